Source: an optimization exercise on an open RTL-to-GDS flow (aim: small area). Production flows keep margins and buffers that such runs may drop. Where RTL was checked, it was by simulation tests only, not by an equivalence proof against the original. Runs are listed by start time; runs that overlapped did not see each other's results, and the first one shown may already differ from the original design. The series may have gaps, and a smaller design here may also do less where the tests do not look. The RTL of runs 3 and 4 was laid out without a check of its function. In runs 25 to 28 the design's own scripts or RTL, not TritonCTS, make the clock network. The clock input has no modelled driver; a real chip could not lean on it and would need a root buffer or a full tree. Power figures rest on the tool's default switching activity, not on a simulated workload.

==> flow/config.mk <==
export PLATFORM = sky130hd
export DESIGN_NAME = spiMemorySlave
export DESIGN_NICKNAME = spiMemorySlave
export VERILOG_FILES = /design/flow/design.v
export SDC_FILE = /design/flow/constraint.sdc
export NUM_CORES = 4
export LEC_CHECK = 0
export CAP_MARGIN = 20
export CORE_MARGIN = 2
export CORE_UTILIZATION = 40
export SLEW_MARGIN = 20
==> flow/design.v <==
package spiProtoPkg;
    typedef logic [7:0] spiByte;
    typedef logic [2:0] bitCount;
    typedef enum logic [2:0] {
        idle,
        getAddr,
        decode,
        readLoad,
        readShift,
        writeShift,
        writeCommit,
        waitCsHigh
    } spiState;
    localparam logic rwReadBit = 1'b1;
endpackage
package memMapPkg;
    localparam int memAddrWidth = 7;
    localparam int memDepth = 128;
    typedef logic [memAddrWidth-1:0] memAddr;
    typedef logic [7:0] memData;
endpackage
module inputConditioner #(
    parameter int waitTime = 3,
    parameter logic resetLevel = 1'b0
) (
    input  logic clk,
    input  logic arstN,
    input  logic noisy,
    output logic conditioned,
    output logic risingEdge,
    output logic fallingEdge
);
    localparam int cntWidth = (waitTime < 1) ? 1 : $clog2(waitTime + 1);
    logic syncMeta;
    logic syncOut;
    logic [cntWidth-1:0] stableCnt;
    always_ff @(posedge clk or negedge arstN) begin
        if (!arstN) begin
            syncMeta <= resetLevel;
            syncOut  <= resetLevel;
        end else begin
            syncMeta <= noisy;
            syncOut  <= syncMeta;
        end
    end
    always_ff @(posedge clk or negedge arstN) begin
        if (!arstN) begin
            stableCnt   <= '0;
            conditioned <= resetLevel;
            risingEdge  <= 1'b0;
            fallingEdge <= 1'b0;
        end else begin
            risingEdge  <= 1'b0;
            fallingEdge <= 1'b0;
            if (syncOut == conditioned) begin
                stableCnt <= '0;
            end else if (stableCnt == cntWidth'(waitTime)) begin
                stableCnt   <= '0;
                conditioned <= syncOut;
                risingEdge  <= syncOut;
                fallingEdge <= !syncOut;
            end else begin
                stableCnt <= stableCnt + 1'b1;
            end
        end
    end
endmodule
module shiftRegister
(
    input  logic   clk,
    input  logic   arstN,
    input  logic   shiftEn,
    input  logic   serialIn,
    input  logic   srLoad,
    input  memMapPkg::memData parallelIn,
    output spiProtoPkg::spiByte parallelOut,
    output logic   serialOut
);
    spiProtoPkg::spiByte shiftReg;
    always_ff @(posedge clk or negedge arstN) begin
        if (!arstN) begin
            shiftReg <= '0;
        end else if (srLoad) begin
            shiftReg <= parallelIn;
        end else if (shiftEn) begin
            shiftReg <= {shiftReg[8-2:0], serialIn};
        end
    end
    assign parallelOut = shiftReg;
    assign serialOut = shiftReg[8-1];
endmodule
module dataMemory
(
    input  logic              clk,
    input  logic              arstN,
    input  logic              memWe,
    input  memMapPkg::memAddr memAddr,
    input  memMapPkg::memData writeData,
    output memMapPkg::memData readData
);
    memMapPkg::memData mem [memMapPkg::memDepth];
    always_ff @(posedge clk or negedge arstN) begin
        if (!arstN) begin
            for (int i = 0; i < memMapPkg::memDepth; i++) begin
                mem[i] <= '0;
            end
        end else if (memWe) begin
            mem[memAddr] <= writeData;
        end
    end
    assign readData = mem[memAddr];
endmodule
module spiTransactionFsm
(
    input  logic              clk,
    input  logic              arstN,
    input  logic              csN,
    input  logic              sclkRise,
    input  logic              sclkFall,
    input  spiProtoPkg::spiByte parallelOut,
    input  logic              serialOut,
    output logic              shiftEn,
    output logic              srLoad,
    output memMapPkg::memAddr memAddr,
    output logic              memWe,
    output logic              miso,
    output logic              misoOe
);
    spiProtoPkg::spiState state;
    spiProtoPkg::bitCount bitCnt;
    logic    lastBit;
    assign shiftEn = sclkRise &&
                     ((state == spiProtoPkg::getAddr) || (state == spiProtoPkg::writeShift) || (state == spiProtoPkg::readShift));
    assign lastBit = shiftEn && (bitCnt == 3'd7);
    assign srLoad = (state == spiProtoPkg::readLoad);
    assign memWe  = (state == spiProtoPkg::writeCommit);
    always_ff @(posedge clk or negedge arstN) begin
        if (!arstN) begin
            state <= spiProtoPkg::idle;
        end else if (csN) begin
            state <= spiProtoPkg::idle;
        end else begin
            case (state)
                spiProtoPkg::idle: begin
                    state <= spiProtoPkg::getAddr;
                end
                spiProtoPkg::getAddr: begin
                    if (lastBit) begin
                        state <= spiProtoPkg::decode;
                    end
                end
                spiProtoPkg::decode: begin
                    if (parallelOut[0] == spiProtoPkg::rwReadBit) begin
                        state <= spiProtoPkg::readLoad;
                    end else begin
                        state <= spiProtoPkg::writeShift;
                    end
                end
                spiProtoPkg::readLoad: begin
                    state <= spiProtoPkg::readShift;
                end
                spiProtoPkg::readShift: begin
                    if (lastBit) begin
                        state <= spiProtoPkg::waitCsHigh;
                    end
                end
                spiProtoPkg::writeShift: begin
                    if (lastBit) begin
                        state <= spiProtoPkg::writeCommit;
                    end
                end
                spiProtoPkg::writeCommit: begin
                    state <= spiProtoPkg::waitCsHigh;
                end
                spiProtoPkg::waitCsHigh: begin
                    state <= spiProtoPkg::waitCsHigh;
                end
                default: begin
                    state <= spiProtoPkg::idle;
                end
            endcase
        end
    end
    always_ff @(posedge clk or negedge arstN) begin
        if (!arstN) begin
            bitCnt <= '0;
        end else if (csN || (state == spiProtoPkg::idle)) begin
            bitCnt <= '0;
        end else if (shiftEn) begin
            bitCnt <= bitCnt + 1'b1;
        end
    end
    always_ff @(posedge clk or negedge arstN) begin
        if (!arstN) begin
            memAddr <= '0;
        end else if (state == spiProtoPkg::decode) begin
            memAddr <= parallelOut[8-1 -: memMapPkg::memAddrWidth];
        end
    end
    always_ff @(posedge clk or negedge arstN) begin
        if (!arstN) begin
            miso   <= 1'b0;
            misoOe <= 1'b0;
        end else if (csN) begin
            miso   <= 1'b0;
            misoOe <= 1'b0;
        end else if (sclkFall) begin
            if (state == spiProtoPkg::readShift) begin
                miso   <= serialOut;
                misoOe <= 1'b1;
            end else begin
                miso   <= 1'b0;
                misoOe <= 1'b0;
            end
        end
    end
endmodule
module spiMemorySlave
#(
    parameter int waitTime = 3
) (
    input  logic clk,
    input  logic arstN,
    input  logic sclk,
    input  logic csN,
    input  logic mosi,
    output logic miso,
    output logic misoOe
);
    logic   csClean;
    logic   sclkRise;
    logic   sclkFall;
    logic   mosiClean;
    logic   shiftEn;
    logic   srLoad;
    logic   memWe;
    logic   serialOut;
    memMapPkg::memAddr addr;
    spiProtoPkg::spiByte parallelOut;
    memMapPkg::memData readData;
    inputConditioner #(
        .waitTime  (waitTime),
        .resetLevel(1'b1)
    ) csCond (
        .clk        (clk),
        .arstN      (arstN),
        .noisy      (csN),
        .conditioned(csClean),
        .risingEdge (),
        .fallingEdge()
    );
    inputConditioner #(
        .waitTime  (waitTime),
        .resetLevel(1'b0)
    ) sclkCond (
        .clk        (clk),
        .arstN      (arstN),
        .noisy      (sclk),
        .conditioned(),
        .risingEdge (sclkRise),
        .fallingEdge(sclkFall)
    );
    inputConditioner #(
        .waitTime  (waitTime),
        .resetLevel(1'b0)
    ) mosiCond (
        .clk        (clk),
        .arstN      (arstN),
        .noisy      (mosi),
        .conditioned(mosiClean),
        .risingEdge (),
        .fallingEdge()
    );
    shiftRegister shiftReg (
        .clk        (clk),
        .arstN      (arstN),
        .shiftEn    (shiftEn),
        .serialIn   (mosiClean),
        .srLoad     (srLoad),
        .parallelIn (readData),
        .parallelOut(parallelOut),
        .serialOut  (serialOut)
    );
    dataMemory dataMem (
        .clk      (clk),
        .arstN    (arstN),
        .memWe    (memWe),
        .memAddr  (addr),
        .writeData(parallelOut),
        .readData (readData)
    );
    spiTransactionFsm txnFsm (
        .clk        (clk),
        .arstN      (arstN),
        .csN        (csClean),
        .sclkRise   (sclkRise),
        .sclkFall   (sclkFall),
        .parallelOut(parallelOut),
        .serialOut  (serialOut),
        .shiftEn    (shiftEn),
        .srLoad     (srLoad),
        .memAddr    (addr),
        .memWe      (memWe),
        .miso       (miso),
        .misoOe     (misoOe)
    );
endmodule
==> flow/run.sh <==
#!/bin/bash
# synth_recipe.tcl (not shown) runs the flow's synth.tcl, then flattens the netlist and writes it again
# the make line also repeats each setting of config.mk as NAME=value (left out here)
make -C /OpenROAD-flow-scripts/flow DESIGN_CONFIG=/design/flow/config.mk WORK_HOME=/design/flow/orfs CLKGATE_MAP_FILE= SYNTH_SCRIPT=/design/flow/synth_recipe.tcl finish
==> flow/constraint.sdc <==
create_clock -name core_clock -period 8.0 [get_ports {clk}]
set_input_delay 1.6000 -clock core_clock [delete_from_list [all_inputs] [get_ports {clk}]]
set_output_delay 1.6000 -clock core_clock [all_outputs]
set_load 0.01 [all_outputs]
==> impl_metrics.env, run 1 <==
export IMPL_status="complete, no violations"
export IMPL_row_count=126
export IMPL_hold_viol=0
export IMPL_overflow=0
export IMPL_post_drt_wl_per_cell_um=38.4
export IMPL_crit_chain="buf_4, nor3_4, buf_4, nand2_1, nor2_2, mux2_2"
export IMPL_grt_start_max_net_pins=156
export IMPL_fp_coreArea_mm2=0.118
export IMPL_cts_tree="done"
export IMPL_clk_latency_ns=0.73
export IMPL_clkSinkCount=1064
export IMPL_finalSetupTns_ns=0
export IMPL_fp_dieH_um=349
export IMPL_p_leak_nw=24.5
export IMPL_yosysMostFrequentCell="dfrtp_1"
export IMPL_synth_top_cell_area_share=0.556
export IMPL_drv_cap=0
export IMPL_comb_power_share=0.053
export IMPL_cts_buffers=113
export IMPL_cp_arrival_ns=5.30
export IMPL_gp_congestion=1.09
export IMPL_synthArstFlopShare=1.00
export IMPL_critPathSlowestCell="nor2_2"
export IMPL_die_w_um=349
export IMPL_cpPeakStageDelay_ns=1.27
export IMPL_cts_resized=0
export IMPL_ys_ff_latch=1064
export IMPL_yosysSeqAreaShare=0.558
export IMPL_initial_core_util=0.404
export IMPL_grt_pass1_wl_mm=279
export IMPL_syn_nets=3638
export IMPL_tightest_slew_ns=1.34
export IMPL_clock_skew_ns=0.0362
export IMPL_track_usage=0.326
export IMPL_htreeDepth=3
export IMPL_required_ns=8.59
export IMPL_p_switching_mw=2.99
export IMPL_die_area_mm2=0.122
export IMPL_slew_violations=0
export IMPL_power_density_mw_per_mm2=219
export IMPL_cp_max_fo=31
export IMPL_setup_viol=0
export IMPL_worst_hold_path_type="flip-flop to flip-flop"
export IMPL_fin_crit_sh=0.588
export IMPL_root_buffer="clkbuf_16"
export IMPL_synth_cell_type_count=69
export IMPL_cts_buffer_depth=3
export IMPL_synth_edf_count=0
export IMPL_ir_worst_vdd_mv=0.156
export IMPL_fin_total_pwr_mw=11.8
export IMPL_cts_clk_slew_worst_paths_ns=0.07
export IMPL_drc=0
export IMPL_fin_nets=3599
export IMPL_holdBufCountCts=0
export IMPL_post_route_util=0.454
export IMPL_drt_pass1_iter_count=9
export IMPL_period_needed_ns=4.71
export IMPL_drive_above_1_share=0.407
export IMPL_vias_per_cell=6.75
export IMPL_area_growth_pct=12.4
export IMPL_ant_nets=0
export IMPL_critPathBufInv=2
export IMPL_drt_iter0_markers=5168
export IMPL_fmax_ghz=0.213
export IMPL_rsz0062_at_grt="false"
export IMPL_critPathKind="flip-flop to flip-flop"
export IMPL_synth_area_mm2=0.0477
export IMPL_p_int_mw=8.79
export IMPL_first_global_vias=33883
export IMPL_dp_hpwl_mm=129
export IMPL_slew_headroom=0.106
export IMPL_num_io_pins=7
export IMPL_synth_top_cells_by_area="dfrtp_1, mux2_2, a22oi_1"
export IMPL_port_buffers=6
export IMPL_crit_path_end_kind="flip-flop"
export IMPL_critPathTopFamily="simple AND/OR/NAND/NOR gates"
export IMPL_wirelength_mm=200
export IMPL_vias=35243
export IMPL_fin_area_mm2=0.0537
export IMPL_crit_path_start_kind="flip-flop"
export IMPL_syn_avg_cell_area_um2=13.2
export IMPL_synth_top_area_cell="dfrtp_1"
export IMPL_p_sw_frac=0.253
export IMPL_place_area_mm2=0.0497
export IMPL_synth_top_flop_cell="dfrtp_1"
export IMPL_pwr_share_seq=0.472
export IMPL_p_clk_frac=0.475
export IMPL_crit_top_cell="buf_4"
export IMPL_antenna_found_initial=15
export IMPL_cts_setup_buffers=0
export IMPL_synth_warning_count=6
export IMPL_synthCells=3628
export IMPL_ys_top_cells_by_count="dfrtp_1, mux2_2, a22oi_1"
==> registers in the layout, indices dropped and copies added (netlist names), 2 cells and up <==
signal / count
txnFsm.bitCnt: 3
dataMem.mem: 1024
csCond.stableCnt: 2
txnFsm.memAddr: 7
sclkCond.stableCnt: 2
shiftReg.shiftReg: 8
txnFsm.state: 3
mosiCond.stableCnt: 2
==> layer usage <==
metal | routed length, um | GRT usage
met5 | 225 | 0.00392
met4 | 16300 | 0.217
met3 | 27600 | 0.139
met2 | 80100 | 0.440
met1 | 76300 | 0.421
==> path summary, 6_finish.rpt <==
kind,to,cells past startpoint,start,slack [ns]
worst max-delay path,dataMem.mem[9][7],6,txnFsm.memAddr[5],3.29
worst min-delay path,sclkCond.syncOut,0,sclkCond.syncMeta,0.36
worst max register to register,dataMem.mem[9][7],6,txnFsm.memAddr[5],3.29
worst min register to register,sclkCond.syncOut,0,sclkCond.syncMeta,0.36
max in group asynchronous,dataMem.mem[77][7],3,arstN,5.14
min in group asynchronous,dataMem.mem[51][0],1,arstN,0.95
==> logic make-up (layout without fill, tap and decap cells) <==
| group | count (synthesis) | count (layout) | share of synthesized area |
|---|---|---|---|
| buffers and inverters | 304 | 361 | 0.0279 |
| AO/OA/AOI/OAI | 637 | 637 | 0.100 |
| XOR/XNOR | 3 | 3 | 0.000550 |
| AND/OR/NAND/NOR | 557 | 557 | 0.0633 |
| adder cells (fa/ha/maj) | 5 | 5 | 0.00131 |
| multiplexers | 1058 | 1058 | 0.249 |
| flip-flops | 1064 | 1064 | 0.558 |
| other | 0 | 2 | 0 |
==> layout make-up <==
type                            count  area (um2)
Multi-Input combinational cell   2260       20000
Fill cell                       10689       64600
Sequential cell                  1064       26700
Antenna cell                        2        5.00
Tap cell                         1536        1920
Clock inverter                     48         539
Timing Repair Buffer              146        1180
Inverter                            4        15.0
Clock buffer                      163        3390
==> cells in the final DEF (no fill, tap or decap), drive strengths merged, types with 8 or more instances in the layout <==
cell	netlist	final
nand3	109	109
nand2b	8	8
o22ai	68	68
a2111oi	9	9
nand2	72	72
and3	16	16
nor2	198	198
clkbuf	173	164
nand4	32	32
a222oi	18	18
nor2b	9	9
nor3	11	11
a21oi	56	56
bufinv	0	11
nor4	28	28
a32oi	75	75
a32o	8	8
or4	17	17
mux2	1043	1043
clkinv	0	32
a22oi	230	230
a221oi	48	48
buf	127	140
a22o	49	49
dfrtp	1061	1061
mux2i	15	15
o21ai	40	40
==> power by group through the flow <==
stage | clock (mW) | combinational, mW | sequential (mW)
2_1_floorplan | 0 | 0.313 | 5.54
3_3_place_gp | 0 | 0.599 | 5.65
3_5_place_dp | 0 | 0.601 | 5.65
4_1_cts | 5.63 | 0.602 | 5.55
5_1_grt | 5.84 | 0.650 | 5.56
6_report | 5.59 | 0.627 | 5.56
==> per-stage QoR <==
stage	hold WS, ns	cells	setup WS (ns)
finish	0.355	5223	3.29
global route	0.359	5222	3.38
CTS	0.361	5218	3.56
detailed placement	0.338	5007	3.56
global placement	0.344	5006	3.53
floorplan	0.331	3628	5.53
==> run 2, diff against run 1 <==
==> flow/design.v (replaced) <==
module inputConditioner #(
    parameter int waitTime = 3,
    parameter logic resetLevel = 1'b0
) (
    input  logic clk,
    input  logic arstN,
    input  logic noisy,
    output logic conditioned,
    output logic risingEdge,
    output logic fallingEdge
);
    localparam int cntWidth = (waitTime < 1) ? 1 : $clog2(waitTime + 1);
    logic syncMeta;
    logic syncOut;
    logic [cntWidth-1:0] stableCnt;
    always_ff @(posedge clk or negedge arstN) begin
        if (!arstN) begin
            syncMeta <= resetLevel;
            syncOut  <= resetLevel;
        end else begin
            syncMeta <= noisy;
            syncOut  <= syncMeta;
        end
    end
    always_ff @(posedge clk or negedge arstN) begin
        if (!arstN) begin
            stableCnt   <= '0;
            conditioned <= resetLevel;
            risingEdge  <= 1'b0;
            fallingEdge <= 1'b0;
        end else begin
            risingEdge  <= 1'b0;
            fallingEdge <= 1'b0;
            if (syncOut == conditioned) begin
                stableCnt <= '0;
            end else if (stableCnt == cntWidth'(waitTime)) begin
                stableCnt   <= '0;
                conditioned <= syncOut;
                risingEdge  <= syncOut;
                fallingEdge <= !syncOut;
            end else begin
                stableCnt <= stableCnt + 1'b1;
            end
        end
    end
endmodule
module spiMemorySlave
#(
    parameter int waitTime = 3
) (
    input  logic clk,
    input  logic arstN,
    input  logic sclk,
    input  logic csN,
    input  logic mosi,
    output logic miso,
    output logic misoOe
);
    localparam logic [2:0] stIdle      = 3'd0;
    localparam logic [2:0] stGetAddr   = 3'd1;
    localparam logic [2:0] stReadShift = 3'd2;
    localparam logic [2:0] stWrShift   = 3'd3;
    localparam logic [2:0] stWaitCs    = 3'd4;
    logic csClean;
    logic sclkRise;
    logic sclkFall;
    logic mosiClean;
    inputConditioner #(
        .waitTime  (waitTime),
        .resetLevel(1'b1)
    ) csCond (
        .clk        (clk),
        .arstN      (arstN),
        .noisy      (csN),
        .conditioned(csClean),
        .risingEdge (),
        .fallingEdge()
    );
    inputConditioner #(
        .waitTime  (waitTime),
        .resetLevel(1'b0)
    ) sclkCond (
        .clk        (clk),
        .arstN      (arstN),
        .noisy      (sclk),
        .conditioned(),
        .risingEdge (sclkRise),
        .fallingEdge(sclkFall)
    );
    inputConditioner #(
        .waitTime  (waitTime),
        .resetLevel(1'b0)
    ) mosiCond (
        .clk        (clk),
        .arstN      (arstN),
        .noisy      (mosi),
        .conditioned(mosiClean),
        .risingEdge (),
        .fallingEdge()
    );
    logic [2:0] state;
    logic [2:0] bitCnt;
    logic       shiftEn;
    logic       lastBit;
    assign shiftEn = sclkRise &&
                     ((state == stGetAddr) || (state == stWrShift) || (state == stReadShift));
    assign lastBit = shiftEn && (bitCnt == 3'd7);
    logic [6:0] addr;
    logic [7:0] dataReg;
    logic [2:0] wAddrHi;
    logic       wPending;
    logic [4:0]    phase;
    logic          clearing;
    logic [1023:0] mem;
    logic [1023:0] memNext;
    logic [3:0]    ins;
    logic [7:0]    insData;
    logic          wIns;
    logic [6:0]    wAddr;
    always_ff @(posedge clk or negedge arstN) begin
        if (!arstN) begin
            state    <= stIdle;
            wPending <= 1'b0;
        end else begin
            if (wIns) begin
                wPending <= 1'b0;
            end
            if (csClean) begin
                state <= stIdle;
            end else begin
                case (state)
                    stIdle: begin
                        state <= stGetAddr;
                    end
                    stGetAddr: begin
                        if (lastBit) begin
                            state <= mosiClean ? stReadShift : stWrShift;
                        end
                    end
                    stReadShift: begin
                        if (lastBit) begin
                            state <= stWaitCs;
                        end
                    end
                    stWrShift: begin
                        if (lastBit) begin
                            state    <= stWaitCs;
                            wPending <= 1'b1;
                        end
                    end
                    stWaitCs: begin
                        state <= stWaitCs;
                    end
                    default: begin
                        state <= stIdle;
                    end
                endcase
            end
        end
    end
    always_ff @(posedge clk or negedge arstN) begin
        if (!arstN) begin
            bitCnt <= '0;
        end else if (csClean || (state == stIdle)) begin
            bitCnt <= '0;
        end else if (shiftEn) begin
            bitCnt <= bitCnt + 1'b1;
        end
    end
    always_ff @(posedge clk) begin
        for (int i = 0; i < 7; i++) begin
            if (shiftEn && (state == stGetAddr) && (bitCnt == 3'(6 - i))) begin
                addr[i] <= mosiClean;
            end
        end
        if (lastBit && (state == stWrShift)) begin
            wAddrHi <= addr[6:4];
        end
    end
    always_ff @(posedge clk or negedge arstN) begin
        if (!arstN) begin
            phase    <= '0;
            clearing <= 1'b1;
        end else begin
            phase <= phase + 1'b1;
            if (phase == 5'd31) begin
                clearing <= 1'b0;
            end
        end
    end
    assign wAddr   = {wAddrHi, addr[3:0]};
    assign wIns    = wPending && (phase == ~wAddr[4:0]);
    assign insData = clearing ? 8'h00 : dataReg;
    for (genvar r = 0; r < 4; r++) begin : gRing
        assign ins[r] = clearing || (wIns && (wAddr[6:5] == 2'(r)));
        assign memNext[(r*32)*8 +: 8] = ins[r] ? insData : mem[(r*32+31)*8 +: 8];
        for (genvar k = 1; k < 32; k++) begin : gSlot
            assign memNext[(r*32+k)*8 +: 8] = mem[(r*32+k-1)*8 +: 8];
        end
    end
    always_ff @(posedge clk) begin
        mem <= memNext;
    end
    logic [15:0] tap7;
    logic [7:0]  tap6;
    logic [7:0]  tap5;
    logic [19:0] tapLow;
    logic [4:0]  slot;
    logic        rdEn;
    for (genvar r = 0; r < 4; r++) begin : gTap
        for (genvar j = 0; j < 4; j++) begin : gT7
            assign tap7[r*4+j] = mem[(r*32+8*j)*8 + 7];
        end
        for (genvar j = 0; j < 2; j++) begin : gT65
            assign tap6[r*2+j] = mem[(r*32+16*j)*8 + 6];
            assign tap5[r*2+j] = mem[(r*32+16*j)*8 + 5];
        end
        for (genvar b = 0; b < 5; b++) begin : gTL
            assign tapLow[b*4+r] = mem[(r*32)*8 + b];
        end
    end
    assign slot = addr[4:0] + phase;
    assign rdEn = ((state == stGetAddr) && (bitCnt == 3'd7)) || (state == stReadShift);
    always_ff @(posedge clk) begin
        if (shiftEn && (state == stWrShift)) begin
            dataReg <= {dataReg[6:0], mosiClean};
        end else if (rdEn) begin
            if (slot[2:0] == 3'd0) begin
                dataReg[7] <= tap7[{addr[6:5], slot[4:3]}];
            end
            if (slot[3:0] == 4'd0) begin
                dataReg[6] <= tap6[{addr[6:5], slot[4]}];
                dataReg[5] <= tap5[{addr[6:5], slot[4]}];
            end
            if (slot == 5'd0) begin
                for (int b = 0; b < 5; b++) begin
                    dataReg[b] <= tapLow[b*4 + addr[6:5]];
                end
            end
        end
    end
    always_ff @(posedge clk or negedge arstN) begin
        if (!arstN) begin
            miso   <= 1'b0;
            misoOe <= 1'b0;
        end else if (csClean) begin
            miso   <= 1'b0;
            misoOe <= 1'b0;
        end else if (sclkFall) begin
            if (state == stReadShift) begin
                miso   <= dataReg[~bitCnt];
                misoOe <= 1'b1;
            end else begin
                miso   <= 1'b0;
                misoOe <= 1'b0;
            end
        end
    end
endmodule
==> run 2 against run 1 <==
  * Setup slack better by 1.6 ns
  * Hold slack worse by 0.039 ns
  * Non-clock buffer count down 138
  * Final cell count down 56%
  * Flip-flop and latch count is 10 higher
  * Highest routed layer is now met4
==> impl_metrics.env, run 2 <==
export IMPL_overflow=0
export IMPL_p_clk_frac=0.437
export IMPL_final_common_cell="dfxtp_1"
export IMPL_ff2ff_path_depth=6
export IMPL_die_w_um=249
export IMPL_track_usage=0.0948
export IMPL_vias=9217
export IMPL_largest_reg_flops=1024
export IMPL_ant_nets=0
export IMPL_tightest_slew_ns=0.852
export IMPL_crit_chain="clkdlybuf4s50_1"
export IMPL_route_met2_wl_mm=11.2
export IMPL_cp_depth=1
export IMPL_synth_edf_count=18
export IMPL_wirelength_mm=28.5
export IMPL_synth_cell_type_count=56
export IMPL_reg_largest_list="mem: 1024 flops, dataReg: 8 flops, addr: 7 flops"
export IMPL_port_buffers=6
export IMPL_slew_violations=0
export IMPL_fp_coreArea_mm2=0.0590
export IMPL_cp_max_fo=2
export IMPL_critPathKind="flip-flop to primary output"
export IMPL_rsz0062_at_grt="false"
export IMPL_fin_total_pwr_mw=9.75
export IMPL_hold_viol=0
export IMPL_period_needed_ns=3.08
export IMPL_p_sw_frac=0.191
export IMPL_yosysSeqAreaShare=0.913
export IMPL_ir_worst_vdd_mv=0.334
export IMPL_pwr_share_seq=0.557
export IMPL_cts_setup_buffers=0
export IMPL_drt_pass1_iter_count=4
export IMPL_dp_hpwl_mm=15.8
export IMPL_cpPeakStageDelay_ns=0.53
export IMPL_area_growth_pct=16.5
export IMPL_syn_nets=1385
export IMPL_synth_top_flop_cell="dfxtp_1"
export IMPL_grt_start_max_net_pins=34
export IMPL_cts_clk_slew_worst_paths_ns=0.06
export IMPL_yosysMostFrequentCell="dfxtp_1"
export IMPL_fin_cells=2294
export IMPL_initial_core_util=0.405
export IMPL_synth_top_cells_by_area="dfxtp_1, dfrtp_1, edfxtp_1"
export IMPL_ys_top_cells_by_count="dfxtp_1, nor2_1, nand2_1"
export IMPL_crit_path_start_kind="flip-flop"
export IMPL_finalSetupTns_ns=0
export IMPL_fp_dieH_um=249
export IMPL_p_int_mw=7.89
export IMPL_synth_area_mm2=0.0239
export IMPL_r2r_setup_slack_ns=5.14
export IMPL_drive_above_1_share=0.115
export IMPL_drt_met1_wl_mm=15.1
export IMPL_htreeDepth=3
export IMPL_antenna_found_initial=1
export IMPL_clk_latency_ns=0.62
export IMPL_die_area_mm2=0.0618
export IMPL_slew_headroom=0.432
export IMPL_most_common_layout_cells="dfxtp_1, clkbuf_16, nor2_1"
export IMPL_worst_hold_path_type="flip-flop to flip-flop"
export IMPL_clkSinkCount=1074
export IMPL_topRoutingLayerUsed="met4"
export IMPL_syn_avg_cell_area_um2=17.5
export IMPL_status="complete, no violations"
export IMPL_root_buffer="clkbuf_16"
export IMPL_synthArstFlopShare=0.0298
export IMPL_vias_per_cell=4.02
export IMPL_post_place_cells=2127
export IMPL_cts_buffer_depth=3
export IMPL_comb_power_share=0.006
export IMPL_clock_skew_ns=0.0165
export IMPL_fin_crit_sh=0.385
export IMPL_synth_top_cell_area_share=0.857
export IMPL_required_ns=6.40
export IMPL_fin_nets=1466
export IMPL_regMostFlops="mem"
export IMPL_drt_iter0_markers=409
export IMPL_cts_tree="done"
export IMPL_fmax_ghz=0.324
export IMPL_critPathBufInv=1
export IMPL_gp_congestion=0.751
export IMPL_synthCells=1364
export IMPL_critPathTopFamily="buffers and inverters"
export IMPL_critPathSlowestCell="clkdlybuf4s50_1"
export IMPL_cts_buffers=89
export IMPL_holdPathStages=0
export IMPL_p_switching_mw=1.86
export IMPL_holdBufCountCts=0
export IMPL_ys_ff_latch=1074
export IMPL_setup_viol=0
export IMPL_num_io_pins=7
export IMPL_power_density_mw_per_mm2=350
export IMPL_first_global_vias=9249
export IMPL_post_drt_wl_per_cell_um=12.4
export IMPL_p_leak_nw=11.2
export IMPL_crit_path_end_kind="primary output"
export IMPL_synth_warning_count=3
export IMPL_row_count=89
export IMPL_cts_resized=0
export IMPL_cp_arrival_ns=1.48
export IMPL_drv_cap=0
export IMPL_drc=0
export IMPL_wl_met3_mm=1.16
export IMPL_synth_top_area_cell="dfxtp_1"
export IMPL_grt_pass1_wl_mm=47.1
[run 2: final timing paths]
| check | to | from |
|---|---|---|
| worst min register to register | mem[253] | mem[245] |
| worst max register to register | dataReg[1] | phase[3] |
| min in group asynchronous | mosiCond.stableCnt[1] | arstN |
| max in group asynchronous | csCond.syncOut | arstN |
| worst max-delay path | miso | miso |
| worst min-delay path | mem[253] | mem[245] |
[run 2: power by group through the flow]
| stage | clock (mW) | combinational [mW] | sequential (mW) |
|---|---|---|---|
| after global placement | 0 | 0.0564 | 5.55 |
| after floorplan | 0 | 0.0582 | 5.53 |
| final | 4.26 | 0.0600 | 5.43 |
| after global routing | 4.60 | 0.0702 | 5.43 |
| after detailed placement | 0 | 0.0615 | 5.55 |
| after CTS | 4.39 | 0.0614 | 5.43 |
[run 2: area by class of cell]
cell class                      instances  area, um2
Sequential cell                      1074      21800
Fill cell                            4983      31200
Tap cell                              773        967
Timing Repair Buffer                    8       75.1
Inverter                               11       41.3
Antenna cell                            5       12.5
Clock buffer                          132       2670
Multi-Input combinational cell        261       1940
Clock inverter                         30        315
[run 2: routing by layer]
metal	vias to the layer above	track usage
met5	-	0
li1	4570	-
met3	84	0.0278
met4	0	0.0429
met2	151	0.129
met1	4412	0.138
[run 2: stage by stage]
step	utilization	hold slack (ns)	setup slack [ns]	cell area [um2]
final	0.472	0.316	4.92	27900
after global routing	0.472	0.325	4.84	27900
after CTS	0.472	0.318	4.86	27900
after detailed placement	0.421	0.312	5.18	24900
after global placement	0.421	0.310	5.38	24900
after floorplan	-	0.310	5.63	23900
[run 2: logic make-up (layout without fill, tap and decap cells)]
group,Yosys count,after routing,synth area share
AOI/OAI and AO/OA,49,49,0.0135
xor gates and xnor gates,8,8,0.00293
adders and majority gates,16,16,0.00868
buffers and inverters,29,181,0.00581
DFF,1074,1074,0.913
muxes,50,50,0.0268
other,0,5,0
and+or+nand+nor,138,138,0.0290
==> run 3, diff against run 2 <==
--- a/flow/design.v
+++ b/flow/design.v
@@ -23,13 +23,12 @@
         end
     end
+    logic accepted;
     always_ff @(posedge clk or negedge arstN) begin
         if (!arstN) begin
             stableCnt   <= '0;
             conditioned <= resetLevel;
-            risingEdge  <= 1'b0;
-            fallingEdge <= 1'b0;
-        end else begin
-            risingEdge  <= 1'b0;
-            fallingEdge <= 1'b0;
+            accepted    <= 1'b0;
+        end else begin
+            accepted <= 1'b0;
             if (syncOut == conditioned) begin
                 stableCnt <= '0;
@@ -37,6 +36,5 @@
                 stableCnt   <= '0;
                 conditioned <= syncOut;
-                risingEdge  <= syncOut;
-                fallingEdge <= !syncOut;
+                accepted    <= 1'b1;
             end else begin
                 stableCnt <= stableCnt + 1'b1;
@@ -44,4 +42,6 @@
         end
     end
+    assign risingEdge  = accepted && conditioned;
+    assign fallingEdge = accepted && !conditioned;
 endmodule
 module spiMemorySlave
@@ -118,4 +118,6 @@
     logic          wIns;
     logic [6:0]    wAddr;
+    logic          eq3;
+    logic          eq4;
     always_ff @(posedge clk or negedge arstN) begin
         if (!arstN) begin
@@ -190,5 +192,7 @@
     end
     assign wAddr   = {wAddrHi, addr[3:0]};
-    assign wIns    = wPending && (phase == ~wAddr[4:0]);
+    assign eq3     = (phase[2:0] == addr[2:0]);
+    assign eq4     = eq3 && (phase[3] == addr[3]);
+    assign wIns    = wPending && eq4 && (phase[4] == wAddrHi[0]);
     assign insData = clearing ? 8'h00 : dataReg;
     for (genvar r = 0; r < 4; r++) begin : gRing
@@ -206,19 +210,21 @@
     logic [7:0]  tap5;
     logic [19:0] tapLow;
-    logic [4:0]  slot;
+    logic [1:0]  sel7;
+    logic        sel65;
     logic        rdEn;
     for (genvar r = 0; r < 4; r++) begin : gTap
         for (genvar j = 0; j < 4; j++) begin : gT7
-            assign tap7[r*4+j] = mem[(r*32+8*j)*8 + 7];
+            assign tap7[r*4+j] = mem[(r*32+8*j+7)*8 + 7];
         end
         for (genvar j = 0; j < 2; j++) begin : gT65
-            assign tap6[r*2+j] = mem[(r*32+16*j)*8 + 6];
-            assign tap5[r*2+j] = mem[(r*32+16*j)*8 + 5];
+            assign tap6[r*2+j] = mem[(r*32+16*j+15)*8 + 6];
+            assign tap5[r*2+j] = mem[(r*32+16*j+15)*8 + 5];
         end
         for (genvar b = 0; b < 5; b++) begin : gTL
-            assign tapLow[b*4+r] = mem[(r*32)*8 + b];
-        end
-    end
-    assign slot = addr[4:0] + phase;
+            assign tapLow[b*4+r] = mem[(r*32+31)*8 + b];
+        end
+    end
+    assign sel7  = phase[4:3] - addr[4:3] - 2'd1;
+    assign sel65 = ~(phase[4] ^ addr[4]);
     assign rdEn = ((state == stGetAddr) && (bitCnt == 3'd7)) || (state == stReadShift);
     always_ff @(posedge clk) begin
@@ -226,12 +232,12 @@
             dataReg <= {dataReg[6:0], mosiClean};
         end else if (rdEn) begin
-            if (slot[2:0] == 3'd0) begin
-                dataReg[7] <= tap7[{addr[6:5], slot[4:3]}];
-            end
-            if (slot[3:0] == 4'd0) begin
-                dataReg[6] <= tap6[{addr[6:5], slot[4]}];
-                dataReg[5] <= tap5[{addr[6:5], slot[4]}];
-            end
-            if (slot == 5'd0) begin
+            if (eq3) begin
+                dataReg[7] <= tap7[{addr[6:5], sel7}];
+            end
+            if (eq4) begin
+                dataReg[6] <= tap6[{addr[6:5], sel65}];
+                dataReg[5] <= tap5[{addr[6:5], sel65}];
+            end
+            if (eq4 && (phase[4] == addr[4])) begin
                 for (int b = 0; b < 5; b++) begin
                     dataReg[b] <= tapLow[b*4 + addr[6:5]];
--- a/flow/config.mk
+++ b/flow/config.mk
@@ -8,4 +8,7 @@
 export CAP_MARGIN = 20
 export CORE_MARGIN = 2
-export CORE_UTILIZATION = 40
+export CORE_UTILIZATION = 60
+export CTS_BUF_LIST = sky130_fd_sc_hd__clkbuf_16
+export CTS_CLUSTER_DIAMETER = 40
+export CTS_CLUSTER_SIZE = 30
 export SLEW_MARGIN = 20
==> run 3 against run 2 <==
  * Final cell count down 15%
  * Synthesized cell count is 5.1% lower
  * Non-clock buffer count fell by 1
  * Critical path depth unchanged
  * Power increased by 0.38%
  * Largest cell class unchanged
  * Highest routed layer unchanged
==> impl_metrics.env, run 3 <==
export IMPL_crit_path_start_kind="flip-flop"
export IMPL_drt_pass1_iter_count=4
export IMPL_wirelength_mm=27.5
export IMPL_track_usage=0.141
export IMPL_setup_viol=0
export IMPL_drt_iter0_markers=309
export IMPL_vias=8613
export IMPL_row_count=72
export IMPL_cp_arrival_ns=1.48
export IMPL_cts_setup_buffers=0
export IMPL_synth_top_cells_by_area="dfxtp_1, dfrtp_1, edfxtp_1"
export IMPL_cts_buffer_depth=3
export IMPL_multi_input_area_mm2=0.00175
export IMPL_crit_path_end_kind="primary output"
export IMPL_p_leak_nw=11.2
export IMPL_clkSinkCount=1073
export IMPL_drv_cap=0
export IMPL_route_met2_wl_mm=11.0
export IMPL_synthCells=1294
export IMPL_cts_clk_slew_worst_paths_ns=0.08
export IMPL_ys_ff_latch=1073
export IMPL_synth_cell_type_count=39
export IMPL_synth_top_area_cell="dfxtp_1"
export IMPL_overflow=0
export IMPL_synth_top_cell_area_share=0.866
export IMPL_fp_dieH_um=203
export IMPL_critPathTopFamily="buffers and inverters"
export IMPL_port_buffers=6
export IMPL_cts_tree="done"
export IMPL_hold_viol=0
export IMPL_min_from="mem[743]"
export IMPL_cts_resized=0
export IMPL_yosysMostFrequentCell="dfxtp_1"
export IMPL_worst_hold_path_type="flip-flop to flip-flop"
export IMPL_clk_latency_ns=0.60
export IMPL_wl_met3_mm=1.38
export IMPL_cp_max_fo=2
export IMPL_crit_chain="clkdlybuf4s50_1"
export IMPL_syn_nets=1311
export IMPL_period_needed_ns=3.08
export IMPL_slew_violations=0
export IMPL_synth_area_mm2=0.0237
export IMPL_ir_worst_vdd_mv=0.284
export IMPL_most_common_layout_cells="dfxtp_1, clkbuf_16, nand2b_1"
export IMPL_critPathBufInv=1
export IMPL_reg_largest_list="mem: 1024 flops, dataReg: 8 flops, addr: 7 flops"
export IMPL_rsz0062_at_grt="false"
export IMPL_register_area_mm2=0.0218
export IMPL_holdBufCountCts=0
export IMPL_fin_total_pwr_mw=9.79
export IMPL_startpoint="miso"
export IMPL_synth_edf_count=18
export IMPL_finalSetupTns_ns=0
export IMPL_area_growth_pct=15.5
export IMPL_drc=0
export IMPL_synthArstFlopShare=0.0289
export IMPL_fin_cells=1958
export IMPL_holdWs_ns=0.304
export IMPL_synth_warning_count=3
export IMPL_gp_congestion=0.743
export IMPL_topRoutingLayerUsed="met4"
export IMPL_cts_buffers=85
export IMPL_fin_crit_sh=0.385
export IMPL_power_density_mw_per_mm2=358
export IMPL_fmax_ghz=0.325
export IMPL_first_global_vias=8585
export IMPL_grt_pass1_wl_mm=44.7
export IMPL_vias_per_cell=4.40
export IMPL_cpPeakStageDelay_ns=0.54
export IMPL_critPathKind="flip-flop to primary output"
export IMPL_synth_top_flop_cell="dfxtp_1"
export IMPL_num_antenna_cells=0
export IMPL_grt_start_max_net_pins=42
export IMPL_dp_hpwl_mm=15.5
export IMPL_syn_avg_cell_area_um2=18.3
export IMPL_slew_headroom=0.516
export IMPL_num_io_pins=7
export IMPL_regMostFlops="mem"
export IMPL_fp_coreArea_mm2=0.0388
export IMPL_ys_top_cells_by_count="dfxtp_1, nand2b_1, mux2i_1"
export IMPL_yosysSeqAreaShare=0.922
export IMPL_ant_nets=0
export IMPL_critPathSlowestCell="clkdlybuf4s50_1"
export IMPL_die_area_mm2=0.0410
export IMPL_antenna_found_initial=1
export IMPL_required_ns=6.40
export IMPL_post_place_cells=1803
export IMPL_htreeDepth=3
export IMPL_clock_skew_ns=0.0233
export IMPL_status="complete, no violations"
export IMPL_die_w_um=203
export IMPL_initial_core_util=0.609
export IMPL_final_common_cell="dfxtp_1"
export IMPL_post_drt_wl_per_cell_um=14.0
export IMPL_r2r_start="phase[0]"
export IMPL_n_fill_cell=2504
export IMPL_drive_above_1_share=0.122
export IMPL_fin_nets=1389
export IMPL_root_buffer="clkbuf_16"
export IMPL_drt_met1_wl_mm=14.4
export IMPL_largest_reg_flops=1024
export IMPL_tightest_slew_ns=0.718
## run 3: cell types whose count changed after synthesis, moves of 4 or more
cell      previous run  this run
nand3_1              7         3
a21oi_1             15         7
nand2b_1             6        41
o21ai_0             11         5
nand2_1             39        10
nor2_1              41         9
mux2_2               3         7
and2_1               3         7
inv_1               11         7
## run 3: report_power, final
part / switching [mW] / internal [mW] / leakage (nW) / total (mW)
sequential: 0.0309 / 5.38 / 8.80 / 5.41
clock: 2.06 / 2.25 / 1.48 / 4.31
combinational: 0.0328 / 0.0335 / 0.882 / 0.0664
## run 3: final timing paths
check	slack (ns)	depth (start not counted)	to
worst max-delay path	4.92	1	miso
min in group asynchronous	1.41	2	sclkCond.syncMeta
worst max register to register	5.57	4	dataReg[0]
worst min-delay path	0.30	0	mem[751]
worst min register to register	0.30	0	mem[751]
max in group asynchronous	6.26	2	clearing
## run 3: kinds of logic after synthesis
group,Yosys count,synth area share
flops,1073,0.922
fa+ha+maj,12,0.00634
buf+inv,23,0.00402
simple gates,98,0.0244
xor+xnor,12,0.00508
compound gates,16,0.00402
mux,60,0.0340
## run 3: through the flow
stage	setup slack [ns]	area [um2]	util
6_report	4.92	27300	0.704
5_1_grt	4.85	27300	0.704
4_1_cts	4.88	27300	0.704
3_5_place_dp	5.53	24300	0.626
3_3_place_gp	5.54	24300	0.626
2_1_floorplan	5.71	23700	-
## run 3: layout make-up
| cell class | instances | share of cell area |
|---|---|---|
| Sequential cell | 1073 | 0.798 |
| Clock buffer | 87 | 0.0796 |
| Multi-Input combinational cell | 198 | 0.0639 |
| Clock inverter | 68 | 0.0309 |
| Tap cell | 518 | 0.0237 |
| Timing Repair Buffer | 7 | 0.00247 |
| Inverter | 7 | 0.000961 |
## run 3: per-layer routing
layer  vias to the layer above  global-route usage
met5                         -                   0
met1                      4119               0.212
met3                        66              0.0350
met4                         0              0.0644
li1                       4310                   -
met2                       118               0.193
==> run 4, diff against run 3 <==
--- a/flow/config.mk
+++ b/flow/config.mk
@@ -8,7 +8,7 @@
 export CAP_MARGIN = 20
 export CORE_MARGIN = 2
-export CORE_UTILIZATION = 60
+export CORE_UTILIZATION = 40
 export CTS_BUF_LIST = sky130_fd_sc_hd__clkbuf_16
-export CTS_CLUSTER_DIAMETER = 40
-export CTS_CLUSTER_SIZE = 30
+export CTS_CLUSTER_DIAMETER = 50
+export CTS_CLUSTER_SIZE = 24
 export SLEW_MARGIN = 20
==> run 4 against run 3 <==
  * Still clean on timing, DRC and antenna
  * Via count shrank 2.2%
  * Maximum frequency decreased by 1.9%
  * Clock skew is 0.010 ns higher
  * Area after synthesis stayed put
  * Power decreased by 10%
  * Clock power shrank 24%
  * Setup slack got worse by 0.060 ns
  * Final cell count increased by 10%
  * Critical path type unchanged
  * Largest power group unchanged
==> impl_metrics.env, run 4 <==
export IMPL_cts_tree="done"
export IMPL_hold_viol=0
export IMPL_grt_start_max_net_pins=42
export IMPL_pwr_share_seq=0.618
export IMPL_synth_top_area_cell="dfxtp_1"
export IMPL_num_io_pins=7
export IMPL_clk_latency_ns=0.64
export IMPL_yosysSeqAreaShare=0.922
export IMPL_gp_congestion=0.758
export IMPL_synth_warning_count=3
export IMPL_status="complete, no violations"
export IMPL_synth_area_mm2=0.0237
export IMPL_post_route_util=0.453
export IMPL_drt_met1_wl_mm=14.1
export IMPL_final_common_cell="dfxtp_1"
export IMPL_cts_setup_buffers=0
export IMPL_synthArstFlopShare=0.0289
export IMPL_ys_ff_latch=1073
export IMPL_root_buffer="clkbuf_16"
export IMPL_synth_cell_type_count=39
export IMPL_drc=0
export IMPL_cts_buffer_depth=3
export IMPL_synth_comb_area_leader="multiplexers"
export IMPL_yosysMostFrequentCell="dfxtp_1"
export IMPL_critPathBufInv=1
export IMPL_cp_max_fo=2
export IMPL_clkSinkCount=1073
export IMPL_cts_resized=0
export IMPL_critPathKind="flip-flop to primary output"
export IMPL_p_switching_mw=1.79
export IMPL_slew_violations=0
export IMPL_r2r_setup_slack_ns=5.55
export IMPL_ys_top_cells_by_count="dfxtp_1, nand2b_1, mux2i_1"
export IMPL_tightest_slew_ns=0.786
export IMPL_crit_path_end_kind="primary output"
export IMPL_cp_arrival_ns=1.54
export IMPL_rsz0062_at_grt="false"
export IMPL_dp_slack_ns=5.53
export IMPL_regMostFlops="mem"
export IMPL_comb_power_share=0.008
export IMPL_synthCells=1294
export IMPL_crit_path_start_kind="flip-flop"
export IMPL_synth_edf_count=18
export IMPL_worst_hold_path_type="flip-flop to flip-flop"
export IMPL_cpPeakStageDelay_ns=0.54
export IMPL_synthXorXnorAreaFrac=0.00508
export IMPL_fp_coreArea_mm2=0.0588
export IMPL_setup_ws_ns=4.86
export IMPL_wirelength_mm=27.0
export IMPL_synth_top_cells_by_area="dfxtp_1, dfrtp_1, edfxtp_1"
export IMPL_r2r_start="phase[0]"
export IMPL_min_from="mem[54]"
export IMPL_vias=8426
export IMPL_fmax_ghz=0.319
export IMPL_setup_viol=0
export IMPL_ff2ff_path_depth=4
export IMPL_ir_worst_vdd_mv=0.196
export IMPL_r2r_end="dataReg[0]"
export IMPL_slew_headroom=0.476
export IMPL_syn_avg_cell_area_um2=18.3
export IMPL_synthMuxAreaShare=0.0340
export IMPL_antenna_found_initial=0
export IMPL_period_needed_ns=3.14
export IMPL_reg_largest_list="mem: 1024 flops, dataReg: 8 flops, addr: 7 flops"
export IMPL_topRoutingLayerUsed="met4"
export IMPL_synth_compound_area_share=0.00402
export IMPL_grt_pass1_wl_mm=44.6
export IMPL_fp_dieH_um=247
export IMPL_cts_buffers=61
export IMPL_clock_skew_ns=0.0335
export IMPL_drt_iter0_markers=471
export IMPL_ant_nets=0
export IMPL_holdPathStages=0
export IMPL_vias_per_cell=3.90
export IMPL_cp_depth=1
export IMPL_register_area_mm2=0.0218
export IMPL_cts_clk_slew_worst_paths_ns=0.09
export IMPL_syn_nets=1311
export IMPL_holdBufCountCts=0
export IMPL_largest_reg_flops=1024
export IMPL_fin_nets=1365
export IMPL_synth_simple_gate_area_frac=0.0244
export IMPL_p_leak_nw=10.7
export IMPL_wl_met3_mm=1.06
export IMPL_area_growth_pct=12.6
export IMPL_route_met2_wl_mm=10.9
export IMPL_drt_pass1_iter_count=4
export IMPL_htreeDepth=2
export IMPL_finalSetupTns_ns=0
export IMPL_die_area_mm2=0.0611
export IMPL_die_w_um=247
export IMPL_track_usage=0.0933
export IMPL_post_drt_wl_per_cell_um=12.5
export IMPL_crit_chain="clkdlybuf4s50_1"
export IMPL_synth_top_cell_area_share=0.866
export IMPL_synth_top_flop_cell="dfxtp_1"
export IMPL_critPathTopFamily="buffers and inverters"
export IMPL_drv_cap=0
export IMPL_row_count=89
export IMPL_drive_above_1_share=0.0853
export IMPL_fin_crit_sh=0.392
export IMPL_power_density_mw_per_mm2=329
export IMPL_required_ns=6.40
export IMPL_first_global_vias=8592
export IMPL_p_clk_frac=0.374
export IMPL_n_fill_cell=5023
export IMPL_min_to="mem[62]"
export IMPL_most_common_layout_cells="dfxtp_1, clkbuf_16, nand2b_1"
export IMPL_p_int_mw=6.97
export IMPL_multi_input_area_mm2=0.00175
export IMPL_port_buffers=6
export IMPL_dp_hpwl_mm=15.8
export IMPL_synthAdderAreaFrac=0.00634
export IMPL_initial_core_util=0.402
export IMPL_overflow=0
export IMPL_p_sw_frac=0.204
export IMPL_critPathSlowestCell="clkdlybuf4s50_1"
## run 4: changes by cell type in the layout (fill, tap and decap cells not counted), moves of 3 or more
| cell | previous run | this run |
|---|---|---|
| clkbuf_16 | 87 | 64 |
| inv_6 | 11 | 1 |
| clkinv_8 | 13 | 5 |
| inv_12 | 12 | 4 |
| inv_8 | 10 | 3 |
| clkinv_4 | 5 | 2 |
| inv_16 | 2 | 5 |
## run 4: cell families after synthesis
kind of cell,Yosys count
DFF,1073
and+or+nand+nor,98
muxes,60
buffers and inverters,23
AOI/OAI and AO/OA,16
xor gates and xnor gates,12
adders and majority gates,12
## run 4: layout make-up
type	count	share of cell area
Sequential cell	1073	0.819
Timing Repair Buffer	7	0.00254
Tap cell	773	0.0363
Inverter	7	0.000987
Clock inverter	35	0.0150
Multi-Input combinational cell	198	0.0656
Antenna cell	1	0.0000940
Clock buffer	64	0.0601
## run 4: how the worst max path moves through the flow
stage | from | end | slack [ns]
floorplan | phase[3] | dataReg[7] | 5.71
global route | miso | miso | 4.78
finish | misoOe | misoOe | 4.86
detailed placement | miso | miso | 5.53
global placement | miso | miso | 5.53
CTS | miso | miso | 4.81
## run 4: power by group through the flow
| stage | sequential [mW] | combinational [mW] | clock, mW |
|---|---|---|---|
| finish | 5.41 | 0.0676 | 3.28 |
| detailed placement | 5.54 | 0.0694 | 0 |
| global route | 5.42 | 0.0805 | 3.60 |
| global placement | 5.54 | 0.0631 | 0 |
| CTS | 5.41 | 0.0697 | 3.40 |
| floorplan | 5.52 | 0.0563 | 0 |
## run 4: worst register-to-register path: stages, from the launching register on
cell	delay, ns
dfrtp_1	0.43
xor2_1	0.17
nor3_1	0.59
nand4b_1	0.26
o21ai_0	0.64
## run 4: layer usage
metal  vias up  GRT usage
li1       4213          -
met1      4043      0.133
met2       100      0.132
met3        70     0.0221
met4         0     0.0454
met5         -          0
## run 4: stage by stage
| stage | instances | total power [mW] | hold WS [ns] | instance area, um2 |
|---|---|---|---|---|
| 2_1_floorplan | 1294 | 5.58 | 0.310 | 23700 |
| 3_3_place_gp | 2058 | 5.60 | 0.310 | 24600 |
| 3_5_place_dp | 2058 | 5.61 | 0.312 | 24600 |
| 4_1_cts | 2157 | 8.88 | 0.316 | 26600 |
| 5_1_grt | 2157 | 9.10 | 0.317 | 26600 |
| 6_report | 2158 | 8.76 | 0.315 | 26600 |
==> run 5, diff against run 4 <==
--- a/flow/design.v
+++ b/flow/design.v
@@ -195,5 +195,5 @@
     assign eq4     = eq3 && (phase[3] == addr[3]);
     assign wIns    = wPending && eq4 && (phase[4] == wAddrHi[0]);
-    assign insData = clearing ? 8'h00 : dataReg;
+    assign insData = dataReg;
     for (genvar r = 0; r < 4; r++) begin : gRing
         assign ins[r] = clearing || (wIns && (wAddr[6:5] == 2'(r)));
@@ -228,6 +228,8 @@
     assign sel65 = ~(phase[4] ^ addr[4]);
     assign rdEn = ((state == stGetAddr) && (bitCnt == 3'd7)) || (state == stReadShift);
-    always_ff @(posedge clk) begin
-        if (shiftEn && (state == stWrShift)) begin
+    always_ff @(posedge clk or negedge arstN) begin
+        if (!arstN) begin
+            dataReg <= '0;
+        end else if (shiftEn && (state == stWrShift)) begin
             dataReg <= {dataReg[6:0], mosiClean};
         end else if (rdEn) begin
--- a/flow/config.mk
+++ b/flow/config.mk
@@ -11,4 +11,4 @@
 export CTS_BUF_LIST = sky130_fd_sc_hd__clkbuf_16
 export CTS_CLUSTER_DIAMETER = 50
-export CTS_CLUSTER_SIZE = 24
+export CTS_CLUSTER_SIZE = 28
 export SLEW_MARGIN = 20
==> run 5 against run 4 <==
  * Die area down 0.34%
  * Area after synthesis down 0.34%
  * Sequential power about the same
  * Maximum frequency down 0.13%
  * Critical path type unchanged
==> impl_metrics.env, run 5 <==
export IMPL_pwr_share_seq=0.584
export IMPL_grt_pass1_wl_mm=43.3
export IMPL_slew_violations=0
export IMPL_rsz0062_at_grt="false"
export IMPL_startpoint="misoOe"
export IMPL_drc=0
export IMPL_synthCells=1262
export IMPL_fin_nets=1344
export IMPL_largest_reg_flops=1024
export IMPL_fp_coreArea_mm2=0.0587
export IMPL_crit_path_start_kind="flip-flop"
export IMPL_dp_slack_ns=5.50
export IMPL_post_place_cells=2032
export IMPL_area_growth_pct=14.6
export IMPL_num_antenna_cells=0
export IMPL_cts_tree="done"
export IMPL_yosysSeqAreaShare=0.924
export IMPL_crit_path_end_kind="primary output"
export IMPL_root_buffer="clkbuf_16"
export IMPL_r2r_setup_slack_ns=5.58
export IMPL_cts_resized=0
export IMPL_finalSetupTns_ns=0
export IMPL_initial_core_util=0.402
export IMPL_fin_total_pwr_mw=9.27
export IMPL_vias_per_cell=3.93
export IMPL_final_common_cell="dfxtp_1"
export IMPL_cts_buffers=66
export IMPL_synth_top_flop_cell="dfxtp_1"
export IMPL_tightest_slew_ns=0.900
export IMPL_synth_top_area_cell="dfxtp_1"
export IMPL_grt_start_max_net_pins=40
export IMPL_cts_clk_slew_worst_paths_ns=0.09
export IMPL_synthArstFlopShare=0.0363
export IMPL_p_sw_frac=0.216
export IMPL_fmax_ghz=0.318
export IMPL_critPathBufInv=1
export IMPL_fin_cells=2152
export IMPL_ys_top_cells_by_count="dfxtp_1, mux2_2, dfrtp_1"
export IMPL_cts_setup_buffers=0
export IMPL_critPathKind="flip-flop to primary output"
export IMPL_synth_edf_count=10
export IMPL_syn_avg_cell_area_um2=18.7
export IMPL_cp_depth=1
export IMPL_drt_iter0_markers=344
export IMPL_drt_pass1_iter_count=4
export IMPL_setup_ws_ns=4.86
export IMPL_synth_warning_count=3
export IMPL_r2r_end="mem[4]"
export IMPL_ff2ff_path_depth=4
export IMPL_die_w_um=247
export IMPL_clk_latency_ns=0.61
export IMPL_p_switching_mw=2.00
export IMPL_htreeDepth=3
export IMPL_drv_cap=0
export IMPL_most_common_layout_cells="dfxtp_1, clkbuf_16, mux2_2"
export IMPL_cts_buffer_depth=3
export IMPL_row_count=89
export IMPL_required_ns=6.40
export IMPL_power_density_mw_per_mm2=343
export IMPL_vias=8454
export IMPL_yosysMostFrequentCell="dfxtp_1"
export IMPL_clkSinkCount=1073
export IMPL_cpPeakStageDelay_ns=0.56
export IMPL_clock_skew_ns=0.0311
export IMPL_post_route_util=0.461
export IMPL_cp_max_fo=2
export IMPL_p_leak_nw=10.9
export IMPL_period_needed_ns=3.14
export IMPL_synth_area_mm2=0.0236
export IMPL_synth_top_cell_area_share=0.869
export IMPL_fin_crit_sh=0.393
export IMPL_die_area_mm2=0.0609
export IMPL_critPathTopFamily="buffers and inverters"
export IMPL_status="complete, no violations"
export IMPL_ant_nets=0
export IMPL_overflow=0
export IMPL_wirelength_mm=26.4
export IMPL_critPathSlowestCell="clkdlybuf4s50_1"
export IMPL_synth_top_cells_by_area="dfxtp_1, dfrtp_1, mux2_2"
export IMPL_n_fill_cell=4951
export IMPL_port_buffers=6
export IMPL_p_clk_frac=0.409
export IMPL_holdBufCountCts=0
export IMPL_fp_dieH_um=247
export IMPL_slew_headroom=0.400
export IMPL_dp_hpwl_mm=15.2
export IMPL_first_global_vias=8291
export IMPL_gp_congestion=0.730
export IMPL_post_drt_wl_per_cell_um=12.3
export IMPL_ys_ff_latch=1073
export IMPL_worst_hold_path_type="flip-flop to flip-flop"
export IMPL_r2r_start="phase[3]"
export IMPL_setup_viol=0
export IMPL_hold_viol=0
export IMPL_drive_above_1_share=0.132
export IMPL_track_usage=0.0916
export IMPL_comb_power_share=0.007
export IMPL_regMostFlops="mem"
export IMPL_crit_chain="clkdlybuf4s50_1"
export IMPL_cp_arrival_ns=1.54
export IMPL_antenna_found_initial=3
export IMPL_p_int_mw=7.27
export IMPL_syn_nets=1279
export IMPL_ir_worst_vdd_mv=0.220
export IMPL_synth_cell_type_count=46
export IMPL_critical_path_endpoint="misoOe"
export IMPL_num_io_pins=7
export IMPL_reg_largest_list="mem: 1024 flops, dataReg: 8 flops, addr: 7 flops"
==> run 5: cell count changes after synthesis, sizes merged, moves of 5 or more <==
cell / previous run / this run
edfxtp: 18 / 10
mux2i: 38 / 4
nand2b: 41 / 2
nand2: 10 / 5
mux2: 7 / 48
clkbuf: 14 / 3
dfrtp: 27 / 35
==> run 5: logic make-up (layout without fill, tap and decap cells) <==
family	Yosys count	after routing	synth area share
AO/OA/AOI/OAI	25	25	0.00923
XOR/XNOR	12	12	0.00541
adder cells (fa/ha/maj)	12	12	0.00637
buffers and inverters	19	136	0.00361
flip-flops	1073	1073	0.924
multiplexers	66	66	0.0386
AND/OR/NAND/NOR	55	55	0.0132
==> run 5: final cells by class <==
class | count | area, um2 | area share
clock inverter | 52 | 773 | 0.0286
tap | 773 | 967 | 0.0358
inverter | 10 | 37.5 | 0.00139
clock buffer | 68 | 1700 | 0.0629
timing repair buffer | 6 | 55.1 | 0.00204
multi-input combinational | 170 | 1720 | 0.0635
sequential | 1073 | 21800 | 0.806
==> run 5: per-stage QoR <==
| step | instance area, um2 | hold slack (ns) |
|---|---|---|
| finish | 27000 | 0.308 |
| floorplan | 23600 | 0.310 |
| global route | 27000 | 0.309 |
| detailed placement | 24600 | 0.312 |
| CTS | 27000 | 0.309 |
| global placement | 24600 | 0.310 |
==> run 5: worst register-to-register path, cell delays in order (launching register included) <==
cell	delay, ns
dfrtp_1	0.42
ha_1	0.52
nand4_2	0.25
o41ai_4	0.69
mux2_2	0.43
==> run 5: power by group through the flow <==
stage	combinational (mW)	sequential, mW	clock, mW
2_1_floorplan	0.0602	5.52	0
3_3_place_gp	0.0579	5.54	0
3_5_place_dp	0.0625	5.54	0
4_1_cts	0.0626	5.42	3.91
5_1_grt	0.0726	5.42	4.12
6_report	0.0612	5.42	3.80
==> run 5: worst min-delay path by stage <==
stage | startpoint | end | slack, ns | depth (start not counted)
finish | mem[954] | mem[962] | 0.31 | 0
global route | mem[954] | mem[962] | 0.31 | 0
CTS | mem[954] | mem[962] | 0.31 | 0
detailed placement | mem[619] | mem[627] | 0.31 | 0
global placement | mem[207] | mem[215] | 0.31 | 0
floorplan | mem[992] | mem[1000] | 0.31 | 0
==> run 5: per-layer routing <==
metal	vias up	global-route usage	wire length, um
li1	4183	-	-
met1	4075	0.133	14100
met2	120	0.125	10300
met3	76	0.0275	1120
met4	0	0.0409	908
met5	-	0	0
==> run 6, diff against run 5 <==
--- a/flow/config.mk
+++ b/flow/config.mk
@@ -10,5 +10,5 @@
 export CORE_UTILIZATION = 40
 export CTS_BUF_LIST = sky130_fd_sc_hd__clkbuf_16
-export CTS_CLUSTER_DIAMETER = 50
-export CTS_CLUSTER_SIZE = 28
+export CTS_CLUSTER_DIAMETER = 60
+export CTS_CLUSTER_SIZE = 32
 export SLEW_MARGIN = 20
==> run 6 against run 5 <==
  * Synthesized cell count is the same
  * Final cell count shrank 2.2%
  * Setup slack gained 0.026 ns
  * Power shrank 11%
  * Sequential power is essentially flat
  * Area after synthesis is the same
  * Die area is the same
  * Critical path depth is the same
  * Still clean on timing, DRC and antenna
  * Highest routed layer unchanged
==> impl_metrics.env, run 6 <==
export IMPL_clkSinkCount=1073
export IMPL_crit_path_end_kind="primary output"
export IMPL_dp_hpwl_mm=15.2
export IMPL_syn_nets=1279
export IMPL_startpoint="misoOe"
export IMPL_cp_depth=1
export IMPL_ir_worst_vdd_mv=0.201
export IMPL_drc=0
export IMPL_hold_viol=0
export IMPL_num_io_pins=7
export IMPL_ant_nets=0
export IMPL_clock_skew_ns=0.0285
export IMPL_slew_headroom=0.408
export IMPL_num_antenna_cells=0
export IMPL_area_growth_pct=10.5
export IMPL_drive_above_1_share=0.104
export IMPL_htreeDepth=2
export IMPL_final_common_cell="dfxtp_1"
export IMPL_fmax_ghz=0.321
export IMPL_drt_pass1_iter_count=4
export IMPL_most_common_layout_cells="dfxtp_1, mux2_2, clkbuf_16"
export IMPL_initial_core_util=0.402
export IMPL_synth_top_area_cell="dfxtp_1"
export IMPL_synth_cell_type_count=46
export IMPL_period_needed_ns=3.12
export IMPL_cp_arrival_ns=1.52
export IMPL_antenna_found_initial=3
export IMPL_r2r_setup_slack_ns=5.60
export IMPL_critical_path_endpoint="misoOe"
export IMPL_slew_violations=0
export IMPL_cts_buffers=45
export IMPL_die_area_mm2=0.0609
export IMPL_power_density_mw_per_mm2=317
export IMPL_track_usage=0.0878
export IMPL_drv_cap=0
export IMPL_cts_buffer_depth=3
export IMPL_vias=8211
export IMPL_regMostFlops="mem"
export IMPL_synth_edf_count=10
export IMPL_first_global_vias=8041
export IMPL_grt_start_max_net_pins=40
export IMPL_fp_dieH_um=247
export IMPL_p_leak_nw=10.4
export IMPL_finalSetupTns_ns=0
export IMPL_overflow=0
export IMPL_synth_warning_count=3
export IMPL_synthCells=1262
export IMPL_r2r_end="mem[4]"
export IMPL_tightest_slew_ns=0.887
export IMPL_critPathTopFamily="buffers and inverters"
export IMPL_required_ns=6.40
export IMPL_reg_largest_list="mem: 1024 flops, dataReg: 8 flops, addr: 7 flops"
export IMPL_cts_setup_buffers=0
export IMPL_wirelength_mm=25.8
export IMPL_critPathBufInv=1
export IMPL_largest_reg_flops=1024
export IMPL_drt_iter0_markers=345
export IMPL_synth_area_mm2=0.0236
export IMPL_clk_latency_ns=0.59
export IMPL_grt_pass1_wl_mm=42.0
export IMPL_critPathKind="flip-flop to primary output"
export IMPL_holdBufCountCts=0
export IMPL_cts_tree="done"
export IMPL_post_drt_wl_per_cell_um=12.3
export IMPL_die_w_um=247
export IMPL_row_count=89
export IMPL_port_buffers=6
export IMPL_synth_top_cell_area_share=0.869
export IMPL_setup_viol=0
export IMPL_crit_chain="clkdlybuf4s50_1"
export IMPL_synth_top_flop_cell="dfxtp_1"
export IMPL_cts_resized=0
export IMPL_fin_crit_sh=0.390
export IMPL_ff2ff_path_depth=4
export IMPL_cts_clk_slew_worst_paths_ns=0.10
export IMPL_syn_avg_cell_area_um2=18.7
export IMPL_yosysSeqAreaShare=0.924
export IMPL_root_buffer="clkbuf_16"
export IMPL_vias_per_cell=3.90
export IMPL_rsz0062_at_grt="false"
export IMPL_fin_nets=1323
export IMPL_r2r_start="phase[3]"
export IMPL_cpPeakStageDelay_ns=0.56
export IMPL_worst_hold_path_type="flip-flop to flip-flop"
export IMPL_ys_top_cells_by_count="dfxtp_1, mux2_2, dfrtp_1"
export IMPL_synthArstFlopShare=0.0363
export IMPL_cp_max_fo=2
export IMPL_ys_ff_latch=1073
export IMPL_gp_congestion=0.730
export IMPL_holdWs_ns=0.306
export IMPL_critPathSlowestCell="clkdlybuf4s50_1"
export IMPL_status="complete, no violations"
export IMPL_fp_coreArea_mm2=0.0587
export IMPL_yosysMostFrequentCell="dfxtp_1"
export IMPL_synth_top_cells_by_area="dfxtp_1, dfrtp_1, mux2_2"
export IMPL_crit_path_start_kind="flip-flop"
[run 6: cell counts after synthesis]
No cell type changed its count.
[run 6: worst min path at each step]
stage / start / end / slack [ns] / cells after the start
global route: mem[938] / mem[946] / 0.31 / 0
detailed placement: mem[619] / mem[627] / 0.31 / 0
floorplan: mem[992] / mem[1000] / 0.31 / 0
global placement: mem[207] / mem[215] / 0.31 / 0
CTS: mem[938] / mem[946] / 0.31 / 0
finish: mem[938] / mem[946] / 0.31 / 0
[run 6: through the flow]
stage	power [mW]	util	area, um2	setup WS (ns)	std cells
2_1_floorplan	5.58	-	23600	5.87	1262
3_3_place_gp	5.60	0.418	24600	5.53	2032
3_5_place_dp	5.60	0.418	24600	5.50	2032
4_1_cts	8.36	0.444	26100	4.82	2104
5_1_grt	8.57	0.444	26100	4.82	2104
6_report	8.26	0.444	26100	4.88	2104
[run 6: layer usage]
metal / global-route usage / routed length, um / vias to the layer above
li1: - / - / 4115
met1: 0.132 / 13900 / 3939
met2: 0.122 / 9990 / 100
met3: 0.0176 / 1080 / 57
met4: 0.0388 / 815 / 0
met5: 0 / 0 / -
[run 6: logic make-up after synthesis]
| logic type | synth area share |
|---|---|
| adders and majority gates | 0.00637 |
| DFF | 0.924 |
| buffers and inverters | 0.00361 |
| xor gates and xnor gates | 0.00541 |
| and+or+nand+nor | 0.0132 |
| AOI/OAI and AO/OA | 0.00923 |
| muxes | 0.0386 |
[run 6: area by class of cell]
class                      instances  area (um2)
multi-input combinational        170        1720
sequential                      1073       21800
fill                            5021       32600
clock buffer                      47        1180
clock inverter                    25         318
timing repair buffer               6        55.1
inverter                          10        37.5
tap                              773         967
[run 6: power by group]
| group | total, mW | switching (mW) | internal (mW) | leakage, nW |
|---|---|---|---|---|
| registers | 5.42 | 0.0374 | 5.38 | 8.83 |
| clock network | 2.78 | 1.58 | 1.20 | 0.726 |
| logic | 0.0608 | 0.0268 | 0.0341 | 0.837 |
| total | 8.26 | 1.64 | 6.61 | 10.4 |
==> run 7, diff against run 6 <==
--- a/flow/config.mk
+++ b/flow/config.mk
@@ -8,7 +8,7 @@
 export CAP_MARGIN = 20
 export CORE_MARGIN = 2
-export CORE_UTILIZATION = 40
+export CORE_UTILIZATION = 55
 export CTS_BUF_LIST = sky130_fd_sc_hd__clkbuf_16
-export CTS_CLUSTER_DIAMETER = 60
-export CTS_CLUSTER_SIZE = 32
+export CTS_CLUSTER_DIAMETER = 45
+export CTS_CLUSTER_SIZE = 28
 export SLEW_MARGIN = 20
==> run 7 against run 6 <==
  * Still clean
  * Global-route usage grew 3.9 points
  * Utilization grew 19 points
  * Largest power group unchanged
  * Hold slack better by 0.0047 ns
  * Sequential power about the same
  * Routed wire length up 4.9%
  * Synthesized cell count unchanged
  * Area after synthesis is the same
  * Register-to-register slack improved by 0.08 ns
  * Clock power rose by 29%
  * Final cell count is 8.8% lower
  * Count of clock-buffer cells in the layout rose by 23
==> impl_metrics.env, run 7 <==
export IMPL_status="complete, no violations"
export IMPL_cp_max_fo=2
export IMPL_topRoutingLayerUsed="met4"
export IMPL_critPathSlowestCell="clkdlybuf4s50_1"
export IMPL_r2r_setup_slack_ns=5.68
export IMPL_power_density_mw_per_mm2=341
export IMPL_cp_depth=1
export IMPL_n_fill_cell=3021
export IMPL_die_area_mm2=0.0446
export IMPL_startpoint="miso"
export IMPL_comb_power_share=0.007
export IMPL_required_ns=6.40
export IMPL_synth_top_cell_area_share=0.869
export IMPL_pwr_share_seq=0.597
export IMPL_register_area_mm2=0.0218
export IMPL_drv_cap=0
export IMPL_initial_core_util=0.560
export IMPL_period_needed_ns=3.05
export IMPL_cts_buffer_depth=3
export IMPL_synth_top_area_cell="dfxtp_1"
export IMPL_p_switching_mw=1.92
export IMPL_tightest_slew_ns=0.929
export IMPL_num_io_pins=7
export IMPL_setup_viol=0
export IMPL_rsz0062_at_grt="false"
export IMPL_synth_top_flop_cell="dfxtp_1"
export IMPL_fp_coreArea_mm2=0.0421
export IMPL_slew_violations=0
export IMPL_most_common_layout_cells="dfxtp_1, clkbuf_16, mux2_2"
export IMPL_wl_met3_um=952
export IMPL_synth_area_mm2=0.0236
export IMPL_hold_viol=0
export IMPL_p_leak_nw=10.8
export IMPL_synth_cell_type_count=46
export IMPL_clock_skew_ns=0.0351
export IMPL_crit_path_start_kind="flip-flop"
export IMPL_fin_total_pwr_mw=9.08
export IMPL_first_global_vias=8146
export IMPL_synth_edf_count=10
export IMPL_ys_top_cells_by_count="dfxtp_1, mux2_2, dfrtp_1"
export IMPL_vias_per_cell=4.32
export IMPL_reg_largest_list="mem: 1024 flops, dataReg: 8 flops, addr: 7 flops"
export IMPL_r2r_end="mem[0]"
export IMPL_clkSinkCount=1073
export IMPL_drt_iter0_markers=409
export IMPL_drc=0
export IMPL_wirelength_mm=27.1
export IMPL_root_buffer="clkbuf_16"
export IMPL_ir_worst_vdd_mv=0.249
export IMPL_num_antenna_cells=0
export IMPL_multi_input_area_mm2=0.00172
export IMPL_syn_avg_cell_area_um2=18.7
export IMPL_post_drt_wl_per_cell_um=14.1
export IMPL_critPathBufInv=1
export IMPL_yosysSeqAreaShare=0.924
export IMPL_clk_latency_ns=0.60
export IMPL_p_clk_frac=0.396
export IMPL_synth_warning_count=3
export IMPL_worst_hold_path_type="flip-flop to flip-flop"
export IMPL_grt_pass1_wl_mm=43.2
export IMPL_crit_path_end_kind="primary output"
export IMPL_holdPathStages=0
export IMPL_drt_pass1_iter_count=4
export IMPL_r2r_start="phase[3]"
export IMPL_route_met2_wl_mm=10.5
export IMPL_row_count=75
export IMPL_ff2ff_path_depth=4
export IMPL_slew_headroom=0.380
export IMPL_ys_ff_latch=1073
export IMPL_regMostFlops="mem"
export IMPL_htreeDepth=3
export IMPL_overflow=0
export IMPL_fp_dieH_um=211
export IMPL_synthCells=1262
export IMPL_cts_resized=0
export IMPL_antenna_found_initial=0
export IMPL_cts_setup_buffers=0
export IMPL_cts_clk_slew_worst_paths_ns=0.09
export IMPL_synthArstFlopShare=0.0363
export IMPL_cts_tree="done"
export IMPL_crit_chain="clkdlybuf4s50_1"
export IMPL_grt_start_max_net_pins=40
export IMPL_area_growth_pct=12.8
export IMPL_synth_top_cells_by_area="dfxtp_1, dfrtp_1, mux2_2"
export IMPL_critPathTopFamily="buffers and inverters"
export IMPL_syn_nets=1279
export IMPL_dp_hpwl_mm=15.4
export IMPL_die_w_um=211
export IMPL_largest_reg_flops=1024
export IMPL_vias=8290
export IMPL_cpPeakStageDelay_ns=0.53
export IMPL_fin_crit_sh=0.381
export IMPL_fmax_ghz=0.328
export IMPL_p_sw_frac=0.211
export IMPL_critPathKind="flip-flop to primary output"
export IMPL_finalSetupTns_ns=0
export IMPL_fin_nets=1345
export IMPL_p_int_mw=7.16
export IMPL_ant_nets=0
export IMPL_gp_congestion=0.764
export IMPL_yosysMostFrequentCell="dfxtp_1"
export IMPL_port_buffers=6
export IMPL_critical_path_endpoint="miso"
export IMPL_holdBufCountCts=0
export IMPL_final_common_cell="dfxtp_1"
export IMPL_track_usage=0.127
export IMPL_drt_met1_wl_mm=14.6
export IMPL_cp_arrival_ns=1.45
export IMPL_drive_above_1_share=0.134
export IMPL_cts_buffers=67
run 7: cell count changes in the layout (fill, tap and decap cells not counted):
cell        previous run  this run
bufinv_16              2         1
inv_6                  6        11
inv_16                 1         2
clkinv_2               1         2
clkinv_4               1         3
clkinv_1               1         3
clkinvlp_4             3         8
clkbuf_16             47        70
inv_8                  4         6
clkinv_8               1        10
run 7: how the worst min path moves through the flow:
stage                      to     start  slack (ns)
CTS                  mem[714]  mem[706]        0.30
floorplan           mem[1000]  mem[992]        0.31
global placement     mem[398]  mem[390]        0.31
global route         mem[714]  mem[706]        0.30
detailed placement  mem[1000]  mem[992]        0.31
finish               mem[714]  mem[706]        0.31
run 7: per-layer routing:
| metal | track usage | vias up |
|---|---|---|
| met5 | 0 | - |
| met4 | 0.0568 | 0 |
| met3 | 0.0379 | 70 |
| met2 | 0.172 | 92 |
| met1 | 0.188 | 3928 |
| li1 | - | 4200 |
run 7: worst reg2reg max path, stage by stage (launching register included):
cell     delay [ns]
dfrtp_1        0.40
ha_1           0.47
nand4_2        0.25
o41ai_4        0.70
mux2_2         0.41
run 7: area by class of cell:
| type | instances | share of cell area |
|---|---|---|
| Clock buffer | 70 | 0.0658 |
| Clock inverter | 51 | 0.0221 |
| Inverter | 10 | 0.00141 |
| Multi-Input combinational cell | 170 | 0.0646 |
| Sequential cell | 1073 | 0.819 |
| Tap cell | 539 | 0.0253 |
| Timing Repair Buffer | 6 | 0.00207 |
run 7: stage by stage:
step                      cell area, um2  setup WS [ns]  hold slack (ns)  instances  utilization
final                              26600           4.95            0.311       1919        0.631
after global routing               26600           4.87            0.305       1919        0.631
after CTS                          26600           4.90            0.305       1919        0.631
after detailed placement           24300           5.53            0.312       1798        0.576
after global placement             24300           5.54            0.310       1798        0.576
after floorplan                    23600           5.87            0.310       1262            -
run 7: kinds of logic (layout without fill, tap and decap cells):
| logic type | after synthesis | count (layout) | share of synthesized area |
|---|---|---|---|
| adders and majority gates | 12 | 12 | 0.00637 |
| DFF | 1073 | 1073 | 0.924 |
| muxes | 66 | 66 | 0.0386 |
| AOI/OAI and AO/OA | 25 | 25 | 0.00923 |
| and+or+nand+nor | 55 | 55 | 0.0132 |
| buffers and inverters | 19 | 137 | 0.00361 |
| xor gates and xnor gates | 12 | 12 | 0.00541 |
run 7: power by group through the flow:
stage                     combinational (mW)  sequential (mW)  clock (mW)
after global placement                0.0588             5.54           0
after detailed placement              0.0621             5.54           0
after floorplan                       0.0602             5.52           0
final                                 0.0604             5.42        3.60
after CTS                             0.0623             5.42        3.71
after global routing                  0.0713             5.42        3.91
==> run 8, diff against run 7 <==
--- a/flow/config.mk
+++ b/flow/config.mk
@@ -8,7 +8,7 @@
 export CAP_MARGIN = 20
 export CORE_MARGIN = 2
-export CORE_UTILIZATION = 55
+export CORE_UTILIZATION = 70
 export CTS_BUF_LIST = sky130_fd_sc_hd__clkbuf_16
-export CTS_CLUSTER_DIAMETER = 45
-export CTS_CLUSTER_SIZE = 28
+export CTS_CLUSTER_DIAMETER = 40
+export CTS_CLUSTER_SIZE = 32
 export SLEW_MARGIN = 20
==> run 8 against run 7 <==
  * Largest cell class unchanged
  * Sequential share of layout area decreased by 0.38 points
  * Utilization increased by 17 points
  * Clock skew decreased by 0.0071 ns
==> impl_metrics.env, run 8 <==
export IMPL_synthArstFlopShare=0.0363
export IMPL_fin_nets=1353
export IMPL_most_common_layout_cells="dfxtp_1, clkbuf_16, mux2_2"
export IMPL_critPathKind="flip-flop to primary output"
export IMPL_cts_buffer_depth=3
export IMPL_wirelength_mm=31.7
export IMPL_synth_warning_count=3
export IMPL_p_leak_nw=10.9
export IMPL_drt_met1_wl_mm=15.1
export IMPL_route_met2_wl_mm=14.9
export IMPL_cts_tree="done"
export IMPL_syn_avg_cell_area_um2=18.7
export IMPL_holdWs_ns=0.308
export IMPL_largest_reg_flops=1024
export IMPL_worst_hold_path_type="flip-flop to flip-flop"
export IMPL_r2r_start="bitCnt[0]"
export IMPL_topRoutingLayerUsed="met4"
export IMPL_startpoint="misoOe"
export IMPL_clkSinkCount=1073
export IMPL_grt_pass1_wl_mm=51.3
export IMPL_drive_above_1_share=0.138
export IMPL_post_drt_wl_per_cell_um=17.2
export IMPL_yosysSeqAreaShare=0.924
export IMPL_port_buffers=6
export IMPL_initial_core_util=0.707
export IMPL_setup_viol=0
export IMPL_final_common_cell="dfxtp_1"
export IMPL_ant_nets=0
export IMPL_synth_top_cell_area_share=0.869
export IMPL_required_ns=6.40
export IMPL_grt_start_max_net_pins=40
export IMPL_register_area_mm2=0.0218
export IMPL_ys_ff_latch=1073
export IMPL_multi_input_area_mm2=0.00172
export IMPL_fp_coreArea_mm2=0.0334
export IMPL_die_w_um=188
export IMPL_holdBufCountCts=0
export IMPL_gp_congestion=0.783
export IMPL_drt_pass1_iter_count=4
export IMPL_power_density_mw_per_mm2=351
export IMPL_synth_edf_count=10
export IMPL_crit_path_end_kind="primary output"
export IMPL_dp_hpwl_mm=15.8
export IMPL_drv_cap=0
export IMPL_antenna_found_initial=0
export IMPL_cp_arrival_ns=1.50
export IMPL_synth_top_flop_cell="dfxtp_1"
export IMPL_die_area_mm2=0.0352
export IMPL_rsz0062_at_grt="false"
export IMPL_crit_chain="clkdlybuf4s50_1"
export IMPL_vias=8584
export IMPL_ys_top_cells_by_count="dfxtp_1, mux2_2, dfrtp_1"
export IMPL_tightest_slew_ns=0.914
export IMPL_cp_max_fo=2
export IMPL_regMostFlops="mem"
export IMPL_synth_top_cells_by_area="dfxtp_1, dfrtp_1, mux2_2"
export IMPL_area_growth_pct=13.3
export IMPL_htreeDepth=3
export IMPL_critPathTopFamily="buffers and inverters"
export IMPL_status="complete, no violations"
export IMPL_critPathSlowestCell="clkdlybuf4s50_1"
export IMPL_slew_violations=0
export IMPL_num_io_pins=7
export IMPL_cts_resized=0
export IMPL_first_global_vias=9307
export IMPL_synth_area_mm2=0.0236
export IMPL_n_fill_cell=1698
export IMPL_critPathBufInv=1
export IMPL_crit_path_start_kind="flip-flop"
export IMPL_row_count=67
export IMPL_min_from="mem[794]"
export IMPL_synth_top_area_cell="dfxtp_1"
export IMPL_vias_per_cell=4.66
export IMPL_yosysMostFrequentCell="dfxtp_1"
export IMPL_hold_viol=0
export IMPL_cts_setup_buffers=0
export IMPL_drc=0
export IMPL_period_needed_ns=3.10
export IMPL_finalSetupTns_ns=0
export IMPL_drt_iter0_markers=416
export IMPL_fmax_ghz=0.322
export IMPL_fin_crit_sh=0.388
export IMPL_synth_cell_type_count=46
export IMPL_fp_dieH_um=188
export IMPL_wl_met3_um=958
export IMPL_syn_nets=1279
export IMPL_num_antenna_cells=0
export IMPL_track_usage=0.192
export IMPL_ir_worst_vdd_mv=0.283
export IMPL_clock_skew_ns=0.0280
export IMPL_overflow=0
export IMPL_synthCells=1262
export IMPL_root_buffer="clkbuf_16"
export IMPL_slew_headroom=0.390
export IMPL_cts_buffers=75
export IMPL_reg_largest_list="mem: 1024 flops, dataReg: 8 flops, addr: 7 flops"
export IMPL_cpPeakStageDelay_ns=0.55
export IMPL_clk_latency_ns=0.62
export IMPL_post_route_util=0.801
export IMPL_cts_clk_slew_worst_paths_ns=0.09
==> run 8: routing by layer <==
metal  global-route usage  up-vias
met5                    0        -
met4               0.0787        0
met3               0.0371       55
met2                0.304      106
met1                0.267     4212
li1                     -     4211
==> run 8: where the power goes <==
group / switching (mW) / internal (mW)
combinational: 0.0318 / 0.0348
sequential: 0.0404 / 5.38
clock: 1.89 / 2.02
==> run 8: final cells by class <==
cell class                      count  area share
Clock buffer                       76      0.0712
Clock inverter                     61      0.0253
Inverter                           10     0.00140
Multi-Input combinational cell    170      0.0643
Sequential cell                  1073       0.815
Tap cell                          448      0.0210
Timing Repair Buffer                6     0.00206
==> run 8: worst paths after layout <==
| path | end | slack, ns | cells past startpoint |
|---|---|---|---|
| max | misoOe | 4.90 | 1 |
| min | mem[802] | 0.31 | 0 |
| max reg2reg | dataReg[2] | 5.62 | 6 |
| min reg2reg | mem[802] | 0.31 | 0 |
| max in group asynchronous | dataReg[0] | 6.29 | 1 |
| min in group asynchronous | csCond.stableCnt[1] | 1.12 | 1 |
==> run 8: stage by stage <==
stage	instances	setup WS [ns]	area, um2	total power, mW
floorplan	1262	5.87	23600	5.58
global placement	1707	5.54	24200	5.60
detailed placement	1707	5.51	24200	5.61
CTS	1844	4.86	26700	9.50
global route	1844	4.85	26700	9.70
finish	1844	4.90	26700	9.40
==> run 8: logic make-up (layout without fill, tap and decap cells) <==
logic type | Yosys count | after routing | synth area share
DFF | 1073 | 1073 | 0.924
muxes | 66 | 66 | 0.0386
and+or+nand+nor | 55 | 55 | 0.0132
AOI/OAI and AO/OA | 25 | 25 | 0.00923
buffers and inverters | 19 | 153 | 0.00361
adders and majority gates | 12 | 12 | 0.00637
xor gates and xnor gates | 12 | 12 | 0.00541
==> run 9, diff against run 8 <==
==> flow/flow/run.sh (new file) <==
#!/bin/bash
# standard layout, with the clock tree built without dummy loads
set -euo pipefail
export CTS_ARGS="-sink_clustering_enable -repair_clock_nets -dont_use_dummy_load -buf_list sky130_fd_sc_hd__clkbuf_16 -sink_clustering_size 32 -sink_clustering_max_diameter 60"
bash standard.sh > standard_make.log 2>&1
==> flow/standard.sh (new file) <==
#!/bin/bash
# synth_recipe.tcl (not shown) runs the flow's synth.tcl, then flattens the netlist and writes it again
# the make line also repeats each setting of config.mk as NAME=value (left out here)
make -C /OpenROAD-flow-scripts/flow DESIGN_CONFIG=/design/flow/config.mk WORK_HOME=/design/flow/orfs CLKGATE_MAP_FILE= SYNTH_SCRIPT=/design/flow/synth_recipe.tcl "${@:-finish}"
--- a/flow/config.mk
+++ b/flow/config.mk
@@ -8,7 +8,4 @@
 export CAP_MARGIN = 20
 export CORE_MARGIN = 2
-export CORE_UTILIZATION = 70
-export CTS_BUF_LIST = sky130_fd_sc_hd__clkbuf_16
-export CTS_CLUSTER_DIAMETER = 40
-export CTS_CLUSTER_SIZE = 32
+export CORE_UTILIZATION = 40
 export SLEW_MARGIN = 20
removed: flow/run.sh
==> run 9 against run 8 <==
  * Power down 16%
  * Largest power group unchanged
  * Via count is 4.5% lower
  * Clock skew is 0.026 ns higher
  * Utilization is 36 points lower
  * Sequential power about the same
  * Routed wire length fell by 19%
  * Count of clock-buffer cells in the layout fell by 31
  * Flip-flop and latch count did not move
  * Critical path depth unchanged
  * Global-route usage down 10 points
  * Highest routed layer unchanged
  * Register-to-register slack worse by 0.03 ns
==> impl_metrics.env, run 9 <==
export IMPL_status="complete, no violations"
export IMPL_clkSinkCount=1073
export IMPL_post_drt_wl_per_cell_um=12.3
export IMPL_critPathTopFamily="buffers and inverters"
export IMPL_setup_viol=0
export IMPL_synth_edf_count=10
export IMPL_cts_setup_buffers=0
export IMPL_die_area_mm2=0.0609
export IMPL_required_ns=6.40
export IMPL_first_global_vias=8037
export IMPL_synth_top_cell_area_share=0.869
export IMPL_cts_buffers=45
export IMPL_cp_arrival_ns=1.48
export IMPL_synth_warning_count=3
export IMPL_vias_per_cell=3.95
export IMPL_fp_dieH_um=247
export IMPL_reg_largest_list="mem: 1024 flops, dataReg: 8 flops, addr: 7 flops"
export IMPL_period_needed_ns=3.08
export IMPL_multi_input_area_mm2=0.00172
export IMPL_drv_cap=0
export IMPL_fin_area_mm2=0.0257
export IMPL_row_count=89
export IMPL_ir_worst_vdd_mv=0.199
export IMPL_fmax_ghz=0.325
export IMPL_grt_pass1_wl_mm=41.9
export IMPL_final_common_cell="dfxtp_1"
export IMPL_p_leak_nw=10.2
export IMPL_port_buffers=6
export IMPL_track_usage=0.0879
export IMPL_wirelength_mm=25.6
export IMPL_drt_pass1_iter_count=4
export IMPL_synthCells=1262
export IMPL_critPathBufInv=1
export IMPL_ys_top_cells_by_count="dfxtp_1, mux2_2, dfrtp_1"
export IMPL_slew_violations=0
export IMPL_drc=0
export IMPL_dp_hpwl_mm=15.2
export IMPL_cts_clk_slew_worst_paths_ns=0.10
export IMPL_hold_viol=0
export IMPL_largest_reg_flops=1024
export IMPL_ant_nets=0
export IMPL_area_growth_pct=8.92
export IMPL_initial_core_util=0.402
export IMPL_crit_path_start_kind="flip-flop"
export IMPL_drt_iter0_markers=356
export IMPL_finalSetupTns_ns=0
export IMPL_synthArstFlopShare=0.0363
export IMPL_die_w_um=247
export IMPL_yosysSeqAreaShare=0.924
export IMPL_drive_above_1_share=0.0874
export IMPL_regMostFlops="mem"
export IMPL_critPathKind="flip-flop to primary output"
export IMPL_synth_top_flop_cell="dfxtp_1"
export IMPL_place_area_mm2=0.0246
export IMPL_root_buffer="clkbuf_16"
export IMPL_gp_congestion=0.730
export IMPL_dp_slack_ns=5.50
export IMPL_worst_hold_path_type="flip-flop to flip-flop"
export IMPL_tightest_slew_ns=0.900
export IMPL_setup_ws_ns=4.92
export IMPL_grt_start_max_net_pins=40
export IMPL_antenna_found_initial=3
export IMPL_crit_path_end_kind="primary output"
export IMPL_clk_latency_ns=0.58
export IMPL_cts_buffer_depth=3
export IMPL_power_density_mw_per_mm2=308
export IMPL_slew_headroom=0.400
export IMPL_most_common_layout_cells="dfxtp_1, mux2_2, clkbuf_16"
export IMPL_synth_cell_type_count=46
export IMPL_register_area_mm2=0.0218
export IMPL_fin_crit_sh=0.385
export IMPL_cpPeakStageDelay_ns=0.56
export IMPL_post_route_util=0.438
export IMPL_overflow=0
export IMPL_clock_skew_ns=0.0539
export IMPL_syn_nets=1279
export IMPL_crit_chain="clkdlybuf4s50_1"
export IMPL_fp_coreArea_mm2=0.0587
export IMPL_synth_top_area_cell="dfxtp_1"
export IMPL_fin_nets=1323
export IMPL_htreeDepth=2
export IMPL_syn_avg_cell_area_um2=18.7
export IMPL_critPathSlowestCell="clkdlybuf4s50_1"
export IMPL_ys_ff_latch=1073
export IMPL_cts_tree="done"
export IMPL_yosysMostFrequentCell="dfxtp_1"
export IMPL_synth_area_mm2=0.0236
export IMPL_rsz0062_at_grt="false"
export IMPL_cts_resized=0
export IMPL_n_fill_cell=5057
export IMPL_synth_top_cells_by_area="dfxtp_1, dfrtp_1, mux2_2"
export IMPL_num_io_pins=7
export IMPL_cp_max_fo=2
export IMPL_holdBufCountCts=0
export IMPL_vias=8199
[run 9: cell counts after synthesis]
No cell type changed its count.
[run 9: layout make-up]
| type | instances | share of cell area |
|---|---|---|
| inverters | 10 | 0.00146 |
| multi-input cells | 170 | 0.0669 |
| diodes | 1 | 0.0000974 |
| clock buffers | 45 | 0.0438 |
| repair buffers | 6 | 0.00214 |
| well taps | 773 | 0.0377 |
| flip-flops and latches | 1073 | 0.848 |
[run 9: cell families after synthesis]
group,Yosys count,synth area share
AOI/OAI and AO/OA,25,0.00923
adders and majority gates,12,0.00637
muxes,66,0.0386
buffers and inverters,19,0.00361
xor gates and xnor gates,12,0.00541
and+or+nand+nor,55,0.0132
DFF,1073,0.924
[run 9: power breakdown]
group          leakage [nW]  switching (mW)  internal, mW  total (mW)
sequential             8.83          0.0376          5.38        5.42
clock                 0.555            1.41          1.01        2.42
combinational         0.837          0.0268        0.0341      0.0609
total                  10.2            1.48          6.43        7.90
[run 9: path summary, 6_finish.rpt]
kind                            cells past startpoint                    end  slack (ns)  startpoint
worst max register to register                      4                 mem[4]        5.59    phase[3]
worst max-delay path                                1                 misoOe        4.92      misoOe
max in group asynchronous                           1  mosiCond.stableCnt[0]        6.27       arstN
worst min register to register                      0               mem[946]        0.26    mem[938]
worst min-delay path                                0               mem[946]        0.26    mem[938]
min in group asynchronous                           1      mosiCond.syncMeta        1.14       arstN
[run 9: routing by layer]
layer,part of all wire,track usage,vias to the layer above
li1,-,-,4086
met1,0.55,0.132,3968
met2,0.39,0.121,88
met3,0.033,0.0176,57
met4,0.032,0.0397,0
met5,0,0,-
[run 9: metrics by stage]
step,power [mW],std cells,hold WS (ns)
finish,7.90,2078,0.265
global route,8.22,2077,0.263
CTS,8.01,2077,0.266
detailed placement,5.60,2032,0.312
global placement,5.60,2032,0.310
floorplan,5.58,1262,0.310
==> run 10, diff against run 9 <==
==> flow/flow/run.sh (replaced) <==
#!/bin/bash
# standard layout, with the clock tree built without dummy loads
set -euo pipefail
export CTS_ARGS="-sink_clustering_enable -repair_clock_nets -dont_use_dummy_load -buf_list sky130_fd_sc_hd__clkbuf_8 -sink_clustering_size 18 -sink_clustering_max_diameter 40"
bash standard.sh > standard_make.log 2>&1
==> run 10 against run 9 <==
  * Register-to-register slack improved by 0.03 ns
  * Global-route usage rose by 0.36 points
  * Sequential power barely moved
  * Utilization rose by 0.29 points
  * Routed wire length rose by 2.6%
  * Sequential share of layout area fell by 0.55 points
  * Flip-flop and latch count did not move
  * Maximum frequency fell by 2.5%
==> impl_metrics.env, run 10 <==
export IMPL_synthMuxAreaShare=0.0386
export IMPL_p_int_mw=6.46
export IMPL_syn_avg_cell_area_um2=18.7
export IMPL_cts_tree="done"
export IMPL_startpoint="misoOe"
export IMPL_status="complete, no violations"
export IMPL_die_w_um=247
export IMPL_yosysSeqAreaShare=0.924
export IMPL_fin_nets=1372
export IMPL_p_clk_frac=0.314
export IMPL_synth_comb_area_leader="multiplexers"
export IMPL_period_needed_ns=3.16
export IMPL_worst_hold_path_type="flip-flop to flip-flop"
export IMPL_crit_path_start_kind="flip-flop"
export IMPL_n_fill_cell=5052
export IMPL_synthArstFlopShare=0.0363
export IMPL_vias=8470
export IMPL_critPathTopFamily="buffers and inverters"
export IMPL_yosysMostFrequentCell="dfxtp_1"
export IMPL_required_ns=6.40
export IMPL_cp_max_fo=2
export IMPL_drc=0
export IMPL_rsz0062_at_grt="false"
export IMPL_cts_buffers=94
export IMPL_cts_setup_buffers=0
export IMPL_pwr_share_seq=0.678
export IMPL_finalSetupTns_ns=0
export IMPL_cpPeakStageDelay_ns=0.56
export IMPL_dp_hpwl_mm=15.2
export IMPL_crit_path_end_kind="primary output"
export IMPL_port_buffers=6
export IMPL_critPathKind="flip-flop to primary output"
export IMPL_cp_arrival_ns=1.56
export IMPL_clk_latency_ns=0.65
export IMPL_p_switching_mw=1.53
export IMPL_synthCells=1262
export IMPL_comb_power_share=0.008
export IMPL_synthXorXnorAreaFrac=0.00541
export IMPL_synth_top_flop_cell="dfxtp_1"
export IMPL_drv_cap=0
export IMPL_fin_crit_sh=0.395
export IMPL_htreeDepth=3
export IMPL_regMostFlops="mem"
export IMPL_power_density_mw_per_mm2=309
export IMPL_num_io_pins=7
export IMPL_reg_largest_list="mem: 1024 flops, dataReg: 8 flops, addr: 7 flops"
export IMPL_post_drt_wl_per_cell_um=12.4
export IMPL_clock_skew_ns=0.0762
export IMPL_synth_top_cells_by_area="dfxtp_1, dfrtp_1, mux2_2"
export IMPL_ir_worst_vdd_mv=0.199
export IMPL_overflow=0
export IMPL_clkSinkCount=1073
export IMPL_drive_above_1_share=0.120
export IMPL_cp_depth=1
export IMPL_synth_warning_count=3
export IMPL_syn_nets=1279
export IMPL_track_usage=0.0915
export IMPL_synth_top_cell_area_share=0.869
export IMPL_cts_clk_slew_worst_paths_ns=0.09
export IMPL_holdBufCountCts=0
export IMPL_fin_area_mm2=0.0259
export IMPL_synth_top_area_cell="dfxtp_1"
export IMPL_cts_buffer_depth=3
export IMPL_root_buffer="clkbuf_8"
export IMPL_wirelength_mm=26.3
export IMPL_fmax_ghz=0.317
export IMPL_hold_viol=0
export IMPL_row_count=89
export IMPL_critPathSlowestCell="clkdlybuf4s50_1"
export IMPL_synth_edf_count=10
export IMPL_die_area_mm2=0.0609
export IMPL_synthAdderAreaFrac=0.00637
export IMPL_critical_path_endpoint="misoOe"
export IMPL_drt_iter0_markers=342
export IMPL_cts_resized=0
export IMPL_ys_top_cells_by_count="dfxtp_1, mux2_2, dfrtp_1"
export IMPL_initial_core_util=0.402
export IMPL_synth_cell_type_count=46
export IMPL_ant_nets=0
export IMPL_p_sw_frac=0.192
export IMPL_largest_reg_flops=1024
export IMPL_r2r_start="phase[3]"
export IMPL_fp_coreArea_mm2=0.0587
export IMPL_antenna_found_initial=3
export IMPL_dp_slack_ns=5.50
export IMPL_setup_viol=0
export IMPL_critPathBufInv=1
export IMPL_area_growth_pct=9.63
export IMPL_gp_congestion=0.730
export IMPL_synth_compound_area_share=0.00923
export IMPL_tightest_slew_ns=0.890
export IMPL_r2r_end="mem[514]"
export IMPL_fp_dieH_um=247
export IMPL_synth_area_mm2=0.0236
export IMPL_grt_start_max_net_pins=40
export IMPL_p_leak_nw=10.3
export IMPL_slew_headroom=0.407
export IMPL_ys_ff_latch=1073
export IMPL_setup_ws_ns=4.84
export IMPL_r2r_setup_slack_ns=5.62
export IMPL_slew_violations=0
export IMPL_drt_pass1_iter_count=4
export IMPL_vias_per_cell=3.98
export IMPL_final_common_cell="dfxtp_1"
export IMPL_grt_pass1_wl_mm=43.4
export IMPL_ff2ff_path_depth=4
export IMPL_most_common_layout_cells="dfxtp_1, clkbuf_8, mux2_2"
export IMPL_crit_chain="clkdlybuf4s50_1"
export IMPL_place_area_mm2=0.0246
export IMPL_first_global_vias=8459
export IMPL_synth_simple_gate_area_frac=0.0132
-- run 10: power by group through the flow --
stage | combinational (mW) | clock (mW) | sequential [mW]
2_1_floorplan | 0.0602 | 0 | 5.52
5_1_grt | 0.0724 | 2.84 | 5.42
3_5_place_dp | 0.0625 | 0 | 5.54
4_1_cts | 0.0624 | 2.63 | 5.42
6_report | 0.0608 | 2.51 | 5.42
3_3_place_gp | 0.0579 | 0 | 5.54
-- run 10: cell type report --
cell class / instances / area, um2 / share of cell area
multi-input cells: 170 / 1720 / 0.0664
flip-flops and latches: 1073 / 21800 / 0.842
clock buffers: 94 / 1290 / 0.0500
well taps: 773 / 967 / 0.0374
repair buffers: 6 / 55.1 / 0.00213
diodes: 1 / 2.50 / 0.0000968
inverters: 10 / 37.5 / 0.00145
-- run 10: per-stage QoR --
step           power (mW)   util  std cells  hold WS (ns)
2_1_floorplan        5.58      -       1262         0.310
3_3_place_gp         5.60  0.418       2032         0.310
3_5_place_dp         5.60  0.418       2032         0.312
4_1_cts              8.11  0.441       2126         0.258
5_1_grt              8.34  0.441       2126         0.266
6_report             7.99  0.441       2127         0.257
-- run 10: worst min path at each step --
stage,start,end,slack (ns),cells after the start
2_1_floorplan,mem[992],mem[1000],0.31,0
3_3_place_gp,mem[207],mem[215],0.31,0
3_5_place_dp,mem[619],mem[627],0.31,0
4_1_cts,mem[199],mem[207],0.26,0
5_1_grt,mem[947],mem[955],0.27,0
6_report,mem[947],mem[955],0.26,0
-- run 10: layer usage --
| metal | GRT usage | up-vias | part of all wire |
|---|---|---|---|
| li1 | - | 4171 | - |
| met1 | 0.132 | 4085 | 0.53 |
| met2 | 0.123 | 134 | 0.39 |
| met3 | 0.0288 | 80 | 0.044 |
| met4 | 0.0448 | 0 | 0.031 |
| met5 | 0 | - | 0 |
-- run 10: logic make-up (layout without fill, tap and decap cells) --
family	after synthesis	in the layout
flip-flops	1073	1073
multiplexers	66	66
AND/OR/NAND/NOR	55	55
AO/OA/AOI/OAI	25	25
buffers and inverters	19	110
adder cells (fa/ha/maj)	12	12
XOR/XNOR	12	12
other	0	1
==> run 11, diff against run 10 <==
==> flow/flow/run.sh (replaced) <==
#!/bin/bash
# standard layout, with the clock tree built without dummy loads
set -euo pipefail
export CTS_ARGS="-sink_clustering_enable -repair_clock_nets -dont_use_dummy_load -buf_list sky130_fd_sc_hd__clkbuf_16 -sink_clustering_size 36 -sink_clustering_max_diameter 80"
bash standard.sh > standard_make.log 2>&1
==> run 11 against run 10 <==
  * Utilization fell by 0.63 points
  * Power fell by 3.7%
  * First-iteration DRC count rose by 42%
  * Count of clock-buffer cells in the layout fell by 57
  * Clock power fell by 12%
  * Clock skew fell by 0.0093 ns
  * Final area fell by 1.4%
  * Flip-flop and latch count did not move
  * Hold slack improved by 0.0056 ns
  * Critical path type unchanged
  * Critical endpoint unchanged
  * Largest cell class unchanged
==> impl_metrics.env, run 11 <==
export IMPL_rsz0062_at_grt="false"
export IMPL_synth_top_cell_area_share=0.869
export IMPL_synth_top_cells_by_area="dfxtp_1, dfrtp_1, mux2_2"
export IMPL_drt_iter0_markers=487
export IMPL_port_buffers=6
export IMPL_synthArstFlopShare=0.0363
export IMPL_syn_nets=1279
export IMPL_worst_hold_path_type="flip-flop to flip-flop"
export IMPL_cp_arrival_ns=1.52
export IMPL_ys_ff_latch=1073
export IMPL_num_io_pins=7
export IMPL_status="complete, no violations"
export IMPL_clkSinkCount=1073
export IMPL_cpPeakStageDelay_ns=0.55
export IMPL_setup_viol=0
export IMPL_n_fill_cell=5077
export IMPL_largest_reg_flops=1024
export IMPL_track_usage=0.0876
export IMPL_grt_start_max_net_pins=40
export IMPL_fin_nets=1315
export IMPL_fin_total_pwr_mw=7.70
export IMPL_initial_core_util=0.402
export IMPL_synthCells=1262
export IMPL_post_drt_wl_per_cell_um=12.3
export IMPL_syn_avg_cell_area_um2=18.7
export IMPL_required_ns=6.40
export IMPL_reg_largest_list="mem: 1024 flops, dataReg: 8 flops, addr: 7 flops"
export IMPL_vias=8096
export IMPL_htreeDepth=2
export IMPL_fp_dieH_um=247
export IMPL_p_switching_mw=1.44
export IMPL_finalSetupTns_ns=0
export IMPL_p_leak_nw=10.1
export IMPL_overflow=0
export IMPL_pwr_share_seq=0.704
export IMPL_cts_buffer_depth=3
export IMPL_ir_worst_vdd_mv=0.233
export IMPL_fp_coreArea_mm2=0.0587
export IMPL_synth_top_flop_cell="dfxtp_1"
export IMPL_synth_cell_type_count=46
export IMPL_slew_headroom=0.416
export IMPL_synth_warning_count=3
export IMPL_holdWs_ns=0.263
export IMPL_cts_setup_buffers=0
export IMPL_p_clk_frac=0.288
export IMPL_fmax_ghz=0.321
export IMPL_tightest_slew_ns=0.876
export IMPL_antenna_found_initial=3
export IMPL_comb_power_share=0.008
export IMPL_critPathKind="flip-flop to primary output"
export IMPL_clock_skew_ns=0.0669
export IMPL_final_common_cell="dfxtp_1"
export IMPL_crit_path_start_kind="flip-flop"
export IMPL_gp_congestion=0.730
export IMPL_ys_top_cells_by_count="dfxtp_1, mux2_2, dfrtp_1"
export IMPL_ant_nets=0
export IMPL_fin_crit_sh=0.390
export IMPL_critPathBufInv=1
export IMPL_yosysMostFrequentCell="dfxtp_1"
export IMPL_synth_area_mm2=0.0236
export IMPL_regMostFlops="mem"
export IMPL_drv_cap=0
export IMPL_drc=0
export IMPL_crit_path_end_kind="primary output"
export IMPL_power_density_mw_per_mm2=302
export IMPL_critPathTopFamily="buffers and inverters"
export IMPL_grt_pass1_wl_mm=41.7
export IMPL_most_common_layout_cells="dfxtp_1, mux2_2, clkbuf_16"
export IMPL_die_w_um=247
export IMPL_dp_hpwl_mm=15.2
export IMPL_yosysSeqAreaShare=0.924
export IMPL_crit_chain="clkdlybuf4s50_1"
export IMPL_first_global_vias=7921
export IMPL_vias_per_cell=3.91
export IMPL_post_place_cells=2032
export IMPL_cp_max_fo=2
export IMPL_synth_top_area_cell="dfxtp_1"
export IMPL_cts_clk_slew_worst_paths_ns=0.12
export IMPL_wirelength_mm=25.5
export IMPL_synth_edf_count=10
export IMPL_period_needed_ns=3.12
export IMPL_cts_buffers=37
export IMPL_slew_violations=0
export IMPL_die_area_mm2=0.0609
export IMPL_cts_tree="done"
export IMPL_cts_resized=0
export IMPL_row_count=89
export IMPL_num_antenna_cells=0
export IMPL_drive_above_1_share=0.0818
export IMPL_hold_viol=0
export IMPL_holdBufCountCts=0
export IMPL_area_growth_pct=8.06
export IMPL_p_sw_frac=0.187
export IMPL_drt_pass1_iter_count=4
export IMPL_clk_latency_ns=0.60
export IMPL_critPathSlowestCell="clkdlybuf4s50_1"
export IMPL_root_buffer="clkbuf_16"
export IMPL_fin_cells=2069
export IMPL_p_int_mw=6.26
run 11: cell types whose count changed in the layout (fill, tap and decap cells not counted), sizes merged:
cell	previous run	this run
clkbuf	94	37
diode	1	0
run 11: path summary, 6_finish.rpt:
path	startpoint	to	slack, ns	cells after the start
min reg2reg	mem[104]	mem[112]	0.26	0
max	misoOe	misoOe	4.88	1
min in group asynchronous	arstN	bitCnt[0]	1.11	1
min	mem[104]	mem[112]	0.26	0
max in group asynchronous	arstN	phase[4]	6.31	1
max reg2reg	phase[3]	mem[4]	5.59	4
run 11: area by class of cell:
class	count	area (um2)	share of cell area
Clock buffer	37	926	0.0363
Inverter	10	37.5	0.00147
Multi-Input combinational cell	170	1720	0.0674
Sequential cell	1073	21800	0.855
Tap cell	773	967	0.0380
Timing Repair Buffer	6	55.1	0.00216
run 11: power groups by stage:
stage	registers, mW	logic, mW	clock network [mW]
floorplan	5.52	0.0602	0
global placement	5.54	0.0579	0
detailed placement	5.54	0.0625	0
CTS	5.42	0.0634	2.32
global route	5.43	0.0732	2.50
finish	5.42	0.0616	2.22
run 11: routing by layer:
metal | track usage | share of wire
met5 | 0 | 0
met1 | 0.132 | 0.55
met4 | 0.0326 | 0.028
met2 | 0.121 | 0.38
met3 | 0.0224 | 0.044
run 11: kinds of logic (layout without fill, tap and decap cells):
family / after synthesis / in the layout / share of synthesized area
AOI/OAI and AO/OA: 25 / 25 / 0.00923
xor gates and xnor gates: 12 / 12 / 0.00541
adders and majority gates: 12 / 12 / 0.00637
buffers and inverters: 19 / 53 / 0.00361
DFF: 1073 / 1073 / 0.924
muxes: 66 / 66 / 0.0386
and+or+nand+nor: 55 / 55 / 0.0132
run 11: per-stage QoR:
| stage | util | setup slack [ns] | cell area [um2] |
|---|---|---|---|
| global placement | 0.418 | 5.53 | 24600 |
| global route | 0.434 | 4.81 | 25500 |
| detailed placement | 0.418 | 5.50 | 24600 |
| floorplan | - | 5.87 | 23600 |
| finish | 0.434 | 4.88 | 25500 |
| CTS | 0.434 | 4.81 | 25500 |
==> run 12, diff against run 11 <==
--- a/flow/design.v
+++ b/flow/design.v
@@ -161,8 +161,6 @@
         end
     end
-    always_ff @(posedge clk or negedge arstN) begin
-        if (!arstN) begin
-            bitCnt <= '0;
-        end else if (csClean || (state == stIdle)) begin
+    always_ff @(posedge clk) begin
+        if (csClean || (state == stIdle)) begin
             bitCnt <= '0;
         end else if (shiftEn) begin
==> run 12 against run 11 <==
  * Power is 0.19% higher
  * Count of clock-buffer cells in the layout stayed put
  * Largest power group unchanged
  * Routed wire length decreased by 0.25%
==> impl_metrics.env, run 12 <==
export IMPL_status="complete, no violations"
export IMPL_crit_path_end_kind="primary output"
export IMPL_grt_start_max_net_pins=37
export IMPL_synthArstFlopShare=0.0336
export IMPL_fin_total_pwr_mw=7.72
export IMPL_r2r_setup_slack_ns=5.58
export IMPL_die_area_mm2=0.0606
export IMPL_hold_viol=0
export IMPL_synth_top_cells_by_area="dfxtp_1, dfrtp_1, mux2_2"
export IMPL_drt_pass1_iter_count=4
export IMPL_vias=8062
export IMPL_port_buffers=6
export IMPL_synth_edf_count=10
export IMPL_drive_above_1_share=0.0756
export IMPL_comb_power_share=0.008
export IMPL_setup_viol=0
export IMPL_cts_tree="done"
export IMPL_cts_setup_buffers=0
export IMPL_fin_crit_sh=0.384
export IMPL_post_place_cells=2025
export IMPL_rsz0062_at_grt="false"
export IMPL_pwr_share_seq=0.703
export IMPL_root_buffer="clkbuf_16"
export IMPL_critical_path_endpoint="miso"
export IMPL_fp_dieH_um=246
export IMPL_drv_cap=0
export IMPL_fin_cells=2063
export IMPL_regMostFlops="mem"
export IMPL_htreeDepth=2
export IMPL_largest_reg_flops=1024
export IMPL_cp_max_fo=2
export IMPL_startpoint="miso"
export IMPL_yosysMostFrequentCell="dfxtp_1"
export IMPL_fp_coreArea_mm2=0.0578
export IMPL_ys_ff_latch=1073
export IMPL_overflow=0
export IMPL_required_ns=6.40
export IMPL_critPathTopFamily="buffers and inverters"
export IMPL_most_common_layout_cells="dfxtp_1, mux2_2, clkbuf_16"
export IMPL_track_usage=0.0861
export IMPL_synth_top_flop_cell="dfxtp_1"
export IMPL_syn_avg_cell_area_um2=18.6
export IMPL_num_io_pins=7
export IMPL_grt_pass1_wl_mm=40.8
export IMPL_cp_arrival_ns=1.47
export IMPL_period_needed_ns=3.07
export IMPL_drt_iter0_markers=541
export IMPL_tightest_slew_ns=0.766
export IMPL_cp_depth=1
export IMPL_synthCells=1262
export IMPL_worst_hold_path_type="flip-flop to flip-flop"
export IMPL_first_global_vias=7653
export IMPL_fmax_ghz=0.325
export IMPL_critPathSlowestCell="clkdlybuf4s50_1"
export IMPL_min_from="mem[979]"
export IMPL_gp_congestion=0.726
export IMPL_ir_worst_vdd_mv=0.223
export IMPL_p_clk_frac=0.289
export IMPL_ys_top_cells_by_count="dfxtp_1, mux2_2, dfrtp_1"
export IMPL_final_common_cell="dfxtp_1"
export IMPL_p_int_mw=6.26
export IMPL_fin_nets=1316
export IMPL_vias_per_cell=3.91
export IMPL_cts_clk_slew_worst_paths_ns=0.11
export IMPL_p_leak_nw=10.0
export IMPL_area_growth_pct=8.20
export IMPL_clock_skew_ns=0.0760
export IMPL_synth_warning_count=3
export IMPL_p_switching_mw=1.45
export IMPL_r2r_start="state[2]"
export IMPL_ff2ff_path_depth=5
export IMPL_n_fill_cell=4978
export IMPL_cts_buffers=37
export IMPL_post_drt_wl_per_cell_um=12.4
export IMPL_synth_area_mm2=0.0235
export IMPL_critPathBufInv=1
export IMPL_crit_path_start_kind="flip-flop"
export IMPL_syn_nets=1279
export IMPL_drc=0
export IMPL_crit_chain="clkdlybuf4s50_1"
export IMPL_yosysSeqAreaShare=0.928
export IMPL_slew_violations=0
export IMPL_power_density_mw_per_mm2=304
export IMPL_die_w_um=246
export IMPL_wirelength_mm=25.5
export IMPL_cts_buffer_depth=3
export IMPL_holdBufCountCts=0
export IMPL_slew_headroom=0.490
export IMPL_antenna_found_initial=1
export IMPL_cpPeakStageDelay_ns=0.53
export IMPL_synth_top_cell_area_share=0.876
export IMPL_r2r_end="dataReg[3]"
export IMPL_critPathKind="flip-flop to primary output"
export IMPL_dp_hpwl_mm=14.9
export IMPL_clkSinkCount=1073
export IMPL_synth_cell_type_count=41
export IMPL_reg_largest_list="mem: 1024 flops, dataReg: 8 flops, addr: 7 flops"
export IMPL_row_count=88
export IMPL_synth_top_area_cell="dfxtp_1"
export IMPL_ant_nets=0
export IMPL_clk_latency_ns=0.58
export IMPL_cts_resized=0
export IMPL_initial_core_util=0.406
export IMPL_finalSetupTns_ns=0
export IMPL_p_sw_frac=0.188
export IMPL_post_route_util=0.439
## run 12: worst min-delay path by stage
stage | to | slack [ns] | depth (start not counted)
2_1_floorplan | mem[1000] | 0.31 | 0
3_3_place_gp | mem[375] | 0.31 | 0
3_5_place_dp | mem[1022] | 0.31 | 0
4_1_cts | mem[987] | 0.24 | 0
5_1_grt | mem[987] | 0.25 | 0
6_report | mem[987] | 0.25 | 0
## run 12: cells by family (layout without fill, tap and decap cells)
group                    after synthesis  in the layout  synth area share
AO/OA/AOI/OAI                         33             33           0.00928
flip-flops                          1073           1073             0.928
AND/OR/NAND/NOR                       54             54            0.0123
multiplexers                          62             62            0.0367
buffers and inverters                 16             51           0.00267
XOR/XNOR                              12             12           0.00507
adder cells (fa/ha/maj)               12             12           0.00640
other                                  0              1                 0
## run 12: final cells by class
| cell class | count | area [um2] | share of cell area |
|---|---|---|---|
| clock buffers | 37 | 926 | 0.0365 |
| inverters | 7 | 26.3 | 0.00103 |
| repair buffers | 7 | 67.6 | 0.00266 |
| diodes | 1 | 2.50 | 0.0000986 |
| multi-input cells | 173 | 1640 | 0.0648 |
| well taps | 765 | 957 | 0.0377 |
| flip-flops and latches | 1073 | 21800 | 0.857 |
## run 12: power by group through the flow
stage | Sequential, mW | Combinational, mW | Clock [mW]
floorplan | 5.52 | 0.0596 | 0
global placement | 5.54 | 0.0590 | 0
detailed placement | 5.54 | 0.0626 | 0
CTS | 5.42 | 0.0635 | 2.32
global route | 5.43 | 0.0728 | 2.50
finish | 5.42 | 0.0621 | 2.23
## run 12: stage by stage
step	hold slack, ns	setup slack (ns)	area [um2]
finish	0.253	4.93	25400
global route	0.247	4.86	25400
CTS	0.245	4.88	25400
detailed placement	0.312	5.48	24500
global placement	0.310	5.54	24500
floorplan	0.310	6.00	23500
## run 12: layer usage
layer	part of all wire	track usage	vias to the layer above	wire (um)
li1	-	-	4065	-
met1	0.55	0.131	3876	14100
met2	0.38	0.116	81	9780
met3	0.037	0.0193	40	949
met4	0.026	0.0358	0	675
met5	0	0	-	0
==> run 13, diff against run 12 <==
--- a/flow/flow/run.sh
+++ b/flow/flow/run.sh
@@ -3,3 +3,4 @@
 set -euo pipefail
 export CTS_ARGS="-sink_clustering_enable -repair_clock_nets -dont_use_dummy_load -buf_list sky130_fd_sc_hd__clkbuf_16 -sink_clustering_size 36 -sink_clustering_max_diameter 80"
+export BUFFER_PORTS_ARGS="-buffer_cell sky130_fd_sc_hd__buf_1"
 bash standard.sh > standard_make.log 2>&1
==> run 13 against run 12 <==
  * Still clean
  * Count of clock-buffer cells in the layout stayed put
  * Clock power barely moved
  * Die area did not move
  * Register-to-register slack is essentially flat
  * Critical path depth did not move
  * Area after synthesis did not move
  * Largest power group unchanged
==> impl_metrics.env, run 13 <==
export IMPL_power_density_mw_per_mm2=305
export IMPL_root_buffer="clkbuf_16"
export IMPL_initial_core_util=0.406
export IMPL_drt_iter0_markers=397
export IMPL_area_growth_pct=8.01
export IMPL_port_buffers=6
export IMPL_overflow=0
export IMPL_gp_congestion=0.760
export IMPL_clkSinkCount=1073
export IMPL_ir_worst_vdd_mv=0.218
export IMPL_min_to="mem[213]"
export IMPL_grt_pass1_wl_mm=42.1
export IMPL_vias_per_cell=3.93
export IMPL_rsz0062_at_grt="false"
export IMPL_fin_area_mm2=0.0253
export IMPL_syn_nets=1279
export IMPL_synthArstFlopShare=0.0336
export IMPL_critPathSlowestCell="dfrtp_1"
export IMPL_num_io_pins=7
export IMPL_drive_above_1_share=0.0756
export IMPL_reg_largest_list="mem: 1024 flops, dataReg: 8 flops, addr: 7 flops"
export IMPL_synth_top_cell_area_share=0.876
export IMPL_holdBufCountCts=0
export IMPL_cts_buffers=37
export IMPL_ys_top_cells_by_count="dfxtp_1, mux2_2, dfrtp_1"
export IMPL_drc=0
export IMPL_syn_avg_cell_area_um2=18.6
export IMPL_cp_arrival_ns=1.13
export IMPL_period_needed_ns=2.73
export IMPL_synth_top_area_cell="dfxtp_1"
export IMPL_status="complete, no violations"
export IMPL_fp_dieH_um=246
export IMPL_drt_pass1_iter_count=4
export IMPL_vias=8094
export IMPL_r2r_setup_slack_ns=5.58
export IMPL_wirelength_mm=26.2
export IMPL_most_common_layout_cells="dfxtp_1, mux2_2, clkbuf_16"
export IMPL_fin_nets=1315
export IMPL_required_ns=6.40
export IMPL_critPathBufInv=1
export IMPL_post_place_cells=2024
export IMPL_die_w_um=246
export IMPL_slew_headroom=0.408
export IMPL_synth_top_flop_cell="dfxtp_1"
export IMPL_synth_edf_count=10
export IMPL_post_drt_wl_per_cell_um=12.7
export IMPL_place_area_mm2=0.0244
export IMPL_tightest_slew_ns=0.888
export IMPL_post_route_util=0.438
export IMPL_yosysSeqAreaShare=0.928
export IMPL_first_global_vias=8076
export IMPL_synth_top_cells_by_area="dfxtp_1, dfrtp_1, mux2_2"
export IMPL_die_area_mm2=0.0606
export IMPL_antenna_found_initial=1
export IMPL_cts_clk_slew_worst_paths_ns=0.11
export IMPL_htreeDepth=2
export IMPL_fin_cells=2062
export IMPL_setup_viol=0
export IMPL_ff2ff_path_depth=5
export IMPL_crit_path_end_kind="primary output"
export IMPL_final_common_cell="dfxtp_1"
export IMPL_worst_hold_path_type="flip-flop to flip-flop"
export IMPL_fp_coreArea_mm2=0.0578
export IMPL_regMostFlops="mem"
export IMPL_grt_start_max_net_pins=37
export IMPL_finalSetupTns_ns=0
export IMPL_p_leak_nw=10.0
export IMPL_fin_crit_sh=0.341
export IMPL_synth_cell_type_count=41
export IMPL_cts_setup_buffers=0
export IMPL_min_from="mem[205]"
export IMPL_fin_total_pwr_mw=7.72
export IMPL_slew_violations=0
export IMPL_cp_max_fo=2
export IMPL_r2r_start="state[2]"
export IMPL_clock_skew_ns=0.0530
export IMPL_row_count=88
export IMPL_yosysMostFrequentCell="dfxtp_1"
export IMPL_r2r_end="dataReg[2]"
export IMPL_synth_area_mm2=0.0235
export IMPL_cpPeakStageDelay_ns=0.40
export IMPL_largest_reg_flops=1024
export IMPL_cts_buffer_depth=3
export IMPL_crit_chain="buf_1"
export IMPL_ys_ff_latch=1073
export IMPL_hold_viol=0
export IMPL_critPathTopFamily="flip-flops"
export IMPL_fmax_ghz=0.366
export IMPL_track_usage=0.0890
export IMPL_crit_path_start_kind="flip-flop"
export IMPL_cts_resized=0
export IMPL_cts_tree="done"
export IMPL_clk_latency_ns=0.59
export IMPL_dp_hpwl_mm=15.6
export IMPL_synth_warning_count=3
export IMPL_holdPathStages=0
export IMPL_ant_nets=0
export IMPL_critPathKind="flip-flop to primary output"
export IMPL_drv_cap=0
export IMPL_synthCells=1262
[run 13: routing by layer]
metal  track usage  up-vias  routed length [um]
met5             0        -                   0
met4        0.0328        0                 820
met3        0.0248       67                1030
met2         0.126       89               10200
met1         0.129     3873               14200
li1              -     4065                   -
[run 13: area by class of cell]
type,count,area (um2)
tap,765,957
fill,4962,32500
sequential,1073,21800
timing repair buffer,6,23.8
antenna,1,2.50
multi-input combinational,173,1640
clock buffer,37,926
inverter,7,26.3
[run 13: report_power, final]
group,leakage (nW),internal (mW),switching [mW]
clock network,0.456,0.844,1.40
registers,8.81,5.38,0.0378
logic,0.746,0.0331,0.0279
[run 13: per-stage QoR]
step	setup slack (ns)	hold slack, ns
floorplan	6.00	0.310
global placement	5.57	0.310
detailed placement	5.50	0.312
CTS	5.22	0.273
global route	5.18	0.272
finish	5.27	0.274
[run 13: logic make-up after synthesis]
family,count (synthesis),share of synthesized area
flops,1073,0.928
mux,62,0.0367
simple gates,54,0.0123
compound gates,33,0.00928
buf+inv,16,0.00267
xor+xnor,12,0.00507
fa+ha+maj,12,0.00640
[run 13: how the worst max path moves through the flow]
stage | start | endpoint | slack (ns) | depth (start not counted)
floorplan | phase[4] | dataReg[5] | 6.00 | 5
global placement | bitCnt[0] | dataReg[7] | 5.57 | 6
detailed placement | bitCnt[0] | dataReg[7] | 5.50 | 6
CTS | miso | miso | 5.22 | 1
global route | misoOe | misoOe | 5.18 | 1
finish | miso | miso | 5.27 | 1
==> run 14, diff against run 13 <==
==> flow/flow/run.sh (replaced) <==
#!/bin/bash
# standard layout, with the clock tree built without dummy loads
set -euo pipefail
export CTS_ARGS="-sink_clustering_enable -repair_clock_nets -dont_use_dummy_load -buf_list sky130_fd_sc_hd__clkbuf_16 -sink_clustering_size 36 -sink_clustering_max_diameter 80 -root_buf sky130_fd_sc_hd__clkbuf_8 -tree_buf sky130_fd_sc_hd__clkbuf_8 -sink_clustering_buffer sky130_fd_sc_hd__clkbuf_16"
export BUFFER_PORTS_ARGS="-buffer_cell sky130_fd_sc_hd__buf_1"
bash standard.sh > standard_make.log 2>&1
==> run 14 against run 13 <==
  * Sequential share of layout area is 0.19 points higher
  * Still clean on timing, DRC and antenna
  * Count of clock-buffer cells in the layout stayed put
  * Sequential power hardly changed
  * Via count hardly changed
  * Hold slack worse by 0.0011 ns
==> impl_metrics.env, run 14 <==
export IMPL_status="complete, no violations"
export IMPL_reg_largest_list="mem: 1024 flops, dataReg: 8 flops, addr: 7 flops"
export IMPL_hold_viol=0
export IMPL_dp_slack_ns=5.50
export IMPL_most_common_layout_cells="dfxtp_1, mux2_2, clkbuf_16, dfrtp_1, a21oi_1"
export IMPL_yosysSeqAreaShare=0.928
export IMPL_period_needed_ns=2.82
export IMPL_synthCells=1262
export IMPL_place_area_mm2=0.0244
export IMPL_wl_met3_um=901
export IMPL_cts_buffers=37
export IMPL_holdPathStages=0
export IMPL_critPathKind="flip-flop to primary output"
export IMPL_vias=8096
export IMPL_critPathSlowestCell="dfrtp_1"
export IMPL_synth_top_flop_cell="dfxtp_1"
export IMPL_final_common_cell="dfxtp_1"
export IMPL_ir_worst_vdd_mv=0.218
export IMPL_grt_pass1_wl_mm=42.1
export IMPL_fin_area_mm2=0.0253
export IMPL_min_from="mem[237]"
export IMPL_r2r_end="dataReg[2]"
export IMPL_cts_tree="done"
export IMPL_tightest_slew_ns=0.895
export IMPL_critPathBufInv=1
export IMPL_fin_crit_sh=0.352
export IMPL_clkSinkCount=1073
export IMPL_dp_hpwl_mm=15.6
export IMPL_synthXorXnorAreaFrac=0.00507
export IMPL_syn_avg_cell_area_um2=18.6
export IMPL_clock_skew_ns=0.0540
export IMPL_topRoutingLayerUsed="met4"
export IMPL_synth_area_mm2=0.0235
export IMPL_post_drt_wl_per_cell_um=12.7
export IMPL_setup_ws_ns=5.18
export IMPL_synthMuxAreaShare=0.0367
export IMPL_post_route_util=0.437
export IMPL_critPathTopFamily="flip-flops"
export IMPL_synth_top_area_cell="dfxtp_1"
export IMPL_synth_comb_area_leader="multiplexers"
export IMPL_gp_congestion=0.760
export IMPL_drc=0
export IMPL_drt_iter0_markers=401
export IMPL_antenna_found_initial=1
export IMPL_synth_warning_count=3
export IMPL_fmax_ghz=0.355
export IMPL_drive_above_1_share=0.0756
export IMPL_first_global_vias=8079
export IMPL_root_buffer="clkbuf_8"
export IMPL_yosysMostFrequentCell="dfxtp_1"
export IMPL_synth_top_cell_area_share=0.876
export IMPL_num_io_pins=7
export IMPL_synth_cell_type_count=41
export IMPL_fp_coreArea_mm2=0.0578
export IMPL_crit_path_start_kind="flip-flop"
export IMPL_synth_edf_count=10
export IMPL_ant_nets=0
export IMPL_grt_start_max_net_pins=37
export IMPL_port_buffers=6
export IMPL_wirelength_mm=26.2
export IMPL_synth_simple_gate_area_frac=0.0123
export IMPL_cts_clk_slew_worst_paths_ns=0.12
export IMPL_die_w_um=246
export IMPL_min_to="mem[245]"
export IMPL_synthArstFlopShare=0.0336
export IMPL_finalSetupTns_ns=0
export IMPL_cpPeakStageDelay_ns=0.40
export IMPL_cts_buffer_depth=3
export IMPL_row_count=88
export IMPL_post_place_cells=2024
export IMPL_syn_nets=1279
export IMPL_slew_violations=0
export IMPL_worst_hold_path_type="flip-flop to flip-flop"
export IMPL_die_area_mm2=0.0606
export IMPL_track_usage=0.0889
export IMPL_fp_dieH_um=246
export IMPL_required_ns=6.40
export IMPL_fin_cells=2062
export IMPL_p_leak_nw=9.99
export IMPL_clk_latency_ns=0.67
export IMPL_cp_arrival_ns=1.22
export IMPL_area_growth_pct=7.77
export IMPL_htreeDepth=2
export IMPL_overflow=0
export IMPL_r2r_setup_slack_ns=5.59
export IMPL_cp_max_fo=2
export IMPL_rsz0062_at_grt="false"
export IMPL_crit_chain="buf_1"
export IMPL_vias_per_cell=3.93
export IMPL_fin_nets=1315
export IMPL_synthAdderAreaFrac=0.00640
export IMPL_cts_setup_buffers=0
export IMPL_initial_core_util=0.406
export IMPL_regMostFlops="mem"
export IMPL_ys_top_cells_by_count="dfxtp_1, mux2_2, dfrtp_1"
export IMPL_synth_compound_area_share=0.00928
export IMPL_largest_reg_flops=1024
export IMPL_synth_top_cells_by_area="dfxtp_1, dfrtp_1, mux2_2"
export IMPL_holdBufCountCts=0
export IMPL_r2r_start="state[2]"
export IMPL_crit_path_end_kind="primary output"
export IMPL_ff2ff_path_depth=5
export IMPL_drt_pass1_iter_count=4
export IMPL_slew_headroom=0.403
export IMPL_drt_met1_wl_mm=14.2
export IMPL_route_met2_wl_mm=10.3
export IMPL_drv_cap=0
export IMPL_power_density_mw_per_mm2=303
export IMPL_setup_viol=0
export IMPL_cts_resized=0
export IMPL_ys_ff_latch=1073
-- run 14: cell counts after synthesis --
No cell type changed its count.
-- run 14: layout make-up --
class	count	area, um2
diodes	1	2.50
multi-input cells	173	1640
well taps	765	957
flip-flops and latches	1073	21800
fillers	4976	32500
clock buffers	37	870
inverters	7	26.3
repair buffers	6	23.8
-- run 14: layer usage --
layer	GRT usage	vias to the layer above
met5	0	-
met4	0.0405	0
met3	0.0199	54
met2	0.126	90
met1	0.129	3883
li1	-	4069
-- run 14: logic make-up after synthesis --
group | Yosys count
compound gates | 33
mux | 62
buf+inv | 16
xor+xnor | 12
simple gates | 54
fa+ha+maj | 12
flops | 1073
-- run 14: worst max-delay path by stage --
stage / from / to / slack (ns) / cells after the start
final: miso / miso / 5.18 / 1
after global routing: misoOe / misoOe / 5.08 / 1
after CTS: miso / miso / 5.10 / 1
after detailed placement: bitCnt[0] / dataReg[7] / 5.50 / 6
after global placement: bitCnt[0] / dataReg[7] / 5.57 / 6
after floorplan: phase[4] / dataReg[5] / 6.00 / 5
-- run 14: stage by stage --
step                total power [mW]  hold slack [ns]
finish                          7.65            0.273
global placement                5.59            0.310
floorplan                       5.58            0.310
CTS                             7.74            0.273
detailed placement              5.60            0.312
global route                    7.93            0.273
-- run 14: where the power goes --
group | switching [mW] | internal, mW
Sequential | 0.0379 | 5.38
Clock | 1.39 | 0.781
Combinational | 0.0271 | 0.0331
Total | 1.45 | 6.20
==> run 15, diff against run 14 <==
--- a/flow/design.v
+++ b/flow/design.v
@@ -26,18 +26,18 @@
     always_ff @(posedge clk or negedge arstN) begin
         if (!arstN) begin
-            stableCnt   <= '0;
             conditioned <= resetLevel;
-            accepted    <= 1'b0;
-        end else begin
-            accepted <= 1'b0;
-            if (syncOut == conditioned) begin
-                stableCnt <= '0;
-            end else if (stableCnt == cntWidth'(waitTime)) begin
-                stableCnt   <= '0;
-                conditioned <= syncOut;
-                accepted    <= 1'b1;
-            end else begin
-                stableCnt <= stableCnt + 1'b1;
-            end
+        end else if ((syncOut != conditioned) && (stableCnt == cntWidth'(waitTime))) begin
+            conditioned <= syncOut;
+        end
+    end
+    always_ff @(posedge clk) begin
+        accepted <= 1'b0;
+        if (syncOut == conditioned) begin
+            stableCnt <= '0;
+        end else if (stableCnt == cntWidth'(waitTime)) begin
+            stableCnt <= '0;
+            accepted  <= 1'b1;
+        end else begin
+            stableCnt <= stableCnt + 1'b1;
         end
     end
==> flow/flow/run.sh (replaced) <==
#!/bin/bash
# standard layout; the clock tree is built without dummy loads, with
# clkbuf_16 leaves and clkbuf_8 above them, and the ports get buf_1 buffers
set -euo pipefail
export CTS_ARGS="-sink_clustering_enable -repair_clock_nets -dont_use_dummy_load -buf_list sky130_fd_sc_hd__clkbuf_16 -sink_clustering_size 36 -sink_clustering_max_diameter 80 -root_buf sky130_fd_sc_hd__clkbuf_8 -tree_buf sky130_fd_sc_hd__clkbuf_8 -sink_clustering_buffer sky130_fd_sc_hd__clkbuf_16"
export BUFFER_PORTS_ARGS="-buffer_cell sky130_fd_sc_hd__buf_1"
bash standard.sh > standard_make.log 2>&1
==> run 15 against run 14 <==
  * Critical endpoint unchanged
  * Flip-flop and latch count stayed put
  * Register-to-register slack worse by 0.04 ns
  * Clock power about the same
  * Highest routed layer unchanged
  * Final cell count up 0.39%
  * Final area hardly changed
  * Non-clock buffer count unchanged
  * Synthesized cell count rose by 0.48%
  * Setup slack better by 0.034 ns
  * Hold slack improved by 0.0039 ns
  * Largest cell class unchanged
  * Maximum frequency is 1.2% higher
  * Critical path depth unchanged
  * Largest power group unchanged
  * Die area about the same
==> impl_metrics.env, run 15 <==
export IMPL_status="complete, no violations"
export IMPL_first_global_vias=8152
export IMPL_n_fill_cell=4938
export IMPL_period_needed_ns=2.78
export IMPL_fp_dieH_um=246
export IMPL_antenna_found_initial=3
export IMPL_required_ns=6.40
export IMPL_track_usage=0.0920
export IMPL_critPathKind="flip-flop to primary output"
export IMPL_slew_violations=0
export IMPL_row_count=88
export IMPL_ys_top_cells_by_count="dfxtp_1, mux2_2, dfrtp_1"
export IMPL_die_w_um=246
export IMPL_synth_area_mm2=0.0235
export IMPL_drv_cap=0
export IMPL_synth_simple_gate_area_frac=0.0155
export IMPL_crit_path_end_kind="primary output"
export IMPL_post_drt_wl_per_cell_um=13.1
export IMPL_synth_cell_type_count=40
export IMPL_ir_worst_vdd_mv=0.238
export IMPL_syn_avg_cell_area_um2=18.5
export IMPL_rsz0062_at_grt="false"
export IMPL_pwr_share_seq=0.708
export IMPL_synth_edf_count=10
export IMPL_ys_ff_latch=1073
export IMPL_drt_iter0_markers=409
export IMPL_final_common_cell="dfxtp_1"
export IMPL_synth_top_area_cell="dfxtp_1"
export IMPL_cts_tree="done"
export IMPL_crit_chain="buf_1"
export IMPL_synth_warning_count=3
export IMPL_synth_top_flop_cell="dfxtp_1"
export IMPL_startpoint="miso"
export IMPL_port_buffers=6
export IMPL_holdWs_ns=0.276
export IMPL_synth_compound_area_share=0.00864
export IMPL_synthXorXnorAreaFrac=0.00512
export IMPL_reg_largest_list="mem: 1024 flops, dataReg: 8 flops, addr: 7 flops"
export IMPL_synth_comb_area_leader="multiplexers"
export IMPL_min_from="mem[143]"
export IMPL_die_area_mm2=0.0606
export IMPL_p_sw_frac=0.190
export IMPL_finalSetupTns_ns=0
export IMPL_synthArstFlopShare=0.0270
export IMPL_wirelength_mm=27.2
export IMPL_synth_top_cells_by_area="dfxtp_1, dfrtp_1, mux2_2"
export IMPL_synth_top_cell_area_share=0.882
export IMPL_tightest_slew_ns=1.09
export IMPL_overflow=0
export IMPL_cp_max_fo=2
export IMPL_most_common_layout_cells="dfxtp_1, mux2_2, clkbuf_16"
export IMPL_clk_latency_ns=0.68
export IMPL_slew_headroom=0.273
export IMPL_gp_congestion=0.761
export IMPL_critPathSlowestCell="dfrtp_1"
export IMPL_synthCells=1268
export IMPL_vias=8174
export IMPL_critPathBufInv=1
export IMPL_setup_viol=0
export IMPL_yosysSeqAreaShare=0.926
export IMPL_drc=0
export IMPL_root_buffer="clkbuf_8"
export IMPL_p_leak_nw=9.97
export IMPL_synthMuxAreaShare=0.0350
export IMPL_syn_nets=1285
export IMPL_vias_per_cell=3.95
export IMPL_ant_nets=0
export IMPL_clkSinkCount=1073
export IMPL_htreeDepth=2
export IMPL_r2r_start="bitCnt[0]"
export IMPL_cts_clk_slew_worst_paths_ns=0.11
export IMPL_register_area_mm2=0.0217
export IMPL_largest_reg_flops=1024
export IMPL_drive_above_1_share=0.0699
export IMPL_fp_coreArea_mm2=0.0578
export IMPL_synthAdderAreaFrac=0.00640
export IMPL_yosysMostFrequentCell="dfxtp_1"
export IMPL_crit_path_start_kind="flip-flop"
export IMPL_area_growth_pct=7.76
export IMPL_cp_arrival_ns=1.18
export IMPL_p_clk_frac=0.283
export IMPL_worst_hold_path_type="flip-flop to flip-flop"
export IMPL_regMostFlops="mem"
export IMPL_critPathTopFamily="flip-flops"
export IMPL_fin_crit_sh=0.348
export IMPL_p_switching_mw=1.46
export IMPL_initial_core_util=0.406
export IMPL_power_density_mw_per_mm2=303
export IMPL_hold_viol=0
export IMPL_cpPeakStageDelay_ns=0.39
export IMPL_clock_skew_ns=0.0586
export IMPL_multi_input_area_mm2=0.00166
export IMPL_comb_power_share=0.009
export IMPL_fmax_ghz=0.359
export IMPL_drt_pass1_iter_count=4
export IMPL_grt_pass1_wl_mm=43.1
export IMPL_dp_hpwl_mm=16.5
export IMPL_cts_setup_buffers=0
export IMPL_fin_nets=1320
export IMPL_num_io_pins=7
export IMPL_cts_buffer_depth=3
export IMPL_p_int_mw=6.20
export IMPL_grt_start_max_net_pins=37
export IMPL_cts_resized=0
export IMPL_cts_buffers=37
export IMPL_holdBufCountCts=0
run 15: changes by cell type after synthesis, moves of 3 or more:
cell | previous run | this run
mux4_2 | 13 | 7
mux2i_1 | 10 | 6
mux4_1 | 2 | 8
nor4b_1 | 1 | 4
dfxtp_1 | 1027 | 1034
nor2_1 | 12 | 8
nand2_1 | 6 | 21
dfrtp_1 | 32 | 25
a31oi_1 | 5 | 2
a41oi_1 | 0 | 5
and3_1 | 7 | 10
a21oi_1 | 15 | 10
run 15: logic make-up (layout without fill, tap and decap cells):
family,after synthesis,in the layout
flip-flops,1073,1073
AND/OR/NAND/NOR,69,69
multiplexers,56,56
AO/OA/AOI/OAI,29,29
buffers and inverters,17,50
adder cells (fa/ha/maj),12,12
XOR/XNOR,12,12
other,0,4
run 15: per-layer routing:
layer | vias up | track usage | wire length [um]
met3 | 62 | 0.0253 | 1420
met1 | 3903 | 0.131 | 14200
met4 | 0 | 0.0422 | 924
met2 | 110 | 0.130 | 10700
li1 | 4099 | - | -
met5 | - | 0 | 0
run 15: area by class of cell:
type,count,share of cell area
sequential,1073,0.860
inverter,7,0.00104
antenna,4,0.000396
clock buffer,37,0.0344
multi-input combinational,178,0.0656
timing repair buffer,6,0.000941
tap,765,0.0379
run 15: stage by stage:
stage	power, mW	setup slack, ns	instance area, um2	instances	util
after floorplan	5.58	6.02	23500	1268	-
after global placement	5.60	5.78	24400	2029	0.422
after detailed placement	5.61	5.61	24400	2029	0.422
after CTS	7.74	5.14	25300	2066	0.437
after global routing	7.92	5.13	25300	2066	0.437
final	7.65	5.22	25300	2070	0.437
run 15: power by group through the flow:
stage | Sequential (mW) | Clock, mW | Combinational (mW)
finish | 5.42 | 2.17 | 0.0669
global route | 5.43 | 2.42 | 0.0785
CTS | 5.42 | 2.25 | 0.0677
detailed placement | 5.54 | 0 | 0.0670
global placement | 5.54 | 0 | 0.0603
floorplan | 5.52 | 0 | 0.0627
run 15: worst paths after layout:
| kind | slack [ns] | cells past startpoint | endpoint |
|---|---|---|---|
| min in group asynchronous | 0.96 | 1 | mosiCond.conditioned |
| max reg2reg | 5.55 | 6 | dataReg[5] |
| min reg2reg | 0.28 | 0 | mem[151] |
| max | 5.22 | 1 | miso |
| max in group asynchronous | 6.54 | 1 | dataReg[6] |
| min | 0.28 | 0 | mem[151] |
==> run 16, diff against run 15 <==
==> flow/flow/run.sh (replaced) <==
#!/bin/bash
# standard layout; the clock tree is built without dummy loads, with
# clkbuf_16 leaves and clkbuf_8 above them, then each leaf buffer is shrunk
# to the smallest clkbuf that keeps its clock-pin slew in margin; the ports
# get buf_1 buffers
set -euo pipefail
here=$(pwd)
export CTS_ARGS="-sink_clustering_enable -repair_clock_nets -dont_use_dummy_load -buf_list sky130_fd_sc_hd__clkbuf_16 -sink_clustering_size 36 -sink_clustering_max_diameter 80 -root_buf sky130_fd_sc_hd__clkbuf_8 -tree_buf sky130_fd_sc_hd__clkbuf_8 -sink_clustering_buffer sky130_fd_sc_hd__clkbuf_16"
export BUFFER_PORTS_ARGS="-buffer_cell sky130_fd_sc_hd__buf_1"
export POST_CTS_TCL="$here/flow/leaf_resize.tcl"
bash standard.sh > standard_make.log 2>&1
==> flow/flow/leaf_resize.tcl (new file) <==
# After clock tree synthesis: give each leaf clock buffer the smallest clkbuf
# that keeps the estimated slew at its flip-flop clock pins under a margin.
set leaf_slew_limit 0.110
set leaf_cells {sky130_fd_sc_hd__clkbuf_4 sky130_fd_sc_hd__clkbuf_8}
set block [ord::get_db_block]
estimate_parasitics -placement

proc leaf_worst_slew { inst } {
  set net [[$inst findITerm X] getNet]
  set worst 0
  foreach it [$net getITerms] {
    if { [$it isOutputSignal] } { continue }
    set p [get_pins "[[$it getInst] getName]/[[$it getMTerm] getName]"]
    set s [get_property $p slew_max]
    if { $s > $worst } { set worst $s }
  }
  return $worst
}

foreach inst [$block getInsts] {
  set orig [[$inst getMaster] getName]
  if { ![string match "clkbuf_leaf_*" [$inst getName]] } { continue }
  set done 0
  foreach cell $leaf_cells {
    replace_cell $inst $cell
    estimate_parasitics -placement
    set s [leaf_worst_slew $inst]
    if { $s <= $leaf_slew_limit } {
      puts "leaf_resize: [$inst getName] $orig -> $cell slew [format %.4f $s]"
      set done 1
      break
    }
  }
  if { !$done } {
    replace_cell $inst $orig
    estimate_parasitics -placement
    puts "leaf_resize: [$inst getName] keeps $orig slew [format %.4f [leaf_worst_slew $inst]]"
  }
}
==> run 16 against run 15 <==
  * The run now fails in 4_1_cts
  * Area after synthesis is the same
  * Synthesized cell count did not move
==> impl_metrics.env, run 16 <==
export IMPL_status="aborted with a tool error"
export IMPL_haltStage="4_1_cts"
export IMPL_error="[ERROR STA-0124] instance type 'odb__dbInst' is not an instance."
export IMPL_fp_dieH_um=246
export IMPL_place_area_mm2=0.0244
export IMPL_yosysMostFrequentCell="dfxtp_1"
export IMPL_clkSinkCount=1073
export IMPL_dp_hpwl_mm=16.5
export IMPL_initial_core_util=0.406
export IMPL_synth_area_mm2=0.0235
export IMPL_syn_avg_cell_area_um2=18.5
export IMPL_synth_top_cells_by_area="dfxtp_1, dfrtp_1, mux2_2"
export IMPL_synth_top_cell_area_share=0.882
export IMPL_syn_nets=1285
export IMPL_num_io_pins=7
export IMPL_ys_ff_latch=1073
export IMPL_die_w_um=246
export IMPL_yosysSeqAreaShare=0.926
export IMPL_synthArstFlopShare=0.0270
export IMPL_synth_cell_type_count=40
export IMPL_ys_top_cells_by_count="dfxtp_1, mux2_2, dfrtp_1"
export IMPL_synthCells=1268
export IMPL_port_buffers=6
export IMPL_row_count=88
export IMPL_post_place_cells=2029
export IMPL_synth_warning_count=3
export IMPL_synth_top_flop_cell="dfxtp_1"
export IMPL_gp_congestion=0.761
export IMPL_synth_edf_count=10
export IMPL_dp_slack_ns=5.61
export IMPL_synth_top_area_cell="dfxtp_1"
==> run 16: cell counts after synthesis <==
Identical to the previous run, type by type.
==> run 16: cell families after synthesis <==
family                     Yosys count  share of synthesized area
and+or+nand+nor                     69                     0.0155
xor gates and xnor gates            12                    0.00512
adders and majority gates           12                    0.00640
muxes                               56                     0.0350
DFF                               1073                      0.926
AOI/OAI and AO/OA                   29                    0.00864
buffers and inverters               17                    0.00288
==> run 16: worst min-delay path by stage <==
stage / slack, ns / from / to / depth (start not counted)
2_1_floorplan: 0.31 / mem[992] / mem[1000] / 0
3_3_place_gp: 0.31 / mem[934] / mem[942] / 0
3_5_place_dp: 0.31 / mem[391] / mem[399] / 0
==> run 16: power by group through the flow <==
| stage | clock network [mW] | registers [mW] | logic, mW |
|---|---|---|---|
| 2_1_floorplan | 0 | 5.52 | 0.0627 |
| 3_3_place_gp | 0 | 5.54 | 0.0603 |
| 3_5_place_dp | 0 | 5.54 | 0.0670 |
==> run 17, diff against run 16 <==
--- a/flow/flow/leaf_resize.tcl
+++ b/flow/flow/leaf_resize.tcl
@@ -23,5 +23,5 @@
   set done 0
   foreach cell $leaf_cells {
-    replace_cell $inst $cell
+    replace_cell [$inst getName] $cell
     estimate_parasitics -placement
     set s [leaf_worst_slew $inst]
@@ -33,5 +33,5 @@
   }
   if { !$done } {
-    replace_cell $inst $orig
+    replace_cell [$inst getName] $orig
     estimate_parasitics -placement
     puts "leaf_resize: [$inst getName] keeps $orig slew [format %.4f [leaf_worst_slew $inst]]"
==> run 17 against run 16 <==
  * The run now finishes clean
  * Area after synthesis unchanged
  * Synthesized cell count stayed put
==> impl_metrics.env, run 17 <==
export IMPL_post_route_util=0.437
export IMPL_fmax_ghz=0.360
export IMPL_setup_ws_ns=5.22
export IMPL_drt_iter0_markers=403
export IMPL_vias_per_cell=3.95
export IMPL_cp_arrival_ns=1.18
export IMPL_reg_largest_list="mem: 1024 flops, dataReg: 8 flops, addr: 7 flops"
export IMPL_ff2ff_path_depth=6
export IMPL_drt_pass1_iter_count=4
export IMPL_p_int_mw=6.19
export IMPL_post_drt_wl_per_cell_um=13.1
export IMPL_synth_edf_count=10
export IMPL_die_area_mm2=0.0606
export IMPL_fin_nets=1320
export IMPL_worst_hold_path_type="flip-flop to flip-flop"
export IMPL_cpPeakStageDelay_ns=0.39
export IMPL_drive_above_1_share=0.0699
export IMPL_critPathKind="flip-flop to primary output"
export IMPL_crit_chain="buf_1"
export IMPL_die_w_um=246
export IMPL_num_io_pins=7
export IMPL_critPathBufInv=1
export IMPL_wirelength_mm=27.2
export IMPL_synth_cell_type_count=40
export IMPL_clkSinkCount=1073
export IMPL_port_buffers=6
export IMPL_rsz0062_at_grt="false"
export IMPL_most_common_layout_cells="dfxtp_1, mux2_2, clkbuf_16"
export IMPL_synth_top_cells_by_area="dfxtp_1, dfrtp_1, mux2_2"
export IMPL_multi_input_area_mm2=0.00166
export IMPL_register_area_mm2=0.0217
export IMPL_first_global_vias=8153
export IMPL_area_growth_pct=7.71
export IMPL_slew_headroom=0.259
export IMPL_synth_top_area_cell="dfxtp_1"
export IMPL_ys_top_cells_by_count="dfxtp_1, mux2_2, dfrtp_1"
export IMPL_yosysSeqAreaShare=0.926
export IMPL_grt_start_max_net_pins=37
export IMPL_tightest_slew_ns=1.11
export IMPL_fp_dieH_um=246
export IMPL_grt_pass1_wl_mm=43.1
export IMPL_r2r_setup_slack_ns=5.53
export IMPL_required_ns=6.40
export IMPL_ir_worst_vdd_mv=0.238
export IMPL_synth_top_flop_cell="dfxtp_1"
export IMPL_fp_coreArea_mm2=0.0578
export IMPL_cts_tree="done"
export IMPL_critPathTopFamily="flip-flops"
export IMPL_crit_path_start_kind="flip-flop"
export IMPL_clock_skew_ns=0.0585
export IMPL_r2r_end="dataReg[5]"
export IMPL_pwr_share_seq=0.709
export IMPL_setup_viol=0
export IMPL_min_from="mem[345]"
export IMPL_r2r_start="bitCnt[0]"
export IMPL_cp_max_fo=2
export IMPL_vias=8176
export IMPL_yosysMostFrequentCell="dfxtp_1"
export IMPL_crit_path_end_kind="primary output"
export IMPL_track_usage=0.0920
export IMPL_ys_ff_latch=1073
export IMPL_antenna_found_initial=3
export IMPL_drc=0
export IMPL_p_switching_mw=1.45
export IMPL_syn_nets=1285
export IMPL_min_to="mem[353]"
export IMPL_initial_core_util=0.406
export IMPL_p_leak_nw=9.97
export IMPL_fin_crit_sh=0.347
export IMPL_ant_nets=0
export IMPL_p_sw_frac=0.190
export IMPL_synthCells=1268
export IMPL_slew_violations=0
export IMPL_dp_slack_ns=5.61
export IMPL_final_common_cell="dfxtp_1"
export IMPL_largest_reg_flops=1024
export IMPL_cts_clk_slew_worst_paths_ns=0.12
export IMPL_dp_hpwl_mm=16.5
export IMPL_synth_warning_count=3
export IMPL_hold_viol=0
export IMPL_gp_congestion=0.761
export IMPL_n_fill_cell=4939
export IMPL_finalSetupTns_ns=0
export IMPL_p_clk_frac=0.282
export IMPL_power_density_mw_per_mm2=302
export IMPL_overflow=0
export IMPL_syn_avg_cell_area_um2=18.5
export IMPL_synth_area_mm2=0.0235
export IMPL_synth_top_cell_area_share=0.882
export IMPL_holdPathStages=0
export IMPL_cp_depth=1
export IMPL_drv_cap=0
export IMPL_synthArstFlopShare=0.0270
export IMPL_critPathSlowestCell="dfrtp_1"
export IMPL_period_needed_ns=2.78
export IMPL_comb_power_share=0.009
export IMPL_row_count=88
export IMPL_clk_latency_ns=0.68
export IMPL_status="complete, no violations"
export IMPL_regMostFlops="mem"
==> run 17: cell counts after synthesis <==
No cell type changed its count.
==> run 17: kinds of logic (layout without fill, tap and decap cells) <==
family	after synthesis	after routing	synth area share
buffers and inverters	17	50	0.00288
muxes	56	56	0.0350
AOI/OAI and AO/OA	29	29	0.00864
DFF	1073	1073	0.926
xor gates and xnor gates	12	12	0.00512
adders and majority gates	12	12	0.00640
and+or+nand+nor	69	69	0.0155
other	0	4	0
==> run 17: power groups by stage <==
| stage | clock, mW | sequential (mW) | combinational [mW] |
|---|---|---|---|
| global route | 2.41 | 5.43 | 0.0785 |
| detailed placement | 0 | 5.54 | 0.0670 |
| finish | 2.15 | 5.42 | 0.0669 |
| floorplan | 0 | 5.52 | 0.0627 |
| global placement | 0 | 5.54 | 0.0603 |
==> run 17: routing by layer <==
layer | GRT usage | share of wire
met2 | 0.130 | 0.39
met4 | 0.0422 | 0.033
met1 | 0.131 | 0.52
met3 | 0.0253 | 0.054
met5 | 0 | 0
==> run 17: area by class of cell <==
type / instances / area share
flip-flops and latches: 1073 / 0.860
multi-input cells: 178 / 0.0657
well taps: 765 / 0.0379
clock buffers: 37 / 0.0340
inverters: 7 / 0.00104
repair buffers: 6 / 0.000941
diodes: 4 / 0.000396
==> run 17: worst max-delay path by stage <==
| stage | start | slack, ns | to |
|---|---|---|---|
| floorplan | miso | 6.02 | miso |
| global placement | bitCnt[0] | 5.78 | dataReg[6] |
| detailed placement | bitCnt[0] | 5.61 | dataReg[5] |
| global route | misoOe | 5.13 | misoOe |
| finish | miso | 5.22 | miso |
==> run 17: through the flow <==
stage / hold slack (ns) / cell area [um2] / cells / power [mW]
floorplan: 0.310 / 23500 / 1268 / 5.58
global placement: 0.310 / 24400 / 2029 / 5.60
detailed placement: 0.312 / 24400 / 2029 / 5.61
global route: 0.290 / 25300 / 2066 / 7.91
finish: 0.293 / 25300 / 2070 / 7.64
==> run 18, diff against run 17 <==
==> flow/flow/run.sh (replaced) <==
#!/bin/bash
# standard layout, with the clock tree built without dummy loads
set -euo pipefail
export CTS_ARGS="-sink_clustering_enable -repair_clock_nets -dont_use_dummy_load -buf_list sky130_fd_sc_hd__clkbuf_16 -root_buf sky130_fd_sc_hd__clkbuf_8 -tree_buf sky130_fd_sc_hd__clkbuf_8 -sink_clustering_buffer sky130_fd_sc_hd__clkbuf_16 -sink_clustering_size 40 -sink_clustering_max_diameter 60"
export BUFFER_PORTS_ARGS="-buffer_cell sky130_fd_sc_hd__buf_1"
bash standard.sh > standard_make.log 2>&1
removed: flow/flow/leaf_resize.tcl
==> run 18 against run 17 <==
  * Maximum frequency is 0.32% higher
  * Non-clock buffer count stayed put
  * Final cell count hardly changed
  * Clock skew is 0.021 ns higher
  * Critical path type unchanged
  * Largest cell class unchanged
==> impl_metrics.env, run 18 <==
export IMPL_htreeDepth=2
export IMPL_port_buffers=6
export IMPL_fin_nets=1323
export IMPL_slew_headroom=0.273
export IMPL_num_io_pins=7
export IMPL_gp_congestion=0.761
export IMPL_cpPeakStageDelay_ns=0.38
export IMPL_most_common_layout_cells="dfxtp_1, mux2_2, clkbuf_16"
export IMPL_cts_setup_buffers=0
export IMPL_die_w_um=246
export IMPL_dp_slack_ns=5.61
export IMPL_synthCells=1268
export IMPL_drt_pass1_iter_count=6
export IMPL_critPathKind="flip-flop to primary output"
export IMPL_syn_nets=1285
export IMPL_dp_hpwl_mm=16.5
export IMPL_post_place_cells=2029
export IMPL_ant_nets=0
export IMPL_reg_largest_list="mem: 1024 flops, dataReg: 8 flops, addr: 7 flops"
export IMPL_setup_viol=0
export IMPL_synth_cell_type_count=40
export IMPL_holdBufCountCts=0
export IMPL_n_fill_cell=4951
export IMPL_fp_coreArea_mm2=0.0578
export IMPL_cts_buffers=40
export IMPL_place_area_mm2=0.0244
export IMPL_critPathSlowestCell="dfrtp_1"
export IMPL_required_ns=6.40
export IMPL_min_from="mem[489]"
export IMPL_final_common_cell="dfxtp_1"
export IMPL_fp_dieH_um=246
export IMPL_synth_area_mm2=0.0235
export IMPL_crit_chain="buf_1"
export IMPL_r2r_start="bitCnt[0]"
export IMPL_largest_reg_flops=1024
export IMPL_row_count=88
export IMPL_crit_path_start_kind="flip-flop"
export IMPL_cts_tree="done"
export IMPL_initial_core_util=0.406
export IMPL_period_needed_ns=2.77
export IMPL_yosysMostFrequentCell="dfxtp_1"
export IMPL_cts_resized=0
export IMPL_cts_buffer_depth=3
export IMPL_tightest_slew_ns=1.09
export IMPL_syn_avg_cell_area_um2=18.5
export IMPL_drc=0
export IMPL_overflow=0
export IMPL_p_leak_nw=10.0
export IMPL_synthArstFlopShare=0.0270
export IMPL_status="complete, no violations"
export IMPL_clkSinkCount=1073
export IMPL_drv_cap=0
export IMPL_rsz0062_at_grt="false"
export IMPL_die_area_mm2=0.0606
export IMPL_first_global_vias=8105
export IMPL_vias=8183
export IMPL_ys_ff_latch=1073
export IMPL_synth_top_area_cell="dfxtp_1"
export IMPL_setup_ws_ns=5.23
export IMPL_area_growth_pct=8.06
export IMPL_drt_iter0_markers=409
export IMPL_synth_top_cells_by_area="dfxtp_1, dfrtp_1, mux2_2"
export IMPL_hold_viol=0
export IMPL_clk_latency_ns=0.69
export IMPL_fin_crit_sh=0.346
export IMPL_ys_top_cells_by_count="dfxtp_1, mux2_2, dfrtp_1"
export IMPL_grt_start_max_net_pins=41
export IMPL_cp_max_fo=2
export IMPL_critPathTopFamily="flip-flops"
export IMPL_synth_warning_count=3
export IMPL_antenna_found_initial=3
export IMPL_critPathBufInv=1
export IMPL_synth_edf_count=10
export IMPL_yosysSeqAreaShare=0.926
export IMPL_ir_worst_vdd_mv=0.206
export IMPL_fmax_ghz=0.361
export IMPL_crit_path_end_kind="primary output"
export IMPL_synth_top_flop_cell="dfxtp_1"
export IMPL_root_buffer="clkbuf_8"
export IMPL_post_drt_wl_per_cell_um=13.1
export IMPL_clock_skew_ns=0.0796
export IMPL_vias_per_cell=3.95
export IMPL_fin_cells=2072
export IMPL_startpoint="miso"
export IMPL_fin_area_mm2=0.0253
export IMPL_synth_top_cell_area_share=0.882
export IMPL_grt_pass1_wl_mm=43.1
export IMPL_cts_clk_slew_worst_paths_ns=0.10
export IMPL_track_usage=0.0919
export IMPL_regMostFlops="mem"
export IMPL_wirelength_mm=27.1
export IMPL_post_route_util=0.439
export IMPL_drive_above_1_share=0.0721
export IMPL_finalSetupTns_ns=0
export IMPL_cp_arrival_ns=1.17
export IMPL_power_density_mw_per_mm2=305
export IMPL_slew_violations=0
export IMPL_worst_hold_path_type="flip-flop to flip-flop"
[run 18: report_power, final]
part	internal [mW]	switching, mW	leakage [nW]
sequential	5.38	0.0349	8.78
clock	0.842	1.40	0.467
combinational	0.0340	0.0321	0.760
[run 18: path summary, 6_finish.rpt]
| path | depth (start not counted) | slack [ns] | end |
|---|---|---|---|
| max | 1 | 5.23 | miso |
| min | 0 | 0.27 | mem[497] |
| max reg2reg | 6 | 5.53 | dataReg[5] |
| min reg2reg | 0 | 0.27 | mem[497] |
| max in group asynchronous | 1 | 6.53 | dataReg[6] |
| min in group asynchronous | 1 | 0.95 | dataReg[0] |
[run 18: cells by family after synthesis]
| group | after synthesis | synth area share |
|---|---|---|
| mux | 56 | 0.0350 |
| xor+xnor | 12 | 0.00512 |
| buf+inv | 17 | 0.00288 |
| simple gates | 69 | 0.0155 |
| flops | 1073 | 0.926 |
| compound gates | 29 | 0.00864 |
| fa+ha+maj | 12 | 0.00640 |
[run 18: cell type report]
class                           count  area, um2  area share
Tap cell                          765        957      0.0378
Timing Repair Buffer                6       23.8    0.000938
Clock buffer                       40        945      0.0373
Sequential cell                  1073      21700       0.857
Multi-Input combinational cell    178       1660      0.0654
Inverter                            7       26.3     0.00104
Antenna cell                        3       7.51    0.000296
[run 18: stage by stage]
| stage | hold WS, ns | total power, mW |
|---|---|---|
| finish | 0.269 | 7.72 |
| global route | 0.274 | 8.00 |
| detailed placement | 0.312 | 5.61 |
| floorplan | 0.310 | 5.58 |
| global placement | 0.310 | 5.60 |
| CTS | 0.261 | 7.80 |
[run 18: metal layers]
| metal | share of wire | wire length [um] | vias up | track usage |
|---|---|---|---|---|
| met3 | 0.051 | 1380 | 68 | 0.0291 |
| li1 | - | - | 4094 | - |
| met5 | 0 | 0 | - | 0 |
| met2 | 0.39 | 10700 | 95 | 0.127 |
| met4 | 0.031 | 850 | 0 | 0.0344 |
| met1 | 0.52 | 14200 | 3926 | 0.133 |
==> run 19, diff against run 18 <==
==> flow/flow/run.sh (replaced) <==
#!/bin/bash
# standard layout, with the clock tree built without dummy loads
set -euo pipefail
export CTS_ARGS="-sink_clustering_enable -repair_clock_nets -dont_use_dummy_load -buf_list sky130_fd_sc_hd__clkbuf_16 -root_buf sky130_fd_sc_hd__clkbuf_8 -tree_buf sky130_fd_sc_hd__clkbuf_8 -sink_clustering_buffer sky130_fd_sc_hd__clkbuf_16 -sink_clustering_size 38 -sink_clustering_max_diameter 80"
export BUFFER_PORTS_ARGS="-buffer_cell sky130_fd_sc_hd__buf_1"
bash standard.sh > standard_make.log 2>&1
==> run 19 against run 18 <==
  * Still clean on timing, DRC and antenna
  * Critical path depth unchanged
  * Hold slack got worse by 0.019 ns
  * Critical path type unchanged
  * Final cell count decreased by 0.19%
==> impl_metrics.env, run 19 <==
export IMPL_status="complete, no violations"
export IMPL_synth_top_cells_by_area="dfxtp_1, dfrtp_1, mux2_2"
export IMPL_slew_headroom=0.285
export IMPL_critPathTopFamily="flip-flops"
export IMPL_p_sw_frac=0.190
export IMPL_most_common_layout_cells="dfxtp_1, mux2_2, clkbuf_16"
export IMPL_num_io_pins=7
export IMPL_startpoint="miso"
export IMPL_critPathBufInv=1
export IMPL_vias_per_cell=3.96
export IMPL_cts_clk_slew_worst_paths_ns=0.12
export IMPL_root_buffer="clkbuf_8"
export IMPL_slew_violations=0
export IMPL_crit_path_start_kind="flip-flop"
export IMPL_worst_hold_path_type="flip-flop to flip-flop"
export IMPL_critPathKind="flip-flop to primary output"
export IMPL_gp_congestion=0.761
export IMPL_yosysSeqAreaShare=0.926
export IMPL_setup_viol=0
export IMPL_min_from="mem[609]"
export IMPL_cts_setup_buffers=0
export IMPL_cts_tree="done"
export IMPL_tightest_slew_ns=1.07
export IMPL_die_area_mm2=0.0606
export IMPL_synth_top_area_cell="dfxtp_1"
export IMPL_synth_cell_type_count=40
export IMPL_required_ns=6.40
export IMPL_drt_pass1_iter_count=4
export IMPL_register_area_mm2=0.0217
export IMPL_antenna_found_initial=4
export IMPL_cpPeakStageDelay_ns=0.39
export IMPL_r2r_setup_slack_ns=5.57
export IMPL_fp_dieH_um=246
export IMPL_crit_path_end_kind="primary output"
export IMPL_fin_nets=1319
export IMPL_clock_skew_ns=0.0857
export IMPL_synthArstFlopShare=0.0270
export IMPL_cts_buffers=36
export IMPL_clkSinkCount=1073
export IMPL_finalSetupTns_ns=0
export IMPL_drive_above_1_share=0.0692
export IMPL_hold_viol=0
export IMPL_initial_core_util=0.406
export IMPL_dp_hpwl_mm=16.5
export IMPL_p_leak_nw=9.96
export IMPL_crit_chain="buf_1"
export IMPL_first_global_vias=8129
export IMPL_ir_worst_vdd_mv=0.214
export IMPL_ys_top_cells_by_count="dfxtp_1, mux2_2, dfrtp_1"
export IMPL_synth_top_flop_cell="dfxtp_1"
export IMPL_r2r_start="bitCnt[1]"
export IMPL_syn_nets=1285
export IMPL_ant_nets=0
export IMPL_fp_coreArea_mm2=0.0578
export IMPL_track_usage=0.0912
export IMPL_wirelength_mm=27.2
export IMPL_power_density_mw_per_mm2=302
export IMPL_fin_cells=2068
export IMPL_synth_top_cell_area_share=0.882
export IMPL_pwr_share_seq=0.711
export IMPL_area_growth_pct=7.64
export IMPL_grt_pass1_wl_mm=43.1
export IMPL_ys_ff_latch=1073
export IMPL_drc=0
export IMPL_htreeDepth=2
export IMPL_fmax_ghz=0.360
export IMPL_clk_latency_ns=0.66
export IMPL_p_switching_mw=1.45
export IMPL_critPathSlowestCell="dfrtp_1"
export IMPL_holdBufCountCts=0
export IMPL_synthCells=1268
export IMPL_post_drt_wl_per_cell_um=13.1
export IMPL_period_needed_ns=2.78
export IMPL_yosysMostFrequentCell="dfxtp_1"
export IMPL_comb_power_share=0.009
export IMPL_vias=8185
export IMPL_drv_cap=0
export IMPL_cp_max_fo=2
export IMPL_largest_reg_flops=1024
export IMPL_synth_warning_count=3
export IMPL_cts_buffer_depth=3
export IMPL_regMostFlops="mem"
export IMPL_die_w_um=246
export IMPL_p_clk_frac=0.280
export IMPL_multi_input_area_mm2=0.00166
export IMPL_rsz0062_at_grt="false"
export IMPL_reg_largest_list="mem: 1024 flops, dataReg: 8 flops, addr: 7 flops"
export IMPL_n_fill_cell=4958
export IMPL_final_common_cell="dfxtp_1"
export IMPL_overflow=0
export IMPL_port_buffers=6
export IMPL_fin_crit_sh=0.347
export IMPL_drt_iter0_markers=407
export IMPL_row_count=88
export IMPL_syn_avg_cell_area_um2=18.5
export IMPL_p_int_mw=6.18
export IMPL_cp_arrival_ns=1.18
export IMPL_grt_start_max_net_pins=39
export IMPL_cts_resized=0
export IMPL_synth_area_mm2=0.0235
export IMPL_synth_edf_count=10
export IMPL_post_place_cells=2029
-- run 19: worst paths after layout --
check,endpoint,cells past startpoint
worst max-delay path,miso,1
worst min-delay path,mem[617],0
worst max register to register,dataReg[5],6
worst min register to register,mem[617],0
max in group asynchronous,wPending,1
min in group asynchronous,mosiCond.conditioned,1
-- run 19: kinds of logic after synthesis --
family | after synthesis | share of synthesized area
multiplexers | 56 | 0.0350
XOR/XNOR | 12 | 0.00512
flip-flops | 1073 | 0.926
AND/OR/NAND/NOR | 69 | 0.0155
adder cells (fa/ha/maj) | 12 | 0.00640
AO/OA/AOI/OAI | 29 | 0.00864
buffers and inverters | 17 | 0.00288
-- run 19: layout make-up --
type                            count  area share
Inverter                            7     0.00104
Multi-Input combinational cell    178      0.0657
Tap cell                          765      0.0379
Antenna cell                        3    0.000297
Clock buffer                       36      0.0334
Timing Repair Buffer                6    0.000942
Sequential cell                  1073       0.861
-- run 19: layer usage --
metal	GRT usage	vias to the layer above	share of wire
met1	0.134	3928	0.52
met5	0	-	0
met3	0.0229	56	0.051
met2	0.131	112	0.40
li1	-	4089	-
met4	0.0303	0	0.023
-- run 19: power by group through the flow --
stage | clock network [mW] | logic (mW) | registers (mW)
global route | 2.39 | 0.0785 | 5.43
finish | 2.14 | 0.0669 | 5.42
floorplan | 0 | 0.0627 | 5.52
CTS | 2.22 | 0.0677 | 5.42
global placement | 0 | 0.0603 | 5.54
detailed placement | 0 | 0.0670 | 5.54
-- run 19: per-stage QoR --
step	util	cell area, um2	power, mW	hold WS [ns]	setup WS, ns
2_1_floorplan	-	23500	5.58	0.310	6.02
3_3_place_gp	0.422	24400	5.60	0.310	5.78
3_5_place_dp	0.422	24400	5.61	0.312	5.61
4_1_cts	0.437	25200	7.70	0.246	5.16
5_1_grt	0.437	25200	7.89	0.244	5.12
6_report	0.437	25200	7.63	0.249	5.22
==> run 20, diff against run 19 <==
==> flow/flow/run.sh (replaced) <==
#!/bin/bash
# standard layout, with the clock tree built without dummy loads
set -euo pipefail
export CTS_ARGS="-sink_clustering_enable -repair_clock_nets -dont_use_dummy_load -buf_list sky130_fd_sc_hd__clkbuf_16 -root_buf sky130_fd_sc_hd__clkbuf_8 -tree_buf sky130_fd_sc_hd__clkbuf_8 -sink_clustering_buffer sky130_fd_sc_hd__clkbuf_16 -sink_clustering_size 36 -sink_clustering_max_diameter 60"
export BUFFER_PORTS_ARGS="-buffer_cell sky130_fd_sc_hd__buf_1"
bash standard.sh > standard_make.log 2>&1
==> run 20 against run 19 <==
  * Still clean on timing, DRC and antenna
  * Final cell count rose by 0.24%
  * Maximum frequency rose by 0.78%
  * Count of clock-buffer cells in the layout rose by 5
  * Sequential power barely moved
  * Flip-flop and latch count did not move
  * Synthesized cell count did not move
  * Final area rose by 0.50%
  * Die area did not move
  * Clock skew rose by 0.0027 ns
  * Power rose by 1.5%
  * Critical path depth did not move
  * Critical endpoint unchanged
  * Highest routed layer unchanged
==> impl_metrics.env, run 20 <==
export IMPL_largest_reg_flops=1024
export IMPL_grt_start_max_net_pins=37
export IMPL_drc=0
export IMPL_track_usage=0.0922
export IMPL_row_count=88
export IMPL_ys_top_cells_by_count="dfxtp_1, mux2_2, dfrtp_1"
export IMPL_regMostFlops="mem"
export IMPL_root_buffer="clkbuf_8"
export IMPL_drt_pass1_iter_count=4
export IMPL_synthArstFlopShare=0.0270
export IMPL_syn_nets=1285
export IMPL_period_needed_ns=2.76
export IMPL_holdPathStages=0
export IMPL_crit_path_start_kind="flip-flop"
export IMPL_drt_met1_wl_mm=14.1
export IMPL_drv_cap=0
export IMPL_final_common_cell="dfxtp_1"
export IMPL_critPathKind="flip-flop to primary output"
export IMPL_fp_dieH_um=246
export IMPL_place_area_mm2=0.0244
export IMPL_synth_top_cells_by_area="dfxtp_1, dfrtp_1, mux2_2"
export IMPL_grt_pass1_wl_mm=43.3
export IMPL_fin_crit_sh=0.345
export IMPL_topRoutingLayerUsed="met4"
export IMPL_cts_tree="done"
export IMPL_drive_above_1_share=0.0728
export IMPL_register_area_mm2=0.0217
export IMPL_cp_max_fo=2
export IMPL_ys_ff_latch=1073
export IMPL_tightest_slew_ns=1.08
export IMPL_cts_clk_slew_worst_paths_ns=0.11
export IMPL_clkSinkCount=1073
export IMPL_drt_iter0_markers=393
export IMPL_synth_edf_count=10
export IMPL_synth_warning_count=3
export IMPL_num_io_pins=7
export IMPL_post_place_cells=2029
export IMPL_ff2ff_path_depth=6
export IMPL_die_w_um=246
export IMPL_cts_resized=0
export IMPL_power_density_mw_per_mm2=305
export IMPL_post_drt_wl_per_cell_um=13.1
export IMPL_ir_worst_vdd_mv=0.223
export IMPL_cts_buffer_depth=3
export IMPL_synth_top_cell_area_share=0.882
export IMPL_synth_top_flop_cell="dfxtp_1"
export IMPL_setup_viol=0
export IMPL_holdBufCountCts=0
export IMPL_critPathTopFamily="flip-flops"
export IMPL_multi_input_area_mm2=0.00166
export IMPL_vias=8213
export IMPL_clk_latency_ns=0.69
export IMPL_reg_largest_list="mem: 1024 flops, dataReg: 8 flops, addr: 7 flops"
export IMPL_fin_area_mm2=0.0254
export IMPL_n_fill_cell=4949
export IMPL_synthCells=1268
export IMPL_synth_top_area_cell="dfxtp_1"
export IMPL_critPathSlowestCell="dfrtp_1"
export IMPL_syn_avg_cell_area_um2=18.5
export IMPL_fmax_ghz=0.363
export IMPL_cts_buffers=41
export IMPL_cp_arrival_ns=1.16
export IMPL_cpPeakStageDelay_ns=0.38
export IMPL_crit_path_end_kind="primary output"
export IMPL_die_area_mm2=0.0606
export IMPL_overflow=0
export IMPL_post_route_util=0.439
export IMPL_wirelength_mm=27.2
export IMPL_area_growth_pct=8.17
export IMPL_hold_viol=0
export IMPL_synth_area_mm2=0.0235
export IMPL_required_ns=6.40
export IMPL_wl_met3_mm=1.53
export IMPL_first_global_vias=8219
export IMPL_cts_setup_buffers=0
export IMPL_yosysMostFrequentCell="dfxtp_1"
export IMPL_fin_total_pwr_mw=7.74
export IMPL_fp_coreArea_mm2=0.0578
export IMPL_vias_per_cell=3.96
export IMPL_synth_cell_type_count=40
export IMPL_rsz0062_at_grt="false"
export IMPL_worst_hold_path_type="flip-flop to flip-flop"
export IMPL_slew_violations=0
export IMPL_ant_nets=0
export IMPL_gp_congestion=0.761
export IMPL_critPathBufInv=1
export IMPL_p_leak_nw=10.0
export IMPL_cp_depth=1
export IMPL_htreeDepth=2
export IMPL_antenna_found_initial=3
export IMPL_most_common_layout_cells="dfxtp_1, clkbuf_16, mux2_2"
export IMPL_dp_hpwl_mm=16.5
export IMPL_port_buffers=6
export IMPL_fin_cells=2073
export IMPL_clock_skew_ns=0.0883
export IMPL_finalSetupTns_ns=0
export IMPL_fin_nets=1324
export IMPL_yosysSeqAreaShare=0.926
export IMPL_status="complete, no violations"
export IMPL_initial_core_util=0.406
export IMPL_slew_headroom=0.283
export IMPL_crit_chain="buf_1"
export IMPL_route_met2_wl_mm=10.7
-- run 20: stage by stage --
stage                     hold slack [ns]  setup WS, ns
final                               0.268          5.24
after global routing                0.269          5.15
after CTS                           0.265          5.16
after detailed placement            0.312          5.61
after global placement              0.310          5.78
after floorplan                     0.310          6.02
-- run 20: per-layer routing --
metal  vias to the layer above  track usage
met1                      3938        0.131
met4                         0       0.0412
met5                         -            0
met3                        62       0.0275
met2                       110        0.129
li1                       4103            -
-- run 20: cells by family after synthesis --
group,after synthesis,synth area share
DFF,1073,0.926
and+or+nand+nor,69,0.0155
muxes,56,0.0350
AOI/OAI and AO/OA,29,0.00864
buffers and inverters,17,0.00288
xor gates and xnor gates,12,0.00512
adders and majority gates,12,0.00640
-- run 20: worst register-to-register path: cells and delay by family (launching register included) --
kind                       cells  cell delay, ns
AOI/OAI and AO/OA              2            1.16
adders and majority gates      2            0.44
DFF                            1            0.47
and+or+nand+nor                2            0.23
-- run 20: cell type report --
cell class | count | area share
Antenna cell | 3 | 0.000296
Clock buffer | 41 | 0.0382
Inverter | 7 | 0.00104
Multi-Input combinational cell | 178 | 0.0654
Sequential cell | 1073 | 0.856
Tap cell | 765 | 0.0377
Timing Repair Buffer | 6 | 0.000937
-- run 20: report_power, final --
group / internal, mW / switching [mW] / total (mW)
logic: 0.0340 / 0.0319 / 0.0659
clock network: 0.863 / 1.40 / 2.26
registers: 5.38 / 0.0356 / 5.42
total: 6.28 / 1.46 / 7.74
-- run 20: final timing paths --
| path | from | slack [ns] | endpoint |
|---|---|---|---|
| max in group asynchronous | arstN | 6.53 | dataReg[6] |
| setup / recovery | miso | 5.24 | miso |
| setup reg to reg | bitCnt[0] | 5.55 | dataReg[5] |
| hold / removal | mem[897] | 0.27 | mem[905] |
| hold reg to reg | mem[897] | 0.27 | mem[905] |
| min in group asynchronous | arstN | 0.94 | dataReg[0] |
==> run 21, diff against run 20 <==
==> flow/flow/run.sh (replaced) <==
#!/bin/bash
# standard layout, with the clock tree built without dummy loads
set -euo pipefail
export CTS_ARGS="-sink_clustering_enable -repair_clock_nets -dont_use_dummy_load -buf_list sky130_fd_sc_hd__clkbuf_16 -root_buf sky130_fd_sc_hd__clkbuf_8 -tree_buf sky130_fd_sc_hd__clkbuf_8 -sink_clustering_buffer sky130_fd_sc_hd__clkbuf_16 -sink_clustering_size 36 -sink_clustering_max_diameter 80 -clustering_unbalance_ratio 1.0"
export BUFFER_PORTS_ARGS="-buffer_cell sky130_fd_sc_hd__buf_1"
bash standard.sh > standard_make.log 2>&1
==> run 21 against run 20 <==
  * Area after synthesis is the same
  * Flip-flop and latch count did not move
  * Die area is the same
  * Count of clock-buffer cells in the layout down 4
  * Via count is 0.47% lower
  * Critical path depth unchanged
  * Non-clock buffer count unchanged
  * Synthesized cell count unchanged
  * Utilization is 0.17 points lower
  * Critical endpoint unchanged
  * Highest routed layer unchanged
==> impl_metrics.env, run 21 <==
export IMPL_reg_largest_list="mem: 1024 flops, dataReg: 8 flops, addr: 7 flops"
export IMPL_critPathTopFamily="flip-flops"
export IMPL_n_fill_cell=4938
export IMPL_fin_nets=1320
export IMPL_fp_coreArea_mm2=0.0578
export IMPL_setup_ws_ns=5.22
export IMPL_status="complete, no violations"
export IMPL_finalSetupTns_ns=0
export IMPL_dp_hpwl_mm=16.5
export IMPL_worst_hold_path_type="flip-flop to flip-flop"
export IMPL_cts_tree="done"
export IMPL_port_buffers=6
export IMPL_required_ns=6.40
export IMPL_synth_edf_count=10
export IMPL_multi_input_area_mm2=0.00166
export IMPL_critPathSlowestCell="dfrtp_1"
export IMPL_crit_chain="buf_1"
export IMPL_post_drt_wl_per_cell_um=13.1
export IMPL_holdBufCountCts=0
export IMPL_yosysMostFrequentCell="dfxtp_1"
export IMPL_drv_cap=0
export IMPL_r2r_end="dataReg[5]"
export IMPL_vias_per_cell=3.95
export IMPL_regMostFlops="mem"
export IMPL_ff2ff_path_depth=6
export IMPL_drc=0
export IMPL_period_needed_ns=2.78
export IMPL_htreeDepth=2
export IMPL_cts_buffer_depth=3
export IMPL_antenna_found_initial=3
export IMPL_critPathBufInv=1
export IMPL_synth_area_mm2=0.0235
export IMPL_row_count=88
export IMPL_ant_nets=0
export IMPL_grt_pass1_wl_mm=43.1
export IMPL_die_w_um=246
export IMPL_synth_warning_count=3
export IMPL_fmax_ghz=0.359
export IMPL_ir_worst_vdd_mv=0.238
export IMPL_slew_violations=0
export IMPL_yosysSeqAreaShare=0.926
export IMPL_holdPathStages=0
export IMPL_cts_buffers=37
export IMPL_root_buffer="clkbuf_8"
export IMPL_p_clk_frac=0.283
export IMPL_num_io_pins=7
export IMPL_initial_core_util=0.406
export IMPL_synth_top_area_cell="dfxtp_1"
export IMPL_drt_iter0_markers=409
export IMPL_synthCells=1268
export IMPL_power_density_mw_per_mm2=303
export IMPL_vias=8174
export IMPL_synthArstFlopShare=0.0270
export IMPL_clk_latency_ns=0.68
export IMPL_comb_power_share=0.009
export IMPL_drt_pass1_iter_count=4
export IMPL_register_area_mm2=0.0217
export IMPL_synth_top_cell_area_share=0.882
export IMPL_first_global_vias=8152
export IMPL_die_area_mm2=0.0606
export IMPL_track_usage=0.0920
export IMPL_p_int_mw=6.20
export IMPL_cts_resized=0
export IMPL_ys_top_cells_by_count="dfxtp_1, mux2_2, dfrtp_1"
export IMPL_p_sw_frac=0.190
export IMPL_min_to="mem[151]"
export IMPL_post_route_util=0.437
export IMPL_crit_path_start_kind="flip-flop"
export IMPL_dp_slack_ns=5.61
export IMPL_min_from="mem[143]"
export IMPL_synth_cell_type_count=40
export IMPL_synth_top_cells_by_area="dfxtp_1, dfrtp_1, mux2_2"
export IMPL_crit_path_end_kind="primary output"
export IMPL_clkSinkCount=1073
export IMPL_syn_nets=1285
export IMPL_largest_reg_flops=1024
export IMPL_tightest_slew_ns=1.09
export IMPL_fp_dieH_um=246
export IMPL_area_growth_pct=7.76
export IMPL_cp_arrival_ns=1.18
export IMPL_gp_congestion=0.761
export IMPL_final_common_cell="dfxtp_1"
export IMPL_cpPeakStageDelay_ns=0.39
export IMPL_overflow=0
export IMPL_drive_above_1_share=0.0699
export IMPL_hold_viol=0
export IMPL_fin_crit_sh=0.348
export IMPL_syn_avg_cell_area_um2=18.5
export IMPL_p_switching_mw=1.46
export IMPL_cts_clk_slew_worst_paths_ns=0.11
export IMPL_rsz0062_at_grt="false"
export IMPL_most_common_layout_cells="dfxtp_1, mux2_2, clkbuf_16"
export IMPL_setup_viol=0
export IMPL_cp_max_fo=2
export IMPL_grt_start_max_net_pins=37
export IMPL_r2r_start="bitCnt[0]"
export IMPL_clock_skew_ns=0.0586
export IMPL_synth_top_flop_cell="dfxtp_1"
export IMPL_wirelength_mm=27.2
export IMPL_cts_setup_buffers=0
export IMPL_pwr_share_seq=0.708
export IMPL_ys_ff_latch=1073
export IMPL_critPathKind="flip-flop to primary output"
export IMPL_slew_headroom=0.273
export IMPL_r2r_setup_slack_ns=5.55
export IMPL_p_leak_nw=9.97
[run 21: cell counts after synthesis]
No cell type changed its count.
[run 21: cell type report]
class                      instances  share of cell area
antenna                            4            0.000396
sequential                      1073               0.860
multi-input combinational        178              0.0656
timing repair buffer               6            0.000941
clock buffer                      37              0.0344
inverter                           7             0.00104
tap                              765              0.0379
[run 21: metal layers]
layer / vias to the layer above / wire [um] / track usage
met2: 110 / 10700 / 0.130
met1: 3903 / 14200 / 0.131
met5: - / 0 / 0
li1: 4099 / - / -
met4: 0 / 924 / 0.0422
met3: 62 / 1420 / 0.0253
[run 21: kinds of logic after synthesis]
family,synth area share
XOR/XNOR,0.00512
AO/OA/AOI/OAI,0.00864
AND/OR/NAND/NOR,0.0155
buffers and inverters,0.00288
flip-flops,0.926
multiplexers,0.0350
adder cells (fa/ha/maj),0.00640
[run 21: worst max path at each step]
stage / start / endpoint / slack, ns / depth (start not counted)
floorplan: miso / miso / 6.02 / 0
global placement: bitCnt[0] / dataReg[6] / 5.78 / 6
detailed placement: bitCnt[0] / dataReg[5] / 5.61 / 6
CTS: miso / miso / 5.14 / 1
finish: miso / miso / 5.22 / 1
global route: misoOe / misoOe / 5.13 / 1
[run 21: power groups by stage]
stage / registers, mW / clock network [mW] / logic (mW)
global route: 5.43 / 2.42 / 0.0785
global placement: 5.54 / 0 / 0.0603
detailed placement: 5.54 / 0 / 0.0670
CTS: 5.42 / 2.25 / 0.0677
floorplan: 5.52 / 0 / 0.0627
finish: 5.42 / 2.17 / 0.0669
[run 21: per-stage QoR]
stage | hold WS, ns | instance area [um2] | total power [mW] | instances
4_1_cts | 0.278 | 25300 | 7.74 | 2066
6_report | 0.276 | 25300 | 7.65 | 2070
3_5_place_dp | 0.312 | 24400 | 5.61 | 2029
5_1_grt | 0.276 | 25300 | 7.92 | 2066
2_1_floorplan | 0.310 | 23500 | 5.58 | 1268
3_3_place_gp | 0.310 | 24400 | 5.60 | 2029
==> run 22, diff against run 21 <==
==> flow/flow/run.sh (replaced) <==
#!/bin/bash
# standard layout, with the clock tree built without dummy loads
set -euo pipefail
export CTS_ARGS="-sink_clustering_enable -repair_clock_nets -dont_use_dummy_load -buf_list sky130_fd_sc_hd__clkbuf_16 -root_buf sky130_fd_sc_hd__clkbuf_8 -tree_buf sky130_fd_sc_hd__clkbuf_8 -sink_clustering_buffer sky130_fd_sc_hd__clkbuf_16 -sink_clustering_size 36 -sink_clustering_max_diameter 80 -clustering_unbalance_ratio 0.2"
export BUFFER_PORTS_ARGS="-buffer_cell sky130_fd_sc_hd__buf_1"
bash standard.sh > standard_make.log 2>&1
==> run 22 against run 21 <==
  * Largest cell class unchanged
  * Highest routed layer unchanged
  * Final area is the same
  * Sequential share of layout area is the same
  * Critical path type unchanged
  * Clock power is essentially flat
  * Area after synthesis is the same
  * Power is essentially flat
  * Die area is the same
  * Register-to-register slack is essentially flat
==> impl_metrics.env, run 22 <==
export IMPL_reg_largest_list="mem: 1024 flops, dataReg: 8 flops, addr: 7 flops"
export IMPL_finalSetupTns_ns=0
export IMPL_r2r_end="dataReg[5]"
export IMPL_grt_pass1_wl_mm=43.3
export IMPL_synth_area_mm2=0.0235
export IMPL_p_leak_nw=9.97
export IMPL_clkSinkCount=1073
export IMPL_vias=8175
export IMPL_slew_headroom=0.277
export IMPL_synthArstFlopShare=0.0270
export IMPL_syn_avg_cell_area_um2=18.5
export IMPL_root_buffer="clkbuf_8"
export IMPL_fp_coreArea_mm2=0.0578
export IMPL_r2r_setup_slack_ns=5.55
export IMPL_synth_edf_count=10
export IMPL_critPathTopFamily="flip-flops"
export IMPL_wirelength_mm=27.2
export IMPL_holdPathStages=0
export IMPL_area_growth_pct=7.76
export IMPL_vias_per_cell=3.95
export IMPL_cts_buffer_depth=3
export IMPL_die_w_um=246
export IMPL_synth_top_cells_by_area="dfxtp_1, dfrtp_1, mux2_2"
export IMPL_cts_setup_buffers=0
export IMPL_dp_hpwl_mm=16.5
export IMPL_clk_latency_ns=0.80
export IMPL_syn_nets=1285
export IMPL_ir_worst_vdd_mv=0.237
export IMPL_gp_congestion=0.761
export IMPL_tightest_slew_ns=1.08
export IMPL_power_density_mw_per_mm2=303
export IMPL_antenna_found_initial=3
export IMPL_synth_warning_count=3
export IMPL_clock_skew_ns=0.217
export IMPL_drc=0
export IMPL_crit_chain="buf_1"
export IMPL_r2r_start="bitCnt[1]"
export IMPL_yosysSeqAreaShare=0.926
export IMPL_grt_use_met3=0.0256
export IMPL_status="complete, no violations"
export IMPL_grt_busiest_layer="met1"
export IMPL_worst_hold_path_type="flip-flop to flip-flop"
export IMPL_drt_pass1_iter_count=4
export IMPL_drive_above_1_share=0.0699
export IMPL_rsz0062_at_grt="false"
export IMPL_critPathSlowestCell="dfrtp_1"
export IMPL_period_needed_ns=2.91
export IMPL_holdBufCountCts=0
export IMPL_gr_usage_met1=0.131
export IMPL_ff2ff_path_depth=6
export IMPL_grt_start_max_net_pins=37
export IMPL_htreeDepth=2
export IMPL_dp_slack_ns=5.61
export IMPL_synthCells=1268
export IMPL_cts_resized=0
export IMPL_cts_buffers=37
export IMPL_crit_path_end_kind="primary output"
export IMPL_synth_top_area_cell="dfxtp_1"
export IMPL_fmax_ghz=0.344
export IMPL_crit_path_start_kind="flip-flop"
export IMPL_hold_viol=0
export IMPL_post_drt_wl_per_cell_um=13.2
export IMPL_track_usage=0.0921
export IMPL_fin_nets=1320
export IMPL_drv_cap=0
export IMPL_ys_top_cells_by_count="dfxtp_1, mux2_2, dfrtp_1"
export IMPL_setup_ws_ns=5.09
export IMPL_cp_max_fo=2
export IMPL_slew_violations=0
export IMPL_min_to="mem[528]"
export IMPL_num_io_pins=7
export IMPL_required_ns=6.40
export IMPL_first_global_vias=8155
export IMPL_die_area_mm2=0.0606
export IMPL_critPathKind="flip-flop to primary output"
export IMPL_port_buffers=6
export IMPL_largest_reg_flops=1024
export IMPL_fin_crit_sh=0.363
export IMPL_row_count=88
export IMPL_cpPeakStageDelay_ns=0.39
export IMPL_cts_tree="done"
export IMPL_drt_iter0_markers=452
export IMPL_regMostFlops="mem"
export IMPL_yosysMostFrequentCell="dfxtp_1"
export IMPL_use_met2=0.130
export IMPL_synth_top_cell_area_share=0.882
export IMPL_synth_cell_type_count=40
export IMPL_n_fill_cell=4938
export IMPL_ant_nets=0
export IMPL_initial_core_util=0.406
export IMPL_ys_ff_latch=1073
export IMPL_min_from="mem[520]"
export IMPL_final_common_cell="dfxtp_1"
export IMPL_critPathBufInv=1
export IMPL_cts_clk_slew_worst_paths_ns=0.12
export IMPL_setup_viol=0
export IMPL_most_common_layout_cells="dfxtp_1, mux2_2, clkbuf_16"
export IMPL_cp_arrival_ns=1.31
export IMPL_overflow=0
export IMPL_synth_top_flop_cell="dfxtp_1"
export IMPL_fp_dieH_um=246
==> run 22: cell counts after synthesis <==
Identical to the previous run, type by type.
==> run 22: cells by family (layout without fill, tap and decap cells) <==
group	after synthesis	count (layout)	share of synthesized area
other cells	0	4	0
xor+xnor	12	12	0.00512
buf+inv	17	50	0.00288
fa+ha+maj	12	12	0.00640
flops	1073	1073	0.926
mux	56	56	0.0350
compound gates	29	29	0.00864
simple gates	69	69	0.0155
==> run 22: cell type report <==
cell class | instances | area (um2) | area share
flip-flops and latches | 1073 | 21700 | 0.860
multi-input cells | 178 | 1660 | 0.0656
well taps | 765 | 957 | 0.0379
clock buffers | 37 | 870 | 0.0344
inverters | 7 | 26.3 | 0.00104
repair buffers | 6 | 23.8 | 0.000941
diodes | 4 | 10.0 | 0.000396
==> run 22: worst max-delay path by stage <==
stage | depth (start not counted) | endpoint | startpoint | slack (ns)
floorplan | 0 | miso | miso | 6.02
global placement | 6 | dataReg[6] | bitCnt[0] | 5.78
detailed placement | 6 | dataReg[5] | bitCnt[0] | 5.61
CTS | 1 | miso | miso | 5.00
global route | 1 | misoOe | misoOe | 4.99
finish | 1 | miso | miso | 5.09
==> run 22: through the flow <==
stage / cell area, um2 / cells / total power [mW] / util / hold slack (ns)
floorplan: 23500 / 1268 / 5.58 / - / 0.310
global placement: 24400 / 2029 / 5.60 / 0.422 / 0.310
detailed placement: 24400 / 2029 / 5.61 / 0.422 / 0.312
CTS: 25300 / 2066 / 7.75 / 0.437 / 0.0933
global route: 25300 / 2066 / 7.93 / 0.437 / 0.124
finish: 25300 / 2070 / 7.65 / 0.437 / 0.127
==> run 22: layer usage <==
metal / share of wire / wire, um
met1: 0.51 / 13900
met2: 0.39 / 10700
met3: 0.059 / 1610
met4: 0.037 / 1010
met5: 0 / 0
==> run 22: power breakdown <==
| part | switching, mW | internal [mW] | leakage [nW] |
|---|---|---|---|
| clock | 1.39 | 0.779 | 0.430 |
| combinational | 0.0329 | 0.0341 | 0.760 |
| sequential | 0.0360 | 5.38 | 8.78 |
==> run 23, diff against run 22 <==
==> flow/flow/run.sh (replaced) <==
#!/bin/bash
# standard layout, with the clock tree built without dummy loads
set -euo pipefail
export CTS_ARGS="-sink_clustering_enable -repair_clock_nets -dont_use_dummy_load -buf_list sky130_fd_sc_hd__clkbuf_16 -root_buf sky130_fd_sc_hd__clkbuf_8 -tree_buf sky130_fd_sc_hd__clkbuf_8 -sink_clustering_buffer sky130_fd_sc_hd__clkbuf_16 -sink_clustering_size 36 -sink_clustering_max_diameter 80 -clustering_exponent 2"
export BUFFER_PORTS_ARGS="-buffer_cell sky130_fd_sc_hd__buf_1"
bash standard.sh > standard_make.log 2>&1
==> run 23 against run 22 <==
  * Setup slack gained 0.12 ns
  * Clock power hardly changed
  * Still clean on timing, DRC and antenna
  * Clock skew fell by 0.16 ns
  * Count of clock-buffer cells in the layout is the same
==> impl_metrics.env, run 23 <==
export IMPL_slew_violations=0
export IMPL_synth_area_mm2=0.0235
export IMPL_place_area_mm2=0.0244
export IMPL_register_area_mm2=0.0217
export IMPL_critPathBufInv=1
export IMPL_num_io_pins=7
export IMPL_vias=8174
export IMPL_most_common_layout_cells="dfxtp_1, mux2_2, clkbuf_16"
export IMPL_regMostFlops="mem"
export IMPL_synth_top_cells_by_area="dfxtp_1, dfrtp_1, mux2_2"
export IMPL_ant_nets=0
export IMPL_die_w_um=246
export IMPL_cp_max_fo=2
export IMPL_cts_buffers=37
export IMPL_wirelength_mm=27.2
export IMPL_fin_nets=1320
export IMPL_status="complete, no violations"
export IMPL_dp_slack_ns=5.61
export IMPL_post_place_cells=2029
export IMPL_critPathKind="flip-flop to primary output"
export IMPL_final_common_cell="dfxtp_1"
export IMPL_critPathTopFamily="flip-flops"
export IMPL_fin_area_mm2=0.0253
export IMPL_synth_edf_count=10
export IMPL_crit_path_end_kind="primary output"
export IMPL_n_fill_cell=4938
export IMPL_fmax_ghz=0.359
export IMPL_drive_above_1_share=0.0699
export IMPL_syn_nets=1285
export IMPL_period_needed_ns=2.78
export IMPL_worst_hold_path_type="flip-flop to flip-flop"
export IMPL_grt_pass1_wl_mm=43.1
export IMPL_crit_chain="buf_1"
export IMPL_initial_core_util=0.406
export IMPL_crit_path_start_kind="flip-flop"
export IMPL_drt_iter0_markers=409
export IMPL_gp_congestion=0.761
export IMPL_synthCells=1268
export IMPL_required_ns=6.40
export IMPL_clock_skew_ns=0.0586
export IMPL_fp_coreArea_mm2=0.0578
export IMPL_drv_cap=0
export IMPL_ir_worst_vdd_mv=0.238
export IMPL_yosysSeqAreaShare=0.926
export IMPL_fp_dieH_um=246
export IMPL_multi_input_area_mm2=0.00166
export IMPL_rsz0062_at_grt="false"
export IMPL_cts_tree="done"
export IMPL_area_growth_pct=7.76
export IMPL_slew_headroom=0.273
export IMPL_post_drt_wl_per_cell_um=13.1
export IMPL_cp_arrival_ns=1.18
export IMPL_tightest_slew_ns=1.09
export IMPL_critPathSlowestCell="dfrtp_1"
export IMPL_first_global_vias=8152
export IMPL_finalSetupTns_ns=0
export IMPL_die_area_mm2=0.0606
export IMPL_setup_ws_ns=5.22
export IMPL_cpPeakStageDelay_ns=0.39
export IMPL_largest_reg_flops=1024
export IMPL_fin_total_pwr_mw=7.65
export IMPL_cts_setup_buffers=0
export IMPL_synth_top_flop_cell="dfxtp_1"
export IMPL_synth_warning_count=3
export IMPL_vias_per_cell=3.95
export IMPL_htreeDepth=2
export IMPL_post_route_util=0.437
export IMPL_syn_avg_cell_area_um2=18.5
export IMPL_cts_clk_slew_worst_paths_ns=0.11
export IMPL_antenna_found_initial=3
export IMPL_synth_top_cell_area_share=0.882
export IMPL_dp_hpwl_mm=16.5
export IMPL_p_leak_nw=9.97
export IMPL_yosysMostFrequentCell="dfxtp_1"
export IMPL_drt_pass1_iter_count=4
export IMPL_ys_ff_latch=1073
export IMPL_fin_cells=2070
export IMPL_cts_buffer_depth=3
export IMPL_synthArstFlopShare=0.0270
export IMPL_drc=0
export IMPL_power_density_mw_per_mm2=303
export IMPL_ys_top_cells_by_count="dfxtp_1, mux2_2, dfrtp_1"
export IMPL_clk_latency_ns=0.68
export IMPL_clkSinkCount=1073
export IMPL_root_buffer="clkbuf_8"
export IMPL_grt_start_max_net_pins=37
export IMPL_row_count=88
export IMPL_port_buffers=6
export IMPL_synth_cell_type_count=40
export IMPL_holdBufCountCts=0
export IMPL_track_usage=0.0920
export IMPL_holdWs_ns=0.276
export IMPL_synth_top_area_cell="dfxtp_1"
export IMPL_reg_largest_list="mem: 1024 flops, dataReg: 8 flops, addr: 7 flops"
export IMPL_overflow=0
export IMPL_cts_resized=0
export IMPL_fin_crit_sh=0.348
export IMPL_setup_viol=0
export IMPL_hold_viol=0
==> run 23: cell counts in the layout (fill, tap and decap cells not counted) <==
Identical to the previous run, type by type.
==> run 23: area by class of cell <==
type                            instances  area share
Sequential cell                      1073       0.860
Multi-Input combinational cell        178      0.0656
Tap cell                              765      0.0379
Clock buffer                           37      0.0344
Inverter                                7     0.00104
Timing Repair Buffer                    6    0.000941
Antenna cell                            4    0.000396
==> run 23: worst paths after layout <==
check	cells past startpoint	endpoint	slack, ns	start
min in group asynchronous	1	mosiCond.conditioned	0.96	arstN
max reg2reg	6	dataReg[5]	5.55	bitCnt[0]
max	1	miso	5.22	miso
min reg2reg	0	mem[151]	0.28	mem[143]
min	0	mem[151]	0.28	mem[143]
max in group asynchronous	1	dataReg[6]	6.54	arstN
==> run 23: per-layer routing <==
layer	vias to the layer above	track usage	wire, um	part of all wire
met3	62	0.0253	1420	0.052
met5	-	0	0	0
met4	0	0.0422	924	0.034
met2	110	0.130	10700	0.39
met1	3903	0.131	14200	0.52
li1	4099	-	-	-
==> run 23: cell families after synthesis <==
logic type	share of synthesized area
buffers and inverters	0.00288
and+or+nand+nor	0.0155
adders and majority gates	0.00640
AOI/OAI and AO/OA	0.00864
muxes	0.0350
DFF	0.926
xor gates and xnor gates	0.00512
==> run 23: report_power, final <==
| group | switching (mW) | total (mW) | internal, mW |
|---|---|---|---|
| Combinational | 0.0328 | 0.0669 | 0.0341 |
| Sequential | 0.0364 | 5.42 | 5.38 |
| Clock | 1.39 | 2.17 | 0.781 |
| Total | 1.46 | 7.65 | 6.20 |
==> run 24, diff against run 23 <==
==> flow/flow/run.sh (replaced) <==
#!/bin/bash
# standard layout, with the clock tree built without dummy loads
set -euo pipefail
export CTS_ARGS="-sink_clustering_enable -repair_clock_nets -dont_use_dummy_load -buf_list sky130_fd_sc_hd__clkbuf_16 -root_buf sky130_fd_sc_hd__clkbuf_8 -tree_buf sky130_fd_sc_hd__clkbuf_8 -sink_clustering_buffer sky130_fd_sc_hd__clkbuf_16 -sink_clustering_size 36 -sink_clustering_max_diameter 80 -clustering_exponent 6"
export BUFFER_PORTS_ARGS="-buffer_cell sky130_fd_sc_hd__buf_1"
bash standard.sh > standard_make.log 2>&1
==> run 24 against run 23 <==
  * Count of clock-buffer cells in the layout stayed put
  * Clock power hardly changed
  * Highest routed layer unchanged
  * Final area did not move
  * Still clean
  * Via count did not move
  * Largest cell class unchanged
  * Die area unchanged
  * Register-to-register slack is essentially flat
==> impl_metrics.env, run 24 <==
export IMPL_status="complete, no violations"
export IMPL_synthCells=1268
export IMPL_register_area_mm2=0.0217
export IMPL_most_common_layout_cells="dfxtp_1, mux2_2, clkbuf_16"
export IMPL_power_density_mw_per_mm2=303
export IMPL_tightest_slew_ns=1.09
export IMPL_cpPeakStageDelay_ns=0.39
export IMPL_cts_buffers=37
export IMPL_root_buffer="clkbuf_8"
export IMPL_period_needed_ns=2.78
export IMPL_vias=8174
export IMPL_wirelength_mm=27.2
export IMPL_track_usage=0.0920
export IMPL_synth_area_mm2=0.0235
export IMPL_htreeDepth=2
export IMPL_crit_path_start_kind="flip-flop"
export IMPL_hold_viol=0
export IMPL_fp_dieH_um=246
export IMPL_fin_nets=1320
export IMPL_syn_avg_cell_area_um2=18.5
export IMPL_ys_top_cells_by_count="dfxtp_1, mux2_2, dfrtp_1"
export IMPL_place_area_mm2=0.0244
export IMPL_holdPathStages=0
export IMPL_initial_core_util=0.406
export IMPL_area_growth_pct=7.76
export IMPL_num_io_pins=7
export IMPL_cp_max_fo=2
export IMPL_cts_tree="done"
export IMPL_synth_top_flop_cell="dfxtp_1"
export IMPL_clock_skew_ns=0.0586
export IMPL_ant_nets=0
export IMPL_cts_resized=0
export IMPL_worst_hold_path_type="flip-flop to flip-flop"
export IMPL_holdWs_ns=0.276
export IMPL_cts_setup_buffers=0
export IMPL_fp_coreArea_mm2=0.0578
export IMPL_r2r_setup_slack_ns=5.55
export IMPL_n_fill_cell=4938
export IMPL_slew_headroom=0.273
export IMPL_vias_per_cell=3.95
export IMPL_grt_start_max_net_pins=37
export IMPL_critPathKind="flip-flop to primary output"
export IMPL_syn_nets=1285
export IMPL_regMostFlops="mem"
export IMPL_die_w_um=246
export IMPL_ys_ff_latch=1073
export IMPL_die_area_mm2=0.0606
export IMPL_clk_latency_ns=0.68
export IMPL_synth_cell_type_count=40
export IMPL_overflow=0
export IMPL_reg_largest_list="mem: 1024 flops, dataReg: 8 flops, addr: 7 flops"
export IMPL_synth_top_cell_area_share=0.882
export IMPL_setup_viol=0
export IMPL_synthArstFlopShare=0.0270
export IMPL_drt_iter0_markers=409
export IMPL_ff2ff_path_depth=6
export IMPL_p_leak_nw=9.97
export IMPL_rsz0062_at_grt="false"
export IMPL_drive_above_1_share=0.0699
export IMPL_slew_violations=0
export IMPL_synth_warning_count=3
export IMPL_clkSinkCount=1073
export IMPL_synth_edf_count=10
export IMPL_fin_crit_sh=0.348
export IMPL_port_buffers=6
export IMPL_critPathSlowestCell="dfrtp_1"
export IMPL_critPathTopFamily="flip-flops"
export IMPL_critPathBufInv=1
export IMPL_drt_pass1_iter_count=4
export IMPL_yosysMostFrequentCell="dfxtp_1"
export IMPL_post_drt_wl_per_cell_um=13.1
export IMPL_fin_area_mm2=0.0253
export IMPL_cts_buffer_depth=3
export IMPL_cp_arrival_ns=1.18
export IMPL_crit_chain="buf_1"
export IMPL_required_ns=6.40
export IMPL_ir_worst_vdd_mv=0.238
export IMPL_finalSetupTns_ns=0
export IMPL_post_route_util=0.437
export IMPL_drv_cap=0
export IMPL_drc=0
export IMPL_gp_congestion=0.761
export IMPL_row_count=88
export IMPL_largest_reg_flops=1024
export IMPL_cts_clk_slew_worst_paths_ns=0.11
export IMPL_antenna_found_initial=3
export IMPL_cp_depth=1
export IMPL_first_global_vias=8152
export IMPL_multi_input_area_mm2=0.00166
export IMPL_yosysSeqAreaShare=0.926
export IMPL_fmax_ghz=0.359
export IMPL_synth_top_cells_by_area="dfxtp_1, dfrtp_1, mux2_2"
export IMPL_holdBufCountCts=0
export IMPL_grt_pass1_wl_mm=43.1
export IMPL_final_common_cell="dfxtp_1"
export IMPL_dp_hpwl_mm=16.5
export IMPL_crit_path_end_kind="primary output"
export IMPL_synth_top_area_cell="dfxtp_1"
run 24: through the flow:
step / total power, mW / instances / setup WS [ns]
floorplan: 5.58 / 1268 / 6.02
global placement: 5.60 / 2029 / 5.78
detailed placement: 5.61 / 2029 / 5.61
CTS: 7.74 / 2066 / 5.14
global route: 7.92 / 2066 / 5.13
finish: 7.65 / 2070 / 5.22
run 24: routing by layer:
layer | GRT usage | part of all wire | up-vias | wire length, um
met4 | 0.0422 | 0.034 | 0 | 924
li1 | - | - | 4099 | -
met1 | 0.131 | 0.52 | 3903 | 14200
met3 | 0.0253 | 0.052 | 62 | 1420
met2 | 0.130 | 0.39 | 110 | 10700
met5 | 0 | 0 | - | 0
run 24: cells by family (layout without fill, tap and decap cells):
group / after synthesis / after routing / share of synthesized area
AO/OA/AOI/OAI: 29 / 29 / 0.00864
XOR/XNOR: 12 / 12 / 0.00512
adder cells (fa/ha/maj): 12 / 12 / 0.00640
buffers and inverters: 17 / 50 / 0.00288
flip-flops: 1073 / 1073 / 0.926
multiplexers: 56 / 56 / 0.0350
other: 0 / 4 / 0
AND/OR/NAND/NOR: 69 / 69 / 0.0155
run 24: path summary, 6_finish.rpt:
| check | start | end |
|---|---|---|
| max in group asynchronous | arstN | dataReg[6] |
| setup / recovery | miso | miso |
| hold reg to reg | mem[143] | mem[151] |
| hold / removal | mem[143] | mem[151] |
| min in group asynchronous | arstN | mosiCond.conditioned |
| setup reg to reg | bitCnt[0] | dataReg[5] |
run 24: final cells by class:
cell class | count | share of cell area
sequential | 1073 | 0.860
multi-input combinational | 178 | 0.0656
tap | 765 | 0.0379
clock buffer | 37 | 0.0344
inverter | 7 | 0.00104
timing repair buffer | 6 | 0.000941
antenna | 4 | 0.000396
run 24: power by group:
| part | leakage (nW) | switching [mW] | internal (mW) |
|---|---|---|---|
| Combinational | 0.760 | 0.0328 | 0.0341 |
| Sequential | 8.78 | 0.0364 | 5.38 |
| Clock | 0.430 | 1.39 | 0.781 |
==> run 25, diff against run 24 <==
==> flow/flow/run.sh (replaced) <==
#!/bin/bash
# standard layout; the clock tree is built without dummy loads, then its
# last two buffer levels are swapped for inverters; the ports get buf_1 buffers
set -euo pipefail
here=$(pwd)
export CTS_ARGS="-sink_clustering_enable -repair_clock_nets -dont_use_dummy_load -buf_list sky130_fd_sc_hd__clkbuf_16 -sink_clustering_size 40 -sink_clustering_max_diameter 80 -root_buf sky130_fd_sc_hd__clkbuf_16 -tree_buf sky130_fd_sc_hd__clkbuf_8 -sink_clustering_buffer sky130_fd_sc_hd__clkbuf_16"
export BUFFER_PORTS_ARGS="-buffer_cell sky130_fd_sc_hd__buf_1"
export POST_CTS_TCL="$here/flow/clock_inverters.tcl"
bash standard.sh > standard_make.log 2>&1
==> flow/flow/clock_inverters.tcl (new file) <==
# After clock tree synthesis: turn the last two buffer levels of the clock
# tree into inverters (inverters drive more per area than buffers). Every
# flip-flop then sees two inversions, i.e. the clock with its own polarity.
set db [ord::get_db]
set block [ord::get_db_block]
set leaf_master [$db findMaster sky130_fd_sc_hd__inv_16]
set mid_master  [$db findMaster sky130_fd_sc_hd__inv_16]

proc clock_drivers_of { net } {
  # buffer instances driven by this net
  set res {}
  foreach it [$net getITerms] {
    if { [$it isOutputSignal] } { continue }
    set inst [$it getInst]
    if { [string match "*clkbuf*" [[$inst getMaster] getName]] } { lappend res $inst }
  }
  return $res
}

proc swap_to_inverter { block inst master } {
  set name [$inst getName]
  set in_net [[$inst findITerm A] getNet]
  set out_net [[$inst findITerm X] getNet]
  set loc [$inst getLocation]
  set orient [$inst getOrient]
  odb::dbInst_destroy $inst
  set new [odb::dbInst_create $block $master $name]
  $new setLocation [lindex $loc 0] [lindex $loc 1]
  $new setOrient $orient
  $new setPlacementStatus PLACED
  [$new findITerm A] connect $in_net
  [$new findITerm Y] connect $out_net
  return $new
}

# leaves: clock buffers whose output drives flip-flop clock pins only
set leaves {}
set mids {}
foreach inst [$block getInsts] {
  if { ![string match "*clkbuf*" [[$inst getMaster] getName]] } { continue }
  if { ![string match "clkbuf_leaf_*" [$inst getName]] } { continue }
  lappend leaves $inst
}
# the buffers that drive the leaves
foreach leaf $leaves {
  set drv [[[$leaf findITerm A] getNet] getFirstOutput]
  if { $drv == "NULL" } { error "leaf [$leaf getName] has no driver" }
  set d [$drv getInst]
  if { [lsearch -exact $mids $d] < 0 } { lappend mids $d }
}
# every leaf must hang directly under a mid buffer, and every mid buffer must
# drive leaves only, so each path has exactly two inversions
foreach m $mids {
  if { ![string match "*clkbuf*" [[$m getMaster] getName]] } { error "mid driver [$m getName] is not a clock buffer" }
  foreach it [[[$m findITerm X] getNet] getITerms] {
    if { [$it isOutputSignal] } { continue }
    if { ![string match "clkbuf_leaf_*" [[$it getInst] getName]] } { error "mid [$m getName] drives [[$it getInst] getName]" }
  }
}
puts "clock_inverters: [llength $leaves] leaves, [llength $mids] mid buffers"
foreach leaf $leaves { swap_to_inverter $block $leaf $leaf_master }
foreach m $mids { swap_to_inverter $block $m $mid_master }
set_propagated_clock [all_clocks]
estimate_parasitics -placement
report_check_types -max_slew -max_capacitance
==> run 25 against run 24 <==
  * Area after synthesis is the same
  * Clock skew increased by 0.0080 ns
  * Flip-flop and latch count unchanged
  * Power decreased by 1.8%
  * Global-route usage is 0.086 points lower
  * Critical path type unchanged
  * Critical endpoint unchanged
  * Largest cell class unchanged
  * Highest routed layer unchanged
==> impl_metrics.env, run 25 <==
export IMPL_largest_reg_flops=1024
export IMPL_most_common_layout_cells="dfxtp_1, mux2_2, inv_16"
export IMPL_r2r_setup_slack_ns=5.55
export IMPL_critPathSlowestCell="dfrtp_1"
export IMPL_syn_avg_cell_area_um2=18.5
export IMPL_synth_compound_area_share=0.00864
export IMPL_gp_congestion=0.761
export IMPL_clkSinkCount=1073
export IMPL_synthXorXnorAreaFrac=0.00512
export IMPL_reg_largest_list="mem: 1024 flops, dataReg: 8 flops, addr: 7 flops"
export IMPL_post_drt_wl_per_cell_um=13.1
export IMPL_antenna_found_initial=3
export IMPL_crit_path_end_kind="primary output"
export IMPL_regMostFlops="mem"
export IMPL_grt_pass1_wl_mm=42.7
export IMPL_synth_cell_type_count=40
export IMPL_p_leak_nw=9.88
export IMPL_synthAdderAreaFrac=0.00640
export IMPL_syn_nets=1285
export IMPL_critPathTopFamily="flip-flops"
export IMPL_r2r_start="bitCnt[0]"
export IMPL_critPathKind="flip-flop to primary output"
export IMPL_cp_arrival_ns=1.03
export IMPL_worst_hold_path_type="flip-flop to flip-flop"
export IMPL_synth_warning_count=3
export IMPL_vias_per_cell=3.96
export IMPL_overflow=0
export IMPL_fin_crit_sh=0.328
export IMPL_drive_above_1_share=0.0678
export IMPL_yosysMostFrequentCell="dfxtp_1"
export IMPL_min_to="mem[534]"
export IMPL_clock_skew_ns=0.0666
export IMPL_critPathBufInv=1
export IMPL_synth_top_cells_by_area="dfxtp_1, dfrtp_1, mux2_2"
export IMPL_clk_latency_ns=0.55
export IMPL_fp_coreArea_mm2=0.0578
export IMPL_min_from="mem[526]"
export IMPL_die_w_um=246
export IMPL_drv_cap=0
export IMPL_holdWs_ns=0.278
export IMPL_first_global_vias=8019
export IMPL_synth_area_mm2=0.0235
export IMPL_period_needed_ns=2.63
export IMPL_hold_viol=0
export IMPL_status="complete, no violations"
export IMPL_slew_violations=0
export IMPL_yosysSeqAreaShare=0.926
export IMPL_initial_core_util=0.406
export IMPL_tightest_slew_ns=1.10
export IMPL_fmax_ghz=0.381
export IMPL_rsz0062_at_grt="false"
export IMPL_synth_simple_gate_area_frac=0.0155
export IMPL_synthCells=1268
export IMPL_ir_worst_vdd_mv=0.210
export IMPL_holdPathStages=0
export IMPL_cts_clk_slew_worst_paths_ns=0.11
export IMPL_finalSetupTns_ns=0
export IMPL_ff2ff_path_depth=6
export IMPL_synth_top_area_cell="dfxtp_1"
export IMPL_synthArstFlopShare=0.0270
export IMPL_fin_nets=1317
export IMPL_drc=0
export IMPL_track_usage=0.0911
export IMPL_vias=8174
export IMPL_fp_dieH_um=246
export IMPL_port_buffers=6
export IMPL_ant_nets=0
export IMPL_power_density_mw_per_mm2=300
export IMPL_required_ns=6.40
export IMPL_synthMuxAreaShare=0.0350
export IMPL_drt_pass1_iter_count=4
export IMPL_cp_max_fo=2
export IMPL_drt_iter0_markers=364
export IMPL_num_io_pins=7
export IMPL_synth_comb_area_leader="multiplexers"
export IMPL_crit_path_start_kind="flip-flop"
export IMPL_crit_chain="buf_1"
export IMPL_synth_top_cell_area_share=0.882
export IMPL_area_growth_pct=6.96
export IMPL_die_area_mm2=0.0606
export IMPL_wirelength_mm=27.0
export IMPL_ys_ff_latch=1073
export IMPL_r2r_end="dataReg[5]"
export IMPL_dp_hpwl_mm=16.5
export IMPL_slew_headroom=0.266
export IMPL_grt_start_max_net_pins=41
export IMPL_cpPeakStageDelay_ns=0.39
export IMPL_synth_top_flop_cell="dfxtp_1"
export IMPL_final_common_cell="dfxtp_1"
export IMPL_row_count=88
export IMPL_ys_top_cells_by_count="dfxtp_1, mux2_2, dfrtp_1"
export IMPL_synth_edf_count=10
export IMPL_setup_viol=0
## run 25: cell count changes in the layout (fill, tap and decap cells not counted)
| cell | previous run | this run |
|---|---|---|
| clkbuf_16 | 32 | 1 |
| clkbuf_8 | 5 | 0 |
| diode_2 | 4 | 3 |
| inv_16 | 0 | 33 |
## run 25: final cells by class, clock buffers not listed
| cell class | instances | area [um2] |
|---|---|---|
| multi-input cells | 178 | 1660 |
| diodes | 3 | 7.51 |
| well taps | 765 | 957 |
| repair buffers | 6 | 23.8 |
| inverters | 40 | 687 |
| flip-flops and latches | 1073 | 21700 |
| fillers | 4965 | 32700 |
## run 25: per-layer routing
| metal | wire (um) | global-route usage | vias up |
|---|---|---|---|
| li1 | - | - | 4091 |
| met1 | 14100 | 0.133 | 3921 |
| met2 | 10600 | 0.127 | 101 |
| met3 | 1480 | 0.0272 | 61 |
| met4 | 797 | 0.0337 | 0 |
| met5 | 0 | 0 | - |
## run 25: through the flow
step	worst slack (ns)	power, mW	instances	area, um2	util
floorplan	6.02	5.58	1268	23500	-
global placement	5.78	5.60	2029	24400	0.422
detailed placement	5.61	5.61	2029	24400	0.422
global route	5.30	7.79	2063	25100	0.434
finish	5.37	7.52	2066	25100	0.434
## run 25: cell families after synthesis
group	Yosys count
adders and majority gates	12
muxes	56
and+or+nand+nor	69
DFF	1073
buffers and inverters	17
AOI/OAI and AO/OA	29
xor gates and xnor gates	12
## run 25: worst max-delay path by stage
stage | start | depth (start not counted) | to | slack (ns)
finish | miso | 1 | miso | 5.37
global route | misoOe | 1 | misoOe | 5.30
detailed placement | bitCnt[0] | 6 | dataReg[5] | 5.61
global placement | bitCnt[0] | 6 | dataReg[6] | 5.78
floorplan | miso | 0 | miso | 6.02
## run 25: power by group
part,internal [mW],switching [mW],leakage (nW),total (mW)
combinational,0.0341,0.0328,0.760,0.0669
clock,0.290,1.74,0.335,2.03
sequential,5.38,0.0356,8.78,5.42
total,5.71,1.81,9.88,7.52
==> run 26, diff against run 25 <==
--- a/flow/flow/clock_inverters.tcl
+++ b/flow/flow/clock_inverters.tcl
@@ -63,3 +63,39 @@
 set_propagated_clock [all_clocks]
 estimate_parasitics -placement
+
+# size each leaf inverter: the smallest whose estimated slew at its clock
+# pins stays under the limit
+set leaf_slew_limit 0.118
+set leaf_sizes {inv_4 inv_6 inv_8 inv_12 inv_16 clkinv_16}
+
+proc leaf_worst_slew { inst } {
+  set net [[$inst findITerm Y] getNet]
+  set worst 0
+  foreach it [$net getITerms] {
+    if { [$it isOutputSignal] } { continue }
+    set p [get_pins "[[$it getInst] getName]/[[$it getMTerm] getName]"]
+    set s [get_property $p slew_max]
+    if { $s > $worst } { set worst $s }
+  }
+  return $worst
+}
+
+foreach inst [$block getInsts] {
+  if { ![string match "clkbuf_leaf_*" [$inst getName]] } { continue }
+  set name [$inst getName]
+  set chosen ""
+  foreach size $leaf_sizes {
+    replace_cell $name sky130_fd_sc_hd__$size
+    estimate_parasitics -placement
+    set s [leaf_worst_slew $inst]
+    if { $s <= $leaf_slew_limit } {
+      set chosen $size
+      break
+    }
+  }
+  if { $chosen == "" } {
+    set chosen [lindex $leaf_sizes end]
+  }
+  puts "clock_inverters: $name -> $chosen slew [format %.4f $s]"
+}
 report_check_types -max_slew -max_capacitance
==> run 26 against run 25 <==
  * Maximum frequency about the same
  * Synthesized cell count unchanged
  * Via count about the same
  * Routed wire length is essentially flat
  * Largest cell class unchanged
  * Clock power shrank 2%
  * Area after synthesis is the same
  * Setup slack got worse by 0.0015 ns
  * Utilization is essentially flat
  * Sequential share of layout area is 0.095 points higher
  * Flip-flop and latch count unchanged
==> impl_metrics.env, run 26 <==
export IMPL_status="complete, no violations"
export IMPL_grt_start_max_net_pins=41
export IMPL_synthCells=1268
export IMPL_clkSinkCount=1073
export IMPL_setup_ws_ns=5.37
export IMPL_row_count=88
export IMPL_wirelength_mm=27.0
export IMPL_power_density_mw_per_mm2=298
export IMPL_first_global_vias=8014
export IMPL_cp_arrival_ns=1.03
export IMPL_crit_path_end_kind="primary output"
export IMPL_synth_top_area_cell="dfxtp_1"
export IMPL_drt_iter0_markers=388
export IMPL_slew_violations=0
export IMPL_finalSetupTns_ns=0
export IMPL_most_common_layout_cells="dfxtp_1, mux2_2, inv_16"
export IMPL_critPathTopFamily="flip-flops"
export IMPL_fin_cells=2066
export IMPL_largest_reg_flops=1024
export IMPL_synth_warning_count=3
export IMPL_ys_top_cells_by_count="dfxtp_1, mux2_2, dfrtp_1"
export IMPL_dp_hpwl_mm=16.5
export IMPL_p_leak_nw=9.86
export IMPL_slew_headroom=0.295
export IMPL_clk_latency_ns=0.54
export IMPL_overflow=0
export IMPL_period_needed_ns=2.63
export IMPL_die_area_mm2=0.0606
export IMPL_post_route_util=0.434
export IMPL_cts_clk_slew_worst_paths_ns=0.11
export IMPL_post_drt_wl_per_cell_um=13.1
export IMPL_cp_max_fo=2
export IMPL_cpPeakStageDelay_ns=0.39
export IMPL_clock_skew_ns=0.0485
export IMPL_track_usage=0.0911
export IMPL_critPathBufInv=1
export IMPL_n_fill_cell=4968
export IMPL_rsz0062_at_grt="false"
export IMPL_fmax_ghz=0.381
export IMPL_required_ns=6.40
export IMPL_synth_area_mm2=0.0235
export IMPL_synth_edf_count=10
export IMPL_syn_nets=1285
export IMPL_hold_viol=0
export IMPL_final_common_cell="dfxtp_1"
export IMPL_die_w_um=246
export IMPL_holdWs_ns=0.308
export IMPL_vias=8175
export IMPL_fin_crit_sh=0.328
export IMPL_ant_nets=0
export IMPL_critPathSlowestCell="dfrtp_1"
export IMPL_antenna_found_initial=3
export IMPL_synth_top_cell_area_share=0.882
export IMPL_initial_core_util=0.406
export IMPL_grt_pass1_wl_mm=42.7
export IMPL_vias_per_cell=3.96
export IMPL_reg_largest_list="mem: 1024 flops, dataReg: 8 flops, addr: 7 flops"
export IMPL_syn_avg_cell_area_um2=18.5
export IMPL_ir_worst_vdd_mv=0.210
export IMPL_crit_chain="buf_1"
export IMPL_drv_cap=0
export IMPL_post_place_cells=2029
export IMPL_fin_nets=1317
export IMPL_gp_congestion=0.761
export IMPL_regMostFlops="mem"
export IMPL_yosysMostFrequentCell="dfxtp_1"
export IMPL_fp_dieH_um=246
export IMPL_synthArstFlopShare=0.0270
export IMPL_fp_coreArea_mm2=0.0578
export IMPL_drive_above_1_share=0.0678
export IMPL_worst_hold_path_type="flip-flop to flip-flop"
export IMPL_setup_viol=0
export IMPL_drc=0
export IMPL_synth_top_cells_by_area="dfxtp_1, dfrtp_1, mux2_2"
export IMPL_tightest_slew_ns=1.06
export IMPL_ys_ff_latch=1073
export IMPL_drt_pass1_iter_count=4
export IMPL_dp_slack_ns=5.61
export IMPL_synth_cell_type_count=40
export IMPL_port_buffers=6
export IMPL_critPathKind="flip-flop to primary output"
export IMPL_num_io_pins=7
export IMPL_crit_path_start_kind="flip-flop"
export IMPL_yosysSeqAreaShare=0.926
export IMPL_area_growth_pct=6.84
export IMPL_synth_top_flop_cell="dfxtp_1"
-- run 26: cell count changes in the layout (fill, tap and decap cells not counted) --
| cell | previous run | this run |
|---|---|---|
| inv_16 | 33 | 26 |
| inv_12 | 0 | 4 |
| inv_6 | 0 | 2 |
| clkinv_16 | 0 | 1 |
-- run 26: cell families (layout without fill, tap and decap cells) --
logic type               Yosys count  after routing  synth area share
other                              0              3                 0
XOR/XNOR                          12             12           0.00512
adder cells (fa/ha/maj)           12             12           0.00640
multiplexers                      56             56            0.0350
flip-flops                      1073           1073             0.926
buffers and inverters             17             47           0.00288
AO/OA/AOI/OAI                     29             29           0.00864
AND/OR/NAND/NOR                   69             69            0.0155
-- run 26: final timing paths --
check	from	endpoint	slack, ns	depth (start not counted)
max in group asynchronous	arstN	wPending	6.40	1
worst min-delay path	mem[584]	mem[592]	0.31	0
worst max register to register	bitCnt[0]	dataReg[5]	5.58	6
min in group asynchronous	arstN	phase[4]	1.10	1
worst min register to register	mem[584]	mem[592]	0.31	0
worst max-delay path	miso	miso	5.37	1
-- run 26: worst reg2reg max path, delay by kind of cell, from the launching register on --
family | cells | cell delay, ns
DFF | 1 | 0.48
adders and majority gates | 2 | 0.46
and+or+nand+nor | 2 | 0.23
AOI/OAI and AO/OA | 2 | 1.15
-- run 26: power by group --
part / internal [mW] / leakage (nW) / switching [mW]
combinational: 0.0341 / 0.760 / 0.0325
clock: 0.276 / 0.316 / 1.71
sequential: 5.38 / 8.78 / 0.0360
-- run 26: stage by stage --
stage          total power [mW]  instance area (um2)
2_1_floorplan              5.58                23500
3_3_place_gp               5.60                24400
3_5_place_dp               5.61                24400
5_1_grt                    7.75                25100
6_report                   7.47                25100
-- run 26: layout make-up, clock buffers not listed --
type,count,area [um2],area share
multi-input cells,178,1660,0.0662
diodes,3,7.51,0.000300
well taps,765,957,0.0382
repair buffers,6,23.8,0.000949
flip-flops and latches,1073,21700,0.867
inverters,40,659,0.0263
-- run 26: layer usage --
metal / vias up / wire (um) / track usage
li1: 4089 / - / -
met1: 3950 / 14400 / 0.133
met2: 81 / 10700 / 0.127
met3: 55 / 1140 / 0.0272
met4: 0 / 760 / 0.0337
met5: - / 0 / 0
==> run 27, diff against run 26 <==
==> flow/flow/run.sh (replaced) <==
#!/bin/bash
# standard layout; the clock tree is built without dummy loads, then its
# last two buffer levels are swapped for inverters; the ports get buf_1 buffers
set -euo pipefail
here=$(pwd)
export CTS_ARGS="-sink_clustering_enable -repair_clock_nets -dont_use_dummy_load -buf_list sky130_fd_sc_hd__clkbuf_16 -sink_clustering_size 40 -sink_clustering_max_diameter 60 -root_buf sky130_fd_sc_hd__clkbuf_16 -tree_buf sky130_fd_sc_hd__clkbuf_8 -sink_clustering_buffer sky130_fd_sc_hd__clkbuf_16"
export BUFFER_PORTS_ARGS="-buffer_cell sky130_fd_sc_hd__buf_1"
export POST_CTS_TCL="$here/flow/clock_inverters.tcl"
bash standard.sh > standard_make.log 2>&1
==> run 27 against run 26 <==
  * Utilization is essentially flat
  * Maximum frequency grew 0.41%
  * Die area is the same
  * Final cell count grew 0.29%
  * Clock power is essentially flat
  * Final area grew 0.11%
  * Register-to-register slack is essentially flat
  * Routed wire length shrank 0.23%
  * Synthesized cell count is the same
  * Critical path type unchanged
  * Critical endpoint unchanged
  * Largest cell class unchanged
  * Largest power group unchanged
==> impl_metrics.env, run 27 <==
export IMPL_status="complete, no violations"
export IMPL_clock_skew_ns=0.0604
export IMPL_synthArstFlopShare=0.0270
export IMPL_first_global_vias=8115
export IMPL_port_buffers=6
export IMPL_die_w_um=246
export IMPL_power_density_mw_per_mm2=298
export IMPL_synth_top_cell_area_share=0.882
export IMPL_track_usage=0.0920
export IMPL_largest_reg_flops=1024
export IMPL_fin_crit_sh=0.327
export IMPL_fin_nets=1323
export IMPL_drt_pass1_iter_count=4
export IMPL_ys_ff_latch=1073
export IMPL_post_route_util=0.434
export IMPL_gp_congestion=0.761
export IMPL_drive_above_1_share=0.0721
export IMPL_crit_chain="buf_1"
export IMPL_crit_path_start_kind="flip-flop"
export IMPL_r2r_start="bitCnt[1]"
export IMPL_ant_nets=0
export IMPL_cts_clk_slew_worst_paths_ns=0.11
export IMPL_drv_cap=0
export IMPL_synth_compound_area_share=0.00864
export IMPL_overflow=0
export IMPL_post_drt_wl_per_cell_um=13.0
export IMPL_cpPeakStageDelay_ns=0.39
export IMPL_slew_violations=0
export IMPL_period_needed_ns=2.62
export IMPL_ir_worst_vdd_mv=0.247
export IMPL_synth_cell_type_count=40
export IMPL_syn_avg_cell_area_um2=18.5
export IMPL_tightest_slew_ns=1.08
export IMPL_yosysSeqAreaShare=0.926
export IMPL_r2r_setup_slack_ns=5.57
export IMPL_drt_iter0_markers=360
export IMPL_critPathSlowestCell="dfrtp_1"
export IMPL_cp_max_fo=2
export IMPL_die_area_mm2=0.0606
export IMPL_synthXorXnorAreaFrac=0.00512
export IMPL_synthCells=1268
export IMPL_reg_largest_list="mem: 1024 flops, dataReg: 8 flops, addr: 7 flops"
export IMPL_clk_latency_ns=0.55
export IMPL_fmax_ghz=0.382
export IMPL_cp_arrival_ns=1.02
export IMPL_finalSetupTns_ns=0
export IMPL_slew_headroom=0.282
export IMPL_critPathBufInv=1
export IMPL_synth_simple_gate_area_frac=0.0155
export IMPL_synthAdderAreaFrac=0.00640
export IMPL_fin_total_pwr_mw=7.48
export IMPL_wirelength_mm=26.9
export IMPL_antenna_found_initial=3
export IMPL_fp_dieH_um=246
export IMPL_min_from="mem[489]"
export IMPL_synth_warning_count=3
export IMPL_worst_hold_path_type="flip-flop to flip-flop"
export IMPL_drc=0
export IMPL_r2r_end="dataReg[5]"
export IMPL_crit_path_end_kind="primary output"
export IMPL_hold_viol=0
export IMPL_dp_hpwl_mm=16.5
export IMPL_holdWs_ns=0.290
export IMPL_most_common_layout_cells="dfxtp_1, mux2_2, dfrtp_1"
export IMPL_vias_per_cell=3.96
export IMPL_synth_edf_count=10
export IMPL_grt_start_max_net_pins=41
export IMPL_yosysMostFrequentCell="dfxtp_1"
export IMPL_critPathKind="flip-flop to primary output"
export IMPL_synth_top_area_cell="dfxtp_1"
export IMPL_fin_cells=2072
export IMPL_initial_core_util=0.406
export IMPL_clkSinkCount=1073
export IMPL_post_place_cells=2029
export IMPL_regMostFlops="mem"
export IMPL_synth_area_mm2=0.0235
export IMPL_syn_nets=1285
export IMPL_grt_pass1_wl_mm=43.1
export IMPL_row_count=88
export IMPL_required_ns=6.40
export IMPL_synth_top_cells_by_area="dfxtp_1, dfrtp_1, mux2_2"
export IMPL_synth_comb_area_leader="multiplexers"
export IMPL_final_common_cell="dfxtp_1"
export IMPL_holdPathStages=0
export IMPL_rsz0062_at_grt="false"
export IMPL_vias=8209
export IMPL_fp_coreArea_mm2=0.0578
export IMPL_p_leak_nw=9.87
export IMPL_synth_top_flop_cell="dfxtp_1"
export IMPL_setup_viol=0
export IMPL_ff2ff_path_depth=6
export IMPL_num_io_pins=7
export IMPL_critPathTopFamily="flip-flops"
export IMPL_area_growth_pct=6.96
export IMPL_min_to="mem[497]"
export IMPL_synthMuxAreaShare=0.0350
export IMPL_ys_top_cells_by_count="dfxtp_1, mux2_2, dfrtp_1"
==> run 27: cell counts after synthesis <==
No cell type changed its count.
==> run 27: layout make-up, clock buffers not listed <==
class	instances	area, um2
fill	4982	32700
sequential	1073	21700
multi-input combinational	178	1660
tap	765	957
inverter	46	687
timing repair buffer	6	23.8
antenna	3	7.51
==> run 27: cell families after synthesis <==
family,after synthesis
adder cells (fa/ha/maj),12
flip-flops,1073
AO/OA/AOI/OAI,29
XOR/XNOR,12
multiplexers,56
buffers and inverters,17
AND/OR/NAND/NOR,69
==> run 27: worst max-delay path by stage <==
stage	from	end	slack, ns	depth (start not counted)
floorplan	miso	miso	6.02	0
global placement	bitCnt[0]	dataReg[6]	5.78	6
detailed placement	bitCnt[0]	dataReg[5]	5.61	6
global route	misoOe	misoOe	5.30	1
finish	miso	miso	5.38	1
==> run 27: through the flow <==
step	cell area, um2	setup slack [ns]
after floorplan	23500	6.02
after global placement	24400	5.78
after detailed placement	24400	5.61
after global routing	25100	5.30
final	25100	5.38
==> run 27: power by group <==
group | switching [mW] | leakage (nW) | internal, mW
clock | 1.72 | 0.326 | 0.281
combinational | 0.0318 | 0.760 | 0.0340
sequential | 0.0357 | 8.78 | 5.38
total | 1.78 | 9.87 | 5.70
==> run 27: routing by layer <==
metal  vias to the layer above  wire length [um]  track usage
met5                         -                 0            0
met4                         0               728       0.0326
met3                        57              1550       0.0306
met2                       107             10700        0.128
met1                      3943             14000        0.133
li1                       4102                 -            -
==> run 28, diff against run 27 <==
==> flow/flow/run.sh (replaced) <==
#!/bin/bash
# standard layout; the clock tree is built without dummy loads, then its
# last two buffer levels are swapped for inverters; the ports get buf_1 buffers
set -euo pipefail
here=$(pwd)
export CTS_ARGS="-sink_clustering_enable -repair_clock_nets -dont_use_dummy_load -buf_list sky130_fd_sc_hd__clkbuf_16 -sink_clustering_size 38 -sink_clustering_max_diameter 80 -root_buf sky130_fd_sc_hd__clkbuf_16 -tree_buf sky130_fd_sc_hd__clkbuf_8 -sink_clustering_buffer sky130_fd_sc_hd__clkbuf_16"
export BUFFER_PORTS_ARGS="-buffer_cell sky130_fd_sc_hd__buf_1"
export POST_CTS_TCL="$here/flow/clock_inverters.tcl"
bash standard.sh > standard_make.log 2>&1
==> run 28 against run 27 <==
  * Clock power about the same
  * Critical endpoint unchanged
  * Synthesized cell count unchanged
  * Clock skew increased by 0.014 ns
  * Die area unchanged
  * Maximum frequency decreased by 0.44%
  * Largest power group unchanged
  * Final area about the same
  * Utilization about the same
  * Final cell count decreased by 0.14%
  * Sequential power about the same
==> impl_metrics.env, run 28 <==
export IMPL_fin_crit_sh=0.329
export IMPL_final_common_cell="dfxtp_1"
export IMPL_drive_above_1_share=0.0692
export IMPL_vias=8147
export IMPL_ir_worst_vdd_mv=0.242
export IMPL_synth_top_cells_by_area="dfxtp_1, dfrtp_1, mux2_2"
export IMPL_row_count=88
export IMPL_dp_slack_ns=5.61
export IMPL_synth_edf_count=10
export IMPL_post_route_util=0.434
export IMPL_n_fill_cell=4974
export IMPL_rsz0062_at_grt="false"
export IMPL_synth_warning_count=3
export IMPL_synthArstFlopShare=0.0270
export IMPL_cts_clk_slew_worst_paths_ns=0.12
export IMPL_cp_max_fo=2
export IMPL_dp_hpwl_mm=16.5
export IMPL_ant_nets=0
export IMPL_synth_top_flop_cell="dfxtp_1"
export IMPL_cp_arrival_ns=1.03
export IMPL_post_place_cells=2029
export IMPL_required_ns=6.40
export IMPL_synth_area_mm2=0.0235
export IMPL_fin_cells=2069
export IMPL_largest_reg_flops=1024
export IMPL_slew_headroom=0.286
export IMPL_critPathTopFamily="flip-flops"
export IMPL_syn_nets=1285
export IMPL_drt_iter0_markers=395
export IMPL_drc=0
export IMPL_r2r_start="bitCnt[0]"
export IMPL_post_drt_wl_per_cell_um=13.1
export IMPL_setup_viol=0
export IMPL_slew_violations=0
export IMPL_yosysMostFrequentCell="dfxtp_1"
export IMPL_p_leak_nw=9.87
export IMPL_num_io_pins=7
export IMPL_startpoint="miso"
export IMPL_critPathBufInv=1
export IMPL_worst_hold_path_type="flip-flop to flip-flop"
export IMPL_fmax_ghz=0.380
export IMPL_hold_viol=0
export IMPL_drt_pass1_iter_count=4
export IMPL_holdWs_ns=0.280
export IMPL_wl_met3_mm=1.46
export IMPL_power_density_mw_per_mm2=299
export IMPL_synth_cell_type_count=40
export IMPL_fp_dieH_um=246
export IMPL_syn_avg_cell_area_um2=18.5
export IMPL_die_w_um=246
export IMPL_fin_nets=1319
export IMPL_synth_top_cell_area_share=0.882
export IMPL_grt_start_max_net_pins=39
export IMPL_reg_largest_list="mem: 1024 flops, dataReg: 8 flops, addr: 7 flops"
export IMPL_drt_met1_wl_mm=14.1
export IMPL_fp_coreArea_mm2=0.0578
export IMPL_setup_ws_ns=5.37
export IMPL_most_common_layout_cells="dfxtp_1, mux2_2, inv_16"
export IMPL_wirelength_mm=27.2
export IMPL_critPathKind="flip-flop to primary output"
export IMPL_antenna_found_initial=4
export IMPL_overflow=0
export IMPL_clkSinkCount=1073
export IMPL_vias_per_cell=3.94
export IMPL_r2r_setup_slack_ns=5.57
export IMPL_grt_pass1_wl_mm=43.1
export IMPL_finalSetupTns_ns=0
export IMPL_cpPeakStageDelay_ns=0.39
export IMPL_track_usage=0.0911
export IMPL_yosysSeqAreaShare=0.926
export IMPL_route_met2_wl_mm=10.8
export IMPL_crit_path_end_kind="primary output"
export IMPL_gp_congestion=0.761
export IMPL_area_growth_pct=6.94
export IMPL_synthCells=1268
export IMPL_drv_cap=0
export IMPL_topRoutingLayerUsed="met4"
export IMPL_clock_skew_ns=0.0747
export IMPL_ys_top_cells_by_count="dfxtp_1, mux2_2, dfrtp_1"
export IMPL_tightest_slew_ns=1.07
export IMPL_crit_path_start_kind="flip-flop"
export IMPL_port_buffers=6
export IMPL_crit_chain="buf_1"
export IMPL_regMostFlops="mem"
export IMPL_min_from="mem[304]"
export IMPL_critPathSlowestCell="dfrtp_1"
export IMPL_status="complete, no violations"
export IMPL_die_area_mm2=0.0606
export IMPL_initial_core_util=0.406
export IMPL_period_needed_ns=2.63
export IMPL_first_global_vias=8087
export IMPL_ys_ff_latch=1073
export IMPL_synth_top_area_cell="dfxtp_1"
export IMPL_clk_latency_ns=0.54
-- run 28: cell counts after synthesis --
Identical to the previous run, type by type.
-- run 28: worst paths after layout --
check / end / depth (start not counted)
setup / recovery: miso / 1
hold / removal: mem[312] / 0
setup reg to reg: dataReg[5] / 6
hold reg to reg: mem[312] / 0
max in group asynchronous: wPending / 1
min in group asynchronous: mosiCond.conditioned / 1
-- run 28: logic make-up after synthesis --
group,Yosys count,synth area share
AO/OA/AOI/OAI,29,0.00864
XOR/XNOR,12,0.00512
AND/OR/NAND/NOR,69,0.0155
flip-flops,1073,0.926
buffers and inverters,17,0.00288
adder cells (fa/ha/maj),12,0.00640
multiplexers,56,0.0350
-- run 28: final cells by class, clock buffers not listed --
type	instances	area, um2	area share
Antenna cell	4	10.0	0.000399
Inverter	42	679	0.0271
Multi-Input combinational cell	178	1660	0.0661
Sequential cell	1073	21700	0.866
Tap cell	765	957	0.0382
Timing Repair Buffer	6	23.8	0.000948
-- run 28: stage by stage --
step / instance area (um2) / total power, mW
after floorplan: 23500 / 5.58
after global placement: 24400 / 5.60
after detailed placement: 24400 / 5.61
after global routing: 25100 / 7.78
final: 25100 / 7.50
-- run 28: metal layers --
layer,up-vias,track usage
li1,4094,-
met1,3890,0.134
met2,106,0.130
met3,57,0.0229
met4,0,0.0319
met5,-,0
-- run 28: report_power, final --
part	switching [mW]	leakage, nW	internal [mW]
registers	0.0351	8.78	5.38
clock network	1.73	0.329	0.287
logic	0.0330	0.760	0.0341
total	1.80	9.87	5.71

==> port drivers added, routing unchanged <==
The results above use ideal ports. As a check the final layouts listed here were re-extracted and re-timed, cells and wires unchanged.
Step 1, drivers: a clkbuf_16 drives clk and a buf_2 each remaining input, both assumed.
Step 2 times the ports against the registers' clock, not the clock port: input delays grow and output delays shrink by t, the midpoint of the rising clock arrivals with the driver on.
Slacks: no drivers / after step 1 / after step 2; pairs: no drivers / after step 1.
run | shift t [ns] | slack for setup (ns) | worst setup path after step 2 | latest minus earliest clock arrival (ns) | slew at the worst register clock pin (ns)
run 1 | 0.792 | 3.294 / 3.294 / 3.294 | register to register | 0.036 / 0.037 | 0.07 / 0.07
run 2 | 0.663 | 4.918 / 4.864 / 5.137 | register to register | 0.022 / 0.022 | 0.07 / 0.07
run 3 | 0.645 | 4.921 / 4.867 / 5.512 | register to output | 0.027 / 0.027 | 0.08 / 0.08
run 4 | 0.679 | 4.862 / 4.806 / 5.486 | register to output | 0.040 / 0.039 | 0.09 / 0.09
run 5 | 0.649 | 4.857 / 4.803 / 5.453 | register to output | 0.043 / 0.043 | 0.10 / 0.10
run 6 | 0.633 | 4.884 / 4.831 / 5.463 | register to output | 0.032 / 0.033 | 0.11 / 0.11
run 7 | 0.636 | 4.950 / 4.899 / 5.535 | register to output | 0.038 / 0.038 | 0.10 / 0.10
run 8 | 0.653 | 4.896 / 4.843 / 5.497 | register to output | 0.033 / 0.033 | 0.09 / 0.09
run 9 | 0.612 | 4.920 / 4.870 / 5.482 | register to output | 0.063 / 0.062 | 0.11 / 0.11
run 10 | 0.680 | 4.841 / 4.788 / 5.468 | register to output | 0.112 / 0.112 | 0.10 / 0.10
run 11 | 0.611 | 4.882 / 4.825 / 5.436 | register to output | 0.095 / 0.094 | 0.12 / 0.12
run 12 | 0.602 | 4.926 / 4.871 / 5.473 | register to output | 0.082 / 0.082 | 0.12 / 0.12
run 13 | 0.621 | 5.270 / 5.218 / 5.583 | register to register | 0.068 / 0.069 | 0.12 / 0.12
run 14 | 0.705 | 5.183 / 5.131 / 5.589 | register to register | 0.079 / 0.079 | 0.12 / 0.12
run 15 | 0.702 | 5.217 / 5.166 / 5.552 | register to register | 0.067 / 0.067 | 0.12 / 0.12
run 17 | 0.702 | 5.223 / 5.172 / 5.535 | register to register | 0.066 / 0.067 | 0.12 / 0.12
run 18 | 0.714 | 5.232 / 5.182 / 5.533 | register to register | 0.102 / 0.102 | 0.13 / 0.13
run 19 | 0.677 | 5.220 / 5.168 / 5.570 | register to register | 0.107 / 0.106 | 0.13 / 0.13
run 20 | 0.707 | 5.242 / 5.189 / 5.552 | register to register | 0.104 / 0.105 | 0.12 / 0.12
run 21 | 0.702 | 5.217 / 5.166 / 5.552 | register to register | 0.067 / 0.067 | 0.12 / 0.12
run 22 | 0.734 | 5.094 / 5.043 / 5.555 | register to register | 0.228 / 0.228 | 0.12 / 0.12
run 23 | 0.702 | 5.217 / 5.166 / 5.552 | register to register | 0.067 / 0.067 | 0.12 / 0.12
run 24 | 0.702 | 5.217 / 5.166 / 5.552 | register to register | 0.067 / 0.067 | 0.12 / 0.12
run 25 | 0.570 | 5.374 / 5.321 / 5.545 | register to register | 0.066 / 0.067 | 0.12 / 0.12
run 26 | 0.575 | 5.373 / 5.319 / 5.578 | register to register | 0.052 / 0.053 | 0.12 / 0.12
run 27 | 0.569 | 5.383 / 5.330 / 5.570 | register to register | 0.061 / 0.061 | 0.12 / 0.12
run 28 | 0.557 | 5.372 / 5.318 / 5.570 | register to register | 0.076 / 0.076 | 0.12 / 0.12
After both steps setup and hold are still met in every run listed.
